This is an optimization exercise on Yosys and OpenROAD, whose aim is small area and a short achievable clock period, not a production implementation.
Where RTL was checked, it was by simulation tests only, not by an equivalence proof against the original.
Runs are listed by start time; runs that overlapped did not see each other's results, and the first one shown may already differ from the original design.
Some runs may be left out. An edit can pass the tests and still lose a function that they never use.
The RTL of runs 2 to 4 was laid out without a check of its function.

`flow/config.mk`:
```
export PLATFORM = sky130hd
export DESIGN_NAME = muldiv_ctrl
export DESIGN_NICKNAME = muldiv_ctrl
export VERILOG_FILES = /design/flow/design.v
export SDC_FILE = /design/flow/constraint.sdc
export NUM_CORES = 4
export LEC_CHECK = 0
export CAP_MARGIN = 40
export CORE_MARGIN = 2
export CORE_UTILIZATION = 40
export SLEW_MARGIN = 20
```
`flow/constraint.sdc`:
```
create_clock -name core_clock -period 120.0 [get_ports {clk}]
set_input_delay 24.0000 -clock core_clock [delete_from_list [all_inputs] [get_ports {clk}]]
set_output_delay 24.0000 -clock core_clock [all_outputs]
set_load 0.01 [all_outputs]
```
`flow/design.v`:
```
package md_pkg;
  localparam logic [2:0] MD_NONE  = 3'd0;
  localparam logic [2:0] MD_MULT  = 3'd1;
  localparam logic [2:0] MD_MULTU = 3'd2;
  localparam logic [2:0] MD_DIV   = 3'd3;
  localparam logic [2:0] MD_DIVU  = 3'd4;
  localparam logic [2:0] MD_MTHI  = 3'd5;
  localparam logic [2:0] MD_MTLO  = 3'd6;
  typedef enum logic {IDLE, BUSY} md_state_t;
  function automatic logic md_is_mul(input logic [2:0] op);
    md_is_mul = op == MD_MULT || op == MD_MULTU;
  endfunction
  function automatic logic md_is_div(input logic [2:0] op);
    md_is_div = op == MD_DIV || op == MD_DIVU;
  endfunction
  function automatic logic md_is_multdiv(input logic [2:0] op);
    md_is_multdiv = md_is_mul(op) || md_is_div(op);
  endfunction
endpackage
module md_arith
(
  input  logic [2:0]  op,
  input  logic [31:0] a,
  input  logic [31:0] b,
  output logic [63:0] prod,
  output logic [31:0] quot,
  output logic [31:0] rem,
  output logic        div_zero
);
  logic        sgn;
  logic [63:0] ae, be;
  logic [31:0] ma, mb, dv, q, r;
  assign sgn      = op == md_pkg::MD_MULT || op == md_pkg::MD_DIV;
  assign ae       = {{32{sgn & a[31]}}, a};
  assign be       = {{32{sgn & b[31]}}, b};
  assign prod     = ae * be;
  assign div_zero = b == 32'd0;
  assign ma       = (sgn && a[31]) ? -a : a;
  assign mb       = (sgn && b[31]) ? -b : b;
  assign dv       = div_zero ? 32'd1 : mb;
  assign q        = ma / dv;
  assign r        = ma % dv;
  assign quot     = (sgn && (a[31] ^ b[31])) ? -q : q;
  assign rem      = (sgn && a[31]) ? -r : r;
endmodule
module muldiv_ctrl
#(
  parameter int MULT_CYCLES = 5,
  parameter int DIV_CYCLES  = 10
) (
  input  logic        clk,
  input  logic        reset_n,
  input  logic        start,
  input  logic [2:0]  op,
  input  logic [31:0] a,
  input  logic [31:0] b,
  input  logic        IntReq,
  output logic        busy,
  output logic        md_stall,
  output logic [31:0] hi,
  output logic [31:0] lo
);
  md_pkg::md_state_t   state, state_d;
  logic [3:0]  cnt, cnt_d;
  logic [31:0] hi_n, lo_n, hi_d, lo_d, hi_n_d, lo_n_d, quot, rem;
  logic [63:0] prod;
  logic        div_zero, accept;
  md_arith u_arith (
    .op      (op),
    .a       (a),
    .b       (b),
    .prod    (prod),
    .quot    (quot),
    .rem     (rem),
    .div_zero(div_zero)
  );
  assign accept   = start && !IntReq && state == md_pkg::IDLE && op != md_pkg::MD_NONE;
  assign busy     = state == md_pkg::BUSY;
  assign md_stall = busy || (start && md_pkg::md_is_multdiv(op));
  always_comb begin
    state_d = state;
    cnt_d   = cnt;
    hi_d    = hi;
    lo_d    = lo;
    hi_n_d  = hi_n;
    lo_n_d  = lo_n;
    if (state == md_pkg::BUSY) begin
      cnt_d = cnt - 4'd1;
      if (cnt == 4'd0) begin
        state_d = md_pkg::IDLE;
        cnt_d   = 4'd0;
        hi_d    = hi_n;
        lo_d    = lo_n;
      end
    end else if (accept) begin
      if (md_pkg::md_is_mul(op)) begin
        {hi_n_d, lo_n_d} = prod;
        cnt_d            = 4'(MULT_CYCLES - 1);
        state_d          = md_pkg::BUSY;
      end else if (md_pkg::md_is_div(op)) begin
        hi_n_d  = div_zero ? hi : rem;
        lo_n_d  = div_zero ? lo : quot;
        cnt_d   = 4'(DIV_CYCLES - 1);
        state_d = md_pkg::BUSY;
      end else begin
        hi_d = op == md_pkg::MD_MTHI ? a : hi;
        lo_d = op == md_pkg::MD_MTLO ? a : lo;
      end
    end
  end
  always_ff @(posedge clk or negedge reset_n) begin
    if (!reset_n) begin
      state <= md_pkg::IDLE;
      cnt   <= 4'd0;
      hi    <= 32'd0;
      lo    <= 32'd0;
      hi_n  <= 32'd0;
      lo_n  <= 32'd0;
    end else begin
      state <= state_d;
      cnt   <= cnt_d;
      hi    <= hi_d;
      lo    <= lo_d;
      hi_n  <= hi_n_d;
      lo_n  <= lo_n_d;
    end
  end
endmodule
```
`flow/run.sh`:
```
#!/bin/bash
# synth_recipe.tcl (not shown) runs the flow's synth.tcl, then flattens the netlist and writes it again
# the make line also repeats each setting of config.mk as NAME=value (left out here)
make -C /OpenROAD-flow-scripts/flow DESIGN_CONFIG=/design/flow/config.mk WORK_HOME=/design/flow/orfs CLKGATE_MAP_FILE= SYNTH_SCRIPT=/design/flow/synth_recipe.tcl finish
```
==> flow_metrics.py, run 1 <==
metrics = {
    "synthesis": {
        "async_reset_ff_share_pct": 100,
        "synthMuxAreaShare_pct": 1.13,
        "synth-simple-area-share_pct": 20.7,
        "yosysWarnings": 1,
        "postSynthCellCount": 10187,
        "ys.flop_type": "dfrtp_1",
        "synth-xor-area-share_pct": 6.25,
        "yosysSeqAreaShare_pct": 4.23,
        "syn_area_um2": 78800,
        "yosysUniqueCellTypes": 115,
        "synth_edf_count": 0,
        "synth_comb_area_leader": "adder cells",
        "syn_area_per_cell_um2": 7.73,
        "syn-num-nets": 12131,
        "yosys.area_share.adder_pct": 40.5,
        "ys_ff_latch": 133,
        "synth-compound-area-share_pct": 18.6,
    },
    "worst_setup_path": {
        "worst_setup_path_end_kind": "flip-flop",
        "crit_path_top_delay_cell": "o31ai_2",
        "cp.required_ns": 120.38,
        "critPathKind": "in -> reg",
        "crit_path_max_incr_delay_ns": 0.78,
        "worstPathMaxFanout": 54,
        "crit_top_cell": "ha_1",
        "arrival_ns": 116.08,
        "crit_start": "op[2]",
        "reg2reg_from": "cnt[0]$_DFFE_PN0P_",
        "critPathLaunchType": "primary input",
    },
    "timing": {
        "slew_violations": 0,
        "finalClockSkew_ns": 0.0103,
        "setup_viol": 0,
        "hold_viol_final": 0,
        "tightestPinTransition_ns": 1.00,
        "rsz0062_at_grt": "false",
        "slew_headroom_pct": 32.8,
        "min_period_ns": 115.71,
        "fmax_ghz": 0.00864,
        "min_period_over_period_pct": 96.4,
        "tns_ns": 0,
    },
    "detailed_routing": {
        "wirelength_um": 384000,
        "detail-route-antenna-nets": 0,
        "vias": 78691,
        "firstDrtPassIters": 9,
        "drc": 0,
        "vias_per_cell": 6.13,
        "wire_per_inst_um": 30.0,
        "dr.first_iter.drc_count": 8996,
    },
    "placed_design": {
        "gp_congestion": 1.12,
        "hpwl_um": 308000,
        "portBuffers": 136,
    },
    "global_routing": {
        "grt_pass1_vias": 76893,
        "antenna_found_initial": 32,
        "grt_usage_pct": 37.8,
        "grt_max_degree": 79,
        "grt-ovfl-total": 0,
        "grt_pass1_wl_um": 548000,
    },
    "floorplanning": {
        "die_y_um": 448,
        "start_util_pct": 40.3,
        "num_rows": 162,
        "die_area_um2": 200000,
        "ios": 137,
        "die_w_um": 448,
        "core_um2": 195000,
    },
    "clock_network": {
        "ctsHoldBuffers": 0,
        "cts_tree": "built",
        "cts_buffer_depth": 2,
        "clkTransAtPathRegs_ns": 0.07,
        "h-tree-depth": 4,
        "numCtsBuffers": 17,
        "cts_sinks": 133,
        "clk_latency_ns": 0.46,
        "root_buffer": "clkbuf_16",
    },
    "finish": {
        "area_growth_pct": 7.61,
        "n_fill_cell": 20150,
        "drive_above_1_share_pct": 6.86,
        "num-nets-final": 12110,
    },
    "min_path": {
        "hold_path.class": "reg -> reg",
        "hold_path_startpoint": "lo_n[10]$_DFFE_PN0P_",
    },
    "job": {
        "maxCapViolCount": 0,
    },
    "outcome": {
        "run_status": "timing/DRC/antenna clean",
    },
}
Yosys cell counts (165+ instances only):
master    number  area [um^2]
clkbuf_1     341         1280
and2_1       300         1880
a21oi_1      731         3660
nand3_1      165          826
inv_1       1269         4760
a21o_1       189         1420
o21ai_0      390         1950
nand2_1     1444         5420
xnor2_1      342         3000
fa_1        1126        22500
xor2_1       218         1910
ha_1         747         9350
nor2_1       792         2970
nor3_1       193          966
layer usage:
layer	up-vias	routed length [um]	track usage [%]
met5	-	245	0
met4	22	27300	22.2
met3	948	40800	9.56
met2	4426	160000	55.3
met1	39344	156000	50.2
li1	33951	-	-
critical path, delay by kind of cell:
| family | cells | cell delay, ns |
|---|---|---|
| AO/OA/AOI/OAI | 165 | 44.89 |
| XOR/XNOR | 1 | 0.14 |
| adder cells (fa/ha/maj) | 31 | 9.89 |
| buffers and inverters | 29 | 7.73 |
| multiplexers | 6 | 1.93 |
| AND/OR/NAND/NOR | 107 | 27.15 |
sequential cells by signal, indices dropped and copies added (netlist names):
signal / flops
hi: 32
hi_n: 32
lo: 32
lo_n: 32
cnt: 4
state: 1
repair_timing:
item / 4_1_cts / 5_1_grt
gates resized for setup: 0 / 48
setup buffers: 0 / 3
endpoints found under the hold margin: 0 / 0
endpoints found under the setup margin: 0 / 64
cells in the final DEF, fill, tap and decap left out, drive strengths merged, types with 60 or more instances in the layout:
cell type      count
xor2             218
dfrtp            133
o21ai            414
inv             1279
a21oi            735
xnor2            343
a21o             189
nand4             72
o31ai             61
ha               747
nand2b            91
nor2             793
nand2           1444
a31oi            120
or3               78
fa              1126
and3              74
and2             302
a211oi           102
o21bai            60
nand3            166
o211ai            77
nor2b             94
o21a             133
buf              374
nor3             202
clkdlybuf4s50     75
logic make-up (layout without fill, tap and decap cells):
group / after synthesis / after routing
AOI/OAI and AO/OA: 2257 / 2257
xor gates and xnor gates: 561 / 561
adders and majority gates: 1873 / 1873
buffers and inverters: 1770 / 1761
DFF: 133 / 133
muxes: 83 / 83
other: 0 / 26
and+or+nand+nor: 3510 / 3510
layout make-up:
class / instances / area (um^2) / share of cell area [%]
Timing Repair Buffer: 455 / 3610 / 4.26
Inverter: 1275 / 4790 / 5.65
Multi-Input combinational cell: 8284 / 69100 / 81.5
Antenna cell: 26 / 65.1 / 0.0768
Clock inverter: 13 / 148 / 0.174
Sequential cell: 133 / 3330 / 3.93
Tap cell: 2624 / 3280 / 3.87
Clock buffer: 18 / 429 / 0.506
path summary, 6_finish.rpt:
| kind | slack, ns | end | cells after the start |
|---|---|---|---|
| setup / recovery | 4.29 | hi_n[30]$_DFFE_PN0P_ | 339 |
| hold / removal | 0.48 | lo_n[10]$_DFFE_PN0P_ | 2 |
| setup reg to reg | 117.58 | lo[20]$_DFFE_PN0P_ | 8 |
| hold reg to reg | 0.48 | lo_n[10]$_DFFE_PN0P_ | 2 |
| max in group asynchronous | 95.16 | hi[21]$_DFFE_PN0P_ | 3 |
| min in group asynchronous | 23.40 | lo[12]$_DFFE_PN0P_ | 1 |
per-stage QoR:
step | utilization [%] | setup slack [ns] | area, um^2 | instances | hold slack [ns]
after floorplan | - | 17.39 | 78800 | 10187 | 0.450
after global placement | 42.7 | 0.520 | 83400 | 12714 | 0.462
after detailed placement | 42.8 | 1.44 | 83700 | 12747 | 0.471
after CTS | 43.1 | 1.62 | 84300 | 12778 | 0.484
after global routing | 43.4 | 0.351 | 84700 | 12812 | 0.498
final | 43.4 | 4.29 | 84800 | 12828 | 0.483
Power of run 1 is not shown: default switching activity piles up to over one toggle a cycle in this logic, so the estimate is an artifact.
==> run 2, diff against run 1 <==
==> flow/design.v (replaced) <==
package md_pkg;
  localparam logic [2:0] MD_NONE  = 3'd0;
  localparam logic [2:0] MD_MULT  = 3'd1;
  localparam logic [2:0] MD_MULTU = 3'd2;
  localparam logic [2:0] MD_DIV   = 3'd3;
  localparam logic [2:0] MD_DIVU  = 3'd4;
  localparam logic [2:0] MD_MTHI  = 3'd5;
  localparam logic [2:0] MD_MTLO  = 3'd6;
  function automatic logic md_is_mul(input logic [2:0] op);
    md_is_mul = op == MD_MULT || op == MD_MULTU;
  endfunction
  function automatic logic md_is_div(input logic [2:0] op);
    md_is_div = op == MD_DIV || op == MD_DIVU;
  endfunction
  function automatic logic md_is_multdiv(input logic [2:0] op);
    md_is_multdiv = md_is_mul(op) || md_is_div(op);
  endfunction
  function automatic logic [31:0] md_cneg(input logic [31:0] x, input logic s);
    logic any;
    any = 1'b0;
    for (int i = 0; i < 32; i++) begin
      md_cneg[i] = x[i] ^ (s & any);
      any        = any | x[i];
    end
  endfunction
endpackage
module md_mrow
(
  input  logic [32:0] p,
  input  logic [32:0] x,
  input  logic        y,
  input  logic        neg,    
  output logic [32:0] pn,
  output logic        o
);
  logic [32:0] ad, s;
  logic [33:0] c;
  assign ad   = ({33{y}} & x) ^ {33{neg}};
  assign c[0] = neg;
  for (genvar i = 0; i < 33; i++) begin : g_fa
    assign s[i]   = p[i] ^ ad[i] ^ c[i];
    assign c[i+1] = (p[i] & ad[i]) | (p[i] & c[i]) | (ad[i] & c[i]);
  end
  assign o  = s[0];
  assign pn = {p[32] ^ ad[32] ^ c[33], s[32:1]};
endmodule
module md_drow
(
  input  logic [31:0] r,
  input  logic        bin,
  input  logic [31:0] xd,
  input  logic        cin,
  output logic [31:0] rn,
  output logic        q
);
  logic [32:0] rp;
  logic [31:0] t;
  logic [32:0] c;
  assign rp   = {r, bin};
  assign c[0] = cin;
  for (genvar i = 0; i < 32; i++) begin : g_fa
    assign t[i]   = rp[i] ^ xd[i] ^ c[i];
    assign c[i+1] = (rp[i] & xd[i]) | (rp[i] & c[i]) | (xd[i] & c[i]);
  end
  assign q  = rp[32] | c[32];
  assign rn = q ? t : rp[31:0];
endmodule
module muldiv_ctrl
#(
  parameter int MULT_CYCLES = 5,
  parameter int DIV_CYCLES  = 10
) (
  input  logic        clk,
  input  logic        reset_n,
  input  logic        start,
  input  logic [2:0]  op,
  input  logic [31:0] a,
  input  logic [31:0] b,
  input  logic        IntReq,
  output logic        busy,
  output logic        md_stall,
  output logic [31:0] hi,
  output logic [31:0] lo
);
  logic [3:0]  cnt;
  logic [31:0] x;       
  logic [32:0] p;       
  logic [34:0] y;       
  logic        f_div, f_sgn, f_cin, f_negq, f_negr, f_dz;
  logic is_mul, is_div, sgn, accept, last, adv;
  assign is_mul   = md_pkg::md_is_mul(op);
  assign is_div   = md_pkg::md_is_div(op);
  assign sgn      = op == md_pkg::MD_MULT || op == md_pkg::MD_DIV;
  assign busy     = cnt != 4'd0;
  assign md_stall = busy || (start && md_pkg::md_is_multdiv(op));
  assign accept   = start && !IntReq && !busy && op != md_pkg::MD_NONE;
  assign last     = cnt == 4'd1;
  logic [32:0] mp [0:7];
  logic [6:0]  mo;
  logic [32:0] xm;
  assign xm    = {f_sgn & x[31], x};
  assign mp[0] = p;
  for (genvar r = 0; r < 7; r++) begin : g_mrow
    md_mrow u_row (
      .p  (mp[r]),
      .x  (xm),
      .y  (y[r]),
      .neg(r == 3 ? (f_sgn & last & y[r]) : 1'b0),
      .pn (mp[r+1]),
      .o  (mo[r])
    );
  end
  logic [34:0] ym_n;
  assign ym_n = {mo, y[34:7]};
  logic [31:0] dr [0:4];
  logic [3:0]  dq;
  assign dr[0] = p[31:0];
  for (genvar r = 0; r < 4; r++) begin : g_drow
    md_drow u_row (
      .r  (dr[r]),
      .bin(y[31-r]),
      .xd (x),
      .cin(f_cin),
      .rn (dr[r+1]),
      .q  (dq[3-r])
    );
  end
  assign adv = !f_div || cnt > 4'd2;
  always_ff @(posedge clk) begin
    if (!busy) begin
      f_div  <= is_div;
      f_sgn  <= sgn;
      f_cin  <= !(sgn && b[31]);
      f_negq <= sgn && (a[31] ^ b[31]);
      f_negr <= sgn && a[31];
      f_dz   <= b == 32'd0;
      x      <= is_div ? (b ^ {32{!(sgn && b[31])}}) : a;
      p      <= 33'd0;
      y      <= {3'b000, is_div ? md_pkg::md_cneg(a, sgn && a[31]) : b};
    end else if (adv) begin
      if (f_div) begin
        p <= {1'b0, dr[4]};
        y <= {3'b000, y[27:0], dq};
      end else begin
        p <= mp[7];
        y <= ym_n;
      end
    end
  end
  always_ff @(posedge clk or negedge reset_n) begin
    if (!reset_n) begin
      cnt <= 4'd0;
      hi  <= 32'd0;
      lo  <= 32'd0;
    end else begin
      if (busy)
        cnt <= cnt - 4'd1;
      else if (accept && is_mul)
        cnt <= 4'(MULT_CYCLES);
      else if (accept && is_div)
        cnt <= 4'(DIV_CYCLES);
      if (accept && op == md_pkg::MD_MTHI)
        hi <= a;
      if (accept && op == md_pkg::MD_MTLO)
        lo <= a;
      if (last && !f_div) begin
        hi <= {mp[7][28:0], ym_n[34:32]};
        lo <= ym_n[31:0];
      end
      if (last && f_div && !f_dz) begin
        hi <= md_pkg::md_cneg(p[31:0], f_negr);
        lo <= md_pkg::md_cneg(y[31:0], f_negq);
      end
    end
  end
endmodule
==> run 2 against run 1 <==
Net effect:
- wire length down 81%
- critical path depth down 196
- cell area down 71%
- sequential share of layout area up 15 points
- via count down 77%
- cell count down 76%
- critical path type is now reg -> reg
==> flow_metrics.py, run 2 <==
metrics = {
    "floorplanning": {
        "die_area_um2": 55900,
        "num_rows": 85,
        "die_y_um": 236,
        "die_w_um": 236,
        "start_util_pct": 40.3,
        "ios": 137,
        "core_um2": 53600,
    },
    "clock_network": {
        "post_cts_buffers": 0,
        "clkTransAtPathRegs_ns": 0.07,
        "root_buffer": "clkbuf_16",
        "cts_sinks": 174,
        "cts_buffer_depth": 2,
        "cts_tree": "built",
        "cts_resized": 0,
        "clk_latency_ns": 0.48,
        "ctsHoldBuffers": 0,
        "h-tree-depth": 4,
        "numCtsBuffers": 17,
    },
    "timing": {
        "hold_viol_final": 0,
        "slew_violations": 0,
        "finalClockSkew_ns": 0.0192,
        "setup_viol": 0,
        "min_period_ns": 56.49,
        "min_period_over_period_pct": 47.1,
        "slew_headroom_pct": 40.0,
        "tightestPinTransition_ns": 0.877,
        "finalWorstSetupSlack_ns": 63.51,
        "rsz0062_at_grt": "false",
        "fmax_ghz": 0.0177,
        "tns_ns": 0,
    },
    "worst_setup_path": {
        "cp.required_ns": 120.37,
        "worstPathMaxFanout": 34,
        "crit_top_cell": "fa_1",
        "crit_path_top_delay_cell": "edfxtp_1",
        "critPathLaunchType": "flip-flop",
        "crit_path_max_incr_delay_ns": 0.65,
        "worst_setup_path_end_kind": "flip-flop",
        "arrival_ns": 56.86,
        "reg2reg_depth": 143,
        "critPathKind": "reg -> reg",
        "crit_buf_inv": 8,
        "cpLargestDelayFamily": "adder cells",
        "critical_path_depth": 143,
    },
    "outcome": {
        "run_status": "timing/DRC/antenna clean",
    },
    "synthesis": {
        "ys.flop_type": "edfxtp_1",
        "postSynthCellCount": 2303,
        "yosysWarnings": 5,
        "async_reset_ff_share_pct": 39.1,
        "ys_ff_latch": 174,
        "yosys.area.top_type_share_pct": 32.6,
        "synth_edf_count": 70,
        "yosysSeqAreaShare_pct": 20.9,
        "synth_area_leaders": "fa_1 (33%), edfxtp_1 (9.7%), dfrtp_1 (7.9%)",
        "synth.largest_area_cell": "fa_1",
        "syn_area_per_cell_um2": 9.38,
        "syn_area_um2": 21600,
        "yosysMostFrequentCell": "fa_1",
        "yosysUniqueCellTypes": 82,
        "synth_top_cells_by_count": "fa_1 (352), nand2_1 (247), inv_1 (240)",
        "syn-num-nets": 2736,
    },
    "finish": {
        "layout_commonest_cell": "fa_1",
        "area_growth_pct": 11.8,
        "top_regs": "y: 35 flops, p: 33 flops",
        "finish.utilization_pct": 45.1,
        "final_cell_mix": "fa_1 (352), nand2_1 (245), inv_1 (240)",
        "num-nets-final": 2751,
        "largest_reg_flops": 35,
        "drive_above_1_share_pct": 6.09,
        "top_register": "y",
    },
    "min_path": {
        "hold_path.class": "reg -> reg",
        "whs_path_depth": 2,
    },
    "detailed_routing": {
        "firstDrtPassIters": 6,
        "detail-route-antenna-nets": 0,
        "drc": 0,
        "vias_per_cell": 5.87,
        "wirelength_um": 72200,
        "vias": 17782,
        "wire_per_inst_um": 23.8,
        "dr.first_iter.drc_count": 1713,
    },
    "placed_design": {
        "pre_cts_ws_ns": 63.47,
        "portBuffers": 136,
        "hpwl_um": 55800,
        "gp_congestion": 0.939,
    },
    "global_routing": {
        "grt_pass1_vias": 18251,
        "grt_pass1_wl_um": 113000,
        "grt_usage_pct": 26.5,
        "grt_max_degree": 73,
        "antenna_found_initial": 0,
        "grt-ovfl-total": 0,
    },
    "job": {
        "maxCapViolCount": 0,
    },
}
## run 2: cell types whose count changed after synthesis, sizes merged, moves of 270 or more
cell	delta
ha	-737
a21oi	-555
nand2	-1197
o21ai	-270
fa	-774
inv	-1031
nor2	-656
## run 2: final timing paths
check / startpoint / slack [ns] / endpoint
min in group asynchronous: reset_n / 23.48 / lo[27]$_DFFE_PN0P_
max in group asynchronous: reset_n / 95.89 / hi[11]$_DFFE_PN0P_
max reg2reg: x[0]$_DFFE_PP_ / 63.51 / p[25]$_SDFFE_PP0P_
min: lo[9]$_DFFE_PN0P_ / 0.48 / lo[9]$_DFFE_PN0P_
min reg2reg: lo[9]$_DFFE_PN0P_ / 0.48 / lo[9]$_DFFE_PN0P_
max: x[0]$_DFFE_PP_ / 63.51 / p[25]$_SDFFE_PP0P_
## run 2: per-stage QoR
stage                     instance area [um^2]  std cells  hold WS [ns]
after global routing                     24200       3027         0.502
after floorplan                          21600       2303         0.467
after detailed placement                 23500       2993         0.473
after CTS                                24100       3025         0.490
after global placement                   23400       2988         0.465
final                                    24200       3028         0.483
## run 2: layout make-up
type,count,area [um^2]
multi-input cells,1707,15500
flip-flops and latches,174,4520
inverters,243,913
diodes,1,2.50
repair buffers,175,1740
well taps,696,871
clock buffers,19,443
fillers,5166,29400
clock inverters,13,211
## run 2: worst min-delay path, cell delays in order (launching register included)
cell     delay, ns
dfrtp_1       0.34
nand2_1       0.04
o21ai_0       0.06
## run 2: cell families after synthesis
logic type               synth area share (%)
XOR/XNOR                                 4.46
flip-flops                               20.9
AO/OA/AOI/OAI                            15.3
buffers and inverters                    7.67
multiplexers                             4.62
AND/OR/NAND/NOR                          13.8
adder cells (fa/ha/maj)                  33.2
## run 2: layer usage
layer | vias up | GRT usage, % | wire (um)
li1 | 7721 | - | -
met1 | 9130 | 36.3 | 29600
met2 | 789 | 43.3 | 34600
met3 | 142 | 3.70 | 5450
met4 | 0 | 9.15 | 2540
met5 | - | 0 | 0
Power of run 2 is left out for the same reason.
==> run 3, diff against run 2 <==
--- a/flow/design.v
+++ b/flow/design.v
@@ -88,5 +88,5 @@
   logic [34:0] y;       
   logic        f_div, f_sgn, f_cin, f_negq, f_negr, f_dz;
-  logic is_mul, is_div, sgn, accept, last, adv;
+  logic is_mul, is_div, sgn, accept, last;
   assign is_mul   = md_pkg::md_is_mul(op);
   assign is_div   = md_pkg::md_is_div(op);
@@ -113,8 +113,8 @@
   logic [34:0] ym_n;
   assign ym_n = {mo, y[34:7]};
-  logic [31:0] dr [0:4];
-  logic [3:0]  dq;
+  logic [31:0] dr [0:3];
+  logic [2:0]  dq;
   assign dr[0] = p[31:0];
-  for (genvar r = 0; r < 4; r++) begin : g_drow
+  for (genvar r = 0; r < 3; r++) begin : g_drow
     md_drow u_row (
       .r  (dr[r]),
@@ -123,27 +123,41 @@
       .cin(f_cin),
       .rn (dr[r+1]),
-      .q  (dq[3-r])
+      .q  (dq[2-r])
     );
   end
-  assign adv = !f_div || cnt > 4'd2;
+  logic        negb;
+  logic [31:0] am;      
+  logic [1:0]  dl;      
+  logic        dsmall;  
+  logic        d1, d2, d3, q31, q30;
+  logic [1:0]  r2;
+  assign negb   = sgn && b[31];
+  assign am     = md_pkg::md_cneg(a, sgn && a[31]);
+  assign dl     = negb ? {b[1] ^ b[0], b[0]} : b[1:0];
+  assign dsmall = negb ? &b[31:2] : ~|b[31:2];
+  assign d1     = dsmall && dl == 2'd1;
+  assign d2     = dsmall && dl == 2'd2;
+  assign d3     = dsmall && dl == 2'd3;
+  assign q31    = d1 && am[31];
+  assign q30    = d1 ? am[30] : d2 ? am[31] : d3 && am[31] && am[30];
+  assign r2     = (d1 || d2 && am[31] || d3 && am[31] && am[30]) ? {1'b0, d2 && am[30]} :
+                  d2 ? {1'b0, am[30]} : am[31:30];
   always_ff @(posedge clk) begin
     if (!busy) begin
       f_div  <= is_div;
       f_sgn  <= sgn;
-      f_cin  <= !(sgn && b[31]);
+      f_cin  <= !negb;
       f_negq <= sgn && (a[31] ^ b[31]);
       f_negr <= sgn && a[31];
       f_dz   <= b == 32'd0;
-      x      <= is_div ? (b ^ {32{!(sgn && b[31])}}) : a;
-      p      <= 33'd0;
-      y      <= {3'b000, is_div ? md_pkg::md_cneg(a, sgn && a[31]) : b};
-    end else if (adv) begin
-      if (f_div) begin
-        p <= {1'b0, dr[4]};
-        y <= {3'b000, y[27:0], dq};
-      end else begin
-        p <= mp[7];
-        y <= ym_n;
-      end
+      x      <= is_div ? (b ^ {32{!negb}}) : a;
+      p      <= is_div ? {31'd0, r2} : 33'd0;
+      y      <= is_div ? {3'b000, am[29:0], q31, q30} : {3'b000, b};
+    end else if (f_div) begin
+      p <= {1'b0, dr[3]};
+      y <= {3'b000, y[28:0], dq};
+    end else begin
+      p <= mp[7];
+      y <= ym_n;
     end
   end
@@ -169,6 +183,6 @@
       end
       if (last && f_div && !f_dz) begin
-        hi <= md_pkg::md_cneg(p[31:0], f_negr);
-        lo <= md_pkg::md_cneg(y[31:0], f_negq);
+        hi <= md_pkg::md_cneg(dr[3], f_negr);
+        lo <= md_pkg::md_cneg({y[28:0], dq}, f_negq);
       end
     end
==> run 3 against run 2 <==
Net effect:
- utilization increased by 0.052 points
- worst hold slack improved by 0.0030 ns
- critical path depth fell by 137
- non-clock buffer count is 7 higher
==> flow_metrics.py, run 3 <==
metrics = {
    "outcome": {
        "run_status": "timing/DRC/antenna clean",
    },
    "synthesis": {
        "async_reset_ff_share_pct": 39.1,
        "yosysMostFrequentCell": "nand2_1",
        "syn_area_per_cell_um2": 8.59,
        "yosys.area.top_type_share_pct": 29.6,
        "synth_edf_count": 38,
        "synth-compound-area-share_pct": 15.1,
        "syn-num-nets": 2942,
        "yosysUniqueCellTypes": 85,
        "synth.largest_area_cell": "fa_1",
        "synth_comb_area_leader": "adder cells",
        "synth-simple-area-share_pct": 17.8,
        "synth_top_cells_by_count": "nand2_1 (332), fa_1 (322), inv_1 (251)",
        "synth-xor-area-share_pct": 4.98,
        "synth_area_leaders": "fa_1 (30%), dfrtp_1 (7.8%), dfxtp_1 (6.2%)",
        "synthMuxAreaShare_pct": 4.60,
        "yosysSeqAreaShare_pct": 19.3,
        "yosys.area_share.adder_pct": 30.1,
        "ys.flop_type": "dfxtp_1",
        "yosysWarnings": 5,
        "postSynthCellCount": 2539,
        "syn_area_um2": 21800,
        "ys_ff_latch": 174,
    },
    "global_routing": {
        "antenna_found_initial": 0,
        "grt_usage_pct": 26.6,
        "grt_max_degree": 71,
        "grt_pass1_vias": 18648,
        "grt-ovfl-total": 0,
        "grt_pass1_wl_um": 115000,
    },
    "detailed_routing": {
        "vias": 18379,
        "detail-route-antenna-nets": 0,
        "dr.first_iter.drc_count": 1784,
        "firstDrtPassIters": 6,
        "wirelength_um": 72600,
        "wire_per_inst_um": 22.3,
        "drc": 0,
        "vias_per_cell": 5.66,
    },
    "worst_setup_path": {
        "cp.required_ns": 96.00,
        "crit_chain": "clkdlybuf4s50_1, nor2_1, xnor2_1, nand2_1, nand2_1, clkdlybuf4s50_1",
        "critPathLaunchType": "primary input",
        "crit_buf_inv": 2,
        "crit_path_top_delay_cell": "clkdlybuf4s50_1",
        "arrival_ns": 25.70,
        "crit_path_max_incr_delay_ns": 0.67,
        "cpLargestDelayFamily": "buffers and inverters",
        "critPathKind": "in -> out",
        "worst_setup_path_end_kind": "output port",
        "worstPathMaxFanout": 9,
    },
    "min_path": {
        "hold_path.class": "reg -> reg",
    },
    "timing": {
        "min_period_over_period_pct": 41.4,
        "setup_viol": 0,
        "tns_ns": 0,
        "fmax_ghz": 0.0201,
        "slew_violations": 0,
        "finalClockSkew_ns": 0.0145,
        "hold_viol_final": 0,
        "min_period_ns": 49.70,
        "slew_headroom_pct": 45.7,
        "rsz0062_at_grt": "false",
        "tightestPinTransition_ns": 0.809,
    },
    "finish": {
        "num-nets-final": 2944,
        "top_regs": "y: 35 flops, p: 33 flops",
        "layout_commonest_cell": "nand2_1",
        "register_area_um2": 4210,
        "multi_input_area_um2": 15900,
        "area_growth_pct": 11.4,
        "n_antenna_cell": 0,
        "drive_above_1_share_pct": 5.40,
        "largest_reg_flops": 35,
        "final_cell_mix": "nand2_1 (331), fa_1 (322), inv_1 (250)",
        "top_register": "y",
        "n_fill_cell": 5335,
    },
    "floorplanning": {
        "num_rows": 85,
        "die_y_um": 237,
        "ios": 137,
        "die_w_um": 237,
        "start_util_pct": 40.5,
        "core_um2": 53800,
        "die_area_um2": 56400,
    },
    "placed_design": {
        "hpwl_um": 57100,
        "portBuffers": 136,
        "gp_congestion": 0.930,
    },
    "clock_network": {
        "numCtsBuffers": 17,
        "clkTransAtPathRegs_ns": 0.08,
        "root_buffer": "clkbuf_16",
        "cts_tree": "built",
        "post_cts_buffers": 0,
        "h-tree-depth": 4,
        "clk_latency_ns": 0.47,
        "cts_buffer_depth": 2,
        "ctsHoldBuffers": 0,
        "cts_resized": 0,
        "cts_sinks": 174,
    },
    "job": {
        "maxCapViolCount": 0,
    },
}
run 3: changes by cell type after synthesis, sizes merged, moves of 19 or more:
cell / before / now
a21oi: 180 / 151
a221oi: 43 / 4
a31oi: 8 / 37
dfxtp: 36 / 68
edfxtp: 70 / 38
fa: 352 / 322
nand2: 247 / 333
nor2: 137 / 204
o211ai: 18 / 45
o21ai: 144 / 180
o221ai: 19 / 0
xor2: 30 / 61
run 3: cells by family (layout without fill, tap and decap cells):
logic type	count (synthesis)	in the layout
AOI/OAI and AO/OA	535	535
xor gates and xnor gates	124	124
adders and majority gates	332	332
buffers and inverters	453	468
DFF	174	174
muxes	98	98
and+or+nand+nor	823	823
run 3: worst reg2reg max path: cells and delay by family, from the launching register on:
family                   cells  cell delay (ns)
adder cells (fa/ha/maj)     94            38.74
AO/OA/AOI/OAI                6             1.85
buffers and inverters        8             1.70
AND/OR/NAND/NOR              5             1.19
flip-flops                   1             0.61
XOR/XNOR                     1             0.22
run 3: final timing paths:
path | cells after the start | slack [ns] | from | end
setup / recovery | 6 | 70.30 | op[0] | md_stall
hold / removal | 2 | 0.49 | lo[6]$_DFFE_PN0P_ | lo[6]$_DFFE_PN0P_
setup reg to reg | 114 | 75.53 | x[0]$_DFFE_PP_ | hi[29]$_DFFE_PN0P_
hold reg to reg | 2 | 0.49 | lo[6]$_DFFE_PN0P_ | lo[6]$_DFFE_PN0P_
max in group asynchronous | 2 | 95.88 | reset_n | hi[7]$_DFFE_PN0P_
min in group asynchronous | 1 | 23.50 | reset_n | lo[25]$_DFFE_PN0P_
run 3: routing by layer:
metal	routed length [um]	GRT usage, %	part of all wire, %	vias to the layer above
met5	0	0	0	-
met4	1780	6.94	2.4	0
met3	4880	4.53	6.7	93
met2	35200	44.3	48	624
met1	30800	35.9	42	9317
li1	-	-	-	8345
run 3: area by class of cell:
cell class	instances	share of cell area (%)
clock buffer	19	1.87
clock inverter	13	0.572
inverter	254	3.94
multi-input combinational	1912	65.5
sequential	174	17.3
tap	696	3.59
timing repair buffer	182	7.26
run 3: through the flow:
stage,instances,setup WS (ns),util [%],hold WS [ns],cell area (um^2)
4_1_cts,3249,70.31,45.1,0.495,24300
2_1_floorplan,2539,71.33,-,0.488,21800
3_5_place_dp,3217,70.32,44.0,0.473,23700
5_1_grt,3250,70.18,45.1,0.519,24300
6_report,3250,70.30,45.1,0.486,24300
3_3_place_gp,3212,70.31,43.8,0.463,23600
Power of run 3 is left out for the same reason.
==> run 4, diff against run 3 <==
--- a/flow/design.v
+++ b/flow/design.v
@@ -27,21 +27,23 @@
 module md_mrow
 (
-  input  logic [32:0] p,
-  input  logic [32:0] x,
+  input  logic [31:0] p,
+  input  logic [31:0] x,
   input  logic        y,
-  input  logic        neg,    
-  output logic [32:0] pn,
+  input  logic        inv31,
+  input  logic        invlo,
+  input  logic        cin,
+  output logic [31:0] pn,
   output logic        o
 );
-  logic [32:0] ad, s;
-  logic [33:0] c;
-  assign ad   = ({33{y}} & x) ^ {33{neg}};
-  assign c[0] = neg;
-  for (genvar i = 0; i < 33; i++) begin : g_fa
+  logic [31:0] ad, s;
+  logic [32:0] c;
+  assign ad   = {(x[31] & y) ^ inv31, ({31{y}} & x[30:0]) ^ {31{invlo}}};
+  assign c[0] = cin;
+  for (genvar i = 0; i < 32; i++) begin : g_fa
     assign s[i]   = p[i] ^ ad[i] ^ c[i];
     assign c[i+1] = (p[i] & ad[i]) | (p[i] & c[i]) | (ad[i] & c[i]);
   end
   assign o  = s[0];
-  assign pn = {p[32] ^ ad[32] ^ c[33], s[32:1]};
+  assign pn = {c[32], s[31:1]};
 endmodule
 module md_drow
@@ -85,7 +87,7 @@
   logic [3:0]  cnt;
   logic [31:0] x;       
-  logic [32:0] p;       
-  logic [34:0] y;       
-  logic        f_div, f_sgn, f_cin, f_negq, f_negr, f_dz;
+  logic [31:0] p;       
+  logic [31:0] y;       
+  logic        f_div, f_sgn, f_cin, f_negq, f_negr, f_dz, f_q31, f_q30;
   logic is_mul, is_div, sgn, accept, last;
   assign is_mul   = md_pkg::md_is_mul(op);
@@ -96,28 +98,26 @@
   assign accept   = start && !IntReq && !busy && op != md_pkg::MD_NONE;
   assign last     = cnt == 4'd1;
-  logic [32:0] mp [0:7];
+  logic [31:0] mp [0:7];
   logic [6:0]  mo;
-  logic [32:0] xm;
-  assign xm    = {f_sgn & x[31], x};
   assign mp[0] = p;
   for (genvar r = 0; r < 7; r++) begin : g_mrow
     md_mrow u_row (
-      .p  (mp[r]),
-      .x  (xm),
-      .y  (y[r]),
-      .neg(r == 3 ? (f_sgn & last & y[r]) : 1'b0),
-      .pn (mp[r+1]),
-      .o  (mo[r])
+      .p    (mp[r]),
+      .x    (x),
+      .y    (y[r]),
+      .inv31(r == 3 ? f_sgn & !last : f_sgn),
+      .invlo(r == 3 ? f_sgn & last : 1'b0),
+      .cin  (f_sgn),
+      .pn   (mp[r+1]),
+      .o    (mo[r])
     );
   end
-  logic [34:0] ym_n;
-  assign ym_n = {mo, y[34:7]};
   logic [31:0] dr [0:3];
   logic [2:0]  dq;
-  assign dr[0] = p[31:0];
+  assign dr[0] = p;
   for (genvar r = 0; r < 3; r++) begin : g_drow
     md_drow u_row (
       .r  (dr[r]),
-      .bin(y[31-r]),
+      .bin(y[29-r]),
       .xd (x),
       .cin(f_cin),
@@ -133,5 +133,5 @@
   logic [1:0]  r2;
   assign negb   = sgn && b[31];
-  assign am     = md_pkg::md_cneg(a, sgn && a[31]);
+  assign am     = md_pkg::md_cneg(a, is_div && sgn && a[31]);
   assign dl     = negb ? {b[1] ^ b[0], b[0]} : b[1:0];
   assign dsmall = negb ? &b[31:2] : ~|b[31:2];
@@ -151,13 +151,15 @@
       f_negr <= sgn && a[31];
       f_dz   <= b == 32'd0;
-      x      <= is_div ? (b ^ {32{!negb}}) : a;
-      p      <= is_div ? {31'd0, r2} : 33'd0;
-      y      <= is_div ? {3'b000, am[29:0], q31, q30} : {3'b000, b};
+      f_q31  <= q31;
+      f_q30  <= q30;
+      x      <= b ^ {32{is_div && !negb}};
+      p      <= is_div ? {30'd0, r2} : {31'd0, sgn};
+      y      <= am;
     end else if (f_div) begin
-      p <= {1'b0, dr[3]};
-      y <= {3'b000, y[28:0], dq};
+      p <= dr[3];
+      y <= {y[28:0], dq};
     end else begin
       p <= mp[7];
-      y <= ym_n;
+      y <= {mo, y[31:7]};
     end
   end
@@ -179,10 +181,10 @@
         lo <= a;
       if (last && !f_div) begin
-        hi <= {mp[7][28:0], ym_n[34:32]};
-        lo <= ym_n[31:0];
+        hi <= {mp[4][31] ^ f_sgn, mp[4][30:0]};
+        lo <= {mo[3:0], y[31:4]};
       end
       if (last && f_div && !f_dz) begin
         hi <= md_pkg::md_cneg(dr[3], f_negr);
-        lo <= md_pkg::md_cneg({y[28:0], dq}, f_negq);
+        lo <= md_pkg::md_cneg({f_q31, f_q30, y[26:0], dq}, f_negq);
       end
     end
==> flow/flow/run.sh (new file) <==
#!/bin/bash
set -euo pipefail
cp standard.sh standard.sh.txt
export BUFFER_PORTS_ARGS="-buffer_cell sky130_fd_sc_hd__buf_1"
bash standard.sh > standard.log 2>&1
==> flow/standard.sh (new file) <==
#!/bin/bash
# synth_recipe.tcl (not shown) runs the flow's synth.tcl, then flattens the netlist and writes it again
# the make line also repeats each setting of config.mk as NAME=value (left out here)
make -C /OpenROAD-flow-scripts/flow DESIGN_CONFIG=/design/flow/config.mk WORK_HOME=/design/flow/orfs CLKGATE_MAP_FILE= SYNTH_SCRIPT=/design/flow/synth_recipe.tcl "${@:-finish}"
--- a/flow/config.mk
+++ b/flow/config.mk
@@ -6,4 +6,5 @@
 export NUM_CORES = 4
 export LEC_CHECK = 0
+export ABC_AREA = 1
 export CAP_MARGIN = 40
 export CORE_MARGIN = 2
removed: flow/run.sh
==> run 4 against run 3 <==
Net effect:
- wire length is 11% lower
- flip-flop and latch count is 2 lower
- area after synthesis is 5.8% lower
- fmax is 1.3% higher
- sequential share of layout area is 1.5 points higher
- count of clock-buffer cells in the layout is 3 higher
- still clean
- via count is 5.2% lower
==> flow_metrics.py, run 4 <==
metrics = {
    "global_routing": {
        "grt_usage_pct": 25.4,
        "grt_pass1_wl_um": 103000,
        "grt_pass1_vias": 18008,
        "grt-ovfl-total": 0,
        "grt_max_degree": 70,
        "antenna_found_initial": 1,
    },
    "finish": {
        "drive_above_1_share_pct": 4.59,
        "num-nets-final": 3107,
        "layout_commonest_cell": "nand2_1",
        "final_cell_mix": "nand2_1 (768), inv_1 (512), fa_1 (320)",
        "finish.utilization_pct": 43.6,
        "area_growth_pct": 8.34,
        "n_fill_cell": 5176,
    },
    "worst_setup_path": {
        "crit_top_cell": "nand2_1",
        "critPathLaunchType": "primary input",
        "arrival_ns": 25.05,
        "reg2reg_from": "x[0]$_DFFE_PP_",
        "worstPathMaxFanout": 5,
        "crit_start": "op[1]",
        "worst_setup_path_end_kind": "output port",
        "cpLargestDelayFamily": "simple AND/OR/NAND/NOR gates",
        "cp.required_ns": 96.00,
        "critPathKind": "in -> out",
        "crit_path_top_delay_cell": "buf_1",
        "crit_buf_inv": 3,
        "crit_path_max_incr_delay_ns": 0.19,
        "crit_chain": "buf_1, nand2_1, nor2_1, inv_1, nand2_1, o21ai_0, nand2_1, buf_1",
    },
    "clock_network": {
        "h-tree-depth": 4,
        "root_buffer": "clkbuf_16",
        "cts_tree": "built",
        "clk_latency_ns": 0.51,
        "clkTransAtPathRegs_ns": 0.07,
        "cts_sinks": 172,
        "numCtsBuffers": 17,
        "cts_resized": 0,
        "post_cts_buffers": 0,
        "cts_buffer_depth": 2,
        "ctsHoldBuffers": 0,
    },
    "timing": {
        "finalWorstSetupSlack_ns": 70.95,
        "rsz0062_at_grt": "false",
        "tns_ns": 0,
        "min_period_ns": 49.05,
        "hold_slack_ns": 0.492,
        "slew_violations": 0,
        "tightestPinTransition_ns": 0.789,
        "fmax_ghz": 0.0204,
        "min_period_over_period_pct": 40.9,
        "hold_viol_final": 0,
        "setup_viol": 0,
        "slew_headroom_pct": 47.4,
        "finalClockSkew_ns": 0.0142,
    },
    "synthesis": {
        "syn-num-nets": 3071,
        "yosys.area.top_type_share_pct": 31.2,
        "yosysUniqueCellTypes": 49,
        "yosysSeqAreaShare_pct": 20.4,
        "ys.flop_type": "dfrtp_1",
        "yosysWarnings": 5,
        "yosysMostFrequentCell": "nand2_1",
        "synth_edf_count": 40,
        "synth.largest_area_cell": "fa_1",
        "syn_area_um2": 20500,
        "syn_area_per_cell_um2": 7.67,
        "postSynthCellCount": 2676,
        "async_reset_ff_share_pct": 39.5,
        "synth_area_leaders": "fa_1 (31%), nand2_1 (14%), inv_1 (9.4%)",
        "synth_top_cells_by_count": "nand2_1 (770), inv_1 (512), fa_1 (320)",
        "ys_ff_latch": 172,
    },
    "min_path": {
        "hold_path.class": "reg -> reg",
        "hold_path_startpoint": "lo[28]$_DFFE_PN0P_",
    },
    "floorplanning": {
        "die_area_um2": 53200,
        "ios": 137,
        "die_w_um": 231,
        "die_y_um": 231,
        "num_rows": 83,
        "core_um2": 51000,
        "start_util_pct": 40.3,
    },
    "placed_design": {
        "gp_congestion": 0.965,
        "hpwl_um": 50500,
        "pre_cts_ws_ns": 70.97,
        "portBuffers": 136,
    },
    "detailed_routing": {
        "detail-route-antenna-nets": 0,
        "firstDrtPassIters": 8,
        "drc": 0,
        "wire_per_inst_um": 19.0,
        "dr.first_iter.drc_count": 1373,
        "vias_per_cell": 5.12,
        "wirelength_um": 64600,
        "vias": 17423,
    },
    "job": {
        "maxCapViolCount": 0,
    },
    "outcome": {
        "run_status": "timing/DRC/antenna clean",
    },
}
## run 4: tightest hold or removal path: stages, from the launching register on
cell	delay, ns
dfrtp_1	0.35
nand2_1	0.05
o21ai_0	0.06
## run 4: logic make-up after synthesis
| logic type | after synthesis | share of synthesized area, % |
|---|---|---|
| AND/OR/NAND/NOR | 1002 | 20.5 |
| XOR/XNOR | 124 | 5.29 |
| AO/OA/AOI/OAI | 377 | 9.79 |
| adder cells (fa/ha/maj) | 324 | 31.4 |
| buffers and inverters | 677 | 12.6 |
| flip-flops | 172 | 20.4 |
## run 4: layer usage
| metal | track usage [%] | up-vias | share of wire, % |
|---|---|---|---|
| li1 | - | 8106 | - |
| met1 | 32.8 | 8563 | 43 |
| met2 | 41.4 | 612 | 46 |
| met3 | 5.35 | 140 | 7.1 |
| met4 | 11.0 | 2 | 4.2 |
| met5 | 0 | - | 0.020 |
## run 4: cell type report
type | count | area [um^2] | area share (%)
Timing Repair Buffer | 171 | 865 | 3.89
Clock inverter | 10 | 101 | 0.456
Antenna cell | 1 | 2.50 | 0.0112
Inverter | 523 | 1960 | 8.82
Tap cell | 680 | 851 | 3.82
Multi-Input combinational cell | 1827 | 13800 | 62.0
Clock buffer | 22 | 485 | 2.18
Sequential cell | 172 | 4180 | 18.8
## run 4: final timing paths
check / end / cells after the start / slack, ns
setup / recovery: md_stall / 8 / 70.95
hold / removal: lo[28]$_DFFE_PN0P_ / 2 / 0.49
setup reg to reg: hi[29]$_DFFE_PN0P_ / 127 / 74.50
hold reg to reg: lo[28]$_DFFE_PN0P_ / 2 / 0.49
max in group asynchronous: hi[19]$_DFFE_PN0P_ / 3 / 95.68
min in group asynchronous: cnt[1]$_DFFE_PN0P_ / 1 / 23.38
## run 4: metrics by stage
stage | cells | area (um^2)
floorplan | 2676 | 20500
global placement | 3364 | 21500
detailed placement | 3370 | 21600
CTS | 3402 | 22200
global route | 3405 | 22200
finish | 3406 | 22200
Power of run 4 is left out for the same reason.
==> run 5, diff against run 4 <==
--- a/flow/design.v
+++ b/flow/design.v
@@ -25,25 +25,28 @@
   endfunction
 endpackage
-module md_mrow
+module md_brow
 (
   input  logic [31:0] p,
-  input  logic [31:0] x,
-  input  logic        y,
-  input  logic        inv31,
-  input  logic        invlo,
-  input  logic        cin,
+  input  logic [32:0] x,
+  input  logic [2:0]  m,
   output logic [31:0] pn,
-  output logic        o
+  output logic [1:0]  o
 );
-  logic [31:0] ad, s;
-  logic [32:0] c;
-  assign ad   = {(x[31] & y) ^ inv31, ({31{y}} & x[30:0]) ^ {31{invlo}}};
-  assign c[0] = cin;
-  for (genvar i = 0; i < 32; i++) begin : g_fa
-    assign s[i]   = p[i] ^ ad[i] ^ c[i];
-    assign c[i+1] = (p[i] & ad[i]) | (p[i] & c[i]) | (ad[i] & c[i]);
-  end
-  assign o  = s[0];
-  assign pn = {c[32], s[31:1]};
+  logic        one, two, neg;
+  logic [33:0] xs, ad, pe, s;
+  logic [34:0] c;
+  assign one  = m[1] ^ m[0];
+  assign two  = m[2] ? !m[1] && !m[0] : m[1] && m[0];
+  assign neg  = m[2];
+  assign xs   = {x[32], x};
+  assign ad   = (({34{one}} & xs) | ({34{two}} & {xs[32:0], 1'b0})) ^ {34{neg}};
+  assign pe   = {{2{p[31]}}, p};
+  assign c[0] = neg;
+  for (genvar i = 0; i < 34; i++) begin : g_fa
+    assign s[i]   = pe[i] ^ ad[i] ^ c[i];
+    assign c[i+1] = (pe[i] & ad[i]) | (c[i] & (pe[i] | ad[i]));
+  end
+  assign o  = s[1:0];
+  assign pn = s[33:2];
 endmodule
 module md_drow
@@ -63,5 +66,5 @@
   for (genvar i = 0; i < 32; i++) begin : g_fa
     assign t[i]   = rp[i] ^ xd[i] ^ c[i];
-    assign c[i+1] = (rp[i] & xd[i]) | (rp[i] & c[i]) | (xd[i] & c[i]);
+    assign c[i+1] = (rp[i] & xd[i]) | (c[i] & (rp[i] | xd[i]));
   end
   assign q  = rp[32] | c[32];
@@ -98,17 +101,23 @@
   assign accept   = start && !IntReq && !busy && op != md_pkg::MD_NONE;
   assign last     = cnt == 4'd1;
-  logic [31:0] mp [0:7];
-  logic [6:0]  mo;
-  assign mp[0] = p;
-  for (genvar r = 0; r < 7; r++) begin : g_mrow
-    md_mrow u_row (
-      .p    (mp[r]),
-      .x    (x),
-      .y    (y[r]),
-      .inv31(r == 3 ? f_sgn & !last : f_sgn),
-      .invlo(r == 3 ? f_sgn & last : 1'b0),
-      .cin  (f_sgn),
-      .pn   (mp[r+1]),
-      .o    (mo[r])
+  logic [31:0] xi;      
+  logic [5:0]  yi;      
+  logic [4:0]  ym;      
+  logic        si;      
+  logic        f_ov;    
+  logic [31:0] mp [0:3];
+  logic [5:0]  mo;
+  assign xi    = busy ? x : b;
+  assign yi    = busy ? y[11:6] : a[5:0];
+  assign si    = busy ? f_sgn : sgn;
+  assign ym    = {last ? {2{si & yi[1]}} : yi[3:2], yi[1:0], busy & f_ov};
+  assign mp[0] = busy ? p : 32'd0;
+  for (genvar r = 0; r < 3; r++) begin : g_mrow
+    md_brow u_row (
+      .p (mp[r]),
+      .x ({si & xi[31], xi}),
+      .m (r == 2 ? {yi[5:4], ym[4]} : ym[2*r+2:2*r]),
+      .pn(mp[r+1]),
+      .o (mo[2*r+1:2*r])
     );
   end
@@ -144,4 +153,5 @@
                   d2 ? {1'b0, am[30]} : am[31:30];
   always_ff @(posedge clk) begin
+    f_ov <= yi[5];
     if (!busy) begin
       f_div  <= is_div;
@@ -154,12 +164,12 @@
       f_q30  <= q30;
       x      <= b ^ {32{is_div && !negb}};
-      p      <= is_div ? {30'd0, r2} : {31'd0, sgn};
-      y      <= am;
+      p      <= is_div ? {30'd0, r2} : mp[3];
+      y      <= {am[31:6], is_div ? am[5:0] : mo};
     end else if (f_div) begin
       p <= dr[3];
       y <= {y[28:0], dq};
     end else begin
-      p <= mp[7];
-      y <= {mo, y[31:7]};
+      p <= mp[3];
+      y <= {mo, y[31:12], y[5:0]};
     end
   end
@@ -181,6 +191,6 @@
         lo <= a;
       if (last && !f_div) begin
-        hi <= {mp[4][31] ^ f_sgn, mp[4][30:0]};
-        lo <= {mo[3:0], y[31:4]};
+        hi <= {mp[2][29:0], mo[3:2]};
+        lo <= {mo[1:0], y[31:8], y[5:0]};
       end
       if (last && f_div && !f_dz) begin
==> run 5 against run 4 <==
Net effect:
- die area shrank 14%
- cell count decreased by 15%
- via count down 8.6%
- synthesized cell count decreased by 17%
- worst hold slack lost 0.0074 ns
- global-route usage grew 1.2 points
- wire length is 9.0% lower
- utilization rose by 1.1 points
- sequential share of layout area is 3.2 points higher
- largest cell class unchanged
- register-to-register slack improved by 0.32 ns
- count of clock-buffer cells in the layout fell by 4
- first-iteration DRC count up 5.7%
==> flow_metrics.py, run 5 <==
metrics = {
    "clock_network": {
        "h-tree-depth": 4,
        "ctsHoldBuffers": 0,
        "post_cts_buffers": 0,
        "cts_buffer_depth": 2,
        "cts_resized": 0,
        "cts_tree": "built",
        "cts_sinks": 173,
        "clkTransAtPathRegs_ns": 0.07,
        "clk_latency_ns": 0.47,
        "numCtsBuffers": 17,
        "root_buffer": "clkbuf_16",
    },
    "synthesis": {
        "synth_comb_area_leader": "adder cells",
        "synth_top_cells_by_count": "nand2_1 (411), inv_1 (273), o21ai_0 (210)",
        "yosysSeqAreaShare_pct": 24.2,
        "yosysUniqueCellTypes": 49,
        "syn_area_per_cell_um2": 7.92,
        "syn_area_um2": 17600,
        "synth_edf_count": 45,
        "yosysMostFrequentCell": "nand2_1",
        "synthMuxAreaShare_pct": 0.228,
        "synth-xor-area-share_pct": 8.68,
        "yosys.area.top_type_share_pct": 21.7,
        "synth-compound-area-share_pct": 17.4,
        "synth_area_leaders": "fa_1 (22%), dfrtp_1 (9.7%), nand2_1 (8.8%)",
        "yosys.area_share.adder_pct": 22.5,
        "async_reset_ff_share_pct": 39.3,
        "yosysWarnings": 5,
        "syn-num-nets": 2488,
        "synth-simple-area-share_pct": 18.2,
        "ys.flop_type": "dfrtp_1",
        "synth.largest_area_cell": "fa_1",
        "postSynthCellCount": 2215,
        "ys_ff_latch": 173,
    },
    "placed_design": {
        "gp_congestion": 0.954,
        "portBuffers": 136,
        "hpwl_um": 45900,
    },
    "outcome": {
        "run_status": "timing/DRC/antenna clean",
    },
    "worst_setup_path": {
        "critPathKind": "in -> out",
        "arrival_ns": 25.49,
        "crit_path_max_incr_delay_ns": 0.54,
        "r2r_slack_ns": 74.82,
        "crit_path_top_delay_cell": "nor2_1",
        "critPathLaunchType": "primary input",
        "worstPathMaxFanout": 10,
        "crit_chain": "buf_1, nand2_1, nor2_1, inv_1, nand2_1, nor2_1, a22oi_1, buf_1",
        "worst_setup_path_end_kind": "output port",
        "cp.required_ns": 96.00,
    },
    "finish": {
        "area_growth_pct": 10.0,
        "num-nets-final": 2562,
        "layout_commonest_cell": "nand2_1",
        "drive_above_1_share_pct": 6.47,
        "final_cell_mix": "nand2_1 (409), inv_1 (269), o21ai_0 (210)",
        "n_antenna_cell": 0,
    },
    "min_path": {
        "hold_path.class": "reg -> reg",
    },
    "detailed_routing": {
        "detail-route-antenna-nets": 0,
        "wirelength_um": 58800,
        "drc": 0,
        "vias": 15928,
        "dr.first_iter.drc_count": 1451,
        "vias_per_cell": 5.52,
        "wire_per_inst_um": 20.4,
        "firstDrtPassIters": 6,
    },
    "floorplanning": {
        "ios": 137,
        "die_area_um2": 45600,
        "die_w_um": 213,
        "start_util_pct": 40.7,
        "core_um2": 43200,
        "num_rows": 76,
        "die_y_um": 213,
    },
    "timing": {
        "min_period_ns": 49.49,
        "tns_ns": 0,
        "min_period_over_period_pct": 41.2,
        "slew_headroom_pct": 42.4,
        "tightestPinTransition_ns": 0.855,
        "rsz0062_at_grt": "false",
        "hold_viol_final": 0,
        "setup_viol": 0,
        "finalClockSkew_ns": 0.0163,
        "slew_violations": 0,
        "fmax_ghz": 0.0202,
    },
    "global_routing": {
        "grt_pass1_wl_um": 91700,
        "antenna_found_initial": 1,
        "grt-ovfl-total": 0,
        "grt_pass1_vias": 15981,
        "grt_max_degree": 65,
        "grt_usage_pct": 26.6,
    },
    "job": {
        "maxCapViolCount": 0,
    },
}
==> run 5: changes by cell type in the layout (fill, tap and decap cells not counted), moves of 35 or more <==
cell / delta
nand2_1: -359
inv_1: -243
fa_1: -130
o22ai_1: +126
xor2_1: +65
nor2_1: +43
o21ai_1: +35
==> run 5: cell type report <==
type	instances	area, um^2
Sequential cell	173	4250
Tap cell	585	732
Clock buffer	18	429
Fill cell	4432	23900
Timing Repair Buffer	174	908
Multi-Input combinational cell	1641	11800
Clock inverter	14	119
Inverter	282	1060
==> run 5: logic make-up (layout without fill, tap and decap cells) <==
| logic type | after synthesis | in the layout |
|---|---|---|
| AND/OR/NAND/NOR | 722 | 722 |
| AO/OA/AOI/OAI | 539 | 539 |
| flip-flops | 173 | 173 |
| buffers and inverters | 401 | 488 |
| XOR/XNOR | 174 | 174 |
| adder cells (fa/ha/maj) | 202 | 202 |
| multiplexers | 4 | 4 |
==> run 5: per-stage QoR <==
stage / utilization [%] / cell area [um^2] / setup WS, ns / hold WS [ns] / cells
floorplan: - / 17600 / 71.22 / 0.437 / 2215
global placement: 43.0 / 18600 / 70.65 / 0.453 / 2845
detailed placement: 43.3 / 18700 / 70.54 / 0.468 / 2851
CTS: 44.6 / 19300 / 70.53 / 0.485 / 2883
global route: 44.7 / 19300 / 70.39 / 0.510 / 2887
finish: 44.7 / 19300 / 70.51 / 0.484 / 2887
==> run 5: path summary, 6_finish.rpt <==
| kind | from | end | cells past startpoint |
|---|---|---|---|
| max | op[0] | md_stall | 8 |
| min reg2reg | lo[29]$_DFFE_PN0P_ | lo[29]$_DFFE_PN0P_ | 2 |
| min | lo[29]$_DFFE_PN0P_ | lo[29]$_DFFE_PN0P_ | 2 |
| min in group asynchronous | reset_n | lo[4]$_DFFE_PN0P_ | 2 |
| max reg2reg | x[0]$_DFFE_PP_ | hi[30]$_DFFE_PN0P_ | 133 |
| max in group asynchronous | reset_n | hi[25]$_DFFE_PN0P_ | 3 |
==> run 5: critical path: cells and delay by family <==
kind / cells / cell delay [ns]
AND/OR/NAND/NOR: 4 / 0.96
AO/OA/AOI/OAI: 1 / 0.12
buffers and inverters: 3 / 0.41
==> run 5: routing by layer <==
metal | part of all wire, % | track usage (%)
met5 | 0 | 0
met4 | 3.9 | 11.0
met3 | 7.4 | 4.32
met2 | 47 | 44.3
met1 | 41 | 34.4
Power of run 5 is left out for the same reason.
==> run 6, diff against run 5 <==
--- a/flow/config.mk
+++ b/flow/config.mk
@@ -10,3 +10,4 @@
 export CORE_MARGIN = 2
 export CORE_UTILIZATION = 40
+export CTS_BUF_LIST = sky130_fd_sc_hd__clkbuf_8
 export SLEW_MARGIN = 20
==> run 6 against run 5 <==
Net effect:
- fmax is essentially flat
- critical path depth unchanged
- first-iteration DRC count is 2.2% lower
- cell count stayed put
- synthesized cell count is the same
- area after synthesis stayed put
- worst hold slack gained 0.0066 ns
==> flow_metrics.py, run 6 <==
metrics = {
    "floorplanning": {
        "ios": 137,
        "start_util_pct": 40.7,
        "core_um2": 43200,
        "die_y_um": 213,
        "die_w_um": 213,
        "die_area_um2": 45600,
        "num_rows": 76,
    },
    "synthesis": {
        "yosysMostFrequentCell": "nand2_1",
        "yosys.area.top_type_share_pct": 21.7,
        "syn-num-nets": 2488,
        "yosysSeqAreaShare_pct": 24.2,
        "yosysWarnings": 5,
        "synth_edf_count": 45,
        "yosysUniqueCellTypes": 49,
        "synth.largest_area_cell": "fa_1",
        "synth_top_cells_by_count": "nand2_1 (411), inv_1 (273), o21ai_0 (210)",
        "syn_area_per_cell_um2": 7.92,
        "synth_area_leaders": "fa_1 (22%), dfrtp_1 (9.7%), nand2_1 (8.8%)",
        "ys.flop_type": "dfrtp_1",
        "async_reset_ff_share_pct": 39.3,
        "syn_area_um2": 17600,
        "postSynthCellCount": 2215,
        "ys_ff_latch": 173,
    },
    "finish": {
        "multi_input_area_um2": 11800,
        "n_fill_cell": 4450,
        "final_cell_mix": "nand2_1 (409), inv_1 (270), o21ai_0 (210)",
        "finish.utilization_pct": 44.3,
        "area_growth_pct": 8.93,
        "num-nets-final": 2562,
        "n_antenna_cell": 0,
        "layout_commonest_cell": "nand2_1",
        "register_area_um2": 4250,
        "drive_above_1_share_pct": 6.47,
    },
    "global_routing": {
        "grt_pass1_wl_um": 91600,
        "grt-ovfl-total": 0,
        "antenna_found_initial": 1,
        "grt_pass1_vias": 16032,
        "grt_max_degree": 65,
        "grt_usage_pct": 26.6,
    },
    "timing": {
        "min_period_over_period_pct": 41.2,
        "tightestPinTransition_ns": 0.869,
        "setup_viol": 0,
        "rsz0062_at_grt": "false",
        "min_period_ns": 49.50,
        "finalClockSkew_ns": 0.0231,
        "slew_violations": 0,
        "tns_ns": 0,
        "finalWorstSetupSlack_ns": 70.50,
        "slew_headroom_pct": 41.4,
        "fmax_ghz": 0.0202,
        "hold_viol_final": 0,
    },
    "outcome": {
        "run_status": "timing/DRC/antenna clean",
    },
    "worst_setup_path": {
        "worst_setup_path_end_kind": "output port",
        "critPathKind": "in -> out",
        "arrival_ns": 25.50,
        "cp.required_ns": 96.00,
        "critPathLaunchType": "primary input",
        "worstPathMaxFanout": 10,
        "crit_start": "op[0]",
        "reg2reg_from": "x[0]$_DFFE_PP_",
    },
    "detailed_routing": {
        "detail-route-antenna-nets": 0,
        "dr.first_iter.drc_count": 1419,
        "wirelength_um": 58800,
        "drc": 0,
        "met3_length_um": 4400,
        "wl_met1_um": 24300,
        "vias_per_cell": 5.51,
        "highest_layer": "met4",
        "firstDrtPassIters": 7,
        "wl_met2_um": 27800,
        "wire_per_inst_um": 20.4,
        "vias": 15895,
    },
    "clock_network": {
        "cts_sinks": 173,
        "cts_buffer_depth": 2,
        "h-tree-depth": 4,
        "clk_latency_ns": 0.54,
        "cts_tree": "built",
        "root_buffer": "clkbuf_8",
        "post_cts_buffers": 0,
        "numCtsBuffers": 17,
        "cts_resized": 0,
        "ctsHoldBuffers": 0,
        "clkTransAtPathRegs_ns": 0.09,
    },
    "job": {
        "maxCapViolCount": 0,
    },
    "placed_design": {
        "portBuffers": 136,
        "pre_cts_ws_ns": 70.54,
        "gp_congestion": 0.954,
        "hpwl_um": 45900,
    },
    "min_path": {
        "hold_path_startpoint": "lo[29]$_DFFE_PN0P_",
        "hold_path.class": "reg -> reg",
    },
}
## run 6: cell types whose count changed in the layout (fill, tap and decap cells not counted), sizes merged
cell | before | now
clkbuf | 19 | 18
inv | 280 | 281
## run 6: path summary, 6_finish.rpt
check | to | slack, ns | cells past startpoint
max in group asynchronous | hi[22]$_DFFE_PN0P_ | 96.00 | 3
min in group asynchronous | lo[4]$_DFFE_PN0P_ | 23.43 | 2
setup / recovery | md_stall | 70.50 | 8
setup reg to reg | hi[30]$_DFFE_PN0P_ | 74.80 | 133
hold reg to reg | lo[29]$_DFFE_PN0P_ | 0.49 | 2
hold / removal | lo[29]$_DFFE_PN0P_ | 0.49 | 2
## run 6: through the flow
stage	cells	hold slack, ns	instance area [um^2]
2_1_floorplan	2215	0.437	17600
6_report	2887	0.491	19100
5_1_grt	2887	0.518	19100
4_1_cts	2883	0.491	19100
3_5_place_dp	2851	0.468	18700
3_3_place_gp	2845	0.453	18600
## run 6: final cells by class
| type | instances | share of cell area, % |
|---|---|---|
| Multi-Input combinational cell | 1641 | 61.8 |
| Clock buffer | 17 | 1.22 |
| Sequential cell | 173 | 22.3 |
| Tap cell | 585 | 3.83 |
| Clock inverter | 15 | 0.641 |
| Inverter | 282 | 5.54 |
| Timing Repair Buffer | 174 | 4.75 |
## run 6: per-layer routing
metal	vias to the layer above	global-route usage (%)
met5	-	0
met4	0	11.6
met3	105	4.29
met2	639	44.1
li1	7446	-
met1	7705	34.4
## run 6: critical path, cell delays in order
cell and delay [ns]:
buf_1 0.12, nand2_1 0.11, nor2_1 0.05, inv_1 0.12, nand2_1 0.26, nor2_1 0.55, a22oi_1 0.12, buf_1 0.17
## run 6: cells by family (layout without fill, tap and decap cells)
group	Yosys count	in the layout	share of synthesized area, %
mux	4	4	0.228
buf+inv	401	488	8.79
xor+xnor	174	174	8.68
fa+ha+maj	202	202	22.5
compound gates	539	539	17.4
flops	173	173	24.2
simple gates	722	722	18.2
Power of run 6 is left out for the same reason.
==> run 7, diff against run 6 <==
==> flow/flow/run.sh (replaced) <==
#!/bin/bash
set -euo pipefail
cp standard.sh standard.sh.txt
export BUFFER_PORTS_ARGS="-buffer_cell sky130_fd_sc_hd__buf_1"
export SETUP_SLACK_MARGIN=72
bash standard.sh > standard.log 2>&1
--- a/flow/config.mk
+++ b/flow/config.mk
@@ -10,4 +10,3 @@
 export CORE_MARGIN = 2
 export CORE_UTILIZATION = 40
-export CTS_BUF_LIST = sky130_fd_sc_hd__clkbuf_8
 export SLEW_MARGIN = 20
==> run 7 against run 6 <==
Net effect:
- critical endpoint unchanged
- sequential share of layout area decreased by 0.93 points
- worst hold slack worse by 0.0027 ns
- die area unchanged
- via count up 2.8%
- non-clock buffer count increased by 57
- first-iteration DRC count rose by 4.7%
- utilization rose by 1.9 points
- setup slack better by 0.68 ns
==> flow_metrics.py, run 7 <==
metrics = {
    "outcome": {
        "run_status": "timing/DRC/antenna clean",
    },
    "timing": {
        "rsz0062_at_grt": "true",
        "hold_viol_final": 0,
        "min_period_over_period_pct": 40.7,
        "fmax_ghz": 0.0205,
        "slew_headroom_pct": 40.3,
        "slew_violations": 0,
        "setup_viol": 0,
        "finalClockSkew_ns": 0.0133,
        "tns_ns": 0,
        "min_period_ns": 48.82,
        "tightestPinTransition_ns": 0.896,
    },
    "finish": {
        "n_fill_cell": 4329,
        "register_area_um2": 4250,
        "finish.utilization_pct": 46.2,
        "multi_input_area_um2": 11900,
        "drive_above_1_share_pct": 10.3,
        "fin_cells": 2946,
        "fin_area_um2": 20000,
        "area_growth_pct": 13.7,
        "layout_commonest_cell": "nand2_1",
        "final_cell_mix": "nand2_1 (406), inv_1 (264), o21ai_0 (209)",
        "num-nets-final": 2619,
    },
    "placed_design": {
        "placedInstanceArea_um2": 18700,
        "placed_cells": 2850,
        "portBuffers": 136,
        "gp_congestion": 0.937,
        "hpwl_um": 45500,
    },
    "job": {
        "maxCapViolCount": 0,
    },
    "worst_setup_path": {
        "worstPathMaxFanout": 4,
        "crit_buf_inv": 3,
        "arrival_ns": 24.82,
        "cpLargestDelayFamily": "buffers and inverters",
        "cp.required_ns": 96.00,
        "crit_top_cell": "nor2_4",
        "worst_setup_path_end_kind": "output port",
        "crit_start": "op[0]",
        "critPathKind": "in -> out",
        "crit_path_top_delay_cell": "a22oi_2",
        "crit_path_max_incr_delay_ns": 0.20,
        "critPathLaunchType": "primary input",
        "crit_chain": "buf_12, nand2_8, nor2_4, inv_4, nand2_4, nor2_4, a22oi_2, buf_2",
        "reg2reg_from": "f_cin$_DFFE_PP_",
    },
    "clock_network": {
        "h-tree-depth": 4,
        "cts_buffer_depth": 2,
        "clk_latency_ns": 0.48,
        "cts_tree": "built",
        "cts_sinks": 173,
        "ctsHoldBuffers": 0,
        "clkTransAtPathRegs_ns": 0.07,
        "root_buffer": "clkbuf_16",
        "numCtsBuffers": 17,
    },
    "detailed_routing": {
        "vias_per_cell": 5.55,
        "vias": 16345,
        "wire_per_inst_um": 20.6,
        "drc": 0,
        "firstDrtPassIters": 7,
        "wirelength_um": 60700,
        "detail-route-antenna-nets": 0,
        "dr.first_iter.drc_count": 1486,
    },
    "floorplanning": {
        "ios": 137,
        "core_um2": 43200,
        "start_util_pct": 40.7,
        "num_rows": 76,
        "die_y_um": 213,
        "die_area_um2": 45600,
        "die_w_um": 213,
    },
    "global_routing": {
        "antenna_found_initial": 1,
        "grt_usage_pct": 27.2,
        "grt_pass1_wl_um": 93000,
        "grt-ovfl-total": 0,
        "grt_max_degree": 163,
        "grt_pass1_vias": 16120,
    },
    "synthesis": {
        "yosysMostFrequentCell": "nand2_1",
        "postSynthCellCount": 2215,
        "async_reset_ff_share_pct": 39.3,
        "synth_edf_count": 45,
        "syn_area_per_cell_um2": 7.92,
        "syn_area_um2": 17600,
        "synth_top_cells_by_count": "nand2_1 (411), inv_1 (273), o21ai_0 (210)",
        "yosys.area.top_type_share_pct": 21.7,
        "ys_ff_latch": 173,
        "syn-num-nets": 2488,
        "synth_area_leaders": "fa_1 (22%), dfrtp_1 (9.7%), nand2_1 (8.8%)",
        "yosysSeqAreaShare_pct": 24.2,
        "synth.largest_area_cell": "fa_1",
        "ys.flop_type": "dfrtp_1",
        "yosysWarnings": 5,
        "yosysUniqueCellTypes": 49,
    },
    "min_path": {
        "hold_path.class": "reg -> reg",
        "hold_path_startpoint": "lo[31]$_DFFE_PN0P_",
    },
}
[run 7: cell counts after synthesis]
Identical to the previous run, type by type.
[run 7: cell type report]
type	count	share of cell area (%)
inverters	282	5.34
multi-input cells	1641	59.8
clock inverters	7	0.508
clock buffers	25	2.58
repair buffers	231	6.78
well taps	585	3.67
diodes	2	0.0251
flip-flops and latches	173	21.3
[run 7: timing repair]
action | CTS | global route
hold endpoints to repair | 0 | 0
gates cloned | 0 | 0
endpoints found under the setup margin | 1 | 5
pin swaps | 6 | 8
resized for setup | 14 | 30
setup buffers | 53 | 4
[run 7: final timing paths]
kind / cells after the start / slack (ns) / end
min reg2reg: 2 / 0.49 / lo[31]$_DFFE_PN0P_
max: 8 / 71.18 / md_stall
max reg2reg: 136 / 74.15 / hi[28]$_DFFE_PN0P_
min in group asynchronous: 2 / 23.56 / lo[2]$_DFFE_PN0P_
max in group asynchronous: 3 / 95.86 / hi[21]$_DFFE_PN0P_
min: 2 / 0.49 / lo[31]$_DFFE_PN0P_
[run 7: cells by family after synthesis]
| kind of cell | after synthesis | synth area share [%] |
|---|---|---|
| simple gates | 722 | 18.2 |
| compound gates | 539 | 17.4 |
| buf+inv | 401 | 8.79 |
| fa+ha+maj | 202 | 22.5 |
| xor+xnor | 174 | 8.68 |
| flops | 173 | 24.2 |
| mux | 4 | 0.228 |
[run 7: worst min-delay path: stages (launching register included)]
cell,delay [ns]
dfrtp_1,0.35
nand2_1,0.05
nand2_1,0.05
[run 7: metal layers]
layer | vias to the layer above | share of wire [%] | wire, um | global-route usage [%]
met3 | 140 | 7.0 | 4230 | 3.84
met5 | - | 0.021 | 13 | 0
li1 | 7581 | - | - | -
met4 | 2 | 4.0 | 2440 | 11.4
met2 | 675 | 47 | 28500 | 44.6
met1 | 7947 | 42 | 25500 | 36.1
[run 7: metrics by stage]
| stage | hold WS, ns | worst slack [ns] |
|---|---|---|
| final | 0.488 | 71.18 |
| after floorplan | 0.437 | 71.46 |
| after detailed placement | 0.468 | 70.79 |
| after global routing | 0.518 | 71.15 |
| after global placement | 0.458 | 70.84 |
| after CTS | 0.491 | 71.20 |
Power of run 7 is left out for the same reason.
==> run 8, diff against run 7 <==
--- a/flow/design.v
+++ b/flow/design.v
@@ -142,5 +142,6 @@
   logic [1:0]  r2;
   assign negb   = sgn && b[31];
-  assign am     = md_pkg::md_cneg(a, is_div && sgn && a[31]);
+  assign am     = md_pkg::md_cneg(busy ? {f_q31, f_q30, y[26:0], dq} : a,
+                                  busy ? f_negq : is_div && sgn && a[31]);
   assign dl     = negb ? {b[1] ^ b[0], b[0]} : b[1:0];
   assign dsmall = negb ? &b[31:2] : ~|b[31:2];
@@ -189,5 +190,5 @@
         hi <= a;
       if (accept && op == md_pkg::MD_MTLO)
-        lo <= a;
+        lo <= am;
       if (last && !f_div) begin
         hi <= {mp[2][29:0], mo[3:2]};
@@ -196,5 +197,5 @@
       if (last && f_div && !f_dz) begin
         hi <= md_pkg::md_cneg(dr[3], f_negr);
-        lo <= md_pkg::md_cneg({f_q31, f_q30, y[26:0], dq}, f_negq);
+        lo <= am;
       end
     end
==> flow/flow/run.sh (replaced) <==
#!/bin/bash
set -euo pipefail
cp standard.sh standard.sh.txt
export BUFFER_PORTS_ARGS="-buffer_cell sky130_fd_sc_hd__buf_1"
bash standard.sh > standard.log 2>&1
--- a/flow/config.mk
+++ b/flow/config.mk
@@ -10,3 +10,4 @@
 export CORE_MARGIN = 2
 export CORE_UTILIZATION = 40
+export CTS_BUF_LIST = sky130_fd_sc_hd__clkbuf_8
 export SLEW_MARGIN = 20
==> run 8 against run 7 <==
Net effect:
- critical path depth fell by 1
- still clean
- worst hold slack got worse by 0.0015 ns
- register-to-register slack better by 0.16 ns
- die area down 2.9%
- critical path type unchanged
- non-clock buffer count fell by 61
- setup slack got worse by 0.16 ns
- count of clock-buffer cells in the layout decreased by 8
- global-route usage shrank 1.5 points
- critical endpoint unchanged
==> flow_metrics.py, run 8 <==
metrics = {
    "outcome": {
        "run_status": "timing/DRC/antenna clean",
    },
    "detailed_routing": {
        "wire_per_inst_um": 20.2,
        "firstDrtPassIters": 5,
        "dr.first_iter.drc_count": 1240,
        "drc": 0,
        "detail-route-antenna-nets": 0,
        "wirelength_um": 55100,
        "vias_per_cell": 5.53,
        "vias": 15072,
    },
    "worst_setup_path": {
        "worst_setup_path_end_kind": "output port",
        "crit_buf_inv": 3,
        "crit_path_top_delay_cell": "o21ai_0",
        "crit_path_max_incr_delay_ns": 0.20,
        "critPathLaunchType": "primary input",
        "cp.required_ns": 96.00,
        "arrival_ns": 24.97,
        "cpLargestDelayFamily": "buffers and inverters",
        "worstPathMaxFanout": 5,
        "reg2reg_depth": 129,
        "critical_path_depth": 7,
        "crit_chain": "buf_1, inv_1, nand3_1, nand2_1, o21ai_0, nand2_1, buf_1",
        "critPathKind": "in -> out",
    },
    "floorplanning": {
        "num_rows": 75,
        "core_um2": 41900,
        "ios": 137,
        "start_util_pct": 40.6,
        "die_w_um": 210,
        "die_area_um2": 44300,
        "die_y_um": 210,
    },
    "clock_network": {
        "cts_resized": 0,
        "cts_buffer_depth": 2,
        "clkTransAtPathRegs_ns": 0.10,
        "ctsHoldBuffers": 0,
        "numCtsBuffers": 17,
        "root_buffer": "clkbuf_8",
        "post_cts_buffers": 0,
        "cts_sinks": 173,
        "cts_tree": "built",
        "h-tree-depth": 4,
        "clk_latency_ns": 0.56,
    },
    "timing": {
        "slew_violations": 0,
        "tns_ns": 0,
        "min_period_ns": 48.97,
        "setup_viol": 0,
        "min_period_over_period_pct": 40.8,
        "slew_headroom_pct": 46.4,
        "finalClockSkew_ns": 0.0303,
        "rsz0062_at_grt": "false",
        "hold_viol_final": 0,
        "fmax_ghz": 0.0204,
        "tightestPinTransition_ns": 0.795,
    },
    "synthesis": {
        "ys.flop_type": "dfrtp_1",
        "syn_area_per_cell_um2": 8.12,
        "synth_edf_count": 45,
        "postSynthCellCount": 2097,
        "yosys.area.top_type_share_pct": 22.4,
        "synth_top_cells_by_count": "nand2_1 (410), inv_1 (248), fa_1 (191)",
        "synth.largest_area_cell": "fa_1",
        "synth_area_leaders": "fa_1 (22%), dfrtp_1 (10%), nand2_1 (9.0%)",
        "async_reset_ff_share_pct": 39.3,
        "syn_area_um2": 17000,
        "yosysUniqueCellTypes": 48,
        "yosysWarnings": 5,
        "yosysSeqAreaShare_pct": 25.0,
        "yosysMostFrequentCell": "nand2_1",
        "ys_ff_latch": 173,
        "syn-num-nets": 2370,
    },
    "placed_design": {
        "gp_congestion": 0.924,
        "hpwl_um": 42300,
        "portBuffers": 136,
    },
    "finish": {
        "drive_above_1_share_pct": 5.81,
        "final_cell_mix": "nand2_1 (407), inv_1 (247), fa_1 (191)",
        "layout_commonest_cell": "nand2_1",
        "n_fill_cell": 4230,
        "area_growth_pct": 9.17,
        "num-nets-final": 2446,
    },
    "global_routing": {
        "grt_pass1_wl_um": 86700,
        "grt_pass1_vias": 14996,
        "grt-ovfl-total": 0,
        "antenna_found_initial": 1,
        "grt_usage_pct": 25.6,
        "grt_max_degree": 79,
    },
    "min_path": {
        "hold_path.class": "reg -> reg",
        "whs_path_depth": 2,
    },
    "job": {
        "maxCapViolCount": 0,
    },
}
[run 8: final timing paths]
check | startpoint | end | slack (ns)
max | op[2] | md_stall | 71.03
min | f_sgn$_DFF_P_ | f_sgn$_DFF_P_ | 0.49
max reg2reg | f_cin$_DFFE_PP_ | hi[28]$_DFFE_PN0P_ | 74.31
min reg2reg | f_sgn$_DFF_P_ | f_sgn$_DFF_P_ | 0.49
max in group asynchronous | reset_n | hi[26]$_DFFE_PN0P_ | 95.97
min in group asynchronous | reset_n | hi[11]$_DFFE_PN0P_ | 23.42
[run 8: layout make-up]
cell class | count | area (um^2) | share of cell area, %
antenna | 1 | 2.50 | 0.0135
clock buffer | 17 | 234 | 1.26
clock inverter | 15 | 198 | 1.06
inverter | 259 | 975 | 5.24
multi-input combinational | 1552 | 11400 | 61.2
sequential | 173 | 4250 | 22.9
tap | 539 | 674 | 3.63
timing repair buffer | 170 | 882 | 4.74
[run 8: per-stage QoR]
step / instance area (um^2) / hold slack (ns) / util, % / setup WS [ns] / cells
2_1_floorplan: 17000 / 0.437 / - / 71.50 / 2097
3_3_place_gp: 18000 / 0.460 / 42.9 / 71.14 / 2684
3_5_place_dp: 18100 / 0.465 / 43.2 / 71.08 / 2692
4_1_cts: 18600 / 0.492 / 44.3 / 71.07 / 2724
5_1_grt: 18600 / 0.507 / 44.3 / 70.98 / 2726
6_report: 18600 / 0.487 / 44.3 / 71.03 / 2726
[run 8: cells by family after synthesis]
| family | count (synthesis) | synth area share [%] |
|---|---|---|
| AOI/OAI and AO/OA | 464 | 15.9 |
| and+or+nand+nor | 691 | 17.4 |
| muxes | 9 | 0.529 |
| buffers and inverters | 372 | 8.42 |
| adders and majority gates | 202 | 23.3 |
| xor gates and xnor gates | 186 | 9.56 |
| DFF | 173 | 25.0 |
[run 8: worst reg2reg max path: cells and delay by family, from the launching register on]
kind	cells	cell delay, ns
adders and majority gates	94	39.08
AOI/OAI and AO/OA	6	0.86
DFF	1	0.40
buffers and inverters	10	2.02
and+or+nand+nor	18	2.98
xor gates and xnor gates	1	0.14
[run 8: per-layer routing]
| metal | wire length [um] | part of all wire [%] | GRT usage (%) | vias to the layer above |
|---|---|---|---|---|
| li1 | - | - | - | 6999 |
| met1 | 23600 | 43 | 35.2 | 7371 |
| met2 | 25600 | 46 | 40.8 | 583 |
| met3 | 3730 | 6.8 | 3.35 | 119 |
| met4 | 2210 | 4.0 | 11.0 | 0 |
| met5 | 0 | 0 | 0 | - |
Power of run 8 is left out for the same reason.
==> run 9, diff against run 8 <==
==> flow/flow/run.sh (replaced) <==
#!/bin/bash
set -euo pipefail
cp standard.sh standard.sh.txt
export BUFFER_PORTS_ARGS="-buffer_cell sky130_fd_sc_hd__buf_1"
export SETUP_SLACK_MARGIN=72
export SETUP_MOVE_SEQUENCE="unbuffer,sizeup,swap,clone"
bash standard.sh > standard.log 2>&1
==> run 9 against run 8 <==
Net effect:
- cell area barely moved
- flip-flop and latch count unchanged
- area after synthesis unchanged
- count of clock-buffer cells in the layout unchanged
- utilization is essentially flat
- worst hold slack improved by 0.0029 ns
- non-clock buffer count fell by 1
- critical endpoint unchanged
- largest cell class unchanged
==> flow_metrics.py, run 9 <==
metrics = {
    "synthesis": {
        "yosysSeqAreaShare_pct": 25.0,
        "syn-num-nets": 2370,
        "yosys.area.top_type_share_pct": 22.4,
        "yosysUniqueCellTypes": 48,
        "synth_top_cells_by_count": "nand2_1 (410), inv_1 (248), fa_1 (191)",
        "ys.flop_type": "dfrtp_1",
        "postSynthCellCount": 2097,
        "yosysWarnings": 5,
        "synth_area_leaders": "fa_1 (22%), dfrtp_1 (10%), nand2_1 (9.0%)",
        "syn_area_um2": 17000,
        "synth.largest_area_cell": "fa_1",
        "yosysMostFrequentCell": "nand2_1",
        "ys_ff_latch": 173,
        "async_reset_ff_share_pct": 39.3,
        "synth_edf_count": 45,
        "syn_area_per_cell_um2": 8.12,
    },
    "clock_network": {
        "clk_latency_ns": 0.55,
        "post_cts_buffers": 0,
        "cts_sinks": 173,
        "root_buffer": "clkbuf_8",
        "h-tree-depth": 4,
        "ctsHoldBuffers": 0,
        "cts_tree": "built",
        "numCtsBuffers": 17,
        "cts_buffer_depth": 2,
        "clkTransAtPathRegs_ns": 0.12,
    },
    "timing": {
        "slew_violations": 0,
        "tightestPinTransition_ns": 0.781,
        "tns_ns": 0,
        "finalClockSkew_ns": 0.0299,
        "slew_headroom_pct": 47.8,
        "hold_viol_final": 0,
        "setup_viol": 0,
        "rsz0062_at_grt": "true",
        "fmax_ghz": 0.0205,
        "min_period_ns": 48.68,
        "min_period_over_period_pct": 40.6,
    },
    "detailed_routing": {
        "vias_per_cell": 5.47,
        "dr.first_iter.drc_count": 1177,
        "firstDrtPassIters": 5,
        "wl_met1_um": 24000,
        "wl_met2_um": 25500,
        "wirelength_um": 55000,
        "detail-route-antenna-nets": 0,
        "vias": 14887,
        "met3_length_um": 3570,
        "highest_layer": "met4",
        "wire_per_inst_um": 20.2,
        "drc": 0,
    },
    "global_routing": {
        "grt_usage_pct": 25.5,
        "grt_pass1_vias": 14951,
        "grt_max_degree": 62,
        "grt-ovfl-total": 0,
        "antenna_found_initial": 0,
        "grt_pass1_wl_um": 86400,
    },
    "worst_setup_path": {
        "crit_buf_inv": 2,
        "critPathLaunchType": "primary input",
        "cpLargestDelayFamily": "buffers and inverters",
        "reg2reg_to": "hi[30]$_DFFE_PN0P_",
        "reg2reg_depth": 130,
        "cp.required_ns": 96.00,
        "arrival_ns": 24.68,
        "critPathKind": "in -> out",
        "reg2reg_from": "f_cin$_DFFE_PP_",
        "worstPathMaxFanout": 5,
        "crit_path_top_delay_cell": "buf_2",
        "crit_chain": "buf_6, nor2_4, nand2_2, nand2_4, o21ai_2, nand2_1, buf_2",
        "r2r_slack_ns": 74.45,
        "worst_setup_path_end_kind": "output port",
        "crit_path_max_incr_delay_ns": 0.17,
    },
    "min_path": {
        "hold_path_end": "lo[10]$_DFFE_PN0P_",
        "hold_path.class": "reg -> reg",
        "whs_path_depth": 2,
        "hold_path_startpoint": "lo[10]$_DFFE_PN0P_",
    },
    "finish": {
        "area_growth_pct": 9.08,
        "drive_above_1_share_pct": 6.36,
        "n_antenna_cell": 0,
        "num-nets-final": 2445,
        "n_fill_cell": 4267,
        "layout_commonest_cell": "nand2_1",
        "final_cell_mix": "nand2_1 (403), inv_1 (246), fa_1 (191)",
    },
    "floorplanning": {
        "core_um2": 41900,
        "die_area_um2": 44300,
        "ios": 137,
        "die_y_um": 210,
        "num_rows": 75,
        "die_w_um": 210,
        "start_util_pct": 40.6,
    },
    "job": {
        "maxCapViolCount": 0,
    },
    "placed_design": {
        "hpwl_um": 42100,
        "portBuffers": 136,
        "gp_congestion": 0.942,
    },
    "outcome": {
        "run_status": "timing/DRC/antenna clean",
    },
}
run 9: worst max path at each step:
stage | startpoint | endpoint | cells past startpoint | slack [ns]
after CTS | op[0] | md_stall | 8 | 71.33
after detailed placement | op[0] | md_stall | 6 | 70.99
after global routing | op[1] | md_stall | 7 | 71.27
after global placement | op[0] | md_stall | 8 | 71.02
after floorplan | op[0] | md_stall | 6 | 71.61
final | op[1] | md_stall | 7 | 71.32
run 9: cell type report:
class / instances / area (um^2) / area share [%]
flip-flops and latches: 173 / 4250 / 22.9
well taps: 539 / 674 / 3.63
repair buffers: 169 / 857 / 4.61
multi-input cells: 1552 / 11400 / 61.5
inverters: 259 / 990 / 5.33
clock inverters: 15 / 149 / 0.801
clock buffers: 17 / 234 / 1.26
run 9: cells by family after synthesis:
group	Yosys count	synth area share [%]
DFF	173	25.0
adders and majority gates	202	23.3
xor gates and xnor gates	186	9.56
muxes	9	0.529
AOI/OAI and AO/OA	464	15.9
buffers and inverters	372	8.42
and+or+nand+nor	691	17.4
run 9: repair_timing:
item,CTS,global route
resized for setup,17,1
cloned,0,0
setup endpoints to repair,1,1
endpoints found under the hold margin,0,0
pin swaps,6,0
run 9: metal layers:
layer / vias to the layer above / global-route usage [%]
met5: - / 0
met4: 0 / 10.1
met3: 86 / 3.23
met2: 554 / 41.1
met1: 7260 / 35.0
li1: 6987 / -
run 9: tightest hold or removal path, cell delays in order (launching register included):
cell	delay, ns
dfrtp_1	0.36
nand2_1	0.05
nand2_1	0.05
run 9: metrics by stage:
stage,util (%),area (um^2),hold slack (ns),instances,worst slack (ns)
2_1_floorplan,-,17100,0.437,2097,71.61
3_3_place_gp,43.0,18000,0.461,2685,71.02
3_5_place_dp,43.2,18100,0.465,2691,70.99
4_1_cts,44.3,18600,0.495,2723,71.33
5_1_grt,44.3,18600,0.517,2724,71.27
6_report,44.3,18600,0.490,2724,71.32
Power of run 9 is left out for the same reason.
==> run 10, diff against run 9 <==
--- a/flow/config.mk
+++ b/flow/config.mk
@@ -10,4 +10,3 @@
 export CORE_MARGIN = 2
 export CORE_UTILIZATION = 40
-export CTS_BUF_LIST = sky130_fd_sc_hd__clkbuf_8
 export SLEW_MARGIN = 20
==> run 10 against run 9 <==
Net effect:
- wire length is 0.27% higher
- flip-flop and latch count stayed put
- first-iteration DRC count is 0.42% lower
- sequential share of layout area is 0.23 points lower
- still clean
- synthesized cell count stayed put
- clock skew is 0.0026 ns higher
- critical path depth stayed put
==> flow_metrics.py, run 10 <==
metrics = {
    "outcome": {
        "run_status": "timing/DRC/antenna clean",
    },
    "worst_setup_path": {
        "r2r_slack_ns": 74.44,
        "cp.required_ns": 96.00,
        "arrival_ns": 24.68,
        "critPathLaunchType": "primary input",
        "critPathKind": "in -> out",
        "worst_setup_path_end_kind": "output port",
        "worstPathMaxFanout": 5,
    },
    "timing": {
        "fmax_ghz": 0.0205,
        "tns_ns": 0,
        "finalWorstSetupSlack_ns": 71.32,
        "rsz0062_at_grt": "true",
        "slew_headroom_pct": 46.3,
        "min_period_over_period_pct": 40.6,
        "min_period_ns": 48.68,
        "tightestPinTransition_ns": 0.802,
        "setup_viol": 0,
        "finalClockSkew_ns": 0.0325,
        "slew_violations": 0,
        "hold_viol_final": 0,
    },
    "placed_design": {
        "gp_congestion": 0.942,
        "portBuffers": 136,
        "placedInstanceArea_um2": 18100,
        "pre_cts_ws_ns": 70.99,
        "hpwl_um": 42100,
    },
    "global_routing": {
        "grt-ovfl-total": 0,
        "grt_usage_pct": 25.5,
        "grt_max_degree": 62,
        "grt_pass1_wl_um": 86400,
        "antenna_found_initial": 0,
        "grt_pass1_vias": 14963,
    },
    "detailed_routing": {
        "firstDrtPassIters": 5,
        "wire_per_inst_um": 20.3,
        "dr.first_iter.drc_count": 1172,
        "detail-route-antenna-nets": 0,
        "drc": 0,
        "vias": 14922,
        "vias_per_cell": 5.48,
        "wirelength_um": 55200,
    },
    "floorplanning": {
        "start_util_pct": 40.6,
        "num_rows": 75,
        "die_y_um": 210,
        "ios": 137,
        "die_area_um2": 44300,
        "core_um2": 41900,
        "die_w_um": 210,
    },
    "finish": {
        "area_growth_pct": 10.2,
        "finish.utilization_pct": 44.8,
        "drive_above_1_share_pct": 6.36,
        "num-nets-final": 2445,
        "final_cell_mix": "nand2_1 (403), inv_1 (245), fa_1 (191)",
        "n_fill_cell": 4252,
        "fin_area_um2": 18800,
        "register_area_um2": 4250,
        "layout_commonest_cell": "nand2_1",
        "n_antenna_cell": 0,
        "multi_input_area_um2": 11400,
    },
    "synthesis": {
        "synth.largest_area_cell": "fa_1",
        "postSynthCellCount": 2097,
        "syn-num-nets": 2370,
        "synth_edf_count": 45,
        "synth_area_leaders": "fa_1 (22%), dfrtp_1 (10%), nand2_1 (9.0%)",
        "ys.flop_type": "dfrtp_1",
        "ys_ff_latch": 173,
        "synth_top_cells_by_count": "nand2_1 (410), inv_1 (248), fa_1 (191)",
        "syn_area_um2": 17000,
        "yosysWarnings": 5,
        "yosysUniqueCellTypes": 48,
        "syn_area_per_cell_um2": 8.12,
        "yosysSeqAreaShare_pct": 25.0,
        "yosys.area.top_type_share_pct": 22.4,
        "yosysMostFrequentCell": "nand2_1",
        "async_reset_ff_share_pct": 39.3,
    },
    "clock_network": {
        "clkTransAtPathRegs_ns": 0.08,
        "h-tree-depth": 4,
        "cts_tree": "built",
        "root_buffer": "clkbuf_16",
        "ctsHoldBuffers": 0,
        "numCtsBuffers": 17,
        "cts_buffer_depth": 2,
        "cts_sinks": 173,
        "clk_latency_ns": 0.49,
    },
    "job": {
        "maxCapViolCount": 0,
    },
    "min_path": {
        "hold_path.class": "reg -> reg",
    },
}
-- run 10: changes by cell type in the layout (fill, tap and decap cells not counted) --
| cell | previous run | this run |
|---|---|---|
| inv_1 | 246 | 245 |
| clkbuf_8 | 17 | 0 |
| clkbuf_1 | 0 | 1 |
| clkbuf_16 | 0 | 17 |
-- run 10: stage by stage --
step	hold slack, ns	cells
CTS	0.487	2723
finish	0.482	2724
floorplan	0.437	2097
global placement	0.461	2685
detailed placement	0.465	2691
global route	0.509	2724
-- run 10: critical path: stages --
cell and delay, ns:
buf_6 0.11, nor2_4 0.05, nand2_2 0.08, nand2_4 0.07, o21ai_2 0.13, nand2_1 0.06, buf_2 0.17
-- run 10: routing by layer --
layer | share of wire, % | track usage [%]
met1 | 44 | 35.0
met2 | 46 | 41.2
met3 | 6.0 | 3.29
met4 | 3.5 | 9.59
met5 | 0 | 0
-- run 10: cell type report --
class | count | area share [%]
clock buffers | 18 | 2.29
clock inverters | 14 | 0.773
inverters | 259 | 5.27
multi-input cells | 1552 | 60.9
flip-flops and latches | 173 | 22.7
well taps | 539 | 3.59
repair buffers | 169 | 4.57
-- run 10: kinds of logic after synthesis --
family	Yosys count	share of synthesized area, %
mux	9	0.529
buf+inv	372	8.42
flops	173	25.0
fa+ha+maj	202	23.3
simple gates	691	17.4
xor+xnor	186	9.56
compound gates	464	15.9
-- run 10: repair_timing --
| action | CTS | global route |
|---|---|---|
| setup buffers | 0 | 0 |
| gates resized for setup | 17 | 1 |
| pin swaps | 6 | 0 |
| hold endpoints to repair | 0 | 0 |
| endpoints found under the setup margin | 1 | 1 |
-- run 10: final timing paths --
check | startpoint | to | depth (start not counted)
setup / recovery | op[1] | md_stall | 7
hold / removal | lo[10]$_DFFE_PN0P_ | lo[10]$_DFFE_PN0P_ | 2
setup reg to reg | f_cin$_DFFE_PP_ | hi[31]$_DFFE_PN0P_ | 129
hold reg to reg | lo[10]$_DFFE_PN0P_ | lo[10]$_DFFE_PN0P_ | 2
max in group asynchronous | reset_n | hi[26]$_DFFE_PN0P_ | 3
min in group asynchronous | reset_n | hi[11]$_DFFE_PN0P_ | 2
Power of run 10 is left out for the same reason.
==> run 11, diff against run 10 <==
--- a/flow/config.mk
+++ b/flow/config.mk
@@ -9,4 +9,5 @@
 export CAP_MARGIN = 40
 export CORE_MARGIN = 2
-export CORE_UTILIZATION = 40
+export CORE_UTILIZATION = 60
+export PLACE_DENSITY = 0.72
 export SLEW_MARGIN = 20
==> run 11 against run 10 <==
Net effect:
- utilization is 22 points higher
- area after synthesis stayed put
- sequential share of layout area is 0.14 points higher
- critical path depth is 1 higher
- fmax hardly changed
- count of clock-buffer cells in the layout is 1 lower
- flip-flop and latch count stayed put
- setup slack worse by 0.016 ns
- via count is 3.2% higher
- critical path type unchanged
- critical endpoint unchanged
- largest cell class unchanged
==> flow_metrics.py, run 11 <==
metrics = {
    "outcome": {
        "run_status": "timing/DRC/antenna clean",
    },
    "global_routing": {
        "grt_max_degree": 79,
        "grt_use_met3_pct": 6.03,
        "grt_pass1_wl_um": 84400,
        "grt-ovfl-total": 0,
        "grt_use_met1_pct": 49.3,
        "grt_usage_pct": 36.1,
        "busiest_layer": "met2",
        "grt_pass1_vias": 15385,
        "grt_util_met2_pct": 56.4,
        "antenna_found_initial": 1,
    },
    "finish": {
        "num-nets-final": 2444,
        "final_cell_mix": "nand2_1 (403), inv_1 (245), fa_1 (191)",
        "n_fill_cell": 2417,
        "multi_input_area_um2": 11400,
        "layout_commonest_cell": "nand2_1",
        "area_growth_pct": 9.50,
        "drive_above_1_share_pct": 6.36,
        "register_area_um2": 4250,
    },
    "timing": {
        "min_period_over_period_pct": 40.6,
        "fmax_ghz": 0.0205,
        "setup_viol": 0,
        "slew_headroom_pct": 39.3,
        "rsz0062_at_grt": "true",
        "hold_viol_final": 0,
        "slew_violations": 0,
        "finalClockSkew_ns": 0.0170,
        "min_period_ns": 48.69,
        "tns_ns": 0,
        "tightestPinTransition_ns": 0.910,
        "finalWorstSetupSlack_ns": 71.31,
    },
    "worst_setup_path": {
        "worst_setup_path_end_kind": "output port",
        "worstPathMaxFanout": 3,
        "cp.required_ns": 96.00,
        "arrival_ns": 24.69,
        "critPathKind": "in -> out",
        "critPathLaunchType": "primary input",
    },
    "clock_network": {
        "h-tree-depth": 4,
        "post_cts_buffers": 0,
        "numCtsBuffers": 17,
        "root_buffer": "clkbuf_16",
        "cts_buffer_depth": 2,
        "cts_tree": "built",
        "clk_latency_ns": 0.46,
        "clkTransAtPathRegs_ns": 0.08,
        "ctsHoldBuffers": 0,
        "cts_sinks": 173,
    },
    "detailed_routing": {
        "drc": 0,
        "wire_per_inst_um": 20.6,
        "firstDrtPassIters": 6,
        "vias_per_cell": 6.01,
        "detail-route-antenna-nets": 0,
        "wirelength_um": 52800,
        "vias": 15406,
        "dr.first_iter.drc_count": 1799,
    },
    "floorplanning": {
        "die_w_um": 173,
        "die_y_um": 173,
        "die_area_um2": 29800,
        "ios": 137,
        "start_util_pct": 61.1,
        "num_rows": 61,
        "core_um2": 27900,
    },
    "synthesis": {
        "yosysSeqAreaShare_pct": 25.0,
        "synth_top_cells_by_count": "nand2_1 (410), inv_1 (248), fa_1 (191)",
        "yosysWarnings": 5,
        "postSynthCellCount": 2097,
        "async_reset_ff_share_pct": 39.3,
        "syn_area_per_cell_um2": 8.12,
        "syn-num-nets": 2370,
        "ys_ff_latch": 173,
        "synth_area_leaders": "fa_1 (22%), dfrtp_1 (10%), nand2_1 (9.0%)",
        "synth.largest_area_cell": "fa_1",
        "yosysUniqueCellTypes": 48,
        "synth_edf_count": 45,
        "yosys.area.top_type_share_pct": 22.4,
        "ys.flop_type": "dfrtp_1",
        "yosysMostFrequentCell": "nand2_1",
        "syn_area_um2": 17000,
    },
    "min_path": {
        "hold_path.class": "reg -> reg",
    },
    "placed_design": {
        "gp_congestion": 0.961,
        "hpwl_um": 39300,
        "portBuffers": 136,
        "pre_cts_ws_ns": 71.01,
    },
    "job": {
        "maxCapViolCount": 0,
    },
}
## run 11: cell count changes in the layout (fill, tap and decap cells not counted), sizes merged
cell / before / now
inv: 262 / 261
clkbuf: 19 / 18
clkdlybuf4s15: 0 / 1
buf: 168 / 166
clkinvlp: 2 / 0
diode: 0 / 1
clkinv: 9 / 13
## run 11: cells by family after synthesis
family                     synth area share, %
AOI/OAI and AO/OA                         15.9
xor gates and xnor gates                  9.56
adders and majority gates                 23.3
buffers and inverters                     8.42
DFF                                       25.0
muxes                                    0.529
and+or+nand+nor                           17.4
## run 11: area by class of cell
type,count,share of cell area [%]
multi-input cells,1552,61.2
well taps,378,2.54
repair buffers,168,4.68
diodes,1,0.0134
clock inverters,15,1.15
flip-flops and latches,173,22.8
inverters,259,5.31
clock buffers,17,2.28
## run 11: worst paths after layout
kind | startpoint | end | slack [ns] | depth (start not counted)
setup / recovery | op[0] | md_stall | 71.31 | 8
min in group asynchronous | reset_n | hi[9]$_DFFE_PN0P_ | 23.52 | 2
hold / removal | lo[5]$_DFFE_PN0P_ | lo[5]$_DFFE_PN0P_ | 0.48 | 2
setup reg to reg | f_cin$_DFFE_PP_ | hi[28]$_DFFE_PN0P_ | 74.27 | 130
hold reg to reg | lo[5]$_DFFE_PN0P_ | lo[5]$_DFFE_PN0P_ | 0.48 | 2
max in group asynchronous | reset_n | lo[21]$_DFFE_PN0P_ | 95.91 | 3
## run 11: stage by stage
| step | area [um^2] | utilization [%] | hold WS, ns | cells |
|---|---|---|---|---|
| global placement | 17800 | 64.0 | 0.461 | 2523 |
| global route | 18700 | 67.0 | 0.497 | 2563 |
| finish | 18700 | 67.0 | 0.481 | 2563 |
| CTS | 18600 | 66.8 | 0.486 | 2560 |
| floorplan | 17100 | - | 0.437 | 2097 |
| detailed placement | 17900 | 64.3 | 0.464 | 2528 |
## run 11: critical path: stages
cell	delay [ns]
buf_12	0.12
inv_12	0.05
nor2_4	0.03
nand2_2	0.08
nand2_2	0.07
o21ai_2	0.11
nand2_1	0.06
buf_2	0.16
## run 11: timing repair
item | in CTS | in global routing
endpoints found under the setup margin | 1 | 1
gates resized for setup | 16 | 1
pin swaps | 5 | 0
## run 11: metal layers
| layer | share of wire, % | routed length (um) | vias up |
|---|---|---|---|
| met1 | 40 | 21200 | 7369 |
| met3 | 9.3 | 4890 | 175 |
| met4 | 4.9 | 2590 | 0 |
| met2 | 46 | 24100 | 872 |
| li1 | - | - | 6990 |
| met5 | 0 | 0 | - |
Power of run 11 is left out for the same reason.
==> run 12, diff against run 11 <==
--- a/flow/design.v
+++ b/flow/design.v
@@ -108,5 +108,5 @@
   logic [31:0] mp [0:3];
   logic [5:0]  mo;
-  assign xi    = busy ? x : b;
+  assign xi    = (x & {32{busy}}) | ((b ^ {32{is_div && !(sgn && b[31])}}) & {32{!busy}});
   assign yi    = busy ? y[11:6] : a[5:0];
   assign si    = busy ? f_sgn : sgn;
@@ -153,4 +153,5 @@
   assign r2     = (d1 || d2 && am[31] || d3 && am[31] && am[30]) ? {1'b0, d2 && am[30]} :
                   d2 ? {1'b0, am[30]} : am[31:30];
+  always_ff @(posedge clk) x <= xi;
   always_ff @(posedge clk) begin
     f_ov <= yi[5];
@@ -164,5 +165,4 @@
       f_q31  <= q31;
       f_q30  <= q30;
-      x      <= b ^ {32{is_div && !negb}};
       p      <= is_div ? {30'd0, r2} : mp[3];
       y      <= {am[31:6], is_div ? am[5:0] : mo};
--- a/flow/config.mk
+++ b/flow/config.mk
@@ -9,5 +9,4 @@
 export CAP_MARGIN = 40
 export CORE_MARGIN = 2
-export CORE_UTILIZATION = 60
-export PLACE_DENSITY = 0.72
+export CORE_UTILIZATION = 40
 export SLEW_MARGIN = 20
==> run 12 against run 11 <==
Net effect:
- wire length increased by 5.8%
- cell area is 0.32% lower
- cell count increased by 8.5%
- setup slack gained 0.051 ns
- critical path depth down 1
==> flow_metrics.py, run 12 <==
metrics = {
    "outcome": {
        "run_status": "timing/DRC/antenna clean",
    },
    "clock_network": {
        "root_buffer": "clkbuf_16",
        "h-tree-depth": 4,
        "ctsHoldBuffers": 0,
        "numCtsBuffers": 17,
        "clk_latency_ns": 0.48,
        "post_cts_buffers": 0,
        "cts_buffer_depth": 2,
        "cts_sinks": 173,
        "clkTransAtPathRegs_ns": 0.07,
        "cts_tree": "built",
    },
    "detailed_routing": {
        "dr.first_iter.drc_count": 1219,
        "vias_per_cell": 5.55,
        "wire_per_inst_um": 20.1,
        "vias": 15439,
        "firstDrtPassIters": 5,
        "wirelength_um": 55800,
        "drc": 0,
        "detail-route-antenna-nets": 0,
    },
    "floorplanning": {
        "core_um2": 41800,
        "ios": 137,
        "num_rows": 75,
        "start_util_pct": 40.4,
        "die_w_um": 209,
        "die_y_um": 209,
        "die_area_um2": 43800,
    },
    "global_routing": {
        "grt_pass1_wl_um": 88200,
        "grt_pass1_vias": 15459,
        "antenna_found_initial": 1,
        "grt-ovfl-total": 0,
        "grt_util_met2_pct": 42.5,
        "grt_max_degree": 75,
        "grt_usage_pct": 26.1,
        "grt_use_met1_pct": 34.8,
        "grt_use_met3_pct": 4.34,
        "busiest_layer": "met2",
    },
    "finish": {
        "n_fill_cell": 4194,
        "area_growth_pct": 10.2,
        "layout_commonest_cell": "nand2_1",
        "n_antenna_cell": 0,
        "fin_area_um2": 18600,
        "register_area_um2": 3930,
        "num-nets-final": 2502,
        "fin_cells": 2781,
        "drive_above_1_share_pct": 6.47,
        "final_cell_mix": "nand2_1 (411), inv_1 (284), fa_1 (191)",
        "multi_input_area_um2": 11400,
    },
    "timing": {
        "finalClockSkew_ns": 0.0198,
        "min_period_ns": 48.64,
        "setup_viol": 0,
        "slew_violations": 0,
        "slew_headroom_pct": 43.3,
        "min_period_over_period_pct": 40.5,
        "tightestPinTransition_ns": 0.842,
        "fmax_ghz": 0.0206,
        "tns_ns": 0,
        "hold_viol_final": 0,
        "rsz0062_at_grt": "true",
    },
    "worst_setup_path": {
        "critPathLaunchType": "primary input",
        "critPathKind": "in -> out",
        "worstPathMaxFanout": 6,
        "crit_path_top_delay_cell": "buf_12",
        "cpLargestDelayFamily": "simple AND/OR/NAND/NOR gates",
        "worst_setup_path_end_kind": "output port",
        "arrival_ns": 24.64,
        "crit_chain": "buf_12, nor2_4, nand2_2, nand2_4, o21ai_2, nand2_1, buf_2",
        "cp.required_ns": 96.00,
        "crit_path_max_incr_delay_ns": 0.12,
        "crit_buf_inv": 2,
    },
    "synthesis": {
        "yosysUniqueCellTypes": 52,
        "syn_area_per_cell_um2": 7.81,
        "yosys.area.top_type_share_pct": 22.7,
        "synth_area_leaders": "fa_1 (23%), dfxtp_1 (11%), dfrtp_1 (10%)",
        "syn_area_um2": 16900,
        "yosysWarnings": 5,
        "synth_top_cells_by_count": "nand2_1 (417), inv_1 (287), fa_1 (191)",
        "ys_ff_latch": 173,
        "ys.flop_type": "dfxtp_1",
        "async_reset_ff_share_pct": 39.3,
        "synth_edf_count": 13,
        "syn-num-nets": 2432,
        "synth.largest_area_cell": "fa_1",
        "postSynthCellCount": 2159,
        "yosysSeqAreaShare_pct": 23.3,
        "yosysMostFrequentCell": "nand2_1",
    },
    "placed_design": {
        "portBuffers": 136,
        "placedInstanceArea_um2": 17900,
        "gp_congestion": 0.933,
        "hpwl_um": 43400,
        "placed_cells": 2747,
    },
    "job": {
        "maxCapViolCount": 0,
    },
    "min_path": {
        "hold_path.class": "reg -> reg",
    },
}
==> run 12: cell types whose count changed after synthesis, sizes merged, moves of 6 or more <==
cell / change
a31oi: +11
a21oi: -27
nand3: +42
nor2: -9
inv: +40
edfxtp: -32
nand2: +6
xor2: -28
dfxtp: +32
o21ai: +16
==> run 12: worst paths after layout <==
kind,endpoint,from,cells after the start,slack (ns)
worst max-delay path,md_stall,op[0],7,71.36
worst min-delay path,lo[25]$_DFFE_PN0P_,lo[25]$_DFFE_PN0P_,2,0.48
worst max register to register,hi[29]$_DFFE_PN0P_,f_cin$_DFFE_PP_,132,74.16
worst min register to register,lo[25]$_DFFE_PN0P_,lo[25]$_DFFE_PN0P_,2,0.48
max in group asynchronous,hi[19]$_DFFE_PN0P_,reset_n,3,95.95
min in group asynchronous,hi[0]$_DFFE_PN0P_,reset_n,2,23.47
==> run 12: repair_timing <==
item	in CTS	in global routing
pin swaps	3	2
setup endpoints to repair	1	1
gates resized for setup	19	2
==> run 12: area by class of cell <==
type                            instances  share of cell area (%)
Timing Repair Buffer                  171                    4.62
Sequential cell                       173                    21.2
Inverter                              294                    6.04
Clock buffer                           20                    2.46
Multi-Input combinational cell       1572                    61.6
Tap cell                              539                    3.63
Clock inverter                         12                   0.545
==> run 12: metal layers <==
metal	share of wire (%)	vias up
li1	-	7196
met1	43	7507
met2	46	615
met3	7.1	117
met4	3.7	4
met5	0.048	-
==> run 12: cell families (layout without fill, tap and decap cells) <==
kind of cell / after synthesis / after routing / share of synthesized area, %
and+or+nand+nor: 732 / 732 / 18.6
AOI/OAI and AO/OA: 475 / 475 / 16.7
DFF: 173 / 173 / 23.3
muxes: 4 / 4 / 0.237
buffers and inverters: 414 / 497 / 9.39
adders and majority gates: 202 / 202 / 23.5
xor gates and xnor gates: 159 / 159 / 8.25
==> run 12: stage by stage <==
| step | setup WS, ns | utilization (%) | hold slack (ns) |
|---|---|---|---|
| 6_report | 71.36 | 44.5 | 0.479 |
| 2_1_floorplan | 71.57 | - | 0.437 |
| 5_1_grt | 71.31 | 44.5 | 0.505 |
| 3_3_place_gp | 71.03 | 42.8 | 0.460 |
| 3_5_place_dp | 71.02 | 42.9 | 0.465 |
| 4_1_cts | 71.36 | 44.4 | 0.483 |
==> run 12: tightest hold or removal path: stages, from the launching register on <==
cell and delay [ns]:
dfrtp_1 0.35, nand2_1 0.05, nand2_1 0.05
Power of run 12 is left out for the same reason.
==> run 13, diff against run 12 <==
--- a/flow/config.mk
+++ b/flow/config.mk
@@ -10,3 +10,5 @@
 export CORE_MARGIN = 2
 export CORE_UTILIZATION = 40
+export CTS_CLUSTER_DIAMETER = 150
+export CTS_CLUSTER_SIZE = 40
 export SLEW_MARGIN = 20
==> run 13 against run 12 <==
Net effect:
- area after synthesis did not move
- sequential share of layout area unchanged
- highest routed layer unchanged
- largest cell class unchanged
- fmax did not move
==> flow_metrics.py, run 13 <==
metrics = {
    "worst_setup_path": {
        "crit_chain": "buf_12, nor2_4, nand2_2, nand2_4, o21ai_2, nand2_1, buf_2",
        "worstPathMaxFanout": 6,
        "critPathKind": "in -> out",
        "crit_path_top_delay_cell": "buf_12",
        "reg2reg_from": "f_cin$_DFFE_PP_",
        "reg2reg_to": "hi[29]$_DFFE_PN0P_",
        "cp.required_ns": 96.00,
        "crit_path_max_incr_delay_ns": 0.12,
        "critPathLaunchType": "primary input",
        "arrival_ns": 24.64,
        "r2r_slack_ns": 74.16,
        "reg2reg_depth": 132,
        "worst_setup_path_end_kind": "output port",
    },
    "placed_design": {
        "portBuffers": 136,
        "gp_congestion": 0.933,
        "placedInstanceArea_um2": 17900,
        "hpwl_um": 43400,
        "placed_cells": 2747,
    },
    "synthesis": {
        "ys.flop_type": "dfxtp_1",
        "syn_area_per_cell_um2": 7.81,
        "async_reset_ff_share_pct": 39.3,
        "yosysMostFrequentCell": "nand2_1",
        "synth_area_leaders": "fa_1 (23%), dfxtp_1 (11%), dfrtp_1 (10%)",
        "syn_area_um2": 16900,
        "ys_ff_latch": 173,
        "yosys.area.top_type_share_pct": 22.7,
        "synth_edf_count": 13,
        "yosysSeqAreaShare_pct": 23.3,
        "postSynthCellCount": 2159,
        "synth_top_cells_by_count": "nand2_1 (417), inv_1 (287), fa_1 (191)",
        "yosysUniqueCellTypes": 52,
        "syn-num-nets": 2432,
        "synth.largest_area_cell": "fa_1",
        "yosysWarnings": 5,
    },
    "detailed_routing": {
        "drc": 0,
        "dr.first_iter.drc_count": 1219,
        "wire_per_inst_um": 20.1,
        "firstDrtPassIters": 5,
        "vias": 15439,
        "wirelength_um": 55800,
        "vias_per_cell": 5.55,
        "detail-route-antenna-nets": 0,
    },
    "finish": {
        "multi_input_area_um2": 11400,
        "n_antenna_cell": 0,
        "final_cell_mix": "nand2_1 (411), inv_1 (284), fa_1 (191)",
        "drive_above_1_share_pct": 6.47,
        "n_fill_cell": 4194,
        "area_growth_pct": 10.2,
        "finish.utilization_pct": 44.5,
        "fin_area_um2": 18600,
        "fin_cells": 2781,
        "layout_commonest_cell": "nand2_1",
        "register_area_um2": 3930,
        "num-nets-final": 2502,
    },
    "timing": {
        "fmax_ghz": 0.0206,
        "tns_ns": 0,
        "finalClockSkew_ns": 0.0198,
        "slew_violations": 0,
        "rsz0062_at_grt": "true",
        "setup_viol": 0,
        "min_period_ns": 48.64,
        "hold_viol_final": 0,
        "tightestPinTransition_ns": 0.842,
        "min_period_over_period_pct": 40.5,
        "slew_headroom_pct": 43.3,
    },
    "min_path": {
        "whs_path_depth": 2,
        "hold_path.class": "reg -> reg",
        "hold_path_end": "lo[25]$_DFFE_PN0P_",
        "hold_path_startpoint": "lo[25]$_DFFE_PN0P_",
    },
    "floorplanning": {
        "num_rows": 75,
        "core_um2": 41800,
        "die_w_um": 209,
        "die_area_um2": 43800,
        "start_util_pct": 40.4,
        "die_y_um": 209,
        "ios": 137,
    },
    "global_routing": {
        "grt_max_degree": 75,
        "grt_pass1_wl_um": 88200,
        "antenna_found_initial": 1,
        "grt-ovfl-total": 0,
        "grt_pass1_vias": 15459,
        "grt_usage_pct": 26.1,
    },
    "clock_network": {
        "numCtsBuffers": 17,
        "clkTransAtPathRegs_ns": 0.07,
        "cts_sinks": 173,
        "h-tree-depth": 4,
        "cts_tree": "built",
        "cts_buffer_depth": 2,
        "clk_latency_ns": 0.48,
        "root_buffer": "clkbuf_16",
    },
    "job": {
        "maxCapViolCount": 0,
    },
    "outcome": {
        "run_status": "timing/DRC/antenna clean",
    },
}
[run 13: cell counts after synthesis]
Identical to the previous run, type by type.
[run 13: worst max-delay path, delay by kind of cell]
kind                   cells  cell delay [ns]
and+or+nand+nor            4             0.35
buffers and inverters      2             0.24
AOI/OAI and AO/OA          1             0.06
[run 13: how the worst max path moves through the flow]
stage                     startpoint       end  cells past startpoint
after floorplan                op[0]  md_stall                      6
after global placement         op[0]  md_stall                      8
after detailed placement       op[0]  md_stall                      8
after CTS                      op[0]  md_stall                      7
after global routing           op[0]  md_stall                      7
final                          op[0]  md_stall                      7
[run 13: layer usage]
layer  share of wire, %  GRT usage [%]  vias up
met4                3.7           10.3        4
met3                7.1           4.34      117
li1                   -              -     7196
met1                 43           34.8     7507
met2                 46           42.5      615
met5              0.048              0        -
[run 13: area by class of cell]
cell class,count,share of cell area (%)
Multi-Input combinational cell,1572,61.6
Sequential cell,173,21.2
Inverter,294,6.04
Timing Repair Buffer,171,4.62
Tap cell,539,3.63
Clock buffer,20,2.46
Clock inverter,12,0.545
[run 13: what timing repair did]
| action | in CTS | in global routing |
|---|---|---|
| cloned | 0 | 0 |
| hold endpoints to repair | 0 | 0 |
| pin swaps | 3 | 2 |
| setup buffers | 0 | 0 |
| resized for setup | 19 | 2 |
| endpoints found under the setup margin | 1 | 1 |
| hold buffers | 0 | 0 |
[run 13: cells by family after synthesis]
family                     after synthesis  synth area share [%]
muxes                                    4                 0.237
and+or+nand+nor                        732                  18.6
xor gates and xnor gates               159                  8.25
buffers and inverters                  414                  9.39
DFF                                    173                  23.3
AOI/OAI and AO/OA                      475                  16.7
adders and majority gates              202                  23.5
[run 13: per-stage QoR]
stage	setup WS (ns)	hold slack [ns]
after floorplan	71.57	0.437
after global placement	71.03	0.460
after detailed placement	71.02	0.465
after CTS	71.36	0.483
after global routing	71.31	0.505
final	71.36	0.479
Power of run 13 is left out for the same reason.
==> run 14, diff against run 13 <==
--- a/flow/config.mk
+++ b/flow/config.mk
@@ -10,5 +10,4 @@
 export CORE_MARGIN = 2
 export CORE_UTILIZATION = 40
-export CTS_CLUSTER_DIAMETER = 150
-export CTS_CLUSTER_SIZE = 40
+export CTS_BUF_LIST = sky130_fd_sc_hd__clkbuf_8 sky130_fd_sc_hd__clkbuf_16
 export SLEW_MARGIN = 20
==> run 14 against run 13 <==
Net effect:
- synthesized cell count did not move
- cell area did not move
- critical endpoint unchanged
- worst hold slack barely moved
- critical path type unchanged
- area after synthesis did not move
- clock skew barely moved
- utilization did not move
- die area did not move
- still clean
==> flow_metrics.py, run 14 <==
metrics = {
    "global_routing": {
        "grt_use_met1_pct": 34.8,
        "busiest_layer": "met2",
        "grt_usage_pct": 26.1,
        "antenna_found_initial": 1,
        "grt_pass1_vias": 15459,
        "grt-ovfl-total": 0,
        "grt_pass1_wl_um": 88200,
        "grt_max_degree": 75,
        "grt_use_met3_pct": 4.34,
        "grt_util_met2_pct": 42.5,
    },
    "timing": {
        "min_period_ns": 48.64,
        "tightestPinTransition_ns": 0.842,
        "slew_violations": 0,
        "min_period_over_period_pct": 40.5,
        "slew_headroom_pct": 43.3,
        "tns_ns": 0,
        "fmax_ghz": 0.0206,
        "hold_slack_ns": 0.479,
        "finalWorstSetupSlack_ns": 71.36,
        "finalClockSkew_ns": 0.0197,
        "setup_viol": 0,
        "rsz0062_at_grt": "true",
        "hold_viol_final": 0,
    },
    "worst_setup_path": {
        "crit_path_top_delay_cell": "buf_12",
        "critPathKind": "in -> out",
        "crit_chain": "buf_12, nor2_4, nand2_2, nand2_4, o21ai_2, nand2_1, buf_2",
        "critPathLaunchType": "primary input",
        "arrival_ns": 24.64,
        "worstPathMaxFanout": 6,
        "cp.required_ns": 96.00,
        "crit_path_max_incr_delay_ns": 0.12,
        "worst_setup_path_end_kind": "output port",
    },
    "synthesis": {
        "yosys.area.top_type_share_pct": 22.7,
        "yosysUniqueCellTypes": 52,
        "syn_area_per_cell_um2": 7.81,
        "syn_area_um2": 16900,
        "syn-num-nets": 2432,
        "ys.flop_type": "dfxtp_1",
        "yosysWarnings": 5,
        "yosysMostFrequentCell": "nand2_1",
        "postSynthCellCount": 2159,
        "async_reset_ff_share_pct": 39.3,
        "synth_area_leaders": "fa_1 (23%), dfxtp_1 (11%), dfrtp_1 (10%)",
        "yosysSeqAreaShare_pct": 23.3,
        "synth_edf_count": 13,
        "synth_top_cells_by_count": "nand2_1 (417), inv_1 (287), fa_1 (191)",
        "ys_ff_latch": 173,
        "synth.largest_area_cell": "fa_1",
    },
    "floorplanning": {
        "die_y_um": 209,
        "start_util_pct": 40.4,
        "core_um2": 41800,
        "ios": 137,
        "num_rows": 75,
        "die_w_um": 209,
        "die_area_um2": 43800,
    },
    "clock_network": {
        "numCtsBuffers": 17,
        "post_cts_buffers": 0,
        "ctsHoldBuffers": 0,
        "cts_tree": "built",
        "clk_latency_ns": 0.48,
        "cts_sinks": 173,
        "cts_buffer_depth": 2,
        "root_buffer": "clkbuf_16",
        "clkTransAtPathRegs_ns": 0.07,
        "h-tree-depth": 4,
    },
    "min_path": {
        "hold_path.class": "reg -> reg",
    },
    "finish": {
        "num-nets-final": 2502,
        "final_cell_mix": "nand2_1 (411), inv_1 (285), fa_1 (191)",
        "n_fill_cell": 4194,
        "area_growth_pct": 10.2,
        "drive_above_1_share_pct": 6.47,
        "fin_area_um2": 18600,
        "n_antenna_cell": 0,
        "layout_commonest_cell": "nand2_1",
    },
    "detailed_routing": {
        "drc": 0,
        "vias_per_cell": 5.55,
        "wire_per_inst_um": 20.1,
        "vias": 15429,
        "dr.first_iter.drc_count": 1219,
        "detail-route-antenna-nets": 0,
        "firstDrtPassIters": 5,
        "wirelength_um": 55800,
    },
    "placed_design": {
        "hpwl_um": 43400,
        "placedInstanceArea_um2": 17900,
        "portBuffers": 136,
        "pre_cts_ws_ns": 71.02,
        "gp_congestion": 0.933,
    },
    "outcome": {
        "run_status": "timing/DRC/antenna clean",
    },
    "job": {
        "maxCapViolCount": 0,
    },
}
-- run 14: through the flow --
stage          utilization [%]  cells
6_report                  44.5   2781
5_1_grt                   44.5   2781
4_1_cts                   44.4   2779
3_5_place_dp              42.9   2747
3_3_place_gp              42.8   2744
2_1_floorplan                -   2159
-- run 14: final timing paths --
path	start	to	slack [ns]	depth (start not counted)
setup / recovery	op[0]	md_stall	71.36	7
hold / removal	lo[25]$_DFFE_PN0P_	lo[25]$_DFFE_PN0P_	0.48	2
setup reg to reg	f_cin$_DFFE_PP_	hi[29]$_DFFE_PN0P_	74.16	132
hold reg to reg	lo[25]$_DFFE_PN0P_	lo[25]$_DFFE_PN0P_	0.48	2
max in group asynchronous	reset_n	hi[19]$_DFFE_PN0P_	95.95	3
min in group asynchronous	reset_n	hi[0]$_DFFE_PN0P_	23.47	2
-- run 14: area by class of cell --
type / instances / area [um^2] / share of cell area, %
Multi-Input combinational cell: 1572 / 11400 / 61.6
Sequential cell: 173 / 3930 / 21.2
Inverter: 294 / 1120 / 6.04
Timing Repair Buffer: 171 / 860 / 4.62
Tap cell: 539 / 674 / 3.63
Clock buffer: 19 / 453 / 2.44
Clock inverter: 13 / 105 / 0.565
-- run 14: cells by family after synthesis --
| kind of cell | count (synthesis) | share of synthesized area (%) |
|---|---|---|
| DFF | 173 | 23.3 |
| adders and majority gates | 202 | 23.5 |
| muxes | 4 | 0.237 |
| AOI/OAI and AO/OA | 475 | 16.7 |
| buffers and inverters | 414 | 9.39 |
| xor gates and xnor gates | 159 | 8.25 |
| and+or+nand+nor | 732 | 18.6 |
-- run 14: worst max-delay path, delay by kind of cell --
kind,cells,cell delay [ns]
AO/OA/AOI/OAI,1,0.06
buffers and inverters,2,0.24
AND/OR/NAND/NOR,4,0.35
-- run 14: what timing repair did --
action,in CTS,in global routing
hold endpoints to repair,0,0
gates resized for setup,19,2
cloned,0,0
endpoints found under the setup margin,1,1
pin swaps,3,2
-- run 14: routing by layer --
metal  vias to the layer above  wire, um  part of all wire (%)
met1                      7498     23700                    43
li1                       7195         -                     -
met5                         -        27                 0.048
met2                       622     26000                    47
met3                       110      4050                   7.3
met4                         4      1990                   3.6
Power of run 14 is left out for the same reason.
==> run 15, diff against run 14 <==
--- a/flow/config.mk
+++ b/flow/config.mk
@@ -10,4 +10,6 @@
 export CORE_MARGIN = 2
 export CORE_UTILIZATION = 40
-export CTS_BUF_LIST = sky130_fd_sc_hd__clkbuf_8 sky130_fd_sc_hd__clkbuf_16
+export CTS_BUF_LIST = sky130_fd_sc_hd__clkbuf_8
+export CTS_CLUSTER_DIAMETER = 60
+export CTS_CLUSTER_SIZE = 8
 export SLEW_MARGIN = 20
==> run 15 against run 14 <==
Net effect:
- cell area down 1.0%
- highest routed layer unchanged
- setup slack improved by 0.00050 ns
- sequential share of layout area grew 0.22 points
- critical path depth did not move
==> flow_metrics.py, run 15 <==
metrics = {
    "outcome": {
        "run_status": "timing/DRC/antenna clean",
    },
    "finish": {
        "n_fill_cell": 4210,
        "final_cell_mix": "nand2_1 (411), inv_1 (285), fa_1 (191)",
        "num-nets-final": 2502,
        "n_antenna_cell": 0,
        "multi_input_area_um2": 11400,
        "layout_commonest_cell": "nand2_1",
        "drive_above_1_share_pct": 6.47,
        "fin_cells": 2781,
        "finish.utilization_pct": 44.1,
        "register_area_um2": 3930,
        "area_growth_pct": 9.08,
    },
    "timing": {
        "tns_ns": 0,
        "slew_violations": 0,
        "fmax_ghz": 0.0206,
        "min_period_over_period_pct": 40.5,
        "tightestPinTransition_ns": 0.833,
        "hold_viol_final": 0,
        "slew_headroom_pct": 43.9,
        "min_period_ns": 48.64,
        "rsz0062_at_grt": "true",
        "finalClockSkew_ns": 0.0304,
        "setup_viol": 0,
    },
    "clock_network": {
        "root_buffer": "clkbuf_8",
        "h-tree-depth": 4,
        "cts_tree": "built",
        "post_cts_buffers": 0,
        "clkTransAtPathRegs_ns": 0.11,
        "ctsHoldBuffers": 0,
        "cts_buffer_depth": 2,
        "cts_sinks": 173,
        "numCtsBuffers": 17,
        "clk_latency_ns": 0.55,
    },
    "worst_setup_path": {
        "setup.worst_path.end": "md_stall",
        "reg2reg_depth": 132,
        "reg2reg_to": "hi[29]$_DFFE_PN0P_",
        "reg2reg_from": "f_cin$_DFFE_PP_",
        "crit_chain": "buf_12, nor2_4, nand2_2, nand2_4, o21ai_2, nand2_1, buf_2",
        "crit_start": "op[0]",
        "worst_setup_path_end_kind": "output port",
        "worstPathMaxFanout": 6,
        "crit_path_max_incr_delay_ns": 0.12,
        "r2r_slack_ns": 74.12,
        "arrival_ns": 24.64,
        "crit_path_top_delay_cell": "buf_12",
        "critPathLaunchType": "primary input",
        "critPathKind": "in -> out",
        "cp.required_ns": 96.00,
    },
    "synthesis": {
        "ys_ff_latch": 173,
        "yosys.area.top_type_share_pct": 22.7,
        "ys.flop_type": "dfxtp_1",
        "synth-xor-area-share_pct": 8.25,
        "yosysSeqAreaShare_pct": 23.3,
        "synth-compound-area-share_pct": 16.7,
        "synthMuxAreaShare_pct": 0.237,
        "yosysMostFrequentCell": "nand2_1",
        "async_reset_ff_share_pct": 39.3,
        "postSynthCellCount": 2159,
        "synth_top_cells_by_count": "nand2_1 (417), inv_1 (287), fa_1 (191)",
        "syn_area_um2": 16900,
        "syn_area_per_cell_um2": 7.81,
        "yosysUniqueCellTypes": 52,
        "yosys.area_share.adder_pct": 23.5,
        "synth_comb_area_leader": "adder cells",
        "yosysWarnings": 5,
        "synth_edf_count": 13,
        "synth_area_leaders": "fa_1 (23%), dfxtp_1 (11%), dfrtp_1 (10%)",
        "synth.largest_area_cell": "fa_1",
        "syn-num-nets": 2432,
        "synth-simple-area-share_pct": 18.6,
    },
    "floorplanning": {
        "core_um2": 41800,
        "start_util_pct": 40.4,
        "die_w_um": 209,
        "die_area_um2": 43800,
        "die_y_um": 209,
        "ios": 137,
        "num_rows": 75,
    },
    "min_path": {
        "whs_path_depth": 2,
        "hold_path.class": "reg -> reg",
    },
    "global_routing": {
        "grt_pass1_wl_um": 88200,
        "grt_pass1_vias": 15462,
        "grt_max_degree": 75,
        "grt_usage_pct": 26.0,
        "antenna_found_initial": 1,
        "grt-ovfl-total": 0,
    },
    "detailed_routing": {
        "firstDrtPassIters": 7,
        "dr.first_iter.drc_count": 1207,
        "vias_per_cell": 5.55,
        "wire_per_inst_um": 20.1,
        "wirelength_um": 55900,
        "drc": 0,
        "vias": 15442,
        "detail-route-antenna-nets": 0,
    },
    "job": {
        "maxCapViolCount": 0,
    },
    "placed_design": {
        "hpwl_um": 43400,
        "portBuffers": 136,
        "gp_congestion": 0.933,
        "placed_cells": 2747,
    },
}
## run 15: cell counts after synthesis
No cell type changed its count.
## run 15: cells by family after synthesis
| kind of cell | after synthesis |
|---|---|
| buffers and inverters | 414 |
| adder cells (fa/ha/maj) | 202 |
| flip-flops | 173 |
| AND/OR/NAND/NOR | 732 |
| AO/OA/AOI/OAI | 475 |
| XOR/XNOR | 159 |
| multiplexers | 4 |
## run 15: worst min path at each step
stage	startpoint	end	slack, ns
after global routing	lo[27]$_DFFE_PN0P_	lo[27]$_DFFE_PN0P_	0.51
after CTS	lo[15]$_DFFE_PN0P_	lo[15]$_DFFE_PN0P_	0.49
final	lo[25]$_DFFE_PN0P_	lo[25]$_DFFE_PN0P_	0.49
after floorplan	f_sgn$_DFF_P_	f_sgn$_DFF_P_	0.44
after detailed placement	lo[15]$_DFFE_PN0P_	lo[15]$_DFFE_PN0P_	0.47
after global placement	f_sgn$_DFF_P_	f_sgn$_DFF_P_	0.46
## run 15: worst max-delay path, delay by kind of cell
| family | cells | cell delay [ns] |
|---|---|---|
| buf+inv | 2 | 0.24 |
| compound gates | 1 | 0.06 |
| simple gates | 4 | 0.35 |
## run 15: metrics by stage
stage / area [um^2] / setup WS (ns) / hold slack (ns)
5_1_grt: 18400 / 71.31 / 0.512
4_1_cts: 18400 / 71.36 / 0.490
3_5_place_dp: 17900 / 71.02 / 0.465
6_report: 18400 / 71.36 / 0.486
3_3_place_gp: 17900 / 71.03 / 0.460
2_1_floorplan: 16900 / 71.57 / 0.437
## run 15: layout make-up
class	instances	share of cell area, %
clock buffer	19	1.42
clock inverter	13	0.571
inverter	294	6.11
multi-input combinational	1572	62.2
sequential	173	21.4
tap	539	3.66
timing repair buffer	171	4.67
## run 15: repair_timing
item                                    CTS  global route
endpoints found under the setup margin    1             1
pin swaps                                 3             2
endpoints found under the hold margin     0             0
resized for setup                        19             2
## run 15: per-layer routing
metal  track usage, %  vias up  wire length [um]
li1                 -     7197                 -
met1             35.0     7484             24200
met2             42.4      652             25800
met3             4.07      105              3930
met4             9.75        4              1880
met5                0        -                27
Power of run 15 is left out for the same reason.
==> run 16, diff against run 15 <==
--- a/flow/config.mk
+++ b/flow/config.mk
@@ -7,9 +7,6 @@
 export LEC_CHECK = 0
 export ABC_AREA = 1
-export CAP_MARGIN = 40
+export CAP_MARGIN = 20
 export CORE_MARGIN = 2
 export CORE_UTILIZATION = 40
-export CTS_BUF_LIST = sky130_fd_sc_hd__clkbuf_8
-export CTS_CLUSTER_DIAMETER = 60
-export CTS_CLUSTER_SIZE = 8
 export SLEW_MARGIN = 20
==> run 16 against run 15 <==
Net effect:
- setup slack got worse by 0.0017 ns
- critical endpoint unchanged
- wire length barely moved
- largest cell class unchanged
- flip-flop and latch count did not move
- count of clock-buffer cells in the layout rose by 2
- non-clock buffer count fell by 5
- first-iteration DRC count fell by 1.8%
- critical path depth did not move
- cell count fell by 0.11%
- via count barely moved
- sequential share of layout area fell by 0.14 points
- clock skew fell by 0.013 ns
- cell area rose by 0.67%
- critical path type unchanged
==> flow_metrics.py, run 16 <==
metrics = {
    "outcome": {
        "run_status": "timing/DRC/antenna clean",
    },
    "detailed_routing": {
        "wire_per_inst_um": 20.1,
        "vias": 15451,
        "firstDrtPassIters": 8,
        "vias_per_cell": 5.56,
        "dr.first_iter.drc_count": 1185,
        "detail-route-antenna-nets": 0,
        "wirelength_um": 55800,
        "drc": 0,
    },
    "worst_setup_path": {
        "crit_path_top_delay_cell": "buf_8",
        "worst_setup_path_end_kind": "output port",
        "r2r_slack_ns": 74.04,
        "crit_path_max_incr_delay_ns": 0.12,
        "worstPathMaxFanout": 6,
        "arrival_ns": 24.64,
        "crit_chain": "buf_8, nor2_4, nand2_2, nand2_4, o21ai_2, nand2_1, buf_2",
        "critPathLaunchType": "primary input",
        "cp.required_ns": 96.00,
        "critPathKind": "in -> out",
    },
    "timing": {
        "setup_viol": 0,
        "finalClockSkew_ns": 0.0172,
        "tns_ns": 0,
        "fmax_ghz": 0.0206,
        "hold_viol_final": 0,
        "slew_headroom_pct": 31.1,
        "rsz0062_at_grt": "true",
        "slew_violations": 0,
        "tightestPinTransition_ns": 1.03,
        "min_period_ns": 48.64,
        "min_period_over_period_pct": 40.5,
        "hold_slack_ns": 0.480,
    },
    "synthesis": {
        "ys_ff_latch": 173,
        "syn_area_um2": 16900,
        "yosysUniqueCellTypes": 52,
        "synth_top_cells_by_count": "nand2_1 (417), inv_1 (287), fa_1 (191)",
        "synth_area_leaders": "fa_1 (23%), dfxtp_1 (11%), dfrtp_1 (10%)",
        "syn_area_per_cell_um2": 7.81,
        "yosysSeqAreaShare_pct": 23.3,
        "ys.flop_type": "dfxtp_1",
        "postSynthCellCount": 2159,
        "synth_edf_count": 13,
        "synth.largest_area_cell": "fa_1",
        "syn-num-nets": 2432,
        "yosys.area.top_type_share_pct": 22.7,
        "yosysWarnings": 5,
        "yosysMostFrequentCell": "nand2_1",
        "async_reset_ff_share_pct": 39.3,
    },
    "finish": {
        "num-nets-final": 2497,
        "n_fill_cell": 4210,
        "fin_area_um2": 18500,
        "final_cell_mix": "nand2_1 (411), inv_1 (284), fa_1 (191)",
        "fin_cells": 2778,
        "layout_commonest_cell": "nand2_1",
        "drive_above_1_share_pct": 6.17,
        "area_growth_pct": 9.81,
    },
    "floorplanning": {
        "die_area_um2": 43800,
        "start_util_pct": 40.4,
        "ios": 137,
        "num_rows": 75,
        "core_um2": 41800,
        "die_w_um": 209,
        "die_y_um": 209,
    },
    "placed_design": {
        "portBuffers": 136,
        "gp_congestion": 0.933,
        "hpwl_um": 43200,
        "placed_cells": 2744,
        "placedInstanceArea_um2": 17900,
    },
    "global_routing": {
        "grt_pass1_wl_um": 88800,
        "grt-ovfl-total": 0,
        "grt_pass1_vias": 15422,
        "grt_max_degree": 75,
        "antenna_found_initial": 1,
        "grt_usage_pct": 26.2,
    },
    "min_path": {
        "hold_path.class": "reg -> reg",
    },
    "clock_network": {
        "clk_latency_ns": 0.48,
        "clkTransAtPathRegs_ns": 0.07,
        "ctsHoldBuffers": 0,
        "post_cts_buffers": 0,
        "numCtsBuffers": 17,
        "root_buffer": "clkbuf_16",
        "h-tree-depth": 4,
        "cts_tree": "built",
        "cts_buffer_depth": 2,
        "cts_sinks": 173,
    },
    "job": {
        "maxCapViolCount": 0,
    },
}
run 16: cell count changes in the layout (fill, tap and decap cells not counted), moves of 2 or more:
cell / delta
diode_2: +2
clkbuf_1: +2
clkbuf_8: -18
clkbuf_16: +18
buf_12: -2
buf_6: -2
inv_6: -2
run 16: critical path, delay by kind of cell:
kind | cells | cell delay (ns)
compound gates | 1 | 0.05
simple gates | 4 | 0.36
buf+inv | 2 | 0.24
run 16: cell families after synthesis:
group                    after synthesis  synth area share [%]
AND/OR/NAND/NOR                      732                  18.6
AO/OA/AOI/OAI                        475                  16.7
buffers and inverters                414                  9.39
adder cells (fa/ha/maj)              202                  23.5
flip-flops                           173                  23.3
XOR/XNOR                             159                  8.25
multiplexers                           4                 0.237
run 16: what timing repair did:
item,CTS,global route
gates cloned,0,0
setup endpoints to repair,1,1
pin swaps,5,3
gates resized for setup,16,5
run 16: metal layers:
metal / track usage [%] / part of all wire (%) / up-vias
met5: 0 / 0 / -
met4: 11.1 / 3.9 / 0
met3: 4.06 / 7.0 / 113
met2: 42.2 / 46 / 635
met1: 35.4 / 43 / 7540
li1: - / - / 7163
run 16: final timing paths:
| check | from | endpoint | cells past startpoint |
|---|---|---|---|
| max reg2reg | f_cin$_DFFE_PP_ | hi[29]$_DFFE_PN0P_ | 132 |
| min reg2reg | lo[25]$_DFFE_PN0P_ | lo[25]$_DFFE_PN0P_ | 2 |
| min | lo[25]$_DFFE_PN0P_ | lo[25]$_DFFE_PN0P_ | 2 |
| max | op[1] | md_stall | 7 |
| min in group asynchronous | reset_n | hi[0]$_DFFE_PN0P_ | 2 |
| max in group asynchronous | reset_n | hi[22]$_DFFE_PN0P_ | 2 |
run 16: cell type report:
| cell class | count | area (um^2) | share of cell area (%) |
|---|---|---|---|
| clock buffers | 21 | 472 | 2.55 |
| diodes | 2 | 5.00 | 0.0270 |
| clock inverters | 11 | 104 | 0.561 |
| well taps | 539 | 674 | 3.64 |
| multi-input cells | 1572 | 11400 | 61.8 |
| flip-flops and latches | 173 | 3930 | 21.2 |
| repair buffers | 166 | 769 | 4.15 |
| inverters | 294 | 1120 | 6.06 |
run 16: stage by stage:
step,setup WS (ns),utilization [%]
global route,71.32,44.4
detailed placement,71.02,42.8
global placement,71.03,42.8
floorplan,71.57,-
finish,71.36,44.4
CTS,71.34,44.3
Power of run 16 is left out for the same reason.
==> run 17, diff against run 16 <==
--- a/flow/config.mk
+++ b/flow/config.mk
@@ -7,6 +7,6 @@
 export LEC_CHECK = 0
 export ABC_AREA = 1
-export CAP_MARGIN = 20
+export CAP_MARGIN = 10
 export CORE_MARGIN = 2
 export CORE_UTILIZATION = 40
-export SLEW_MARGIN = 20
+export SLEW_MARGIN = 10
==> run 17 against run 16 <==
Net effect:
- still clean on timing, DRC and antenna
- cell count stayed put
- fmax stayed put
- synthesized cell count stayed put
- cell area stayed put
- sequential share of layout area stayed put
- die area stayed put
- clock skew stayed put
- count of clock-buffer cells in the layout stayed put
- critical path depth stayed put
- global-route usage stayed put
- via count stayed put
- non-clock buffer count stayed put
- critical path type unchanged
- largest cell class unchanged
==> flow_metrics.py, run 17 <==
metrics = {
    "timing": {
        "tns_ns": 0,
        "tightestPinTransition_ns": 1.03,
        "hold_viol_final": 0,
        "min_period_over_period_pct": 40.5,
        "min_period_ns": 48.64,
        "slew_headroom_pct": 31.1,
        "setup_viol": 0,
        "slew_violations": 0,
        "finalClockSkew_ns": 0.0172,
        "finalWorstSetupSlack_ns": 71.36,
        "rsz0062_at_grt": "true",
        "fmax_ghz": 0.0206,
    },
    "synthesis": {
        "yosys.area_share.adder_pct": 23.5,
        "postSynthCellCount": 2159,
        "ys_ff_latch": 173,
        "synth-xor-area-share_pct": 8.25,
        "ys.flop_type": "dfxtp_1",
        "syn_area_per_cell_um2": 7.81,
        "yosysWarnings": 5,
        "yosysUniqueCellTypes": 52,
        "yosys.area.top_type_share_pct": 22.7,
        "synth.largest_area_cell": "fa_1",
        "synth_top_cells_by_count": "nand2_1 (417), inv_1 (287), fa_1 (191)",
        "synth_area_leaders": "fa_1 (23%), dfxtp_1 (11%), dfrtp_1 (10%)",
        "syn-num-nets": 2432,
        "synth-simple-area-share_pct": 18.6,
        "async_reset_ff_share_pct": 39.3,
        "syn_area_um2": 16900,
        "yosysMostFrequentCell": "nand2_1",
        "synth-compound-area-share_pct": 16.7,
        "synth_comb_area_leader": "adder cells",
        "yosysSeqAreaShare_pct": 23.3,
        "synth_edf_count": 13,
        "synthMuxAreaShare_pct": 0.237,
    },
    "worst_setup_path": {
        "crit_buf_inv": 2,
        "arrival_ns": 24.64,
        "reg2reg_depth": 132,
        "crit_path_top_delay_cell": "buf_8",
        "reg2reg_to": "hi[29]$_DFFE_PN0P_",
        "worstPathMaxFanout": 6,
        "crit_chain": "buf_8, nor2_4, nand2_2, nand2_4, o21ai_2, nand2_1, buf_2",
        "r2r_slack_ns": 74.04,
        "critPathKind": "in -> out",
        "cp.required_ns": 96.00,
        "crit_path_max_incr_delay_ns": 0.12,
        "cpLargestDelayFamily": "simple AND/OR/NAND/NOR gates",
        "critPathLaunchType": "primary input",
        "worst_setup_path_end_kind": "output port",
        "reg2reg_from": "f_cin$_DFFE_PP_",
    },
    "global_routing": {
        "antenna_found_initial": 1,
        "grt_max_degree": 75,
        "grt_usage_pct": 26.2,
        "grt_pass1_vias": 15422,
        "grt_pass1_wl_um": 88800,
        "grt-ovfl-total": 0,
    },
    "detailed_routing": {
        "firstDrtPassIters": 8,
        "dr.first_iter.drc_count": 1185,
        "wire_per_inst_um": 20.1,
        "vias": 15451,
        "wirelength_um": 55800,
        "vias_per_cell": 5.56,
        "detail-route-antenna-nets": 0,
        "drc": 0,
    },
    "floorplanning": {
        "die_area_um2": 43800,
        "die_w_um": 209,
        "core_um2": 41800,
        "ios": 137,
        "die_y_um": 209,
        "num_rows": 75,
        "start_util_pct": 40.4,
    },
    "placed_design": {
        "pre_cts_ws_ns": 71.02,
        "placedInstanceArea_um2": 17900,
        "gp_congestion": 0.933,
        "placed_cells": 2744,
        "hpwl_um": 43200,
        "portBuffers": 136,
    },
    "clock_network": {
        "numCtsBuffers": 17,
        "h-tree-depth": 4,
        "root_buffer": "clkbuf_16",
        "post_cts_buffers": 0,
        "cts_sinks": 173,
        "cts_buffer_depth": 2,
        "clkTransAtPathRegs_ns": 0.07,
        "cts_tree": "built",
        "clk_latency_ns": 0.48,
    },
    "finish": {
        "fin_cells": 2778,
        "fin_area_um2": 18500,
        "layout_commonest_cell": "nand2_1",
        "final_cell_mix": "nand2_1 (411), inv_1 (284), fa_1 (191)",
        "drive_above_1_share_pct": 6.17,
        "area_growth_pct": 9.81,
        "num-nets-final": 2497,
    },
    "outcome": {
        "run_status": "timing/DRC/antenna clean",
    },
    "min_path": {
        "hold_path_end": "lo[25]$_DFFE_PN0P_",
        "hold_path.class": "reg -> reg",
        "hold_path_startpoint": "lo[25]$_DFFE_PN0P_",
        "whs_path_depth": 2,
    },
    "job": {
        "maxCapViolCount": 0,
    },
}
[run 17: cell counts after synthesis]
No cell type changed its count.
[run 17: layout make-up]
| class | instances | area, um^2 |
|---|---|---|
| antenna | 2 | 5.00 |
| clock buffer | 21 | 472 |
| clock inverter | 11 | 104 |
| fill | 4210 | 23200 |
| inverter | 294 | 1120 |
| multi-input combinational | 1572 | 11400 |
| sequential | 173 | 3930 |
| tap | 539 | 674 |
| timing repair buffer | 166 | 769 |
[run 17: kinds of logic after synthesis]
logic type / Yosys count
DFF: 173
xor gates and xnor gates: 159
adders and majority gates: 202
AOI/OAI and AO/OA: 475
buffers and inverters: 414
and+or+nand+nor: 732
muxes: 4
[run 17: tightest hold or removal path: stages, from the launching register on]
cell and delay, ns:
dfrtp_1 0.35, nand2_1 0.05, nand2_1 0.05
[run 17: worst max-delay path by stage]
stage	cells after the start	to	from	slack, ns
after global placement	8	md_stall	op[0]	71.03
after detailed placement	7	md_stall	op[0]	71.02
final	7	md_stall	op[1]	71.36
after floorplan	6	md_stall	op[0]	71.57
after CTS	7	md_stall	op[0]	71.34
after global routing	8	md_stall	op[0]	71.32
[run 17: metal layers]
layer / share of wire [%] / vias up / GRT usage, % / routed length (um)
li1: - / 7163 / - / -
met1: 43 / 7540 / 35.4 / 24000
met2: 46 / 635 / 42.2 / 25700
met3: 7.0 / 113 / 4.06 / 3920
met4: 3.9 / 0 / 11.1 / 2170
met5: 0 / - / 0 / 0
[run 17: what timing repair did]
action | CTS | global route
hold buffers | 0 | 0
resized for setup | 16 | 5
setup endpoints to repair | 1 | 1
pin swaps | 5 | 3
cloned | 0 | 0
[run 17: through the flow]
step	hold slack, ns	util [%]
3_3_place_gp	0.460	42.8
3_5_place_dp	0.465	42.8
5_1_grt	0.498	44.4
2_1_floorplan	0.437	-
4_1_cts	0.483	44.3
6_report	0.480	44.4
Power of run 17 is left out for the same reason.
==> run 18, diff against run 17 <==
--- a/flow/design.v
+++ b/flow/design.v
@@ -43,5 +43,5 @@
   assign pe   = {{2{p[31]}}, p};
   assign c[0] = neg;
-  for (genvar i = 0; i < 34; i++) begin : g_fa
+  for (genvar i = 0; i < 34; i = i + 1) begin : g_fa
     assign s[i]   = pe[i] ^ ad[i] ^ c[i];
     assign c[i+1] = (pe[i] & ad[i]) | (c[i] & (pe[i] | ad[i]));
@@ -64,5 +64,5 @@
   assign rp   = {r, bin};
   assign c[0] = cin;
-  for (genvar i = 0; i < 32; i++) begin : g_fa
+  for (genvar i = 0; i < 32; i = i + 1) begin : g_fa
     assign t[i]   = rp[i] ^ xd[i] ^ c[i];
     assign c[i+1] = (rp[i] & xd[i]) | (c[i] & (rp[i] | xd[i]));
@@ -113,5 +113,6 @@
   assign ym    = {last ? {2{si & yi[1]}} : yi[3:2], yi[1:0], busy & f_ov};
   assign mp[0] = busy ? p : 32'd0;
-  for (genvar r = 0; r < 3; r++) begin : g_mrow
+  genvar r;
+  for (r = 0; r < 3; r = r + 1) begin : g_mrow
     md_brow u_row (
       .p (mp[r]),
@@ -125,5 +126,5 @@
   logic [2:0]  dq;
   assign dr[0] = p;
-  for (genvar r = 0; r < 3; r++) begin : g_drow
+  for (r = 0; r < 3; r = r + 1) begin : g_drow
     md_drow u_row (
       .r  (dr[r]),
--- a/flow/config.mk
+++ b/flow/config.mk
@@ -7,6 +7,6 @@
 export LEC_CHECK = 0
 export ABC_AREA = 1
-export CAP_MARGIN = 10
+export CAP_MARGIN = 20
 export CORE_MARGIN = 2
 export CORE_UTILIZATION = 40
-export SLEW_MARGIN = 10
+export SLEW_MARGIN = 20
==> run 18 against run 17 <==
Net effect:
- wire length stayed put
- cell area unchanged
- first-iteration DRC count unchanged
- utilization stayed put
==> flow_metrics.py, run 18 <==
metrics = {
    "timing": {
        "min_period_over_period_pct": 40.5,
        "finalClockSkew_ns": 0.0172,
        "rsz0062_at_grt": "true",
        "hold_viol_final": 0,
        "fmax_ghz": 0.0206,
        "min_period_ns": 48.64,
        "setup_viol": 0,
        "tns_ns": 0,
        "slew_headroom_pct": 31.1,
        "slew_violations": 0,
        "tightestPinTransition_ns": 1.03,
    },
    "synthesis": {
        "synth_top_cells_by_count": "nand2_1 (417), inv_1 (287), fa_1 (191)",
        "postSynthCellCount": 2159,
        "syn_area_um2": 16900,
        "yosysSeqAreaShare_pct": 23.3,
        "yosysWarnings": 5,
        "yosysMostFrequentCell": "nand2_1",
        "ys_ff_latch": 173,
        "async_reset_ff_share_pct": 39.3,
        "syn-num-nets": 2432,
        "syn_area_per_cell_um2": 7.81,
        "yosys.area.top_type_share_pct": 22.7,
        "synth_edf_count": 13,
        "yosysUniqueCellTypes": 52,
        "synth_area_leaders": "fa_1 (23%), dfxtp_1 (11%), dfrtp_1 (10%)",
        "synth.largest_area_cell": "fa_1",
        "ys.flop_type": "dfxtp_1",
    },
    "job": {
        "maxCapViolCount": 0,
    },
    "floorplanning": {
        "num_rows": 75,
        "core_um2": 41800,
        "die_w_um": 209,
        "die_area_um2": 43800,
        "ios": 137,
        "start_util_pct": 40.4,
        "die_y_um": 209,
    },
    "clock_network": {
        "clkTransAtPathRegs_ns": 0.07,
        "cts_sinks": 173,
        "root_buffer": "clkbuf_16",
        "cts_buffer_depth": 2,
        "post_cts_buffers": 0,
        "clk_latency_ns": 0.48,
        "h-tree-depth": 4,
        "cts_tree": "built",
        "numCtsBuffers": 17,
    },
    "detailed_routing": {
        "detail-route-antenna-nets": 0,
        "vias_per_cell": 5.56,
        "firstDrtPassIters": 8,
        "wire_per_inst_um": 20.1,
        "wirelength_um": 55800,
        "drc": 0,
        "vias": 15451,
        "dr.first_iter.drc_count": 1185,
    },
    "placed_design": {
        "placedInstanceArea_um2": 17900,
        "gp_congestion": 0.933,
        "portBuffers": 136,
        "hpwl_um": 43200,
    },
    "global_routing": {
        "grt_usage_pct": 26.2,
        "grt-ovfl-total": 0,
        "antenna_found_initial": 1,
        "grt_pass1_wl_um": 88800,
        "grt_max_degree": 75,
        "grt_pass1_vias": 15422,
    },
    "worst_setup_path": {
        "arrival_ns": 24.64,
        "crit_path_top_delay_cell": "buf_8",
        "critPathKind": "in -> out",
        "worst_setup_path_end_kind": "output port",
        "worstPathMaxFanout": 6,
        "crit_chain": "buf_8, nor2_4, nand2_2, nand2_4, o21ai_2, nand2_1, buf_2",
        "crit_path_max_incr_delay_ns": 0.12,
        "critPathLaunchType": "primary input",
        "cp.required_ns": 96.00,
    },
    "finish": {
        "area_growth_pct": 9.81,
        "fin_area_um2": 18500,
        "num-nets-final": 2497,
        "layout_commonest_cell": "nand2_1",
        "drive_above_1_share_pct": 6.17,
        "final_cell_mix": "nand2_1 (411), inv_1 (284), fa_1 (191)",
    },
    "outcome": {
        "run_status": "timing/DRC/antenna clean",
    },
    "min_path": {
        "hold_path.class": "reg -> reg",
    },
}
## run 18: worst paths after layout
kind / from / end / slack [ns] / cells after the start
min in group asynchronous: reset_n / hi[0]$_DFFE_PN0P_ / 23.74 / 2
min: lo[25]$_DFFE_PN0P_ / lo[25]$_DFFE_PN0P_ / 0.48 / 2
min reg2reg: lo[25]$_DFFE_PN0P_ / lo[25]$_DFFE_PN0P_ / 0.48 / 2
max in group asynchronous: reset_n / hi[22]$_DFFE_PN0P_ / 95.63 / 2
max: op[1] / md_stall / 71.36 / 7
max reg2reg: f_cin$_DFFE_PP_ / hi[29]$_DFFE_PN0P_ / 74.04 / 132
## run 18: cells by family (layout without fill, tap and decap cells)
group / after synthesis / after routing / share of synthesized area (%)
muxes: 4 / 4 / 0.237
buffers and inverters: 414 / 492 / 9.39
DFF: 173 / 173 / 23.3
other: 0 / 2 / 0
AOI/OAI and AO/OA: 475 / 475 / 16.7
adders and majority gates: 202 / 202 / 23.5
and+or+nand+nor: 732 / 732 / 18.6
xor gates and xnor gates: 159 / 159 / 8.25
## run 18: metrics by stage
stage / std cells / worst slack, ns / hold slack (ns) / utilization, %
floorplan: 2159 / 71.57 / 0.437 / -
CTS: 2776 / 71.34 / 0.483 / 44.3
finish: 2778 / 71.36 / 0.480 / 44.4
detailed placement: 2744 / 71.02 / 0.465 / 42.8
global placement: 2744 / 71.03 / 0.460 / 42.8
global route: 2776 / 71.32 / 0.498 / 44.4
## run 18: routing by layer
layer | up-vias | track usage (%) | part of all wire (%)
met4 | 0 | 11.1 | 3.9
li1 | 7163 | - | -
met2 | 635 | 42.2 | 46
met1 | 7540 | 35.4 | 43
met5 | - | 0 | 0
met3 | 113 | 4.06 | 7.0
## run 18: repair_timing
| item | 4_1_cts | 5_1_grt |
|---|---|---|
| gates cloned | 0 | 0 |
| hold buffers | 0 | 0 |
| hold endpoints to repair | 0 | 0 |
| pin swaps | 5 | 3 |
| setup endpoints to repair | 1 | 1 |
| resized for setup | 16 | 5 |
## run 18: layout make-up
type | count | area [um^2]
Tap cell | 539 | 674
Sequential cell | 173 | 3930
Antenna cell | 2 | 5.00
Clock inverter | 11 | 104
Clock buffer | 21 | 472
Inverter | 294 | 1120
Timing Repair Buffer | 166 | 769
Multi-Input combinational cell | 1572 | 11400
Fill cell | 4210 | 23200
## run 18: worst max-delay path, delay by kind of cell
family	cells	cell delay, ns
AOI/OAI and AO/OA	1	0.05
buffers and inverters	2	0.24
and+or+nand+nor	4	0.36
Power of run 18 is left out for the same reason.
==> run 19, diff against run 18 <==
--- a/flow/design.v
+++ b/flow/design.v
@@ -92,5 +92,5 @@
   logic [31:0] p;       
   logic [31:0] y;       
-  logic        f_div, f_sgn, f_cin, f_negq, f_negr, f_dz, f_q31, f_q30;
+  logic        f_div, f_sc, f_negq, f_negr, f_dz, f_q31, f_q30;
   logic is_mul, is_div, sgn, accept, last;
   assign is_mul   = md_pkg::md_is_mul(op);
@@ -110,5 +110,5 @@
   assign xi    = (x & {32{busy}}) | ((b ^ {32{is_div && !(sgn && b[31])}}) & {32{!busy}});
   assign yi    = busy ? y[11:6] : a[5:0];
-  assign si    = busy ? f_sgn : sgn;
+  assign si    = busy ? f_sc : sgn;
   assign ym    = {last ? {2{si & yi[1]}} : yi[3:2], yi[1:0], busy & f_ov};
   assign mp[0] = busy ? p : 32'd0;
@@ -131,5 +131,5 @@
       .bin(y[29-r]),
       .xd (x),
-      .cin(f_cin),
+      .cin(f_sc),
       .rn (dr[r+1]),
       .q  (dq[2-r])
@@ -159,6 +159,5 @@
     if (!busy) begin
       f_div  <= is_div;
-      f_sgn  <= sgn;
-      f_cin  <= !negb;
+      f_sc   <= is_div ? !negb : sgn;
       f_negq <= sgn && (a[31] ^ b[31]);
       f_negr <= sgn && a[31];
@@ -189,5 +188,5 @@
         cnt <= 4'(DIV_CYCLES);
       if (accept && op == md_pkg::MD_MTHI)
-        hi <= a;
+        hi <= am;
       if (accept && op == md_pkg::MD_MTLO)
         lo <= am;
==> run 19 against run 18 <==
Net effect:
- utilization is 0.48 points higher
- cell count is 0.76% lower
- non-clock buffer count is 3 higher
- fmax hardly changed
- critical endpoint unchanged
==> flow_metrics.py, run 19 <==
metrics = {
    "outcome": {
        "run_status": "timing/DRC/antenna clean",
    },
    "clock_network": {
        "root_buffer": "clkbuf_16",
        "cts_sinks": 172,
        "cts_buffer_depth": 2,
        "ctsHoldBuffers": 0,
        "clkTransAtPathRegs_ns": 0.07,
        "post_cts_buffers": 0,
        "clk_latency_ns": 0.47,
        "cts_tree": "built",
        "numCtsBuffers": 17,
        "h-tree-depth": 4,
    },
    "global_routing": {
        "grt_pass1_vias": 14836,
        "grt_use_met3_pct": 4.25,
        "antenna_found_initial": 0,
        "grt_usage_pct": 25.6,
        "grt_max_degree": 128,
        "grt-ovfl-total": 0,
        "grt_use_met1_pct": 36.9,
        "busiest_layer": "met2",
        "grt_pass1_wl_um": 86000,
        "grt_util_met2_pct": 39.2,
    },
    "detailed_routing": {
        "drc": 0,
        "detail-route-antenna-nets": 0,
        "vias_per_cell": 5.52,
        "wire_per_inst_um": 19.8,
        "firstDrtPassIters": 5,
        "wirelength_um": 54700,
        "dr.first_iter.drc_count": 1157,
        "vias": 15224,
    },
    "timing": {
        "slew_headroom_pct": 36.8,
        "min_period_ns": 48.66,
        "finalClockSkew_ns": 0.0161,
        "rsz0062_at_grt": "true",
        "setup_viol": 0,
        "fmax_ghz": 0.0206,
        "tightestPinTransition_ns": 0.939,
        "tns_ns": 0,
        "min_period_over_period_pct": 40.6,
        "slew_violations": 0,
        "hold_viol_final": 0,
        "hold_slack_ns": 0.497,
    },
    "worst_setup_path": {
        "worstPathMaxFanout": 4,
        "critPathKind": "in -> out",
        "r2r_slack_ns": 74.63,
        "critPathLaunchType": "primary input",
        "arrival_ns": 24.66,
        "cp.required_ns": 96.00,
        "worst_setup_path_end_kind": "output port",
    },
    "floorplanning": {
        "die_w_um": 209,
        "core_um2": 41100,
        "ios": 137,
        "num_rows": 74,
        "die_y_um": 209,
        "start_util_pct": 40.7,
        "die_area_um2": 43500,
    },
    "synthesis": {
        "yosysWarnings": 5,
        "ys_ff_latch": 172,
        "synth_top_cells_by_count": "nand2_1 (377), inv_1 (312), fa_1 (191)",
        "synth.largest_area_cell": "fa_1",
        "async_reset_ff_share_pct": 39.5,
        "syn_area_per_cell_um2": 7.83,
        "yosysSeqAreaShare_pct": 23.4,
        "yosysMostFrequentCell": "nand2_1",
        "syn_area_um2": 16800,
        "synth_area_leaders": "fa_1 (23%), dfxtp_1 (11%), dfrtp_1 (10%)",
        "yosys.area.top_type_share_pct": 22.8,
        "synth_edf_count": 13,
        "ys.flop_type": "dfxtp_1",
        "postSynthCellCount": 2140,
        "syn-num-nets": 2413,
        "yosysUniqueCellTypes": 51,
    },
    "placed_design": {
        "portBuffers": 136,
        "gp_congestion": 0.881,
        "hpwl_um": 42400,
    },
    "finish": {
        "drive_above_1_share_pct": 6.20,
        "num-nets-final": 2485,
        "n_antenna_cell": 0,
        "finish.utilization_pct": 44.8,
        "final_cell_mix": "nand2_1 (370), inv_1 (308), fa_1 (191)",
        "area_growth_pct": 10.0,
        "layout_commonest_cell": "nand2_1",
        "n_fill_cell": 4182,
    },
    "job": {
        "maxCapViolCount": 0,
    },
    "min_path": {
        "hold_path.class": "reg -> reg",
    },
}
==> run 19: cell count changes in the layout (fill, tap and decap cells not counted), sizes merged, moves of 12 or more <==
cell,delta
a21oi,-12
inv,+31
nand2,-39
nand3,+25
nor2,-17
o21ai,+16
==> run 19: cell type report <==
type / instances / area (um^2) / share of cell area [%]
clock buffer: 19 / 443 / 2.40
tap: 532 / 666 / 3.61
timing repair buffer: 169 / 808 / 4.38
inverter: 319 / 1220 / 6.62
clock inverter: 13 / 145 / 0.787
multi-input combinational: 1533 / 11200 / 61.0
sequential: 172 / 3910 / 21.2
==> run 19: worst paths after layout <==
kind	startpoint	end	depth (start not counted)
hold / removal	hi[0]$_DFFE_PN0P_	hi[0]$_DFFE_PN0P_	2
max in group asynchronous	reset_n	hi[12]$_DFFE_PN0P_	2
setup reg to reg	f_sc$_DFFE_PP_	hi[30]$_DFFE_PN0P_	135
setup / recovery	op[1]	md_stall	7
min in group asynchronous	reset_n	lo[10]$_DFFE_PN0P_	2
hold reg to reg	hi[0]$_DFFE_PN0P_	hi[0]$_DFFE_PN0P_	2
==> run 19: per-stage QoR <==
step	cell area [um^2]	cells	setup slack, ns
global route	18400	2757	71.29
global placement	17800	2724	71.06
floorplan	16800	2140	71.59
detailed placement	17800	2724	71.05
finish	18400	2757	71.34
CTS	18400	2756	71.35
==> run 19: logic make-up (layout without fill, tap and decap cells) <==
logic type	after synthesis	after routing	synth area share [%]
AND/OR/NAND/NOR	699	699	18.0
XOR/XNOR	154	154	8.05
AO/OA/AOI/OAI	472	472	16.4
flip-flops	172	172	23.4
multiplexers	6	6	0.359
adder cells (fa/ha/maj)	202	202	23.6
buffers and inverters	435	520	10.2
==> run 19: timing repair <==
item | 4_1_cts | 5_1_grt
pin swaps | 6 | 2
gates cloned | 0 | 0
endpoints found under the setup margin | 1 | 1
resized for setup | 17 | 2
==> run 19: critical path, cell delays in order <==
cell and delay (ns):
buf_6 0.12, nor2_4 0.14, nand2_4 0.07, o21ai_2 0.07, o21ai_1 0.09, nand2_1 0.05, buf_2 0.12
==> run 19: metal layers <==
layer / up-vias / wire, um
met5: - / 0
met4: 0 / 1670
met3: 61 / 4360
met2: 616 / 23900
met1: 7421 / 24800
li1: 7126 / -
Power of run 19 is left out for the same reason.

port drivers added, routing unchanged:
The results above use ideal ports. As a check the final layouts listed here were re-extracted and re-timed, cells and wires unchanged.
Step 1 assumes that a clkbuf_16 drives the clock port and a buf_2 every other input.
Step 2 moves the port delays by t, midway between the first and last clock arrival at a register: inputs arrive t later, outputs are due t later. That takes back most of the time a late clock gives input paths.
a / b / c = no drivers / after step 1 / after step 2; a / b = the first two.
| run | t (ns) | setup WS [ns] | hold slack, ns | worst setup path at the end |
|---|---|---|---|---|
| run 1 | 0.524 | 4.294 / 4.271 / 3.747 | 0.483 / 0.483 / 0.483 | input to register |
| run 2 | 0.520 | 63.511 / 63.511 / 63.511 | 0.483 / 0.483 / 0.483 | register to register |
| run 3 | 0.514 | 70.298 / 70.274 / 70.274 | 0.486 / 0.486 / 0.486 | input to output |
| run 4 | 0.563 | 70.954 / 70.924 / 70.924 | 0.492 / 0.492 / 0.492 | input to output |
| run 5 | 0.519 | 70.511 / 70.490 / 70.490 | 0.484 / 0.484 / 0.484 | input to output |
| run 6 | 0.585 | 70.503 / 70.481 / 70.481 | 0.491 / 0.491 / 0.491 | input to output |
| run 7 | 0.531 | 71.184 / 71.108 / 71.108 | 0.488 / 0.488 / 0.488 | input to output |
| run 8 | 0.600 | 71.029 / 71.005 / 71.005 | 0.487 / 0.487 / 0.487 | input to output |
| run 9 | 0.585 | 71.321 / 71.270 / 71.270 | 0.490 / 0.490 / 0.490 | input to output |
| run 10 | 0.526 | 71.323 / 71.272 / 71.272 | 0.482 / 0.482 / 0.482 | input to output |
| run 11 | 0.506 | 71.307 / 71.248 / 71.248 | 0.481 / 0.481 / 0.481 | input to output |
| run 12 | 0.524 | 71.358 / 71.304 / 71.304 | 0.479 / 0.479 / 0.479 | input to output |
| run 13 | 0.524 | 71.358 / 71.304 / 71.304 | 0.479 / 0.479 / 0.479 | input to output |
| run 14 | 0.524 | 71.358 / 71.305 / 71.305 | 0.479 / 0.479 / 0.479 | input to output |
| run 15 | 0.581 | 71.358 / 71.304 / 71.304 | 0.486 / 0.486 / 0.486 | input to output |
| run 16 | 0.530 | 71.357 / 71.301 / 71.301 | 0.480 / 0.480 / 0.480 | input to output |
| run 17 | 0.530 | 71.357 / 71.301 / 71.301 | 0.480 / 0.480 / 0.480 | input to output |
| run 18 | 0.530 | 71.357 / 71.301 / 71.301 | 0.480 / 0.480 / 0.480 | input to output |
| run 19 | 0.513 | 71.339 / 71.284 / 71.284 | 0.497 / 0.497 / 0.497 | input to output |
After both steps every run listed still meets setup and hold. The setup slack of run 1, which loses most, moves by -0.023 ns with the drivers and by -0.547 ns with both steps.
